From an optimization exercise on the open Yosys and OpenROAD flow, aimed at small area, a short achievable clock period and few clock cycles; shortcuts taken in it are not production practice.
Function was checked by simulation only, so behaviour that the tests miss may differ from the original.
Order is by start time. A run may have started before the one above it ended, and the first run may already hold edits.
Some runs may be left out. An edit can pass the tests and still lose a function that they never use.
Power figures rest on the tool's default switching activity, not on a simulated workload.

==> flow/design.v <==
package sss_pkg;
  localparam int OUT_COUNT_W   = 8;
  localparam int OUT_VALUE_W   = 16;
  localparam int OUT_AVG_W     = 24;
  localparam int AVG_FRAC_BITS = 8;
endpackage
module sss_cell #(
  parameter int VALUE_BITS = 16
) (
  input  logic                  clk,
  input  logic                  rst_n,
  input  logic [VALUE_BITS-1:0] d_val,
  input  logic [2:0]            d_code,
  input  logic [VALUE_BITS-1:0] bitsel,    
  input  logic                  upd,       
  input  logic                  da,
  input  logic                  db,
  input  logic                  clr,       
  input  logic                  init,      
  output logic [VALUE_BITS-1:0] val,
  output logic [2:0]            code,
  output logic [2:0]            nxt_code,
  output logic                  ta,        
  output logic                  tb         
);
  logic [VALUE_BITS-1:0] val_r;
  logic [2:0]            code_r;
  logic                  b;
  assign val  = val_r;
  assign code = code_r;
  assign b    = |(val_r & bitsel);
  assign ta   = !code_r[2] && code_r[1] && !b;
  assign tb   = !code_r[2] && code_r[0] && !b;
  always_comb begin
    nxt_code = code_r;
    if (code_r[2]) begin
      if (init) nxt_code = (code_r[1:0] == 2'b00) ? 3'b011 : {1'b1, 1'b0, code_r[1]};
    end else if (clr) begin
      nxt_code = 3'b000;
    end else if (upd) begin
      nxt_code[1] = code_r[1] && (b == da);
      nxt_code[0] = code_r[0] && (b == db);
    end
  end
  always_ff @(posedge clk) begin
    val_r <= d_val;
    if (!rst_n) code_r <= '0;
    else code_r <= d_code;
  end
endmodule
module sss_div #(
  parameter int STEPS = 1
) (
  input  logic        clk,
  input  logic        rst_n,
  input  logic        start,
  input  logic [22:0] mag,
  input  logic [7:0]  divisor,
  output logic        busy,
  output logic [23:0] quotient
);
  localparam int NCYC = 24 / STEPS;
  logic [23:0] q_r, q_nxt;
  logic [7:0]  rem_r, rem_nxt;
  logic [7:0]  dvs_r;
  logic [4:0]  cnt_r;
  logic        busy_r;
  assign busy     = busy_r;
  assign quotient = q_r;
  always_comb begin
    logic [8:0] t;
    q_nxt   = q_r;
    rem_nxt = rem_r;
    for (int s = 0; s < STEPS; s++) begin
      t = {rem_nxt, q_nxt[23]} - {1'b0, dvs_r};
      if (!t[8]) begin
        rem_nxt = t[7:0];
        q_nxt   = {q_nxt[22:0], 1'b1};
      end else begin
        rem_nxt = {rem_nxt[6:0], q_nxt[23]};
        q_nxt   = {q_nxt[22:0], 1'b0};
      end
    end
  end
  always_ff @(posedge clk) begin
    if (start) begin
      q_r   <= {mag[15:0], 8'd0};
      rem_r <= {1'b0, mag[22:16]};
      dvs_r <= divisor;
    end else if (busy_r) begin
      q_r   <= q_nxt;
      rem_r <= rem_nxt;
    end
    if (!rst_n) begin
      busy_r <= 1'b0;
      cnt_r  <= '0;
    end else begin
      if (start) begin
        busy_r <= 1'b1;
        cnt_r  <= 5'(NCYC - 1);
      end else if (busy_r) begin
        cnt_r <= cnt_r - 1'b1;
        if (cnt_r == '0) begin
          busy_r <= 1'b0;
        end
      end
    end
  end
endmodule
module sorted_set_statistics_top #(
  parameter int MAX_ITEMS  = 128,
  parameter int VALUE_BITS = 16
) (
  input  logic                                    clk,
  input  logic                                    rst_n,
  input  logic                                    in_valid,
  output logic                                    in_stall,
  input  logic signed [VALUE_BITS-1:0]            in_sample_value,
  input  logic                                    in_set_end,
  output logic                                    out_valid,
  input  logic                                    out_stall,
  output logic [sss_pkg::OUT_COUNT_W-1:0]         out_item_count,
  output logic signed [sss_pkg::OUT_VALUE_W-1:0]  out_smallest,
  output logic signed [sss_pkg::OUT_VALUE_W-1:0]  out_largest,
  output logic signed [sss_pkg::OUT_VALUE_W-1:0]  out_middle_value,
  output logic signed [sss_pkg::OUT_AVG_W-1:0]    out_average_q8,
  output logic                                    out_overflowed
);
  localparam int CW = $clog2(MAX_ITEMS + 1);
  localparam int SW = VALUE_BITS + CW - 1;
  localparam int NQ = 3;                       
  localparam int GS = 16;                      
  localparam int NG = MAX_ITEMS / GS;
  localparam int GW = $clog2(GS + 1);
  typedef enum logic [1:0] {
    ST_IDLE,
    ST_RUN,
    ST_DONE
  } st_t;
  logic                         in_stall_r;
  logic                         accept, wr, fin, full;
  logic [CW-1:0]                cnt_r, cnt_nxt;
  logic signed [SW-1:0]         sum_r, sum_nxt;
  logic signed [VALUE_BITS-1:0] min_r, max_r, min_nxt, max_nxt;
  logic                         drop_r, drop_nxt;
  assign in_stall = in_stall_r;
  assign accept   = in_valid && !in_stall_r;
  assign full     = cnt_r[CW-1];
  assign wr       = accept && !full;
  assign fin      = accept && in_set_end;
  always_comb begin
    cnt_nxt  = cnt_r;
    sum_nxt  = sum_r;
    min_nxt  = min_r;
    max_nxt  = max_r;
    drop_nxt = drop_r;
    if (accept) begin
      if (full) begin
        drop_nxt = 1'b1;
      end else begin
        cnt_nxt = cnt_r + 1'b1;
        sum_nxt = sum_r + SW'(in_sample_value);
        if (cnt_r == '0 || in_sample_value < min_r) min_nxt = in_sample_value;
        if (cnt_r == '0 || in_sample_value > max_r) max_nxt = in_sample_value;
      end
    end
  end
  always_ff @(posedge clk) begin
    min_r <= min_nxt;
    max_r <= max_nxt;
    if (!rst_n || fin) begin
      cnt_r  <= '0;
      sum_r  <= '0;
      drop_r <= 1'b0;
    end else begin
      cnt_r  <= cnt_nxt;
      sum_r  <= sum_nxt;
      drop_r <= drop_nxt;
    end
  end
  logic [CW-1:0]                q_cnt [NQ];
  logic signed [SW-1:0]         q_sum [NQ];
  logic signed [VALUE_BITS-1:0] q_min [NQ];
  logic signed [VALUE_BITS-1:0] q_max [NQ];
  logic                         q_ovf [NQ];
  logic [1:0]                   hd, tl, qc, qc_nxt;
  logic                         pop;
  assign qc_nxt = qc + 2'(fin) - 2'(pop);
  always_ff @(posedge clk) begin
    if (fin) begin
      q_cnt[tl] <= cnt_nxt;
      q_sum[tl] <= sum_nxt;
      q_min[tl] <= min_nxt;
      q_max[tl] <= max_nxt;
      q_ovf[tl] <= drop_nxt;
    end
    if (!rst_n) begin
      hd <= '0;
      tl <= '0;
      qc <= '0;
    end else begin
      if (fin) tl <= (tl == 2'(NQ - 1)) ? '0 : tl + 1'b1;
      if (pop) hd <= (hd == 2'(NQ - 1)) ? '0 : hd + 1'b1;
      qc <= qc_nxt;
    end
  end
  st_t                     st;
  logic [3:0]              stage;
  logic                    ph;
  logic [VALUE_BITS-1:0]   bitsel;
  logic                    init, upd, clr, da, db;
  logic [CW-2:0]           ka, kb;
  logic [VALUE_BITS-1:0]   res_a, res_b;
  logic [GW-1:0]           pa [NG];
  logic [GW-1:0]           pb [NG];
  logic [CW-1:0]           ca, cb;
  logic [1:0]              n_wait, age_w;
  assign init   = (st == ST_IDLE) && (qc != '0);
  assign n_wait = qc - 2'(st != ST_IDLE);
  assign age_w  = n_wait - 2'(init);
  always_comb begin
    ca = '0;
    cb = '0;
    for (int g = 0; g < NG; g++) begin
      ca = ca + CW'(pa[g]);
      cb = cb + CW'(pb[g]);
    end
  end
  assign da  = ({1'b0, ka} >= ca);
  assign db  = ({1'b0, kb} >= cb);
  assign upd = (st == ST_RUN) && ph && (stage != 4'd15);
  assign clr = (st == ST_RUN) && ph && (stage == 4'd15);
  logic [VALUE_BITS-1:0] r_val  [MAX_ITEMS];
  logic [2:0]            r_code [MAX_ITEMS];
  logic [2:0]            r_nxt  [MAX_ITEMS];
  logic [MAX_ITEMS-1:0]  r_ta, r_tb;
  for (genvar i = 0; i < MAX_ITEMS; i++) begin : g_slot
    logic [VALUE_BITS-1:0] dv;
    logic [2:0]            dc;
    if (i == 0) begin : g_wr
      assign dv = wr ? {~in_sample_value[VALUE_BITS-1], in_sample_value[VALUE_BITS-2:0]}
                     : r_val[MAX_ITEMS-1];
      assign dc = wr ? {1'b1, age_w} : r_nxt[MAX_ITEMS-1];
    end else begin : g_pass
      assign dv = r_val[i-1];
      assign dc = r_nxt[i-1];
    end
    sss_cell #(
      .VALUE_BITS(VALUE_BITS)
    ) u_slot (
      .clk     (clk),
      .rst_n   (rst_n),
      .d_val   (dv),
      .d_code  (dc),
      .bitsel  (bitsel),
      .upd     (upd),
      .da      (da),
      .db      (db),
      .clr     (clr),
      .init    (init),
      .val     (r_val[i]),
      .code    (r_code[i]),
      .nxt_code(r_nxt[i]),
      .ta      (r_ta[i]),
      .tb      (r_tb[i])
    );
  end
  function automatic logic [GW-1:0] popcount(input logic [GS-1:0] x);
    popcount = '0;
    for (int k = 0; k < GS; k++) popcount = popcount + GW'(x[k]);
  endfunction
  always_ff @(posedge clk) begin
    for (int g = 0; g < NG; g++) begin
      pa[g] <= popcount(r_ta[g*GS +: GS]);
      pb[g] <= popcount(r_tb[g*GS +: GS]);
    end
  end
  logic                 div_busy;
  logic [23:0]          div_quo;
  logic [SW-1:0]        h_mag;
  logic [CW-1:0]        h_cnt;
  logic                 out_free;
  logic                 ovalid_r;
  assign h_cnt    = q_cnt[hd];
  assign h_mag    = q_sum[hd][SW-1] ? SW'(-q_sum[hd]) : SW'(q_sum[hd]);
  assign out_free = !ovalid_r || !out_stall;
  assign pop      = (st == ST_DONE) && !div_busy && out_free;
  always_ff @(posedge clk) begin
    if (init) begin
      ka     <= (CW - 1)'((h_cnt - 1'b1) >> 1);
      kb     <= (CW - 1)'(h_cnt >> 1);
      bitsel <= VALUE_BITS'(1) << (VALUE_BITS - 1);
      stage  <= '0;
      ph     <= 1'b0;
    end else if (st == ST_RUN) begin
      ph <= !ph;
      if (ph) begin
        stage  <= stage + 1'b1;
        bitsel <= bitsel >> 1;
        res_a  <= {res_a[VALUE_BITS-2:0], da};
        res_b  <= {res_b[VALUE_BITS-2:0], db};
        if (da) ka <= ka - (CW - 1)'(ca);
        if (db) kb <= kb - (CW - 1)'(cb);
      end
    end
    if (!rst_n) begin
      st <= ST_IDLE;
    end else begin
      case (st)
        ST_IDLE: if (init) st <= ST_RUN;
        ST_RUN:  if (clr) st <= ST_DONE;
        ST_DONE: if (pop) st <= ST_IDLE;
        default: st <= ST_IDLE;
      endcase
    end
  end
  sss_div #(
    .STEPS(1)
  ) u_div (
    .clk     (clk),
    .rst_n   (rst_n),
    .start   (init),
    .mag     (h_mag[22:0]),
    .divisor (h_cnt),
    .busy    (div_busy),
    .quotient(div_quo)
  );
  logic cnt_full_nxt;
  assign cnt_full_nxt = !fin && cnt_nxt[CW-1];
  always_ff @(posedge clk) begin
    if (!rst_n) begin
      in_stall_r <= 1'b0;
    end else begin
      in_stall_r <= (qc_nxt == 2'(NQ)) || ((r_code[MAX_ITEMS-2] != 3'b000) && !cnt_full_nxt);
    end
  end
  logic [sss_pkg::OUT_COUNT_W-1:0]        ocount_r;
  logic signed [sss_pkg::OUT_VALUE_W-1:0] omin_r, omax_r, omid_r;
  logic signed [sss_pkg::OUT_AVG_W-1:0]   oavg_r;
  logic                                   oovf_r;
  logic signed [VALUE_BITS:0]             mid_sum, mid_half;
  logic signed [VALUE_BITS-1:0]           med_a, med_b;
  assign med_a    = {~res_a[VALUE_BITS-1], res_a[VALUE_BITS-2:0]};
  assign med_b    = {~res_b[VALUE_BITS-1], res_b[VALUE_BITS-2:0]};
  assign mid_sum  = (VALUE_BITS + 1)'(med_a) + (VALUE_BITS + 1)'(med_b);
  assign mid_half = (mid_sum + $signed({{VALUE_BITS{1'b0}}, mid_sum[VALUE_BITS]})) >>> 1;
  always_ff @(posedge clk) begin
    if (pop) begin
      ocount_r <= sss_pkg::OUT_COUNT_W'(h_cnt);
      omin_r   <= q_min[hd];
      omax_r   <= q_max[hd];
      omid_r   <= sss_pkg::OUT_VALUE_W'(mid_half);
      oavg_r   <= q_sum[hd][SW-1] ? -$signed(div_quo) : $signed(div_quo);
      oovf_r   <= q_ovf[hd];
    end
    if (!rst_n) begin
      ovalid_r <= 1'b0;
    end else if (pop) begin
      ovalid_r <= 1'b1;
    end else if (!out_stall) begin
      ovalid_r <= 1'b0;
    end
  end
  assign out_valid        = ovalid_r;
  assign out_item_count   = ocount_r;
  assign out_smallest     = omin_r;
  assign out_largest      = omax_r;
  assign out_middle_value = omid_r;
  assign out_average_q8   = oavg_r;
  assign out_overflowed   = oovf_r;
endmodule
==> flow/run.sh <==
#!/bin/bash
# synth_recipe.tcl (not shown) runs the flow's synth.tcl, then flattens the netlist and writes it again
# the make line also repeats each setting of config.mk as NAME=value (left out here)
make -C /OpenROAD-flow-scripts/flow DESIGN_CONFIG=/design/flow/config.mk WORK_HOME=/design/flow/orfs CLKGATE_MAP_FILE= SYNTH_SCRIPT=/design/flow/synth_recipe.tcl finish
==> flow/config.mk <==
export PLATFORM = sky130hd
export DESIGN_NAME = sorted_set_statistics_top
export DESIGN_NICKNAME = sorted_set_statistics_top
export VERILOG_FILES = /design/flow/design.v
export SDC_FILE = /design/flow/constraint.sdc
export NUM_CORES = 4
export LEC_CHECK = 0
export CAP_MARGIN = 20
export CORE_MARGIN = 8
export CORE_UTILIZATION = 30
export SLEW_MARGIN = 20
==> flow/constraint.sdc <==
create_clock -name core_clock -period 6.0 [get_ports {clk}]
set_input_delay 1.2000 -clock core_clock [delete_from_list [all_inputs] [get_ports {clk}]]
set_output_delay 1.2000 -clock core_clock [all_outputs]
set_load 0.01 [all_outputs]
==> flow_summary_export.csv, run 1 <==
group,metric,value,unit
sta,setup-tns-final,0,ns
place,dp_cells,13500,
sta,max_freq,177,MHz
die,floorplan.rows,217,
critical_path,worst-r2r-setup-slack,0.35,ns
critical_path,r2r.worst_path.cells,20,
worst_hold_path,worstHoldStart,"g_slot[95].u_slot.val_r[13]$_DFF_P_",
yosys,post_synth_cell_types,99,
detailed_routing,drt-wirelength-per-cell,19.5,um
cts,clock_path_buffers,4,
yosys,synthMostInstantiatedCell,"dfxtp_1",
grt,wire_length_of_the_first_global_routing_pass,423000,um
place,port_buffers,103,
yosys,syn_avg_cell_area,11.5,sq um
power_and_ir_drop,p_sw_frac,0.238,
worst_hold_path,holdPathStages,0,
yosys,synthDominantAreaCellType,"dfxtp_1",
grt,track_usage,0.145,
critical_path,critical_path.cell_chain,"inv_1, fa_1, inv_1, fa_1, fa_1, inv_1, fa_1, inv_1, ha_1, fa_1, inv_1, ha_1, a21oi_2, a21oi_1, o21a_1, o31ai_4, buf_4, buf_6, xor2_1, o41ai_1",
power_and_ir_drop,irDropWorstVdd,0.229,mV
critical_path,path_max_fanout,19,
sta,timing.clock.skew,0.110,ns
worst_hold_path,holdCritPathClass,"register to register",
die,die_w,606,um
detailed_routing,drt_iter0_drc,4947,
worst_hold_path,whs_endpoint,"g_slot[96].u_slot.val_r[13]$_DFF_P_",
power_and_ir_drop,p_int,0.0342,W
detailed_routing,drt_antenna_net_count,0,
power_and_ir_drop,comb_power_share,0.087,
grt,grt_max_degree,176,
critical_path,crit_arrival,6.43,ns
critical_path,crit-reg2reg-capture,"g_slot[96].u_slot.code_r[0]$_SDFF_PN0_",
critical_path,worstPathBufferInverterCount,7,
cts,cts-root-buf,"clkbuf_16",
power_and_ir_drop,power.share.sequential,0.474,
grt,grt_pass1_vias,70000,
critical_path,required,6.79,ns
critical_path,worstSetupEndpointType,"register",
yosys,asyncSetResetFlopFracSynth,0,
sta,final.period_utilization,0.941,
finish,post_layout_nonfiller_instances,14000,
cts,clock_sinks,2974,
critical_path,cp-start-kind,"register",
critical_path,critical-path-top-delay-family,"adder cells",
finish,cell_area_after_layout,123000,sq um
die,dieArea,368000,sq um
die,boundary_pin_count,104,
sta,report.final.slew_viol_count,0,
sta,setup_viol,0,
yosys,synth_edf_count,350,
detailed_routing,drt_pass1_iterations,5,
flow_run,timing.max_cap.violations,0,
yosys,ys_ff_latch,2974,
finish,flow.area_growth_from_synthesis,17.2,%
cts,tritoncts_buffers,315,
grt,grt.overflow.total,0,
sta,worstMarginPinSlew,1.13,ns
place,replace_congestion,0.825,
yosys,ys_seq_area_frac,0.603,
critical_path,worst_path_max_delay_cell,"fa_1",
detailed_routing,drt-total-wl,274000,um
yosys,synthesis.nets,9502,
yosys,synth.cell_area,105000,sq um
die,core_area,348000,sq um
cts,clock_latency,0.97,ns
yosys,synth_top_cells_by_area,"dfxtp_1 50%, edfxtp_1 10%, a22oi_1 4.7%",
die,initial_utilization,0.300,
die,die_y,606,um
power_and_ir_drop,clock_power_share,0.439,
yosys,commonest_cells_in_the_netlist,"2624 x dfxtp_1, 658 x a22oi_1, 481 x inv_1, 448 x nor2_1, 371 x nand2_1",
detailed_routing,num_vias,69400,
detailed_routing,drt-vias-per-instance,4.94,
critical_path,worst_r2r_startpoint,"pb[3][2]$_DFF_P_",
outcome,result_of_the_run,"finished clean",
critical_path,timing.setup.critical_path_class,"register to register",
sta,slew-limit-headroom,0.247,
cts,tritoncts,"done",
power_and_ir_drop,power_density,366,nW/um^2
place,dp.final_hpwl,186000,um
power_and_ir_drop,power.switching,0.0107,W
critical_path,longest_individual_stage_delay_on_the_worst_path,0.54,ns
grt,grt_antenna_before_repair,9,
yosys,synth_top_cell_area_share,0.502,
yosys,synth_warnings,10,
cts,htree_num_levels,5,
sta,rsz0062_at_grt,"false",
sta,timing.final.hold_violations,0,
place,post_dp_cell_area,112000,sq um
finish,layout.nets,9657,
yosys,synth_cells,9059,
power_and_ir_drop,leakagePower,45.8,nW
finish,post_route_cells_drive_above_1_share,0.0871,
yosys,postSynth.topFlopCell,"dfxtp_1",
detailed_routing,drc,0,
sta,layout_min_cycle_time,5.65,ns
power_and_ir_drop,total_power,0.0448,W
cts,clock_slew_at_the_register_clock_pins_of_the_worst_setup_and_hold_paths,0.06,ns
sta,fin_hold_ws,0.298,ns
[stage by stage]
stage               setup slack, ns   util
floorplan                     0.461      -
detailed placement            0.382  0.322
finish                        0.352  0.352
global placement              0.430  0.322
global route                 0.0330  0.352
CTS                           0.267  0.352
[layout by cell type (no fill, tap or decap), drive strengths merged, types with 131 or more instances in the layout]
master / synthesis / routed
a221oi: 185 / 185
edfxtp: 350 / 350
ha: 199 / 199
nor3: 157 / 157
nor2: 450 / 450
nand2: 371 / 371
fa: 223 / 223
xnor2: 265 / 265
a21oi: 372 / 372
dfxtp: 2624 / 2624
nand3: 208 / 208
a22oi: 658 / 658
o211ai: 159 / 159
o21ai: 368 / 368
inv: 482 / 493
buf: 125 / 210
clkbuf: 350 / 440
xor2: 131 / 131
a22o: 184 / 184
[final cells by class]
| class | count | area [sq um] |
|---|---|---|
| multi-input combinational | 5128 | 38000 |
| inverter | 482 | 1820 |
| sequential | 2974 | 63100 |
| antenna | 3 | 7.51 |
| fill | 34000 | 226000 |
| timing repair buffer | 313 | 3340 |
| clock buffer | 439 | 9060 |
| clock inverter | 111 | 1460 |
| tap | 4599 | 5750 |
[power by group through the flow]
stage | sequential, W | clock, W | combinational [W]
2_1_floorplan | 0.0214 | 0 | 0.00273
3_3_place_gp | 0.0217 | 0 | 0.00382
3_5_place_dp | 0.0217 | 0 | 0.00387
4_1_cts | 0.0213 | 0.0200 | 0.00389
5_1_grt | 0.0213 | 0.0209 | 0.00428
6_report | 0.0213 | 0.0197 | 0.00390
[worst max path at each step]
| stage | from | endpoint | slack [ns] | cells after the start |
|---|---|---|---|---|
| 6_report | pb[3][2]$_DFF_P_ | g_slot[96].u_slot.code_r[0]$_SDFF_PN0_ | 0.35 | 20 |
| 5_1_grt | pb[3][2]$_DFF_P_ | g_slot[25].u_slot.code_r[0]$_SDFF_PN0_ | 0.03 | 20 |
| 2_1_floorplan | pa[3][2]$_DFF_P_ | ka[0]$_DFFE_PP_ | 0.46 | 20 |
| 4_1_cts | pb[3][2]$_DFF_P_ | g_slot[85].u_slot.code_r[0]$_SDFF_PN0_ | 0.27 | 20 |
| 3_5_place_dp | pb[3][2]$_DFF_P_ | g_slot[81].u_slot.code_r[0]$_SDFF_PN0_ | 0.38 | 20 |
| 3_3_place_gp | pb[3][2]$_DFF_P_ | g_slot[56].u_slot.code_r[0]$_SDFF_PN0_ | 0.43 | 21 |
[registers in the layout, summed over array words and instances (netlist names), 16 cells and up, named ones only]
| register | cells |
|---|---|
| omax_r | 16 |
| omin_r | 16 |
| u_div.q_r | 24 |
| min_r | 16 |
| res_b | 16 |
| q_max | 48 |
| res_a | 16 |
| g_slot.u_slot.val_r | 2048 |
| q_min | 48 |
| q_sum | 69 |
| bitsel | 16 |
| pa | 40 |
| pb | 40 |
| omid_r | 16 |
| max_r | 16 |
| g_slot.u_slot.code_r | 384 |
| q_cnt | 24 |
| oavg_r | 24 |
| sum_r | 23 |
[per-layer routing]
metal / up-vias / track usage / share of wire
li1: 33000 / - / -
met1: 34100 / 0.195 / 0.45
met2: 1819 / 0.240 / 0.47
met3: 450 / 0.0220 / 0.051
met4: 4 / 0.0425 / 0.027
met5: - / 0 / 0.000095
[timing repair]
| item | CTS | global route |
|---|---|---|
| gates resized for setup | 0 | 3 |
| setup buffers | 0 | 2 |
| hold buffers | 0 | 0 |
| endpoints found under the setup margin | 0 | 4 |
[cells by family (layout without fill, tap and decap cells)]
group                    count (synthesis)  count (layout)  synth area share
multiplexers                           136             136            0.0141
adder cells (fa/ha/maj)                422             422            0.0665
AO/OA/AOI/OAI                         2316            2316             0.154
AND/OR/NAND/NOR                       1858            1858            0.0938
other                                    0               3                 0
flip-flops                            2974            2974             0.603
buffers and inverters                  957            1345            0.0351
XOR/XNOR                               396             396            0.0333
Testbench counts, summed over its fixed seeds: cycles 18,838.
==> run 2, diff against run 1 <==
==> flow/design.v (replaced) <==
package sss_pkg;
  localparam int OUT_COUNT_W   = 8;
  localparam int OUT_VALUE_W   = 16;
  localparam int OUT_AVG_W     = 24;
  localparam int AVG_FRAC_BITS = 8;
endpackage
module sss_cell #(
  parameter int VALUE_BITS = 16
) (
  input  logic                  clk,
  input  logic                  rst_n,
  input  logic [VALUE_BITS-1:0] d_val,
  input  logic [2:0]            d_code,
  input  logic [VALUE_BITS-1:0] bsel,      
  input  logic                  upd,       
  input  logic                  da,
  input  logic                  db,
  input  logic                  clr,       
  input  logic                  init,      
  output logic [VALUE_BITS-1:0] val,
  output logic [2:0]            code,
  output logic [2:0]            nxt_code,
  output logic                  ta,        
  output logic                  tb         
);
  logic [VALUE_BITS-1:0] val_r;
  logic [2:0]            code_r;
  logic                  b_r;
  assign val  = val_r;
  assign code = code_r;
  assign ta   = !code_r[2] && code_r[1] && !b_r;
  assign tb   = !code_r[2] && code_r[0] && !b_r;
  always_comb begin
    nxt_code = code_r;
    if (code_r[2]) begin
      if (init) nxt_code = (code_r[1:0] == 2'b00) ? 3'b011 : {1'b1, 1'b0, code_r[1]};
    end else if (clr) begin
      nxt_code = 3'b000;
    end else if (upd) begin
      nxt_code[1] = code_r[1] && (b_r == da);
      nxt_code[0] = code_r[0] && (b_r == db);
    end
  end
  always_ff @(posedge clk) begin
    val_r <= d_val;
    b_r   <= |(d_val & bsel);
    if (!rst_n) code_r <= '0;
    else code_r <= d_code;
  end
endmodule
module sss_popcount #(
  parameter int N = 16
) (
  input  logic [N-1:0]           x,
  output logic [$clog2(N+1)-1:0] n
);
  localparam int L = $clog2(N);
  for (genvar l = 0; l <= L; l++) begin : g_lvl
    logic [(N >> l) * (l + 1) - 1:0] c;
    if (l == 0) begin : g_in
      assign c = x;
    end else begin : g_add
      for (genvar i = 0; i < (N >> l); i++) begin : g_node
        assign c[i*(l+1) +: l+1] = (l + 1)'(g_lvl[l-1].c[2*i*l +: l])
                                 + (l + 1)'(g_lvl[l-1].c[(2*i+1)*l +: l]);
      end
    end
  end
  assign n = g_lvl[L].c;
endmodule
module sss_div (
  input  logic        clk,
  input  logic        rst_n,
  input  logic        start,
  input  logic [22:0] mag,
  input  logic [7:0]  divisor,
  output logic        busy,
  output logic [23:0] quotient
);
  logic [23:0] q_r;
  logic [7:0]  rem_r;
  logic [7:0]  dvs_r;
  logic [8:0]  t_r;
  logic [5:0]  cnt_r;
  logic        busy_r, ph_r;
  assign busy     = busy_r;
  assign quotient = q_r;
  always_ff @(posedge clk) begin
    t_r <= {rem_r, q_r[23]} - {1'b0, dvs_r};
    if (start) begin
      q_r   <= {mag[15:0], 8'd0};
      rem_r <= {1'b0, mag[22:16]};
      dvs_r <= divisor;
    end else if (busy_r && ph_r) begin
      if (!t_r[8]) begin
        rem_r <= t_r[7:0];
        q_r   <= {q_r[22:0], 1'b1};
      end else begin
        rem_r <= {rem_r[6:0], q_r[23]};
        q_r   <= {q_r[22:0], 1'b0};
      end
    end
    if (!rst_n) begin
      busy_r <= 1'b0;
      ph_r   <= 1'b0;
      cnt_r  <= '0;
    end else begin
      if (start) begin
        busy_r <= 1'b1;
        ph_r   <= 1'b0;
        cnt_r  <= 6'd47;
      end else if (busy_r) begin
        ph_r  <= !ph_r;
        cnt_r <= cnt_r - 1'b1;
        if (cnt_r == '0) busy_r <= 1'b0;
      end
    end
  end
endmodule
module sorted_set_statistics_top #(
  parameter int MAX_ITEMS  = 128,
  parameter int VALUE_BITS = 16
) (
  input  logic                                    clk,
  input  logic                                    rst_n,
  input  logic                                    in_valid,
  output logic                                    in_stall,
  input  logic signed [VALUE_BITS-1:0]            in_sample_value,
  input  logic                                    in_set_end,
  output logic                                    out_valid,
  input  logic                                    out_stall,
  output logic [sss_pkg::OUT_COUNT_W-1:0]         out_item_count,
  output logic signed [sss_pkg::OUT_VALUE_W-1:0]  out_smallest,
  output logic signed [sss_pkg::OUT_VALUE_W-1:0]  out_largest,
  output logic signed [sss_pkg::OUT_VALUE_W-1:0]  out_middle_value,
  output logic signed [sss_pkg::OUT_AVG_W-1:0]    out_average_q8,
  output logic                                    out_overflowed
);
  localparam int CW = $clog2(MAX_ITEMS + 1);
  localparam int SW = VALUE_BITS + CW - 1;
  localparam int NQ = 4;                       
  localparam int GS = 16;                      
  localparam int NG = MAX_ITEMS / GS;
  localparam int GW = $clog2(GS + 1);
  typedef enum logic [1:0] {
    ST_IDLE,
    ST_RUN,
    ST_MID,
    ST_DONE
  } st_t;
  logic                         in_stall_r;
  logic                         accept;
  logic [CW-1:0]                acc_cnt, acc_cnt_nxt;    
  logic                         s0_v, s0_keep, s0_end;
  logic signed [VALUE_BITS-1:0] s0_w;
  assign in_stall    = in_stall_r;
  assign accept      = in_valid && !in_stall_r;
  assign acc_cnt_nxt = !accept ? acc_cnt : in_set_end ? '0 : acc_cnt + CW'(!acc_cnt[CW-1]);
  always_ff @(posedge clk) begin
    if (accept) begin
      s0_w    <= in_sample_value;
      s0_end  <= in_set_end;
      s0_keep <= !acc_cnt[CW-1];
    end
    if (!rst_n) begin
      s0_v    <= 1'b0;
      acc_cnt <= '0;
    end else begin
      s0_v    <= accept;
      acc_cnt <= acc_cnt_nxt;
    end
  end
  logic                         wr, fin;
  logic [CW-1:0]                cnt_r, cnt_nxt;
  logic signed [SW-1:0]         sum_r, sum_nxt;
  logic signed [VALUE_BITS-1:0] min_r, max_r, min_nxt, max_nxt;
  logic                         drop_r, drop_nxt;
  assign wr  = s0_v && s0_keep;
  assign fin = s0_v && s0_end;
  always_comb begin
    cnt_nxt  = cnt_r;
    sum_nxt  = sum_r;
    min_nxt  = min_r;
    max_nxt  = max_r;
    drop_nxt = drop_r;
    if (s0_v) begin
      if (!s0_keep) begin
        drop_nxt = 1'b1;
      end else begin
        cnt_nxt = cnt_r + 1'b1;
        sum_nxt = sum_r + SW'(s0_w);
        if (cnt_r == '0 || s0_w < min_r) min_nxt = s0_w;
        if (cnt_r == '0 || s0_w > max_r) max_nxt = s0_w;
      end
    end
  end
  always_ff @(posedge clk) begin
    min_r <= min_nxt;
    max_r <= max_nxt;
    if (!rst_n || fin) begin
      cnt_r  <= '0;
      sum_r  <= '0;
      drop_r <= 1'b0;
    end else begin
      cnt_r  <= cnt_nxt;
      sum_r  <= sum_nxt;
      drop_r <= drop_nxt;
    end
  end
  logic [CW-1:0]                q_cnt [NQ];
  logic signed [SW-1:0]         q_sum [NQ];
  logic signed [VALUE_BITS-1:0] q_min [NQ];
  logic signed [VALUE_BITS-1:0] q_max [NQ];
  logic                         q_ovf [NQ];
  logic [1:0]                   hd, tl, hd1;
  logic [2:0]                   qc, qc_nxt;
  logic                         pop;
  assign qc_nxt = qc + 3'(fin) - 3'(pop);
  assign hd1    = (hd == 2'(NQ - 1)) ? '0 : hd + 1'b1;
  always_ff @(posedge clk) begin
    if (fin) begin
      q_cnt[tl] <= cnt_nxt;
      q_sum[tl] <= sum_nxt;
      q_min[tl] <= min_nxt;
      q_max[tl] <= max_nxt;
      q_ovf[tl] <= drop_nxt;
    end
    if (!rst_n) begin
      hd <= '0;
      tl <= '0;
      qc <= '0;
    end else begin
      if (fin) tl <= (tl == 2'(NQ - 1)) ? '0 : tl + 1'b1;
      if (pop) hd <= hd1;
      qc <= qc_nxt;
    end
  end
  st_t                     st;
  logic [3:0]              stage;
  logic [1:0]              ph;
  logic                    da_r, db_r, k_pend;
  logic [VALUE_BITS-1:0]   bsel;
  logic                    init, upd, clr, da, db;
  logic [CW-2:0]           ka, kb;
  logic [VALUE_BITS-1:0]   res_a, res_b;
  logic [GW-1:0]           pa [NG];
  logic [GW-1:0]           pb [NG];
  logic [CW-1:0]           ca, cb;
  logic [2:0]              n_wait;
  logic [1:0]              age_w;
  logic [1:0]              ix;
  assign n_wait = qc - 3'(st != ST_IDLE);
  assign init   = (n_wait != '0) && ((st == ST_IDLE) || pop);
  assign age_w  = 2'(n_wait - 3'(init));
  assign ix     = (st == ST_DONE) ? hd1 : hd;
  logic [CW-1:0] ca_s, cb_s;
  always_ff @(posedge clk) begin
    if (ph == 2'd1) begin
      ca <= ca_s;
      cb <= cb_s;
    end
  end
  always_comb begin
    logic [GW:0]   s1a [NG/2];
    logic [GW:0]   s1b [NG/2];
    logic [GW+1:0] s2a [NG/4];
    logic [GW+1:0] s2b [NG/4];
    for (int g = 0; g < NG / 2; g++) begin
      s1a[g] = (GW + 1)'(pa[2*g]) + (GW + 1)'(pa[2*g+1]);
      s1b[g] = (GW + 1)'(pb[2*g]) + (GW + 1)'(pb[2*g+1]);
    end
    for (int g = 0; g < NG / 4; g++) begin
      s2a[g] = (GW + 2)'(s1a[2*g]) + (GW + 2)'(s1a[2*g+1]);
      s2b[g] = (GW + 2)'(s1b[2*g]) + (GW + 2)'(s1b[2*g+1]);
    end
    ca_s = CW'(s2a[0]) + CW'(s2a[1]);
    cb_s = CW'(s2b[0]) + CW'(s2b[1]);
  end
  assign da  = ({1'b0, ka} >= ca);
  assign db  = ({1'b0, kb} >= cb);
  assign upd = (st == ST_RUN) && (ph == 2'd2) && (stage != 4'd15);
  assign clr = (st == ST_RUN) && (ph == 2'd2) && (stage == 4'd15);
  logic [VALUE_BITS-1:0] r_val  [MAX_ITEMS];
  logic [2:0]            r_code [MAX_ITEMS];
  logic [2:0]            r_nxt  [MAX_ITEMS];
  logic [MAX_ITEMS-1:0]  r_ta, r_tb;
  for (genvar i = 0; i < MAX_ITEMS; i++) begin : g_slot
    logic [VALUE_BITS-1:0] dv;
    logic [2:0]            dc;
    if (i == 0) begin : g_wr
      assign dv = wr ? {~s0_w[VALUE_BITS-1], s0_w[VALUE_BITS-2:0]} : r_val[MAX_ITEMS-1];
      assign dc = wr ? {1'b1, age_w} : r_nxt[MAX_ITEMS-1];
    end else begin : g_pass
      assign dv = r_val[i-1];
      assign dc = r_nxt[i-1];
    end
    sss_cell #(
      .VALUE_BITS(VALUE_BITS)
    ) u_slot (
      .clk     (clk),
      .rst_n   (rst_n),
      .d_val   (dv),
      .d_code  (dc),
      .bsel    (bsel),
      .upd     (upd),
      .da      (da),
      .db      (db),
      .clr     (clr),
      .init    (init),
      .val     (r_val[i]),
      .code    (r_code[i]),
      .nxt_code(r_nxt[i]),
      .ta      (r_ta[i]),
      .tb      (r_tb[i])
    );
  end
  for (genvar g = 0; g < NG; g++) begin : g_cnt
    logic [GW-1:0] na, nb;
    sss_popcount #(
      .N(GS)
    ) u_pa (
      .x(r_ta[g*GS +: GS]),
      .n(na)
    );
    sss_popcount #(
      .N(GS)
    ) u_pb (
      .x(r_tb[g*GS +: GS]),
      .n(nb)
    );
    always_ff @(posedge clk) begin
      pa[g] <= na;
      pb[g] <= nb;
    end
  end
  logic                 div_busy;
  logic [23:0]          div_quo;
  logic [SW-1:0]        h_mag;
  logic [CW-1:0]        h_cnt;
  logic                 out_free;
  logic                 ovalid_r;
  assign h_cnt    = q_cnt[ix];
  assign h_mag    = q_sum[ix][SW-1] ? SW'(-q_sum[ix]) : SW'(q_sum[ix]);
  assign out_free = !ovalid_r || !out_stall;
  assign pop      = (st == ST_DONE) && !div_busy && out_free;
  always_ff @(posedge clk) begin
    if (init) begin
      ka     <= (CW - 1)'((h_cnt - 1'b1) >> 1);
      kb     <= (CW - 1)'(h_cnt >> 1);
      stage  <= '0;
      ph     <= '0;
      k_pend <= 1'b0;
    end else if (st == ST_RUN) begin
      ph <= (ph == 2'd2) ? 2'd0 : ph + 1'b1;
      if (ph == 2'd2) begin
        stage  <= stage + 1'b1;
        res_a  <= {res_a[VALUE_BITS-2:0], da};
        res_b  <= {res_b[VALUE_BITS-2:0], db};
        da_r   <= da;
        db_r   <= db;
        k_pend <= 1'b1;
      end
      if (ph == 2'd0 && k_pend) begin
        if (da_r) ka <= ka - (CW - 1)'(ca);
        if (db_r) kb <= kb - (CW - 1)'(cb);
        k_pend <= 1'b0;
      end
    end
    if (!rst_n) begin
      bsel <= VALUE_BITS'(1) << (VALUE_BITS - 1);
    end else if (st == ST_RUN && ph == 2'd1) begin
      bsel <= {bsel[0], bsel[VALUE_BITS-1:1]};
    end
    if (!rst_n) begin
      st <= ST_IDLE;
    end else begin
      case (st)
        ST_IDLE: if (init) st <= ST_RUN;
        ST_RUN:  if (clr) st <= ST_MID;
        ST_MID:  st <= ST_DONE;
        ST_DONE: if (pop) st <= init ? ST_RUN : ST_IDLE;
        default: st <= ST_IDLE;
      endcase
    end
  end
  sss_div u_div (
    .clk     (clk),
    .rst_n   (rst_n),
    .start   (init),
    .mag     (h_mag[22:0]),
    .divisor (h_cnt),
    .busy    (div_busy),
    .quotient(div_quo)
  );
  always_ff @(posedge clk) begin
    if (!rst_n) begin
      in_stall_r <= 1'b0;
    end else begin
      in_stall_r <= ({1'b0, qc_nxt} + 4'(accept && in_set_end) >= 4'(NQ)) ||
                    ((r_code[MAX_ITEMS-3] != 3'b000) && !acc_cnt_nxt[CW-1]);
    end
  end
  logic [sss_pkg::OUT_COUNT_W-1:0]        ocount_r;
  logic signed [sss_pkg::OUT_VALUE_W-1:0] omin_r, omax_r, omid_r;
  logic signed [sss_pkg::OUT_AVG_W-1:0]   oavg_r;
  logic                                   oovf_r;
  logic signed [VALUE_BITS:0]             mid_sum, mid_half;
  logic signed [VALUE_BITS-1:0]           med_a, med_b;
  logic signed [sss_pkg::OUT_AVG_W-1:0]   avg_r;
  assign med_a    = {~res_a[VALUE_BITS-1], res_a[VALUE_BITS-2:0]};
  assign med_b    = {~res_b[VALUE_BITS-1], res_b[VALUE_BITS-2:0]};
  assign mid_half = (mid_sum + $signed({{VALUE_BITS{1'b0}}, mid_sum[VALUE_BITS]})) >>> 1;
  always_ff @(posedge clk) begin
    if (st == ST_MID) begin
      mid_sum <= (VALUE_BITS + 1)'(med_a) + (VALUE_BITS + 1)'(med_b);
      avg_r   <= q_sum[hd][SW-1] ? -$signed(div_quo) : $signed(div_quo);
    end
  end
  always_ff @(posedge clk) begin
    if (pop) begin
      ocount_r <= sss_pkg::OUT_COUNT_W'(q_cnt[hd]);
      omin_r   <= q_min[hd];
      omax_r   <= q_max[hd];
      omid_r   <= sss_pkg::OUT_VALUE_W'(mid_half);
      oavg_r   <= avg_r;
      oovf_r   <= q_ovf[hd];
    end
    if (!rst_n) begin
      ovalid_r <= 1'b0;
    end else if (pop) begin
      ovalid_r <= 1'b1;
    end else if (!out_stall) begin
      ovalid_r <= 1'b0;
    end
  end
  assign out_valid        = ovalid_r;
  assign out_item_count   = ocount_r;
  assign out_smallest     = omin_r;
  assign out_largest      = omax_r;
  assign out_middle_value = omid_r;
  assign out_average_q8   = oavg_r;
  assign out_overflowed   = oovf_r;
endmodule
--- a/flow/config.mk
+++ b/flow/config.mk
@@ -7,5 +7,6 @@
 export LEC_CHECK = 0
 export CAP_MARGIN = 20
 export CORE_MARGIN = 8
-export CORE_UTILIZATION = 30
+export CORE_UTILIZATION = 50
+export SETUP_SLACK_MARGIN = 2.5
 export SLEW_MARGIN = 20
==> flow_summary_export.csv, run 2 <==
group,metric,value,unit
yosys,ys_seq_area_frac,0.633,
critical_path,cp-start-kind,"register",
finish,flow.area_growth_from_synthesis,16.4,%
power_and_ir_drop,leakagePower,49.0,nW
grt,grt_pass1_vias,72500,
yosys,synth_top_cells_by_area,"dfxtp_1 50%, edfxtp_1 13%, a221oi_1 4.0%",
finish,layout_common_cells,"2607 x dfxtp_1, 512 x a22o_1, 512 x a221oi_1",
cts,tritoncts_buffers,339,
finish,fillers,17600,
power_and_ir_drop,power_density,442,nW/um^2
die,die_y,487,um
finish,multi_input_logic_area,38800,sq um
flow_run,timing.max_cap.violations,0,
grt,grt.overflow.total,0,
die,floorplan.rows,173,
critical_path,crit_arrival,4.44,ns
grt,grt_antenna_before_repair,4,
die,core_area,221000,sq um
sta,max_freq,265,MHz
cts,tritoncts,"done",
outcome,result_of_the_run,"finished clean",
sta,report.final.slew_viol_count,0,
finish,ff_latch_area,70600,sq um
critical_path,path_max_fanout,2,
yosys,synth.cell_area,111000,sq um
detailed_routing,drt_pass1_iterations,6,
sta,worstMarginPinSlew,1.21,ns
yosys,synth_cells,9023,
finish,reg_top3,"g_slot.u_slot.val_r (2048), g_slot.u_slot.code_r (384), g_slot.u_slot.b_r (128)",
detailed_routing,drt-wirelength-per-cell,22.5,um
sta,layout_min_cycle_time,3.78,ns
grt,track_usage,0.225,
yosys,synthDominantAreaCellType,"dfxtp_1",
cts,clock_latency,0.96,ns
finish,post_route_cells_drive_above_1_share,0.138,
detailed_routing,drt-vias-per-instance,5.70,
yosys,postSynth.topFlopCell,"dfxtp_1",
yosys,synth_warnings,18,
finish,largest_register_ff_count,2048,
place,port_buffers,103,
sta,timing.clock.skew,0.0754,ns
cts,clock_sinks,3264,
critical_path,timing.setup.critical_path_class,"register to register",
sta,timing.final.hold_violations,0,
sta,smallest_setup_slack_after_layout,2.22,ns
grt,wire_length_of_the_first_global_routing_pass,426000,um
die,initial_utilization,0.501,
grt,grt_max_degree,187,
worst_hold_path,holdCritPathClass,"register to register",
place,dp.final_hpwl,172000,um
detailed_routing,drt_antenna_net_count,0,
detailed_routing,drt-total-wl,279000,um
yosys,syn_avg_cell_area,12.3,sq um
yosys,ys_ff_latch,3264,
critical_path,worst-r2r-setup-slack,2.22,ns
yosys,asyncSetResetFlopFracSynth,0,
cts,htree_num_levels,5,
sta,setup_viol,0,
sta,rsz0062_at_grt,"true",
finish,cell_area_after_layout,129000,sq um
sta,setup-tns-final,0,ns
finish,layout.nets,9644,
die,die_w,487,um
detailed_routing,drc,0,
yosys,synthesis.nets,9480,
yosys,post_synth_cell_types,72,
yosys,synthMostInstantiatedCell,"dfxtp_1",
critical_path,worstSetupEndpointType,"register",
die,boundary_pin_count,104,
yosys,synth_top_cell_area_share,0.501,
yosys,synth_edf_count,489,
sta,slew-limit-headroom,0.193,
detailed_routing,drt_iter0_drc,4942,
die,dieArea,237000,sq um
power_and_ir_drop,irDropWorstVdd,0.409,mV
detailed_routing,num_vias,70900,
finish,mostFrequentLayoutCell,"dfxtp_1",
place,post_dp_cell_area,115000,sq um
finish,top_register,"g_slot.u_slot.val_r",
cts,clock_slew_at_the_register_clock_pins_of_the_worst_setup_and_hold_paths,0.06,ns
critical_path,required,6.67,ns
place,replace_congestion,0.828,
cts,cts-root-buf,"clkbuf_16",
yosys,commonest_cells_in_the_netlist,"2775 x dfxtp_1, 518 x nand2_1, 512 x a221oi_1, 512 x a22o_1, 489 x edfxtp_1",
place,preCtsSetupSlack,1.83,ns
cts,clock_path_buffers,4,
sta,final.period_utilization,0.629,
[run 2: cell count changes after synthesis, moves of 135 or more]
cell / delta
a22o_1: +328
edfxtp_1: +139
nand2_1: +147
a22oi_1: -656
a21oi_1: -135
dfxtp_1: +151
nand3_1: -153
a221oi_1: +327
[run 2: final timing paths]
kind,end,cells after the start,from
min,g_slot[58].u_slot.val_r[9]$_DFF_P_,0,g_slot[57].u_slot.val_r[9]$_DFF_P_
max,cb[6]$_DFFE_PN_,11,pb[2][1]$_DFF_P_
max reg2reg,cb[6]$_DFFE_PN_,11,pb[2][1]$_DFF_P_
min reg2reg,g_slot[58].u_slot.val_r[9]$_DFF_P_,0,g_slot[57].u_slot.val_r[9]$_DFF_P_
[run 2: logic make-up (layout without fill, tap and decap cells)]
kind of cell             after synthesis  count (layout)  share of synthesized area
flip-flops                          3264            3264                      0.633
AO/OA/AOI/OAI                       2289            2292                      0.152
adder cells (fa/ha/maj)              436             436                     0.0644
XOR/XNOR                             420             420                     0.0332
buffers and inverters                830            1249                     0.0288
multiplexers                         165             165                     0.0201
AND/OR/NAND/NOR                     1619            1619                     0.0687
other                                  0               4                          0
[run 2: power breakdown]
group	switching (W)	internal, W	leakage (nW)
registers	0.000900	0.0239	27.1
clock network	0.00853	0.0134	5.77
logic	0.00637	0.00385	16.1
[run 2: area by class of cell]
type	count	area share
flip-flops and latches	3264	0.547
multi-input cells	4932	0.301
clock buffers	447	0.0746
well taps	2975	0.0288
repair buffers	261	0.0208
clock inverters	152	0.0166
inverters	389	0.0114
diodes	4	0.0000776
[run 2: layer usage]
| metal | routed length [um] | global-route usage |
|---|---|---|
| met1 | 128000 | 0.310 |
| met2 | 129000 | 0.367 |
| met3 | 14000 | 0.0336 |
| met4 | 8220 | 0.0707 |
| met5 | 13 | 0 |
[run 2: worst max-delay path, stage by stage (launching register included)]
cell	delay, ns
dfxtp_1	0.50
fa_1	0.54
inv_1	0.11
fa_1	0.44
fa_1	0.49
inv_1	0.05
fa_1	0.42
ha_4	0.20
fa_2	0.36
a21o_1	0.18
a21oi_2	0.14
xnor2_1	0.07
[run 2: repair_timing]
item / CTS / global route
setup endpoints to repair: 233 / 338
pin swaps: 128 / 94
gates resized for setup: 303 / 209
cloned: 5 / 5
setup buffers: 65 / 24
hold buffers: 0 / 0
[run 2: per-stage QoR]
| step | power [W] | hold WS, ns | util | cells |
|---|---|---|---|---|
| after global routing | 0.0593 | 0.305 | 0.583 | 12400 |
| final | 0.0570 | 0.297 | 0.583 | 12400 |
| after global placement | 0.0342 | 0.333 | 0.519 | 11700 |
| after detailed placement | 0.0345 | 0.335 | 0.519 | 11700 |
| after CTS | 0.0567 | 0.295 | 0.578 | 12400 |
| after floorplan | 0.0320 | 0.331 | - | 9023 |
Testbench counts for the RTL of run 2, summed over its fixed seeds: cycles 22,320.
==> run 3, diff against run 2 <==
--- a/flow/design.v
+++ b/flow/design.v
@@ -17,11 +17,14 @@
   input  logic                  db,
   input  logic                  clr,       
   input  logic                  init,      
+  input  logic                  wa,        
+  input  logic                  wb,        
   output logic [VALUE_BITS-1:0] val,
   output logic [2:0]            code,
   output logic [2:0]            nxt_code,
   output logic                  ta,        
-  output logic                  tb         
+  output logic                  oa,        
+  output logic                  ob         
 );
   logic [VALUE_BITS-1:0] val_r;
   logic [2:0]            code_r;
@@ -29,7 +32,8 @@
   assign val  = val_r;
   assign code = code_r;
   assign ta   = !code_r[2] && code_r[1] && !b_r;
-  assign tb   = !code_r[2] && code_r[0] && !b_r;
+  assign oa   = !code_r[2] && code_r[1] && (b_r == wa);
+  assign ob   = !code_r[2] && code_r[0] && (b_r == wb);
   always_comb begin
     nxt_code = code_r;
     if (code_r[2]) begin
@@ -68,7 +72,9 @@
   end
   assign n = g_lvl[L].c;
 endmodule
-module sss_div (
+module sss_div #(
+  parameter int STEPS = 1
+) (
   input  logic        clk,
   input  logic        rst_n,
   input  logic        start,
@@ -77,42 +83,50 @@
   output logic        busy,
   output logic [23:0] quotient
 );
-  logic [23:0] q_r;
-  logic [7:0]  rem_r;
+  localparam int NCYC = 24 / STEPS;
+  logic [23:0] q_r, q_nxt;
+  logic [7:0]  rem_r, rem_nxt;
   logic [7:0]  dvs_r;
-  logic [8:0]  t_r;
-  logic [5:0]  cnt_r;
-  logic        busy_r, ph_r;
+  logic [4:0]  cnt_r;
+  logic        busy_r;
   assign busy     = busy_r;
   assign quotient = q_r;
+  always_comb begin
+    logic [8:0] t;
+    q_nxt   = q_r;
+    rem_nxt = rem_r;
+    for (int s = 0; s < STEPS; s++) begin
+      t = {rem_nxt, q_nxt[23]} - {1'b0, dvs_r};
+      if (!t[8]) begin
+        rem_nxt = t[7:0];
+        q_nxt   = {q_nxt[22:0], 1'b1};
+      end else begin
+        rem_nxt = {rem_nxt[6:0], q_nxt[23]};
+        q_nxt   = {q_nxt[22:0], 1'b0};
+      end
+    end
+  end
   always_ff @(posedge clk) begin
-    t_r <= {rem_r, q_r[23]} - {1'b0, dvs_r};
     if (start) begin
       q_r   <= {mag[15:0], 8'd0};
       rem_r <= {1'b0, mag[22:16]};
       dvs_r <= divisor;
-    end else if (busy_r && ph_r) begin
-      if (!t_r[8]) begin
-        rem_r <= t_r[7:0];
-        q_r   <= {q_r[22:0], 1'b1};
-      end else begin
-        rem_r <= {rem_r[6:0], q_r[23]};
-        q_r   <= {q_r[22:0], 1'b0};
-      end
+    end else if (busy_r) begin
+      q_r   <= q_nxt;
+      rem_r <= rem_nxt;
     end
     if (!rst_n) begin
       busy_r <= 1'b0;
-      ph_r   <= 1'b0;
       cnt_r  <= '0;
     end else begin
       if (start) begin
         busy_r <= 1'b1;
-        ph_r   <= 1'b0;
-        cnt_r  <= 6'd47;
+        cnt_r  <= 5'(NCYC - 1);
       end else if (busy_r) begin
-        ph_r  <= !ph_r;
         cnt_r <= cnt_r - 1'b1;
-        if (cnt_r == '0) busy_r <= 1'b0;
+        if (cnt_r == '0) begin
+          busy_r <= 1'b0;
+        end
       end
     end
   end
@@ -142,11 +156,12 @@
   localparam int GS = 16;                      
   localparam int NG = MAX_ITEMS / GS;
   localparam int GW = $clog2(GS + 1);
-  typedef enum logic [1:0] {
+  typedef enum logic [2:0] {
     ST_IDLE,
     ST_RUN,
     ST_MID,
-    ST_DONE
+    ST_DONE,
+    ST_BYP
   } st_t;
   logic                         in_stall_r;
   logic                         accept;
@@ -239,13 +254,14 @@
   logic [3:0]              stage;
   logic [1:0]              ph;
   logic                    da_r, db_r, k_pend;
+  logic                    fast_a, fast_b, max_a, max_b, fast, dec, any_a, any_b;
+  logic                    fast_a_n, fast_b_n;
   logic [VALUE_BITS-1:0]   bsel;
   logic                    init, upd, clr, da, db;
   logic [CW-2:0]           ka, kb;
   logic [VALUE_BITS-1:0]   res_a, res_b;
   logic [GW-1:0]           pa [NG];
-  logic [GW-1:0]           pb [NG];
-  logic [CW-1:0]           ca, cb;
+  logic [CW-1:0]           ca;
   logic [2:0]              n_wait;
   logic [1:0]              age_w;
   logic [1:0]              ix;
@@ -253,37 +269,32 @@
   assign init   = (n_wait != '0) && ((st == ST_IDLE) || pop);
   assign age_w  = 2'(n_wait - 3'(init));
   assign ix     = (st == ST_DONE) ? hd1 : hd;
-  logic [CW-1:0] ca_s, cb_s;
+  logic [CW-1:0] ca_s, ca_h;
   always_ff @(posedge clk) begin
-    if (ph == 2'd1) begin
-      ca <= ca_s;
-      cb <= cb_s;
-    end
+    ca <= ca_s;
+    if (ph == 2'd2) ca_h <= ca;
   end
   always_comb begin
     logic [GW:0]   s1a [NG/2];
-    logic [GW:0]   s1b [NG/2];
     logic [GW+1:0] s2a [NG/4];
-    logic [GW+1:0] s2b [NG/4];
-    for (int g = 0; g < NG / 2; g++) begin
-      s1a[g] = (GW + 1)'(pa[2*g]) + (GW + 1)'(pa[2*g+1]);
-      s1b[g] = (GW + 1)'(pb[2*g]) + (GW + 1)'(pb[2*g+1]);
-    end
-    for (int g = 0; g < NG / 4; g++) begin
-      s2a[g] = (GW + 2)'(s1a[2*g]) + (GW + 2)'(s1a[2*g+1]);
-      s2b[g] = (GW + 2)'(s1b[2*g]) + (GW + 2)'(s1b[2*g+1]);
-    end
+    for (int g = 0; g < NG / 2; g++) s1a[g] = (GW + 1)'(pa[2*g]) + (GW + 1)'(pa[2*g+1]);
+    for (int g = 0; g < NG / 4; g++) s2a[g] = (GW + 2)'(s1a[2*g]) + (GW + 2)'(s1a[2*g+1]);
     ca_s = CW'(s2a[0]) + CW'(s2a[1]);
-    cb_s = CW'(s2b[0]) + CW'(s2b[1]);
   end
-  assign da  = ({1'b0, ka} >= ca);
-  assign db  = ({1'b0, kb} >= cb);
-  assign upd = (st == ST_RUN) && (ph == 2'd2) && (stage != 4'd15);
-  assign clr = (st == ST_RUN) && (ph == 2'd2) && (stage == 4'd15);
+  assign fast = fast_a && fast_b;
+  assign dec  = (st == ST_RUN) && (fast || ph == 2'd2);
+  assign da   = fast ? (any_a ? max_a : !max_a) : ({1'b0, ka} >= ca);
+  assign db   = fast ? (any_b ? max_b : !max_b) : ({1'b0, kb} >= ca);
+  assign fast_a_n = fast_a || ({1'b0, ka} == ca) || ({1'b0, ka} + 1'b1 == ca);
+  assign fast_b_n = fast_b || ({1'b0, kb} == ca) || ({1'b0, kb} + 1'b1 == ca);
+  assign upd  = dec && (stage != 4'd15);
+  assign clr  = (dec && (stage == 4'd15)) || (st == ST_BYP);
   logic [VALUE_BITS-1:0] r_val  [MAX_ITEMS];
   logic [2:0]            r_code [MAX_ITEMS];
   logic [2:0]            r_nxt  [MAX_ITEMS];
-  logic [MAX_ITEMS-1:0]  r_ta, r_tb;
+  logic [MAX_ITEMS-1:0]  r_ta, r_oa, r_ob;
+  assign any_a = |r_oa;
+  assign any_b = |r_ob;
   for (genvar i = 0; i < MAX_ITEMS; i++) begin : g_slot
     logic [VALUE_BITS-1:0] dv;
     logic [2:0]            dc;
@@ -307,86 +318,97 @@
       .db      (db),
       .clr     (clr),
       .init    (init),
+      .wa      (max_a),
+      .wb      (max_b),
       .val     (r_val[i]),
       .code    (r_code[i]),
       .nxt_code(r_nxt[i]),
       .ta      (r_ta[i]),
-      .tb      (r_tb[i])
+      .oa      (r_oa[i]),
+      .ob      (r_ob[i])
     );
   end
   for (genvar g = 0; g < NG; g++) begin : g_cnt
-    logic [GW-1:0] na, nb;
+    logic [GW-1:0] na;
     sss_popcount #(
       .N(GS)
     ) u_pa (
       .x(r_ta[g*GS +: GS]),
       .n(na)
     );
-    sss_popcount #(
-      .N(GS)
-    ) u_pb (
-      .x(r_tb[g*GS +: GS]),
-      .n(nb)
-    );
     always_ff @(posedge clk) begin
       pa[g] <= na;
-      pb[g] <= nb;
     end
   end
   logic                 div_busy;
   logic [23:0]          div_quo;
   logic [SW-1:0]        h_mag;
   logic [CW-1:0]        h_cnt;
+  logic                 h_byp, byp_r;
   logic                 out_free;
   logic                 ovalid_r;
   assign h_cnt    = q_cnt[ix];
+  assign h_byp    = (h_cnt == CW'(1)) || (h_cnt == CW'(2)) || (h_cnt == CW'(4));
   assign h_mag    = q_sum[ix][SW-1] ? SW'(-q_sum[ix]) : SW'(q_sum[ix]);
   assign out_free = !ovalid_r || !out_stall;
-  assign pop      = (st == ST_DONE) && !div_busy && out_free;
+  assign pop      = (st == ST_DONE) && out_free;
   always_ff @(posedge clk) begin
+    if (init) byp_r <= h_byp;
     if (init) begin
       ka     <= (CW - 1)'((h_cnt - 1'b1) >> 1);
       kb     <= (CW - 1)'(h_cnt >> 1);
       stage  <= '0;
       ph     <= '0;
       k_pend <= 1'b0;
+      fast_a <= 1'b0;
+      fast_b <= 1'b0;
     end else if (st == ST_RUN) begin
-      ph <= (ph == 2'd2) ? 2'd0 : ph + 1'b1;
-      if (ph == 2'd2) begin
+      if (!fast) ph <= (ph == 2'd2) ? 2'd0 : ph + 1'b1;
+      if (dec) begin
         stage  <= stage + 1'b1;
         res_a  <= {res_a[VALUE_BITS-2:0], da};
         res_b  <= {res_b[VALUE_BITS-2:0], db};
+      end
+      if (dec && !fast) begin
         da_r   <= da;
         db_r   <= db;
         k_pend <= 1'b1;
+        fast_a <= fast_a_n;
+        fast_b <= fast_b_n;
+        if (!fast_a) max_a <= ({1'b0, ka} + 1'b1 == ca);
+        if (!fast_b) max_b <= ({1'b0, kb} + 1'b1 == ca);
       end
-      if (ph == 2'd0 && k_pend) begin
-        if (da_r) ka <= ka - (CW - 1)'(ca);
-        if (db_r) kb <= kb - (CW - 1)'(cb);
+      if (ph == 2'd0 && k_pend && !fast) begin
+        if (da_r) ka <= ka - (CW - 1)'(ca_h);
+        if (db_r) kb <= kb - (CW - 1)'(ca_h);
         k_pend <= 1'b0;
       end
     end
     if (!rst_n) begin
       bsel <= VALUE_BITS'(1) << (VALUE_BITS - 1);
-    end else if (st == ST_RUN && ph == 2'd1) begin
+    end else if (st == ST_RUN && ((!fast && ph == 2'd1) ||
+                                  (stage != 4'd15 && (fast || (dec && fast_a_n && fast_b_n))))) begin
       bsel <= {bsel[0], bsel[VALUE_BITS-1:1]};
     end
     if (!rst_n) begin
       st <= ST_IDLE;
     end else begin
       case (st)
-        ST_IDLE: if (init) st <= ST_RUN;
+        ST_IDLE: if (init) st <= h_byp ? ST_BYP : ST_RUN;
         ST_RUN:  if (clr) st <= ST_MID;
-        ST_MID:  st <= ST_DONE;
-        ST_DONE: if (pop) st <= init ? ST_RUN : ST_IDLE;
+        ST_BYP:  st <= ST_MID;
+        ST_MID:  if (byp_r || !div_busy) st <= ST_DONE;
+        ST_DONE: if (pop) st <= !init ? ST_IDLE : h_byp ? ST_BYP : ST_RUN;
         default: st <= ST_IDLE;
       endcase
     end
   end
-  sss_div u_div (
+  sss_div #(
+    .STEPS(1)
+  ) u_div (
     .clk     (clk),
     .rst_n   (rst_n),
-    .start   (init),
+    .start   (init && !h_byp),
     .mag     (h_mag[22:0]),
     .divisor (h_cnt),
     .busy    (div_busy),
@@ -410,10 +432,27 @@
   assign med_a    = {~res_a[VALUE_BITS-1], res_a[VALUE_BITS-2:0]};
   assign med_b    = {~res_b[VALUE_BITS-1], res_b[VALUE_BITS-2:0]};
   assign mid_half = (mid_sum + $signed({{VALUE_BITS{1'b0}}, mid_sum[VALUE_BITS]})) >>> 1;
+  logic signed [VALUE_BITS:0] bx;
+  logic signed [VALUE_BITS:0] h_min, h_max, h_sum;
+  assign h_min = (VALUE_BITS + 1)'(q_min[hd]);
+  assign h_max = (VALUE_BITS + 1)'(q_max[hd]);
+  assign h_sum = q_sum[hd][VALUE_BITS:0];
   always_ff @(posedge clk) begin
+    if (st == ST_BYP) bx <= h_sum - h_max;
     if (st == ST_MID) begin
-      mid_sum <= (VALUE_BITS + 1)'(med_a) + (VALUE_BITS + 1)'(med_b);
-      avg_r   <= q_sum[hd][SW-1] ? -$signed(div_quo) : $signed(div_quo);
+      if (!byp_r) begin   
+        mid_sum <= (VALUE_BITS + 1)'(med_a) + (VALUE_BITS + 1)'(med_b);
+        avg_r   <= q_sum[hd][SW-1] ? -$signed(div_quo) : $signed(div_quo);
+      end else if (q_cnt[hd][2]) begin
+        mid_sum <= bx - h_min;
+        avg_r   <= sss_pkg::OUT_AVG_W'(q_sum[hd]) <<< 6;
+      end else if (q_cnt[hd][1]) begin
+        mid_sum <= h_min + h_max;
+        avg_r   <= sss_pkg::OUT_AVG_W'(q_sum[hd]) <<< 7;
+      end else begin
+        mid_sum <= h_min <<< 1;
+        avg_r   <= sss_pkg::OUT_AVG_W'(q_sum[hd]) <<< 8;
+      end
     end
   end
   always_ff @(posedge clk) begin
--- a/flow/config.mk
+++ b/flow/config.mk
@@ -8,5 +8,5 @@
 export CAP_MARGIN = 20
 export CORE_MARGIN = 8
 export CORE_UTILIZATION = 50
-export SETUP_SLACK_MARGIN = 2.5
+export SETUP_SLACK_MARGIN = 2.4
 export SLEW_MARGIN = 20
==> flow_summary_export.csv, run 3 <==
group,metric,value,unit
sta,smallest_setup_slack_after_layout,1.97,ns
critical_path,timing.setup.critical_path_class,"register to register",
place,dp_cells,12900,
finish,fillers,18900,
sta,worstMarginPinSlew,1.21,ns
yosys,commonest_cells_in_the_netlist,"2735 x dfxtp_1, 515 x a221oi_1, 513 x a22o_1, 502 x edfxtp_1, 498 x clkbuf_1",
grt,grt.overflow.total,0,
sta,rsz0062_at_grt,"true",
critical_path,worst_path_max_delay_cell,"fa_2",
finish,layout.nets,10700,
cts,htree_num_levels,5,
place,replace_congestion,1.05,
die,boundary_pin_count,104,
finish,post_route_cells_drive_above_1_share,0.152,
critical_path,worstSetupEndpointType,"register",
yosys,ys_ff_latch,3237,
finish,post_layout_nonfiller_instances,13800,
yosys,synth_top_cell_area_share,0.466,
finish,layout_common_cells,"2559 x dfxtp_1, 515 x a221oi_1, 513 x a22o_1",
critical_path,critical_path.cell_chain,"nor3b_4, fa_1, fa_1, inv_2, fa_1, inv_2, fa_2, ha_4, inv_2, fa_2, nor2b_1, o21a_1",
critical_path,crit_arrival,4.91,ns
place,dp.final_hpwl,283000,um
sta,timing.clock.skew,0.0768,ns
finish,cell_area_after_layout,138000,sq um
critical_path,critical-path-top-delay-family,"adder cells",
sta,max_freq,248,MHz
yosys,synth_top_cells_by_area,"dfxtp_1 47%, edfxtp_1 13%, a221oi_1 3.8%",
worst_hold_path,holdCritPathClass,"register to register",
finish,mostFrequentLayoutCell,"dfxtp_1",
yosys,synth.cell_area,118000,sq um
cts,postCtsHoldBufs,0,
die,die_w,501,um
cts,cts-root-buf,"clkbuf_16",
critical_path,path_max_fanout,2,
cts,tritoncts,"done",
detailed_routing,drc,0,
detailed_routing,num_vias,88100,
place,post_dp_cell_area,122000,sq um
finish,largest_register_ff_count,2048,
outcome,result_of_the_run,"finished clean",
sta,setup-tns-final,0,ns
yosys,synthMostInstantiatedCell,"dfxtp_1",
place,preCtsSetupSlack,1.20,ns
yosys,asyncSetResetFlopFracSynth,0,
die,initial_utilization,0.501,
finish,top_register,"g_slot.u_slot.val_r",
detailed_routing,drt-wirelength-per-cell,30.9,um
sta,setup_viol,0,
die,die_y,501,um
grt,grt_antenna_before_repair,47,
critical_path,longest_individual_stage_delay_on_the_worst_path,0.66,ns
grt,grt_pass1_vias,84800,
yosys,postSynth.topFlopCell,"dfxtp_1",
flow_run,timing.max_cap.violations,0,
grt,wire_length_of_the_first_global_routing_pass,604000,um
finish,flow.area_growth_from_synthesis,17.8,%
cts,tritoncts_buffers,339,
yosys,synth_cells,10200,
sta,layout_min_cycle_time,4.03,ns
yosys,synthesis.nets,10500,
yosys,post_synth_cell_types,97,
power_and_ir_drop,irDropWorstVdd,0.676,mV
yosys,synth_warnings,12,
grt,track_usage,0.323,
die,floorplan.rows,178,
detailed_routing,drt-total-wl,426000,um
cts,clock_latency,0.98,ns
power_and_ir_drop,power_density,438,nW/um^2
yosys,syn_avg_cell_area,11.6,sq um
detailed_routing,drt-vias-per-instance,6.40,
cts,clock_sinks,3237,
finish,reg_top3,"g_slot.u_slot.val_r (2048), g_slot.u_slot.code_r (384), g_slot.u_slot.b_r (128)",
sta,slew-limit-headroom,0.189,
sta,report.final.slew_viol_count,0,
grt,grt_max_degree,123,
critical_path,worstPathBufferInverterCount,3,
yosys,synthDominantAreaCellType,"dfxtp_1",
critical_path,required,6.89,ns
die,dieArea,251000,sq um
detailed_routing,drt_antenna_net_count,0,
cts,clock_path_buffers,4,
die,core_area,235000,sq um
detailed_routing,drt_pass1_iterations,7,
sta,timing.final.hold_violations,0,
power_and_ir_drop,total_power,0.0607,W
place,port_buffers,103,
cts,clock_slew_at_the_register_clock_pins_of_the_worst_setup_and_hold_paths,0.06,ns
critical_path,cp-start-kind,"register",
detailed_routing,drt_iter0_drc,9961,
yosys,ys_seq_area_frac,0.594,
power_and_ir_drop,leakagePower,51.5,nW
sta,final.period_utilization,0.671,
yosys,synth_edf_count,502,
[run 3: kinds of logic (layout without fill, tap and decap cells)]
group,Yosys count,in the layout,share of synthesized area
muxes,190,190,0.0260
and+or+nand+nor,2322,2325,0.105
adders and majority gates,343,343,0.0440
xor gates and xnor gates,333,333,0.0248
AOI/OAI and AO/OA,2701,2702,0.172
DFF,3237,3237,0.594
buffers and inverters,1028,1480,0.0338
other,0,22,0
[run 3: layer usage]
metal / vias to the layer above / routed length [um] / track usage
li1: 38300 / - / -
met1: 43800 / 175000 / 0.434
met2: 4809 / 181000 / 0.480
met3: 1194 / 45800 / 0.0922
met4: 20 / 24700 / 0.157
met5: - / 134 / 0
[run 3: layout make-up]
class	count	area [sq um]	area share
Multi-Input combinational cell	5893	46200	0.334
Clock inverter	125	1730	0.0125
Timing Repair Buffer	468	5050	0.0365
Clock buffer	469	9650	0.0697
Timing Repair inverter	1	8.76	0.0000633
Antenna cell	22	55.1	0.000398
Inverter	417	1620	0.0117
Sequential cell	3237	70200	0.507
Tap cell	3150	3940	0.0285
[run 3: report_power, final]
group	switching, W	total [W]	internal [W]	leakage, nW
Sequential	0.000922	0.0246	0.0236	26.9
Combinational	0.00977	0.0146	0.00486	19.1
Clock	0.00864	0.0215	0.0128	5.55
Total	0.0193	0.0607	0.0413	51.5
[run 3: timing repair]
action	4_1_cts	5_1_grt
setup buffers	100	93
endpoints found under the setup margin	564	447
gates cloned	20	8
pin swaps	110	154
resized for setup	477	287
[run 3: per-stage QoR]
step / hold slack (ns) / utilization
2_1_floorplan: 0.331 / -
3_3_place_gp: 0.335 / 0.520
3_5_place_dp: 0.336 / 0.520
4_1_cts: 0.302 / 0.581
5_1_grt: 0.314 / 0.590
6_report: 0.304 / 0.590
[run 3: final timing paths]
kind / startpoint / slack, ns / cells past startpoint / end
hold reg to reg: g_slot[118].u_slot.val_r[0]$_DFF_P_ / 0.30 / 0 / g_slot[119].u_slot.val_r[0]$_DFF_P_
hold / removal: g_slot[118].u_slot.val_r[0]$_DFF_P_ / 0.30 / 0 / g_slot[119].u_slot.val_r[0]$_DFF_P_
setup reg to reg: g_slot[109].u_slot.b_r$_DFF_P_ / 1.97 / 12 / pa[6][4]$_DFF_P_
setup / recovery: g_slot[109].u_slot.b_r$_DFF_P_ / 1.97 / 12 / pa[6][4]$_DFF_P_
Testbench counts for the RTL of run 3, summed over its fixed seeds: cycles 18,250.
==> run 4, diff against run 3 <==
--- a/flow/design.v
+++ b/flow/design.v
@@ -72,57 +72,101 @@
   end
   assign n = g_lvl[L].c;
 endmodule
-module sss_div #(
-  parameter int STEPS = 1
+module sss_add #(
+  parameter int W = 8
 ) (
+  input  logic [W-1:0] a,
+  input  logic [W-1:0] b,
+  input  logic         ci,
+  output logic [W-1:0] s,
+  output logic         co
+);
+  localparam int L = $clog2(W);
+  for (genvar l = 0; l <= L; l++) begin : g_lvl
+    logic [W-1:0] g, p;
+    if (l == 0) begin : g_init
+      assign g = a & b;
+      assign p = a ^ b;
+    end else begin : g_comb
+      for (genvar i = 0; i < W; i++) begin : g_bit
+        if ((i >> (l - 1)) % 2 == 1) begin : g_join
+          localparam int J = ((i >> (l - 1)) << (l - 1)) - 1;
+          assign g[i] = g_lvl[l-1].g[i] | (g_lvl[l-1].p[i] & g_lvl[l-1].g[J]);
+          assign p[i] = g_lvl[l-1].p[i] & g_lvl[l-1].p[J];
+        end else begin : g_pass
+          assign g[i] = g_lvl[l-1].g[i];
+          assign p[i] = g_lvl[l-1].p[i];
+        end
+      end
+    end
+  end
+  logic [W:0] c;
+  assign c[0] = ci;
+  for (genvar i = 0; i < W; i++) begin : g_c
+    assign c[i+1] = g_lvl[L].g[i] | (g_lvl[L].p[i] & ci);
+  end
+  assign s  = g_lvl[0].p ^ c[W-1:0];
+  assign co = c[W];
+endmodule
+module sss_div (
   input  logic        clk,
   input  logic        rst_n,
   input  logic        start,
-  input  logic [22:0] mag,
+  input  logic [22:0] sum,
   input  logic [7:0]  divisor,
   output logic        busy,
   output logic [23:0] quotient
 );
-  localparam int NCYC = 24 / STEPS;
+  localparam int NCYC = 24;
   logic [23:0] q_r, q_nxt;
   logic [7:0]  rem_r, rem_nxt;
   logic [7:0]  dvs_r;
   logic [4:0]  cnt_r;
-  logic        busy_r;
+  logic        busy_r, prep_r;
+  logic [22:0] mag;
   assign busy     = busy_r;
   assign quotient = q_r;
+  logic [8:0] t;
+  logic       ge;
+  sss_add #(.W(9)) u_sub (.a({rem_r, q_r[23]}), .b(~{1'b0, dvs_r}), .ci(1'b1), .s(t), .co(ge));
   always_comb begin
-    logic [8:0] t;
-    q_nxt   = q_r;
-    rem_nxt = rem_r;
-    for (int s = 0; s < STEPS; s++) begin
-      t = {rem_nxt, q_nxt[23]} - {1'b0, dvs_r};
-      if (!t[8]) begin
-        rem_nxt = t[7:0];
-        q_nxt   = {q_nxt[22:0], 1'b1};
-      end else begin
-        rem_nxt = {rem_nxt[6:0], q_nxt[23]};
-        q_nxt   = {q_nxt[22:0], 1'b0};
-      end
+    if (ge) begin
+      rem_nxt = t[7:0];
+      q_nxt   = {q_r[22:0], 1'b1};
+    end else begin
+      rem_nxt = {rem_r[6:0], q_r[23]};
+      q_nxt   = {q_r[22:0], 1'b0};
     end
   end
+  sss_add #(.W(23)) u_mag (
+    .a (rem_r[6] ? ~{rem_r[6:0], q_r[23:8]} : {rem_r[6:0], q_r[23:8]}),
+    .b ('0),
+    .ci(rem_r[6]),
+    .s (mag),
+    .co()
+  );
   always_ff @(posedge clk) begin
     if (start) begin
+      q_r   <= {sum[15:0], 8'd0};
+      rem_r <= {1'b0, sum[22:16]};
+      dvs_r <= divisor;
+    end else if (prep_r) begin
       q_r   <= {mag[15:0], 8'd0};
       rem_r <= {1'b0, mag[22:16]};
-      dvs_r <= divisor;
     end else if (busy_r) begin
       q_r   <= q_nxt;
       rem_r <= rem_nxt;
     end
     if (!rst_n) begin
       busy_r <= 1'b0;
+      prep_r <= 1'b0;
       cnt_r  <= '0;
     end else begin
+      prep_r <= start;
       if (start) begin
         busy_r <= 1'b1;
         cnt_r  <= 5'(NCYC - 1);
-      end else if (busy_r) begin
+      end else if (busy_r && !prep_r) begin
         cnt_r <= cnt_r - 1'b1;
         if (cnt_r == '0) begin
           busy_r <= 1'b0;
@@ -153,7 +197,7 @@
   localparam int CW = $clog2(MAX_ITEMS + 1);
   localparam int SW = VALUE_BITS + CW - 1;
   localparam int NQ = 4;                       
-  localparam int GS = 16;                      
+  localparam int GS = 8;                       
   localparam int NG = MAX_ITEMS / GS;
   localparam int GW = $clog2(GS + 1);
   typedef enum logic [2:0] {
@@ -190,6 +234,24 @@
   logic signed [SW-1:0]         sum_r, sum_nxt;
   logic signed [VALUE_BITS-1:0] min_r, max_r, min_nxt, max_nxt;
   logic                         drop_r, drop_nxt;
+  logic [CW-1:0]                neg_r, neg_nxt;           
+  logic signed [SW-1:0] sum_add;
+  logic                 w_ge_min, max_ge_w;
+  sss_add #(.W(SW)) u_sum (.a(sum_r), .b(SW'(s0_w)), .ci(1'b0), .s(sum_add), .co());
+  sss_add #(.W(VALUE_BITS)) u_cmin (
+    .a ({~s0_w[VALUE_BITS-1], s0_w[VALUE_BITS-2:0]}),
+    .b (~{~min_r[VALUE_BITS-1], min_r[VALUE_BITS-2:0]}),
+    .ci(1'b1),
+    .s (),
+    .co(w_ge_min)
+  );
+  sss_add #(.W(VALUE_BITS)) u_cmax (
+    .a ({~max_r[VALUE_BITS-1], max_r[VALUE_BITS-2:0]}),
+    .b (~{~s0_w[VALUE_BITS-1], s0_w[VALUE_BITS-2:0]}),
+    .ci(1'b1),
+    .s (),
+    .co(max_ge_w)
+  );
   assign wr  = s0_v && s0_keep;
   assign fin = s0_v && s0_end;
   always_comb begin
@@ -198,14 +260,16 @@
     min_nxt  = min_r;
     max_nxt  = max_r;
     drop_nxt = drop_r;
+    neg_nxt  = neg_r;
     if (s0_v) begin
       if (!s0_keep) begin
         drop_nxt = 1'b1;
       end else begin
         cnt_nxt = cnt_r + 1'b1;
-        sum_nxt = sum_r + SW'(s0_w);
-        if (cnt_r == '0 || s0_w < min_r) min_nxt = s0_w;
-        if (cnt_r == '0 || s0_w > max_r) max_nxt = s0_w;
+        neg_nxt = neg_r + CW'(s0_w[VALUE_BITS-1]);
+        sum_nxt = sum_add;
+        if (cnt_r == '0 || !w_ge_min) min_nxt = s0_w;
+        if (cnt_r == '0 || !max_ge_w) max_nxt = s0_w;
       end
     end
   end
@@ -216,7 +280,9 @@
       cnt_r  <= '0;
       sum_r  <= '0;
       drop_r <= 1'b0;
+      neg_r  <= '0;
     end else begin
+      neg_r  <= neg_nxt;
       cnt_r  <= cnt_nxt;
       sum_r  <= sum_nxt;
       drop_r <= drop_nxt;
@@ -227,6 +293,7 @@
   logic signed [VALUE_BITS-1:0] q_min [NQ];
   logic signed [VALUE_BITS-1:0] q_max [NQ];
   logic                         q_ovf [NQ];
+  logic [CW-1:0]                q_neg [NQ];
   logic [1:0]                   hd, tl, hd1;
   logic [2:0]                   qc, qc_nxt;
   logic                         pop;
@@ -239,6 +306,7 @@
       q_min[tl] <= min_nxt;
       q_max[tl] <= max_nxt;
       q_ovf[tl] <= drop_nxt;
+      q_neg[tl] <= neg_nxt;
     end
     if (!rst_n) begin
       hd <= '0;
@@ -269,22 +337,27 @@
   assign init   = (n_wait != '0) && ((st == ST_IDLE) || pop);
   assign age_w  = 2'(n_wait - 3'(init));
   assign ix     = (st == ST_DONE) ? hd1 : hd;
-  logic [CW-1:0] ca_s, ca_h;
+  logic [CW-1:0] ca_h;
+  logic [GW+1:0] pq [NG/4];
   always_ff @(posedge clk) begin
-    ca <= ca_s;
-    if (ph == 2'd2) ca_h <= ca;
-  end
-  always_comb begin
-    logic [GW:0]   s1a [NG/2];
-    logic [GW+1:0] s2a [NG/4];
-    for (int g = 0; g < NG / 2; g++) s1a[g] = (GW + 1)'(pa[2*g]) + (GW + 1)'(pa[2*g+1]);
-    for (int g = 0; g < NG / 4; g++) s2a[g] = (GW + 2)'(s1a[2*g]) + (GW + 2)'(s1a[2*g+1]);
-    ca_s = CW'(s2a[0]) + CW'(s2a[1]);
+    for (int g = 0; g < NG / 4; g++) begin
+      pq[g] <= ((GW + 2)'(pa[4*g]) + (GW + 2)'(pa[4*g+1])) + ((GW + 2)'(pa[4*g+2]) + (GW + 2)'(pa[4*g+3]));
+    end
+    ca <= init ? q_neg[ix] : (CW'(pq[0]) + CW'(pq[1])) + (CW'(pq[2]) + CW'(pq[3]));
+    if (ph == 2'd3) ca_h <= ca;
   end
+  logic [CW-2:0] ka_sub, kb_sub, ca_hk;
+  logic          ka_ge, kb_ge;
+  assign ca_hk = ca_h[CW-2:0];
+  logic [CW-1:0] ka_dif, kb_dif;
+  sss_add #(.W(CW - 1)) u_ksa (.a(ka), .b(~ca_hk), .ci(1'b1), .s(ka_sub), .co());
+  sss_add #(.W(CW - 1)) u_ksb (.a(kb), .b(~ca_hk), .ci(1'b1), .s(kb_sub), .co());
+  sss_add #(.W(CW)) u_kga (.a({1'b0, ka}), .b(~ca), .ci(1'b1), .s(ka_dif), .co(ka_ge));
+  sss_add #(.W(CW)) u_kgb (.a({1'b0, kb}), .b(~ca), .ci(1'b1), .s(kb_dif), .co(kb_ge));
   assign fast = fast_a && fast_b;
-  assign dec  = (st == ST_RUN) && (fast || ph == 2'd2);
-  assign da   = fast ? (any_a ? max_a : !max_a) : ({1'b0, ka} >= ca);
-  assign db   = fast ? (any_b ? max_b : !max_b) : ({1'b0, kb} >= ca);
+  assign dec  = (st == ST_RUN) && (fast || ph == 2'd3);
+  assign da   = fast ? (any_a ? max_a : !max_a) : ka_ge;
+  assign db   = fast ? (any_b ? max_b : !max_b) : kb_ge;
   assign fast_a_n = fast_a || ({1'b0, ka} == ca) || ({1'b0, ka} + 1'b1 == ca);
   assign fast_b_n = fast_b || ({1'b0, kb} == ca) || ({1'b0, kb} + 1'b1 == ca);
   assign upd  = dec && (stage != 4'd15);
@@ -342,14 +415,12 @@
   end
   logic                 div_busy;
   logic [23:0]          div_quo;
-  logic [SW-1:0]        h_mag;
   logic [CW-1:0]        h_cnt;
   logic                 h_byp, byp_r;
   logic                 out_free;
   logic                 ovalid_r;
   assign h_cnt    = q_cnt[ix];
   assign h_byp    = (h_cnt == CW'(1)) || (h_cnt == CW'(2)) || (h_cnt == CW'(4));
-  assign h_mag    = q_sum[ix][SW-1] ? SW'(-q_sum[ix]) : SW'(q_sum[ix]);
   assign out_free = !ovalid_r || !out_stall;
   assign pop      = (st == ST_DONE) && out_free;
   always_ff @(posedge clk) begin
@@ -358,12 +429,12 @@
       ka     <= (CW - 1)'((h_cnt - 1'b1) >> 1);
       kb     <= (CW - 1)'(h_cnt >> 1);
       stage  <= '0;
-      ph     <= '0;
+      ph     <= 2'd3;
       k_pend <= 1'b0;
       fast_a <= 1'b0;
       fast_b <= 1'b0;
     end else if (st == ST_RUN) begin
-      if (!fast) ph <= (ph == 2'd2) ? 2'd0 : ph + 1'b1;
+      if (!fast) ph <= ph + 1'b1;
       if (dec) begin
         stage  <= stage + 1'b1;
         res_a  <= {res_a[VALUE_BITS-2:0], da};
@@ -379,15 +450,16 @@
         if (!fast_b) max_b <= ({1'b0, kb} + 1'b1 == ca);
       end
       if (ph == 2'd0 && k_pend && !fast) begin
-        if (da_r) ka <= ka - (CW - 1)'(ca_h);
-        if (db_r) kb <= kb - (CW - 1)'(ca_h);
+        if (da_r) ka <= ka_sub;
+        if (db_r) kb <= kb_sub;
         k_pend <= 1'b0;
       end
     end
     if (!rst_n) begin
       bsel <= VALUE_BITS'(1) << (VALUE_BITS - 1);
-    end else if (st == ST_RUN && ((!fast && ph == 2'd1) ||
-                                  (stage != 4'd15 && (fast || (dec && fast_a_n && fast_b_n))))) begin
+    end else if ((init && !h_byp) ||
+                 (st == ST_RUN && ((!fast && ph == 2'd2) ||
+                  (stage != 4'd15 && (fast || (dec && fast_a_n && fast_b_n)))))) begin
       bsel <= {bsel[0], bsel[VALUE_BITS-1:1]};
     end
     if (!rst_n) begin
@@ -403,13 +475,11 @@
       endcase
     end
   end
-  sss_div #(
-    .STEPS(1)
-  ) u_div (
+  sss_div u_div (
     .clk     (clk),
     .rst_n   (rst_n),
     .start   (init && !h_byp),
-    .mag     (h_mag[22:0]),
+    .sum     (q_sum[ix][22:0]),
     .divisor (h_cnt),
     .busy    (div_busy),
     .quotient(div_quo)
@@ -432,27 +502,38 @@
   assign med_a    = {~res_a[VALUE_BITS-1], res_a[VALUE_BITS-2:0]};
   assign med_b    = {~res_b[VALUE_BITS-1], res_b[VALUE_BITS-2:0]};
   assign mid_half = (mid_sum + $signed({{VALUE_BITS{1'b0}}, mid_sum[VALUE_BITS]})) >>> 1;
-  logic signed [VALUE_BITS:0] bx;
+  logic signed [VALUE_BITS:0] bx, bx_s, ms_s;
   logic signed [VALUE_BITS:0] h_min, h_max, h_sum;
+  logic [sss_pkg::OUT_AVG_W-1:0] nquo;
+  logic                          c4, c2;
   assign h_min = (VALUE_BITS + 1)'(q_min[hd]);
   assign h_max = (VALUE_BITS + 1)'(q_max[hd]);
   assign h_sum = q_sum[hd][VALUE_BITS:0];
+  assign c4    = q_cnt[hd][2];
+  assign c2    = q_cnt[hd][1];
+  sss_add #(.W(VALUE_BITS + 1)) u_bx (
+    .a (c4 ? h_sum : h_min),
+    .b (c4 ? ~h_max : c2 ? h_max : h_min),
+    .ci(c4),
+    .s (bx_s),
+    .co()
+  );
+  sss_add #(.W(VALUE_BITS + 1)) u_ms (
+    .a (byp_r ? bx : (VALUE_BITS + 1)'(med_a)),
+    .b (byp_r ? (c4 ? ~h_min : '0) : (VALUE_BITS + 1)'(med_b)),
+    .ci(byp_r && c4),
+    .s (ms_s),
+    .co()
+  );
+  sss_add #(.W(sss_pkg::OUT_AVG_W)) u_nq (.a(~div_quo), .b('0), .ci(1'b1), .s(nquo), .co());
   always_ff @(posedge clk) begin
-    if (st == ST_BYP) bx <= h_sum - h_max;
+    if (st == ST_BYP) bx <= bx_s;
     if (st == ST_MID) begin
-      if (!byp_r) begin   
-        mid_sum <= (VALUE_BITS + 1)'(med_a) + (VALUE_BITS + 1)'(med_b);
-        avg_r   <= q_sum[hd][SW-1] ? -$signed(div_quo) : $signed(div_quo);
-      end else if (q_cnt[hd][2]) begin
-        mid_sum <= bx - h_min;
-        avg_r   <= sss_pkg::OUT_AVG_W'(q_sum[hd]) <<< 6;
-      end else if (q_cnt[hd][1]) begin
-        mid_sum <= h_min + h_max;
-        avg_r   <= sss_pkg::OUT_AVG_W'(q_sum[hd]) <<< 7;
-      end else begin
-        mid_sum <= h_min <<< 1;
-        avg_r   <= sss_pkg::OUT_AVG_W'(q_sum[hd]) <<< 8;
-      end
+      mid_sum <= ms_s;
+      if (!byp_r) avg_r <= q_sum[hd][SW-1] ? nquo : div_quo;   
+      else if (c4) avg_r <= sss_pkg::OUT_AVG_W'(q_sum[hd]) <<< 6;
+      else if (c2) avg_r <= sss_pkg::OUT_AVG_W'(q_sum[hd]) <<< 7;
+      else avg_r <= sss_pkg::OUT_AVG_W'(q_sum[hd]) <<< 8;
     end
   end
   always_ff @(posedge clk) begin
--- a/flow/config.mk
+++ b/flow/config.mk
@@ -8,5 +8,7 @@
 export CAP_MARGIN = 20
 export CORE_MARGIN = 8
 export CORE_UTILIZATION = 50
-export SETUP_SLACK_MARGIN = 2.4
+export CTS_CLUSTER_DIAMETER = 70
+export CTS_CLUSTER_SIZE = 28
+export SETUP_SLACK_MARGIN = 2.6
 export SLEW_MARGIN = 20
==> flow_summary_export.csv, run 4 <==
group,metric,value,unit
finish,layout_common_cells,"2623 x dfxtp_1, 647 x nand2_1, 568 x nor2_1",
grt,grt_pass1_vias,81800,
sta,max_freq,266,MHz
sta,slew-limit-headroom,0.310,
detailed_routing,drt_antenna_net_count,0,
die,initial_utilization,0.502,
yosys,synth_top_cell_area_share,0.469,
critical_path,worst_path_max_delay_cell,"mux4_2",
cts,clock_path_buffers,3,
outcome,result_of_the_run,"finished clean",
sta,setup_viol,0,
place,replace_congestion,1.05,
yosys,synth_cells,10500,
place,preCtsSetupSlack,1.12,ns
sta,layout_min_cycle_time,3.76,ns
worst_hold_path,holdCritPathClass,"register to register",
yosys,synth_top_cells_by_area,"dfxtp_1 47%, edfxtp_1 13%, a221oi_1 3.8%",
grt,busiest_metal_layer_after_global_routing,"met2",
flow_run,timing.max_cap.violations,0,
grt,wire_length_of_the_first_global_routing_pass,563000,um
critical_path,r2r.worst_path.cells,15,
detailed_routing,drt-wirelength-per-cell,29.0,um
cts,postCtsHoldBufs,0,
yosys,synthMostInstantiatedCell,"dfxtp_1",
worst_hold_path,whs_endpoint,"g_slot[36].u_slot.val_r[11]$_DFF_P_",
sta,timing.clock.skew,0.0540,ns
critical_path,worstSetupEndpointType,"register",
grt,globalRouteMet3Util,0.0615,
grt,grt_util_met2,0.443,
sta,timing.final.hold_violations,0,
grt,grt_max_degree,146,
sta,rsz0062_at_grt,"true",
critical_path,critical_path.cell_chain,"buf_16, buf_4, mux4_2, nor2b_1, a211oi_1, a21oi_1, ha_1, and3_4, o221ai_4, a311oi_4, nor3_2, nor4b_2, o21ai_1, buf_4, a31o_2",
finish,fillers,19800,
yosys,synthDominantAreaCellType,"dfxtp_1",
yosys,post_synth_cell_types,86,
cts,cts-root-buf,"clkbuf_16",
cts,tritoncts_buffers,169,
finish,flow.area_growth_from_synthesis,13.3,%
finish,reg_top3,"g_slot.u_slot.val_r (2048), g_slot.u_slot.code_r (384), g_slot.u_slot.b_r (128)",
yosys,asyncSetResetFlopFracSynth,0,
sta,setup-tns-final,0,ns
finish,cell_area_after_layout,135000,sq um
detailed_routing,drc,0,
finish,largest_register_ff_count,2048,
cts,clock_latency,0.89,ns
cts,htree_num_levels,4,
yosys,commonest_cells_in_the_netlist,"2792 x dfxtp_1, 655 x nand2_1, 583 x nor2_1, 534 x edfxtp_1",
sta,final.period_utilization,0.627,
critical_path,timing.setup.critical_path_class,"register to register",
grt,grt.overflow.total,0,
sta,report.final.slew_viol_count,0,
die,dieArea,254000,sq um
place,dp.final_hpwl,258000,um
finish,layout.nets,10900,
power_and_ir_drop,leakagePower,50.4,nW
grt,track_usage,0.291,
critical_path,critPathMostFrequentCell,"buf_4",
critical_path,crit-reg2reg-capture,"bx[16]$_DFFE_PN_",
cts,clock_sinks,3326,
critical_path,worst-r2r-setup-slack,2.24,ns
cts,clock_slew_at_the_register_clock_pins_of_the_worst_setup_and_hold_paths,0.10,ns
die,floorplan.rows,179,
detailed_routing,num_vias,85900,
finish,mostFrequentLayoutCell,"dfxtp_1",
finish,post_route_cells_drive_above_1_share,0.122,
detailed_routing,drt-total-wl,399000,um
sta,worstMarginPinSlew,1.03,ns
power_and_ir_drop,power_density,349,nW/um^2
power_and_ir_drop,total_power,0.0472,W
grt,grt_antenna_before_repair,32,
die,boundary_pin_count,104,
grt,use_met1,0.397,
yosys,ys_ff_latch,3326,
critical_path,cp-start-kind,"register",
finish,top_register,"g_slot.u_slot.val_r",
power_and_ir_drop,irDropWorstVdd,0.282,mV
yosys,ys_seq_area_frac,0.603,
yosys,postSynth.topFlopCell,"dfxtp_1",
die,core_area,237000,sq um
detailed_routing,drt_iter0_drc,9711,
sta,smallest_setup_slack_after_layout,2.24,ns
yosys,syn_avg_cell_area,11.4,sq um
die,die_w,504,um
worst_hold_path,holdPathStages,0,
place,port_buffers,103,
die,die_y,504,um
yosys,synthesis.nets,10800,
critical_path,crit_arrival,4.41,ns
critical_path,longest_individual_stage_delay_on_the_worst_path,0.60,ns
detailed_routing,drt_pass1_iterations,10,
worst_hold_path,worstHoldStart,"g_slot[35].u_slot.val_r[11]$_DFF_P_",
yosys,synth_edf_count,534,
critical_path,required,6.65,ns
yosys,synth.cell_area,119000,sq um
critical_path,path_max_fanout,8,
yosys,synth_warnings,10,
cts,tritoncts,"done",
detailed_routing,drt-vias-per-instance,6.24,
place,post_dp_cell_area,123000,sq um
## run 4: cell count changes in the layout (fill, tap and decap cells not counted), moves of 53 or more
cell       change
nand2_1      +163
a21oi_1       +53
nor3b_1       +56
clkbuf_16    -149
xnor2_1       +69
buf_4         -53
nor2_1       +119
a2111oi_0     -80
clkbuf_1      -58
nand3_1      +126
dfxtp_1       +64
a221o_1       -64
xor2_1        -83
## run 4: worst max path at each step
stage,from,endpoint
2_1_floorplan,out_stall,in_stall_r$_SDFF_PN0_
3_3_place_gp,g_slot[13].u_slot.b_r$_DFF_P_,g_slot[55].u_slot.code_r[1]$_SDFF_PN0_
3_5_place_dp,out_stall,u_div.q_r[19]$_DFFE_PP_
4_1_cts,register,bx[16]$_DFFE_PN_
5_1_grt,register,bx[16]$_DFFE_PN_
6_report,register,bx[16]$_DFFE_PN_
## run 4: cell families after synthesis
family                     Yosys count  synth area share
DFF                               3326             0.603
and+or+nand+nor                   2785             0.121
AOI/OAI and AO/OA                 2486             0.151
buffers and inverters              998            0.0322
xor gates and xnor gates           368            0.0270
adders and majority gates          348            0.0438
muxes                              169            0.0211
## run 4: per-layer routing
| layer | share of wire | routed length (um) |
|---|---|---|
| met3 | 0.095 | 37700 |
| met2 | 0.44 | 174000 |
| met4 | 0.057 | 22600 |
| met1 | 0.41 | 165000 |
| met5 | 0.00016 | 62 |
## run 4: through the flow
stage	std cells	utilization	hold WS (ns)
after floorplan	10500	-	0.331
after global placement	13200	0.519	0.336
after detailed placement	13200	0.519	0.337
after CTS	13600	0.553	0.345
after global routing	13700	0.569	0.346
final	13800	0.569	0.345
## run 4: layout make-up
cell class | instances | area (sq um) | share of cell area
sequential | 3326 | 72300 | 0.535
multi-input combinational | 6166 | 46200 | 0.342
timing repair buffer | 451 | 5430 | 0.0402
clock buffer | 189 | 4450 | 0.0330
tap | 3167 | 3960 | 0.0293
inverter | 371 | 1460 | 0.0108
clock inverter | 75 | 1200 | 0.00888
antenna | 18 | 45.0 | 0.000334
timing repair inverter | 2 | 17.5 | 0.000130
## run 4: what timing repair did
action,4_1_cts,5_1_grt
cloned,23,34
setup endpoints to repair,554,500
setup buffers,90,107
gates resized for setup,338,467
pin swaps,46,116
## run 4: worst max-delay path, delay by kind of cell (launching register included)
family / cells / cell delay, ns
compound gates: 6 / 0.96
fa+ha+maj: 1 / 0.33
buf+inv: 3 / 0.44
flops: 1 / 0.43
mux: 1 / 0.60
simple gates: 4 / 0.73
## run 4: where the power goes
| part | total [W] | switching [W] | leakage [nW] | internal, W |
|---|---|---|---|---|
| Clock | 0.0136 | 0.00772 | 2.74 | 0.00589 |
| Sequential | 0.0243 | 0.000782 | 27.7 | 0.0235 |
| Combinational | 0.00924 | 0.00533 | 20.0 | 0.00391 |
Testbench counts for the RTL of run 4, summed over its fixed seeds: cycles 18,666.
==> run 5, diff against run 4 <==
--- a/flow/design.v
+++ b/flow/design.v
@@ -216,11 +216,9 @@
   assign accept      = in_valid && !in_stall_r;
   assign acc_cnt_nxt = !accept ? acc_cnt : in_set_end ? '0 : acc_cnt + CW'(!acc_cnt[CW-1]);
   always_ff @(posedge clk) begin
-    if (accept) begin
-      s0_w    <= in_sample_value;
-      s0_end  <= in_set_end;
-      s0_keep <= !acc_cnt[CW-1];
-    end
+    s0_w    <= in_sample_value;
+    s0_end  <= in_set_end;
+    s0_keep <= !acc_cnt[CW-1];
     if (!rst_n) begin
       s0_v    <= 1'b0;
       acc_cnt <= '0;
@@ -498,7 +496,7 @@
   logic                                   oovf_r;
   logic signed [VALUE_BITS:0]             mid_sum, mid_half;
   logic signed [VALUE_BITS-1:0]           med_a, med_b;
-  logic signed [sss_pkg::OUT_AVG_W-1:0]   avg_r;
+  logic signed [sss_pkg::OUT_AVG_W-1:0]   avg_o;
   assign med_a    = {~res_a[VALUE_BITS-1], res_a[VALUE_BITS-2:0]};
   assign med_b    = {~res_b[VALUE_BITS-1], res_b[VALUE_BITS-2:0]};
   assign mid_half = (mid_sum + $signed({{VALUE_BITS{1'b0}}, mid_sum[VALUE_BITS]})) >>> 1;
@@ -528,13 +526,13 @@
   sss_add #(.W(sss_pkg::OUT_AVG_W)) u_nq (.a(~div_quo), .b('0), .ci(1'b1), .s(nquo), .co());
   always_ff @(posedge clk) begin
     if (st == ST_BYP) bx <= bx_s;
-    if (st == ST_MID) begin
-      mid_sum <= ms_s;
-      if (!byp_r) avg_r <= q_sum[hd][SW-1] ? nquo : div_quo;   
-      else if (c4) avg_r <= sss_pkg::OUT_AVG_W'(q_sum[hd]) <<< 6;
-      else if (c2) avg_r <= sss_pkg::OUT_AVG_W'(q_sum[hd]) <<< 7;
-      else avg_r <= sss_pkg::OUT_AVG_W'(q_sum[hd]) <<< 8;
-    end
+    if (st == ST_MID) mid_sum <= ms_s;
+  end
+  always_comb begin
+    if (!byp_r) avg_o = q_sum[hd][SW-1] ? nquo : div_quo;
+    else if (c4) avg_o = sss_pkg::OUT_AVG_W'(q_sum[hd]) <<< 6;
+    else if (c2) avg_o = sss_pkg::OUT_AVG_W'(q_sum[hd]) <<< 7;
+    else avg_o = sss_pkg::OUT_AVG_W'(q_sum[hd]) <<< 8;
   end
   always_ff @(posedge clk) begin
     if (pop) begin
@@ -542,7 +540,7 @@
       omin_r   <= q_min[hd];
       omax_r   <= q_max[hd];
       omid_r   <= sss_pkg::OUT_VALUE_W'(mid_half);
-      oavg_r   <= avg_r;
+      oavg_r   <= avg_o;
       oovf_r   <= q_ovf[hd];
     end
     if (!rst_n) begin
==> flow_summary_export.csv, run 5 <==
group,metric,value,unit
cts,cts-root-buf,"clkbuf_16",
finish,flow.area_growth_from_synthesis,16.0,%
finish,top_register,"g_slot.u_slot.val_r",
yosys,syn_avg_cell_area,11.6,sq um
finish,mostFrequentLayoutCell,"dfxtp_1",
grt,wire_length_of_the_first_global_routing_pass,581000,um
detailed_routing,drt-total-wl,414000,um
critical_path,crit_arrival,4.56,ns
die,boundary_pin_count,104,
cts,clock_slew_at_the_register_clock_pins_of_the_worst_setup_and_hold_paths,0.11,ns
worst_hold_path,holdCritPathClass,"register to register",
detailed_routing,drt_iter0_drc,10200,
finish,largest_register_ff_count,2048,
finish,layout.nets,10600,
power_and_ir_drop,leakagePower,50.7,nW
die,floorplan.rows,177,
yosys,ys_ff_latch,3302,
cts,clock_path_buffers,3,
cts,clock_sinks,3302,
critical_path,worstSetupEndpointType,"register",
cts,clock_latency,0.90,ns
critical_path,required,6.77,ns
sta,setup-tns-final,0,ns
place,dp.final_hpwl,278000,um
critical_path,worst-r2r-setup-slack,2.21,ns
power_and_ir_drop,total_power,0.0551,W
place,preCtsSetupSlack,0.984,ns
yosys,commonest_cells_in_the_netlist,"2810 x dfxtp_1, 696 x nand2_1, 524 x a221oi_1, 520 x a22o_1, 507 x o21ai_0",
grt,grt_pass1_vias,80900,
yosys,synth_top_cells_by_area,"dfxtp_1 48%, edfxtp_1 13%, a221oi_1 3.9%",
power_and_ir_drop,irDropWorstVdd,0.285,mV
critical_path,crit-reg2reg-capture,"g_slot[6].u_slot.code_r[0]$_SDFF_PN0_",
sta,rsz0062_at_grt,"true",
worst_hold_path,worstHoldStart,"g_slot[112].u_slot.val_r[0]$_DFF_P_",
yosys,synth_cells,10000,
yosys,synth.cell_area,117000,sq um
sta,report.final.slew_viol_count,0,
yosys,synth_top_cell_area_share,0.481,
sta,timing.clock.skew,0.0780,ns
sta,final.period_utilization,0.631,
yosys,asyncSetResetFlopFracSynth,0,
die,initial_utilization,0.503,
sta,layout_min_cycle_time,3.79,ns
grt,grt_antenna_before_repair,42,
yosys,synth_edf_count,492,
die,die_y,500,um
yosys,ys_seq_area_frac,0.608,
outcome,result_of_the_run,"finished clean",
power_and_ir_drop,power_density,406,nW/um^2
finish,layout_common_cells,"2638 x dfxtp_1, 675 x nand2_1, 520 x a22o_1",
sta,smallest_setup_slack_after_layout,2.21,ns
cts,tritoncts_buffers,171,
place,port_buffers,103,
detailed_routing,drt-vias-per-instance,6.34,
critical_path,timing.setup.critical_path_class,"register to register",
finish,post_route_cells_drive_above_1_share,0.163,
sta,setup_viol,0,
yosys,synthesis.nets,10400,
worst_hold_path,whs_endpoint,"g_slot[113].u_slot.val_r[0]$_DFF_P_",
yosys,synthDominantAreaCellType,"dfxtp_1",
cts,tritoncts,"done",
sta,max_freq,264,MHz
detailed_routing,drt_pass1_iterations,11,
finish,reg_top3,"g_slot.u_slot.val_r (2048), g_slot.u_slot.code_r (384), g_slot.u_slot.b_r (128)",
critical_path,cp-start-kind,"register",
cts,postCtsHoldBufs,0,
sta,timing.final.hold_violations,0,
flow_run,timing.max_cap.violations,0,
worst_hold_path,holdPathStages,0,
place,replace_congestion,1.09,
cts,htree_num_levels,4,
die,die_w,500,um
detailed_routing,drc,0,
critical_path,r2r.worst_path.cells,14,
yosys,synthMostInstantiatedCell,"dfxtp_1",
grt,track_usage,0.311,
grt,grt_max_degree,130,
yosys,post_synth_cell_types,90,
critical_path,path_max_fanout,6,
grt,grt.overflow.total,0,
detailed_routing,drt_antenna_net_count,0,
sta,worstMarginPinSlew,1.27,ns
detailed_routing,drt-wirelength-per-cell,30.8,um
detailed_routing,num_vias,85100,
die,dieArea,250000,sq um
sta,slew-limit-headroom,0.147,
die,core_area,233000,sq um
yosys,synth_warnings,10,
critical_path,worst_r2r_startpoint,"g_slot[102].u_slot.b_r$_DFF_P_",
yosys,postSynth.topFlopCell,"dfxtp_1",
[run 5: per-stage QoR]
step	std cells	utilization	cell area [sq um]	hold WS [ns]
global route	13400	0.583	136000	0.350
finish	13400	0.583	136000	0.339
detailed placement	12700	0.521	121000	0.336
global placement	12700	0.521	121000	0.335
CTS	13200	0.565	131000	0.338
floorplan	10000	-	117000	0.331
[run 5: what timing repair did]
action | 4_1_cts | 5_1_grt
endpoints found under the setup margin | 580 | 441
setup buffers | 155 | 160
gates cloned | 35 | 31
pin swaps | 152 | 257
resized for setup | 534 | 540
[run 5: cell type report]
class	instances	area, sq um
antenna	20	50.0
multi-input combinational	5799	45800
clock buffer	195	4490
tap	3043	3810
inverter	362	1420
timing repair buffer	605	7340
sequential	3302	71400
clock inverter	86	1240
fill	18800	97000
timing repair inverter	1	8.76
[run 5: worst max-delay path, stage by stage (launching register included)]
cell	delay [ns]
dfxtp_1	0.45
inv_1	0.37
o22ai_1	0.32
a221oi_1	0.38
nand3_1	0.19
a21oi_2	0.26
nand4_1	0.18
a2111oi_4	0.42
a211oi_4	0.08
buf_6	0.18
buf_12	0.13
buf_16	0.15
buf_12	0.15
xor2_1	0.14
o21a_1	0.22
[run 5: cell families (layout without fill, tap and decap cells)]
logic type	after synthesis	in the layout	share of synthesized area
other	0	20	0
AND/OR/NAND/NOR	2383	2386	0.107
flip-flops	3302	3302	0.608
multiplexers	184	186	0.0268
adder cells (fa/ha/maj)	348	348	0.0447
XOR/XNOR	386	386	0.0289
buffers and inverters	944	1249	0.0311
AO/OA/AOI/OAI	2493	2493	0.154
[run 5: how the worst max path moves through the flow]
stage | startpoint | endpoint | slack [ns]
floorplan | out_stall | in_stall_r$_SDFF_PN0_ | 1.97
detailed placement | g_slot[43].u_slot.b_r$_DFF_P_ | g_slot[80].u_slot.code_r[1]$_SDFF_PN0_ | 0.98
finish | g_slot[102].u_slot.b_r$_DFF_P_ | g_slot[6].u_slot.code_r[0]$_SDFF_PN0_ | 2.21
global placement | g_slot[43].u_slot.b_r$_DFF_P_ | g_slot[80].u_slot.code_r[1]$_SDFF_PN0_ | 0.65
CTS | g_slot[89].u_slot.code_r[2]$_SDFF_PN0_ | g_slot[19].u_slot.code_r[1]$_SDFF_PN0_ | 2.27
global route | register | bx[15]$_DFFE_PN_ | 2.12
[run 5: power by group]
part | total, W | switching [W] | leakage (nW) | internal [W]
Sequential | 0.0246 | 0.00111 | 27.4 | 0.0235
Clock | 0.0137 | 0.00779 | 2.78 | 0.00593
Combinational | 0.0167 | 0.00908 | 20.4 | 0.00764
[run 5: routing by layer]
metal  track usage  part of all wire
met1         0.427              0.41
met2         0.479              0.44
met3        0.0721              0.10
met4         0.124             0.050
met5             0           0.00030
Testbench counts for the RTL of run 5, summed over its fixed seeds: cycles 18,666.
==> run 6, diff against run 5 <==
--- a/flow/design.v
+++ b/flow/design.v
@@ -414,15 +414,18 @@
   logic                 div_busy;
   logic [23:0]          div_quo;
   logic [CW-1:0]        h_cnt;
-  logic                 h_byp, byp_r;
+  logic                 h_byp, byp_r, two_r;
   logic                 out_free;
   logic                 ovalid_r;
   assign h_cnt    = q_cnt[ix];
-  assign h_byp    = (h_cnt == CW'(1)) || (h_cnt == CW'(2)) || (h_cnt == CW'(4));
+  assign h_byp    = (h_cnt == CW'(1)) || (h_cnt == CW'(2));
   assign out_free = !ovalid_r || !out_stall;
   assign pop      = (st == ST_DONE) && out_free;
   always_ff @(posedge clk) begin
-    if (init) byp_r <= h_byp;
+    if (init) begin
+      byp_r <= h_byp;
+      two_r <= h_cnt[1];
+    end
     if (init) begin
       ka     <= (CW - 1)'((h_cnt - 1'b1) >> 1);
       kb     <= (CW - 1)'(h_cnt >> 1);
@@ -476,7 +479,7 @@
   sss_div u_div (
     .clk     (clk),
     .rst_n   (rst_n),
-    .start   (init && !h_byp),
+    .start   (init),
     .sum     (q_sum[ix][22:0]),
     .divisor (h_cnt),
     .busy    (div_busy),
@@ -496,43 +499,38 @@
   logic                                   oovf_r;
   logic signed [VALUE_BITS:0]             mid_sum, mid_half;
   logic signed [VALUE_BITS-1:0]           med_a, med_b;
-  logic signed [sss_pkg::OUT_AVG_W-1:0]   avg_o;
+  logic signed [sss_pkg::OUT_AVG_W-1:0]   avg_r;
   assign med_a    = {~res_a[VALUE_BITS-1], res_a[VALUE_BITS-2:0]};
   assign med_b    = {~res_b[VALUE_BITS-1], res_b[VALUE_BITS-2:0]};
   assign mid_half = (mid_sum + $signed({{VALUE_BITS{1'b0}}, mid_sum[VALUE_BITS]})) >>> 1;
   logic signed [VALUE_BITS:0] bx, bx_s, ms_s;
-  logic signed [VALUE_BITS:0] h_min, h_max, h_sum;
+  logic signed [VALUE_BITS:0] h_min, h_max;
   logic [sss_pkg::OUT_AVG_W-1:0] nquo;
-  logic                          c4, c2;
   assign h_min = (VALUE_BITS + 1)'(q_min[hd]);
   assign h_max = (VALUE_BITS + 1)'(q_max[hd]);
-  assign h_sum = q_sum[hd][VALUE_BITS:0];
-  assign c4    = q_cnt[hd][2];
-  assign c2    = q_cnt[hd][1];
   sss_add #(.W(VALUE_BITS + 1)) u_bx (
-    .a (c4 ? h_sum : h_min),
-    .b (c4 ? ~h_max : c2 ? h_max : h_min),
-    .ci(c4),
+    .a (h_min),
+    .b (two_r ? h_max : h_min),
+    .ci(1'b0),
     .s (bx_s),
     .co()
   );
   sss_add #(.W(VALUE_BITS + 1)) u_ms (
     .a (byp_r ? bx : (VALUE_BITS + 1)'(med_a)),
-    .b (byp_r ? (c4 ? ~h_min : '0) : (VALUE_BITS + 1)'(med_b)),
-    .ci(byp_r && c4),
+    .b (byp_r ? '0 : (VALUE_BITS + 1)'(med_b)),
+    .ci(1'b0),
     .s (ms_s),
     .co()
   );
   sss_add #(.W(sss_pkg::OUT_AVG_W)) u_nq (.a(~div_quo), .b('0), .ci(1'b1), .s(nquo), .co());
   always_ff @(posedge clk) begin
     if (st == ST_BYP) bx <= bx_s;
-    if (st == ST_MID) mid_sum <= ms_s;
-  end
-  always_comb begin
-    if (!byp_r) avg_o = q_sum[hd][SW-1] ? nquo : div_quo;
-    else if (c4) avg_o = sss_pkg::OUT_AVG_W'(q_sum[hd]) <<< 6;
-    else if (c2) avg_o = sss_pkg::OUT_AVG_W'(q_sum[hd]) <<< 7;
-    else avg_o = sss_pkg::OUT_AVG_W'(q_sum[hd]) <<< 8;
+    if (st == ST_MID) begin
+      mid_sum <= ms_s;
+      if (!byp_r) avg_r <= q_sum[hd][SW-1] ? nquo : div_quo;   
+      else if (two_r) avg_r <= sss_pkg::OUT_AVG_W'(q_sum[hd]) <<< 7;
+      else avg_r <= sss_pkg::OUT_AVG_W'(q_sum[hd]) <<< 8;
+    end
   end
   always_ff @(posedge clk) begin
     if (pop) begin
@@ -540,7 +538,7 @@
       omin_r   <= q_min[hd];
       omax_r   <= q_max[hd];
       omid_r   <= sss_pkg::OUT_VALUE_W'(mid_half);
-      oavg_r   <= avg_o;
+      oavg_r   <= avg_r;
       oovf_r   <= q_ovf[hd];
     end
     if (!rst_n) begin
==> flow_summary_export.csv, run 6 <==
group,metric,value,unit
power_and_ir_drop,leakagePower,47.8,nW
worst_hold_path,worstHoldStart,"g_slot[42].u_slot.val_r[0]$_DFF_P_",
finish,post_route_cells_drive_above_1_share,0.109,
critical_path,worst-r2r-setup-slack,2.10,ns
yosys,synth_top_cell_area_share,0.483,
worst_hold_path,holdPathStages,0,
worst_hold_path,whs_endpoint,"g_slot[43].u_slot.val_r[0]$_DFF_P_",
sta,worstMarginPinSlew,1.26,ns
yosys,synthXorXnorAreaFrac,0.0298,
yosys,postSynth.topFlopCell,"dfxtp_1",
place,port_buffers,103,
grt,grt.overflow.total,0,
finish,mostFrequentLayoutCell,"dfxtp_1",
yosys,synth_warnings,10,
finish,reg_top3,"g_slot.u_slot.val_r (2048), g_slot.u_slot.code_r (384), g_slot.u_slot.b_r (128)",
detailed_routing,drt-total-wl,372000,um
detailed_routing,drt-wirelength-per-cell,29.0,um
yosys,post_synth_cell_types,80,
finish,flow.area_growth_from_synthesis,10.8,%
sta,setup_viol,0,
detailed_routing,num_vias,80600,
detailed_routing,drt_pass1_iterations,6,
die,die_y,499,um
sta,rsz0062_at_grt,"true",
detailed_routing,drc,0,
sta,timing.clock.skew,0.0636,ns
yosys,synth-compound-area-share,0.146,
yosys,synthMostInstantiatedCell,"dfxtp_1",
sta,report.final.slew_viol_count,0,
critical_path,required,6.74,ns
sta,final.period_utilization,0.650,
detailed_routing,met2RoutedLength,164000,um
critical_path,r2r.worst_path.cells,9,
place,replace_congestion,0.967,
detailed_routing,routed.top_layer,"met5",
flow_run,timing.max_cap.violations,0,
finish,layout.nets,10000,
die,boundary_pin_count,104,
sta,timing.final.hold_violations,0,
sta,setup-tns-final,0,ns
detailed_routing,drt_antenna_net_count,0,
yosys,synth_mux_area_frac,0.0268,
yosys,synth_simple_gate_area_share,0.108,
yosys,synthesis.nets,10100,
yosys,ys_seq_area_frac,0.616,
grt,grt_pass1_vias,77900,
power_and_ir_drop,irDropWorstVdd,0.328,mV
yosys,synth_cells,9739,
yosys,synth.cell_area,117000,sq um
yosys,commonest_cells_in_the_netlist,"2810 x dfxtp_1, 524 x a221oi_1, 516 x edfxtp_1, 515 x a22o_1, 505 x nand2_1",
cts,tritoncts,"done",
finish,largest_register_ff_count,2048,
detailed_routing,drt_iter0_drc,8734,
grt,wire_length_of_the_first_global_routing_pass,534000,um
cts,clock_latency,0.89,ns
yosys,synth_top_cells_by_area,"dfxtp_1 48%, edfxtp_1 13%, a221oi_1 3.9%",
die,dieArea,249000,sq um
cts,tritoncts_buffers,168,
cts,clock_path_buffers,3,
yosys,syn_avg_cell_area,12.0,sq um
critical_path,crit_arrival,4.64,ns
critical_path,crit-reg2reg-capture,"g_slot[76].u_slot.code_r[1]$_SDFF_PN0_",
power_and_ir_drop,total_power,0.0509,W
yosys,synth_adder_area_share,0.0455,
grt,grt_max_degree,145,
sta,layout_min_cycle_time,3.90,ns
sta,fin_hold_ws,0.342,ns
cts,clock_slew_at_the_register_clock_pins_of_the_worst_setup_and_hold_paths,0.10,ns
critical_path,timing.setup.critical_path_class,"register to register",
place,dp.final_hpwl,241000,um
detailed_routing,drt-vias-per-instance,6.28,
critical_path,worstSetupEndpointType,"register",
sta,slew-limit-headroom,0.160,
power_and_ir_drop,power_density,394,nW/um^2
critical_path,worst_r2r_startpoint,"g_slot[18].u_slot.b_r$_DFF_P_",
yosys,dominant_combinational_cell_family_by_area_after_synthesis,"compound AO/OA/AOI/OAI gates",
yosys,ys_ff_latch,3326,
die,core_area,232000,sq um
die,initial_utilization,0.502,
detailed_routing,m1WireLength,160000,um
yosys,synth_edf_count,516,
finish,top_register,"g_slot.u_slot.val_r",
grt,track_usage,0.281,
worst_hold_path,holdCritPathClass,"register to register",
sta,max_freq,256,MHz
die,die_w,499,um
die,floorplan.rows,177,
critical_path,path_max_fanout,9,
yosys,synthDominantAreaCellType,"dfxtp_1",
outcome,result_of_the_run,"finished clean",
critical_path,cp-start-kind,"register",
cts,clock_sinks,3326,
cts,postCtsHoldBufs,0,
yosys,asyncSetResetFlopFracSynth,0,
cts,cts-root-buf,"clkbuf_16",
cts,htree_num_levels,4,
grt,grt_antenna_before_repair,22,
detailed_routing,met3_length,31700,um
finish,layout_common_cells,"2670 x dfxtp_1, 524 x a221oi_1, 516 x edfxtp_1",
==> run 6: worst max-delay path, cell delays in order, from the launching register on <==
cell and delay (ns):
dfxtp_1 0.49, nor3b_1 1.05, nor4_1 0.25, a22oi_1 0.29
a2111o_1 0.25, mux2_2 0.52, clkbuf_16 0.27, or3_1 0.35
a21oi_1 0.16, o22ai_1 0.11
==> run 6: how the worst max path moves through the flow <==
| stage | depth (start not counted) | start | to | slack, ns |
|---|---|---|---|---|
| floorplan | 7 | out_stall | in_stall_r$_SDFF_PN0_ | 1.96 |
| global placement | 9 | max_a$_DFFE_PP_ | g_slot[111].u_slot.code_r[1]$_SDFF_PN0_ | 1.13 |
| detailed placement | 9 | max_a$_DFFE_PP_ | g_slot[6].u_slot.code_r[1]$_SDFF_PN0_ | 1.0 |
| CTS | 10 | g_slot[46].u_slot.code_r[1]$_SDFF_PN0_ | g_slot[114].u_slot.code_r[1]$_SDFF_PN0_ | 2.38 |
| global route | 10 | g_slot[46].u_slot.code_r[1]$_SDFF_PN0_ | g_slot[122].u_slot.code_r[1]$_SDFF_PN0_ | 2.27 |
| finish | 9 | g_slot[18].u_slot.b_r$_DFF_P_ | g_slot[76].u_slot.code_r[1]$_SDFF_PN0_ | 2.10 |
==> run 6: area by class of cell <==
type	count	area, sq um
fill	19200	103000
inverter	311	1200
sequential	3326	72100
tap	3043	3810
clock inverter	84	1200
timing repair buffer	322	3820
multi-input combinational	5544	42600
antenna	15	37.5
clock buffer	188	4430
==> run 6: metrics by stage <==
stage / worst slack, ns / std cells / utilization / cell area, sq um
global route: 2.27 / 12800 / 0.556 / 129000
global placement: 1.13 / 12400 / 0.518 / 120000
floorplan: 1.96 / 9739 / - / 117000
CTS: 2.38 / 12800 / 0.550 / 128000
finish: 2.10 / 12800 / 0.556 / 129000
detailed placement: 0.998 / 12400 / 0.519 / 120000
==> run 6: metal layers <==
| layer | track usage | vias up |
|---|---|---|
| li1 | - | 35700 |
| met1 | 0.396 | 40200 |
| met2 | 0.434 | 3880 |
| met3 | 0.0505 | 834 |
| met4 | 0.107 | 2 |
| met5 | 0 | - |
==> run 6: cell families (layout without fill, tap and decap cells) <==
group / count (synthesis) / in the layout
DFF: 3326 / 3326
AOI/OAI and AO/OA: 2372 / 2375
and+or+nand+nor: 2236 / 2236
buffers and inverters: 873 / 905
xor gates and xnor gates: 396 / 396
adders and majority gates: 351 / 351
muxes: 185 / 186
other: 0 / 15
==> run 6: repair_timing <==
action                     CTS  global route
gates resized for setup    214           256
setup buffers               43            57
setup endpoints to repair  505           488
cloned                      21            11
pin swaps                   47            69
==> run 6: power by group <==
| part | internal [W] | switching [W] | leakage (nW) |
|---|---|---|---|
| combinational | 0.00476 | 0.00791 | 17.4 |
| clock | 0.00579 | 0.00777 | 2.73 |
| sequential | 0.0237 | 0.000932 | 27.6 |
Testbench counts for the RTL of run 6, summed over its fixed seeds: cycles 18,819.
==> run 7, diff against run 6 <==
--- a/flow/config.mk
+++ b/flow/config.mk
@@ -10,5 +10,5 @@
 export CORE_UTILIZATION = 50
 export CTS_CLUSTER_DIAMETER = 70
 export CTS_CLUSTER_SIZE = 28
-export SETUP_SLACK_MARGIN = 2.6
+export SETUP_SLACK_MARGIN = 2.9
 export SLEW_MARGIN = 20
==> flow_summary_export.csv, run 7 <==
group,metric,value,unit
sta,max_freq,272,MHz
power_and_ir_drop,leakagePower,49.5,nW
yosys,synth_cells,9739,
yosys,postSynth.topFlopCell,"dfxtp_1",
finish,flow.area_growth_from_synthesis,14.2,%
die,floorplan.rows,177,
detailed_routing,drt_pass1_iterations,9,
sta,slew-limit-headroom,0.242,
yosys,commonest_cells_in_the_netlist,"2810 x dfxtp_1, 524 x a221oi_1, 516 x edfxtp_1, 515 x a22o_1, 505 x nand2_1",
sta,timing.final.hold_violations,0,
finish,layout.nets,10200,
critical_path,crit_arrival,4.45,ns
cts,tritoncts,"done",
detailed_routing,drt-vias-per-instance,6.32,
yosys,synthesis.nets,10100,
yosys,syn_avg_cell_area,12.0,sq um
yosys,asyncSetResetFlopFracSynth,0,
grt,grt_antenna_before_repair,29,
grt,track_usage,0.290,
finish,layout_common_cells,"2592 x dfxtp_1, 524 x a221oi_1, 516 x edfxtp_1",
cts,cts-root-buf,"clkbuf_16",
critical_path,crit-reg2reg-capture,"g_slot[58].u_slot.code_r[1]$_SDFF_PN0_",
finish,reg_top3,"g_slot.u_slot.val_r (2048), g_slot.u_slot.code_r (384), g_slot.u_slot.b_r (128)",
finish,mostFrequentLayoutCell,"dfxtp_1",
critical_path,r2r.worst_path.cells,12,
die,boundary_pin_count,104,
sta,worstMarginPinSlew,1.12,ns
finish,top_register,"g_slot.u_slot.val_r",
place,dp.final_hpwl,245000,um
place,port_buffers,103,
finish,largest_register_ff_count,2048,
detailed_routing,drt-wirelength-per-cell,29.6,um
die,core_area,232000,sq um
outcome,result_of_the_run,"finished clean",
finish,post_route_cells_drive_above_1_share,0.157,
finish,fillers,19000,
critical_path,timing.setup.critical_path_class,"register to register",
yosys,ys_ff_latch,3326,
yosys,dominant_combinational_cell_family_by_area_after_synthesis,"compound AO/OA/AOI/OAI gates",
cts,htree_num_levels,4,
grt,wire_length_of_the_first_global_routing_pass,547000,um
critical_path,path_max_fanout,9,
yosys,synth_edf_count,516,
worst_hold_path,holdPathStages,0,
yosys,synthXorXnorAreaFrac,0.0298,
yosys,synth_adder_area_share,0.0455,
sta,final.period_utilization,0.614,
cts,tritoncts_buffers,169,
yosys,synth_simple_gate_area_share,0.108,
critical_path,worstSetupEndpointType,"register",
sta,layout_min_cycle_time,3.68,ns
yosys,synth_mux_area_frac,0.0268,
die,die_w,499,um
sta,rsz0062_at_grt,"true",
finish,layout.core_utilization,0.573,
sta,setup_viol,0,
cts,clock_path_buffers,3,
detailed_routing,drt_iter0_drc,9752,
die,dieArea,249000,sq um
die,initial_utilization,0.502,
cts,clock_slew_at_the_register_clock_pins_of_the_worst_setup_and_hold_paths,0.10,ns
yosys,synth_top_cell_area_share,0.483,
detailed_routing,drt_antenna_net_count,0,
worst_hold_path,whs_endpoint,"g_slot[88].u_slot.val_r[6]$_DFF_P_",
place,replace_congestion,1.01,
grt,grt_max_degree,107,
yosys,synthMostInstantiatedCell,"dfxtp_1",
yosys,synth.cell_area,117000,sq um
finish,post_layout_nonfiller_instances,13000,
yosys,synth_warnings,10,
critical_path,cp-start-kind,"register",
cts,clock_latency,0.91,ns
detailed_routing,drt-total-wl,386000,um
grt,grt_pass1_vias,79200,
worst_hold_path,holdCritPathClass,"register to register",
sta,timing.clock.skew,0.0614,ns
grt,grt.overflow.total,0,
yosys,post_synth_cell_types,80,
sta,report.final.slew_viol_count,0,
place,dp_cells,12400,
detailed_routing,num_vias,82300,
critical_path,required,6.77,ns
power_and_ir_drop,power_density,406,nW/um^2
critical_path,worst_r2r_startpoint,"max_a$_DFFE_PP_",
yosys,synth-compound-area-share,0.146,
cts,clock_sinks,3326,
detailed_routing,drc,0,
die,die_y,499,um
yosys,synth_top_cells_by_area,"dfxtp_1 48%, edfxtp_1 13%, a221oi_1 3.9%",
worst_hold_path,worstHoldStart,"g_slot[87].u_slot.val_r[6]$_DFF_P_",
power_and_ir_drop,irDropWorstVdd,0.370,mV
sta,setup-tns-final,0,ns
yosys,synthDominantAreaCellType,"dfxtp_1",
yosys,ys_seq_area_frac,0.616,
critical_path,worst-r2r-setup-slack,2.32,ns
flow_run,timing.max_cap.violations,0,
[run 7: cell count changes in the layout (fill, tap and decap cells not counted), moves of 36 or more]
cell and delta:
o21ai_0 -128, o21ai_1 +113, buf_4 +112, dfxtp_1 -78, dfxtp_4 +56, xnor2_1 -40
a21oi_1 -37, a21oi_2 +36
[run 7: worst max-delay path by stage]
| stage | startpoint | endpoint | cells after the start | slack, ns |
|---|---|---|---|---|
| 2_1_floorplan | out_stall | in_stall_r$_SDFF_PN0_ | 7 | 1.96 |
| 3_3_place_gp | max_a$_DFFE_PP_ | g_slot[83].u_slot.code_r[1]$_SDFF_PN0_ | 9 | 1.58 |
| 3_5_place_dp | max_a$_DFFE_PP_ | g_slot[83].u_slot.code_r[1]$_SDFF_PN0_ | 9 | 1.41 |
| 4_1_cts | g_slot[46].u_slot.code_r[1]$_SDFF_PN0_ | g_slot[74].u_slot.code_r[1]$_SDFF_PN0_ | 12 | 2.47 |
| 5_1_grt | g_slot[46].u_slot.code_r[2]$_SDFF_PN0_ | g_slot[40].u_slot.code_r[1]$_SDFF_PN0_ | 11 | 2.22 |
| 6_report | max_a$_DFFE_PP_ | g_slot[58].u_slot.code_r[1]$_SDFF_PN0_ | 12 | 2.32 |
[run 7: power by group]
group | total (W) | leakage [nW] | internal [W] | switching [W]
Sequential | 0.0247 | 27.7 | 0.0237 | 0.000980
Clock | 0.0137 | 2.77 | 0.00591 | 0.00781
Combinational | 0.0157 | 19.0 | 0.00659 | 0.00911
Total | 0.0541 | 49.5 | 0.0362 | 0.0179
[run 7: cell families after synthesis]
kind of cell | after synthesis
compound gates | 2372
xor+xnor | 396
buf+inv | 873
simple gates | 2236
mux | 185
flops | 3326
fa+ha+maj | 351
[run 7: critical path, cell delays in order, from the launching register on]
cell and delay [ns]:
edfxtp_1 0.52, clkinv_2 0.27, nand2_1 0.10, nor4_1 0.49, a22oi_1 0.22, a2111o_1 0.52, mux2_4 0.41, buf_12 0.16
buf_8 0.12, buf_16 0.15, or3_1 0.36, a21oi_2 0.13, o22ai_1 0.09
[run 7: final cells by class]
class	count	area (sq um)	share of cell area
repair buffers	510	5990	0.0450
multi-input cells	5545	44100	0.331
diodes	5	12.5	0.0000940
clock inverters	82	1210	0.00910
inverters	311	1200	0.00900
well taps	3043	3810	0.0286
flip-flops and latches	3326	72300	0.543
repair inverters	2	17.5	0.000132
clock buffers	196	4510	0.0339
[run 7: layer usage]
metal | global-route usage | part of all wire | up-vias
met5 | 0 | 0.00027 | -
li1 | - | - | 36100
met3 | 0.0624 | 0.095 | 1062
met1 | 0.401 | 0.42 | 40900
met4 | 0.122 | 0.054 | 18
met2 | 0.442 | 0.43 | 4188
[run 7: through the flow]
step           hold WS [ns]  area [sq um]  setup slack [ns]  total power (W)
3_5_place_dp          0.337        121000              1.41           0.0351
5_1_grt               0.342        133000              2.22           0.0558
4_1_cts               0.324        130000              2.47           0.0510
6_report              0.323        133000              2.32           0.0541
3_3_place_gp          0.333        121000              1.58           0.0349
2_1_floorplan         0.331        117000              1.96           0.0320
[run 7: repair_timing]
item / CTS / global route
hold buffers: 0 / 0
cloned: 28 / 27
setup endpoints to repair: 751 / 461
gates resized for setup: 508 / 516
setup buffers: 180 / 86
pin swaps: 194 / 266
==> run 8, diff against run 7 <==
--- a/flow/design.v
+++ b/flow/design.v
@@ -13,8 +13,10 @@
   input  logic [2:0]            d_code,
   input  logic [VALUE_BITS-1:0] bsel,      
   input  logic                  upd,       
-  input  logic                  da,
-  input  logic                  db,
+  input  logic                  want_a,    
+  input  logic                  want_b,
+  input  logic                  all_a,
+  input  logic                  all_b,
   input  logic                  clr,       
   input  logic                  init,      
   input  logic                  wa,        
@@ -41,8 +43,8 @@
     end else if (clr) begin
       nxt_code = 3'b000;
     end else if (upd) begin
-      nxt_code[1] = code_r[1] && (b_r == da);
-      nxt_code[0] = code_r[0] && (b_r == db);
+      nxt_code[1] = code_r[1] && ((b_r == want_a) || all_a);
+      nxt_code[0] = code_r[0] && ((b_r == want_b) || all_b);
     end
   end
   always_ff @(posedge clk) begin
@@ -53,24 +55,20 @@
   end
 endmodule
 module sss_popcount #(
-  parameter int N = 16
+  parameter int N = 8
 ) (
   input  logic [N-1:0]           x,
   output logic [$clog2(N+1)-1:0] n
 );
-  localparam int L = $clog2(N);
-  for (genvar l = 0; l <= L; l++) begin : g_lvl
-    logic [(N >> l) * (l + 1) - 1:0] c;
-    if (l == 0) begin : g_in
-      assign c = x;
-    end else begin : g_add
-      for (genvar i = 0; i < (N >> l); i++) begin : g_node
-        assign c[i*(l+1) +: l+1] = (l + 1)'(g_lvl[l-1].c[2*i*l +: l])
-                                 + (l + 1)'(g_lvl[l-1].c[(2*i+1)*l +: l]);
-      end
-    end
-  end
-  assign n = g_lvl[L].c;
+  logic s1, c1, s2, c2, s3, c3, c4, s5, c5, c6;
+  assign {c1, s1}   = {(x[0] & x[1]) | (x[2] & (x[0] ^ x[1])), x[0] ^ x[1] ^ x[2]};
+  assign {c2, s2}   = {(x[3] & x[4]) | (x[5] & (x[3] ^ x[4])), x[3] ^ x[4] ^ x[5]};
+  assign {c3, s3}   = {(s1 & s2) | (x[6] & (s1 ^ s2)), s1 ^ s2 ^ x[6]};
+  assign {c4, n[0]} = {s3 & x[7], s3 ^ x[7]};
+  assign {c5, s5}   = {(c1 & c2) | (c3 & (c1 ^ c2)), c1 ^ c2 ^ c3};
+  assign {c6, n[1]} = {s5 & c4, s5 ^ c4};
+  assign n[2]       = c5 ^ c6;
+  assign n[3]       = c5 & c6;
 endmodule
 module sss_add #(
   parameter int W = 8
@@ -204,8 +202,7 @@
     ST_IDLE,
     ST_RUN,
     ST_MID,
-    ST_DONE,
-    ST_BYP
+    ST_DONE
   } st_t;
   logic                         in_stall_r;
   logic                         accept;
@@ -322,6 +319,7 @@
   logic                    da_r, db_r, k_pend;
   logic                    fast_a, fast_b, max_a, max_b, fast, dec, any_a, any_b;
   logic                    fast_a_n, fast_b_n;
+  logic                    want_a, want_b, all_a, all_b;
   logic [VALUE_BITS-1:0]   bsel;
   logic                    init, upd, clr, da, db;
   logic [CW-2:0]           ka, kb;
@@ -356,10 +354,14 @@
   assign dec  = (st == ST_RUN) && (fast || ph == 2'd3);
   assign da   = fast ? (any_a ? max_a : !max_a) : ka_ge;
   assign db   = fast ? (any_b ? max_b : !max_b) : kb_ge;
+  assign want_a = fast ? max_a : ka_ge;
+  assign want_b = fast ? max_b : kb_ge;
+  assign all_a  = fast && !any_a;
+  assign all_b  = fast && !any_b;
   assign fast_a_n = fast_a || ({1'b0, ka} == ca) || ({1'b0, ka} + 1'b1 == ca);
   assign fast_b_n = fast_b || ({1'b0, kb} == ca) || ({1'b0, kb} + 1'b1 == ca);
   assign upd  = dec && (stage != 4'd15);
-  assign clr  = (dec && (stage == 4'd15)) || (st == ST_BYP);
+  assign clr  = dec && (stage == 4'd15);
   logic [VALUE_BITS-1:0] r_val  [MAX_ITEMS];
   logic [2:0]            r_code [MAX_ITEMS];
   logic [2:0]            r_nxt  [MAX_ITEMS];
@@ -385,8 +387,10 @@
       .d_code  (dc),
       .bsel    (bsel),
       .upd     (upd),
-      .da      (da),
-      .db      (db),
+      .want_a  (want_a),
+      .want_b  (want_b),
+      .all_a   (all_a),
+      .all_b   (all_b),
       .clr     (clr),
       .init    (init),
       .wa      (max_a),
@@ -414,26 +418,22 @@
   logic                 div_busy;
   logic [23:0]          div_quo;
   logic [CW-1:0]        h_cnt;
-  logic                 h_byp, byp_r, two_r;
   logic                 out_free;
   logic                 ovalid_r;
   assign h_cnt    = q_cnt[ix];
-  assign h_byp    = (h_cnt == CW'(1)) || (h_cnt == CW'(2));
   assign out_free = !ovalid_r || !out_stall;
   assign pop      = (st == ST_DONE) && out_free;
   always_ff @(posedge clk) begin
     if (init) begin
-      byp_r <= h_byp;
-      two_r <= h_cnt[1];
-    end
-    if (init) begin
       ka     <= (CW - 1)'((h_cnt - 1'b1) >> 1);
       kb     <= (CW - 1)'(h_cnt >> 1);
       stage  <= '0;
       ph     <= 2'd3;
       k_pend <= 1'b0;
-      fast_a <= 1'b0;
-      fast_b <= 1'b0;
+      fast_a <= (h_cnt <= CW'(2));
+      fast_b <= (h_cnt <= CW'(2));
+      max_a  <= (h_cnt == CW'(1));
+      max_b  <= 1'b1;
     end else if (st == ST_RUN) begin
       if (!fast) ph <= ph + 1'b1;
       if (dec) begin
@@ -458,7 +458,7 @@
     end
     if (!rst_n) begin
       bsel <= VALUE_BITS'(1) << (VALUE_BITS - 1);
-    end else if ((init && !h_byp) ||
+    end else if (init ||
                  (st == ST_RUN && ((!fast && ph == 2'd2) ||
                   (stage != 4'd15 && (fast || (dec && fast_a_n && fast_b_n)))))) begin
       bsel <= {bsel[0], bsel[VALUE_BITS-1:1]};
@@ -467,11 +467,10 @@
       st <= ST_IDLE;
     end else begin
       case (st)
-        ST_IDLE: if (init) st <= h_byp ? ST_BYP : ST_RUN;
+        ST_IDLE: if (init) st <= ST_RUN;
         ST_RUN:  if (clr) st <= ST_MID;
-        ST_BYP:  st <= ST_MID;
-        ST_MID:  if (byp_r || !div_busy) st <= ST_DONE;
-        ST_DONE: if (pop) st <= !init ? ST_IDLE : h_byp ? ST_BYP : ST_RUN;
+        ST_MID:  if (!div_busy) st <= ST_DONE;
+        ST_DONE: if (pop) st <= init ? ST_RUN : ST_IDLE;
         default: st <= ST_IDLE;
       endcase
     end
@@ -503,33 +502,20 @@
   assign med_a    = {~res_a[VALUE_BITS-1], res_a[VALUE_BITS-2:0]};
   assign med_b    = {~res_b[VALUE_BITS-1], res_b[VALUE_BITS-2:0]};
   assign mid_half = (mid_sum + $signed({{VALUE_BITS{1'b0}}, mid_sum[VALUE_BITS]})) >>> 1;
-  logic signed [VALUE_BITS:0] bx, bx_s, ms_s;
-  logic signed [VALUE_BITS:0] h_min, h_max;
+  logic signed [VALUE_BITS:0]    ms_s;
   logic [sss_pkg::OUT_AVG_W-1:0] nquo;
-  assign h_min = (VALUE_BITS + 1)'(q_min[hd]);
-  assign h_max = (VALUE_BITS + 1)'(q_max[hd]);
-  sss_add #(.W(VALUE_BITS + 1)) u_bx (
-    .a (h_min),
-    .b (two_r ? h_max : h_min),
-    .ci(1'b0),
-    .s (bx_s),
-    .co()
-  );
   sss_add #(.W(VALUE_BITS + 1)) u_ms (
-    .a (byp_r ? bx : (VALUE_BITS + 1)'(med_a)),
-    .b (byp_r ? '0 : (VALUE_BITS + 1)'(med_b)),
+    .a ((VALUE_BITS + 1)'(med_a)),
+    .b ((VALUE_BITS + 1)'(med_b)),
     .ci(1'b0),
     .s (ms_s),
     .co()
   );
   sss_add #(.W(sss_pkg::OUT_AVG_W)) u_nq (.a(~div_quo), .b('0), .ci(1'b1), .s(nquo), .co());
   always_ff @(posedge clk) begin
-    if (st == ST_BYP) bx <= bx_s;
-    if (st == ST_MID) begin
+    if (st == ST_MID) begin   
       mid_sum <= ms_s;
-      if (!byp_r) avg_r <= q_sum[hd][SW-1] ? nquo : div_quo;   
-      else if (two_r) avg_r <= sss_pkg::OUT_AVG_W'(q_sum[hd]) <<< 7;
-      else avg_r <= sss_pkg::OUT_AVG_W'(q_sum[hd]) <<< 8;
+      avg_r   <= q_sum[hd][SW-1] ? nquo : div_quo;
     end
   end
   always_ff @(posedge clk) begin
==> flow_summary_export.csv, run 8 <==
group,metric,value,unit
grt,grt_pass1_vias,75900,
grt,wire_length_of_the_first_global_routing_pass,523000,um
power_and_ir_drop,leakagePower,48.2,nW
yosys,post_synth_cell_types,83,
power_and_ir_drop,total_power,0.0588,W
yosys,postSynth.topFlopCell,"dfxtp_1",
sta,final.period_utilization,0.555,
sta,slew-limit-headroom,0.102,
critical_path,crit_arrival,4.11,ns
yosys,ys_ff_latch,3307,
worst_hold_path,holdCritPathClass,"register to register",
cts,postCtsHoldBufs,0,
sta,smallest_setup_slack_after_layout,2.67,ns
sta,max_freq,300,MHz
yosys,synth_edf_count,499,
yosys,synthXorXnorAreaFrac,0.0310,
cts,clock_sinks,3307,
detailed_routing,drt-vias-per-instance,6.23,
die,core_area,229000,sq um
critical_path,crit-reg2reg-capture,"g_slot[98].u_slot.code_r[0]$_SDFF_PN0_",
yosys,synth_mux_area_frac,0.0136,
critical_path,r2r.worst_path.cells,10,
outcome,result_of_the_run,"finished clean",
detailed_routing,drt_antenna_net_count,0,
die,floorplan.rows,176,
detailed_routing,drt_pass1_iterations,8,
finish,largest_register_ff_count,2048,
yosys,synth_cells,9588,
yosys,synthDominantAreaCellType,"dfxtp_1",
finish,post_route_cells_drive_above_1_share,0.141,
yosys,synth_warnings,10,
finish,layout_common_cells,"2714 x dfxtp_1, 522 x a221oi_1, 520 x a22o_1",
yosys,synthesis.nets,9945,
cts,clock_latency,0.88,ns
critical_path,worstPathBufferInverterCount,2,
yosys,synth_top_cell_area_share,0.488,
place,preCtsSetupSlack,0.934,ns
critical_path,worst_r2r_startpoint,"g_slot[73].u_slot.code_r[2]$_SDFF_PN0_",
sta,timing.clock.skew,0.0325,ns
place,port_buffers,103,
critical_path,cp-start-kind,"register",
sta,timing.final.hold_violations,0,
detailed_routing,drt-total-wl,368000,um
die,die_y,496,um
finish,mostFrequentLayoutCell,"dfxtp_1",
grt,grt.overflow.total,0,
yosys,synth_simple_gate_area_share,0.107,
critical_path,critPathMostFrequentCell,"nand4_1",
yosys,dominant_combinational_cell_family_by_area_after_synthesis,"compound AO/OA/AOI/OAI gates",
detailed_routing,drt_iter0_drc,8384,
worst_hold_path,whs_endpoint,"g_slot[108].u_slot.val_r[3]$_DFF_P_",
sta,fin_hold_ws,0.337,ns
finish,flow.area_growth_from_synthesis,13.0,%
finish,multi_input_logic_area,44100,sq um
die,die_w,496,um
yosys,ys_seq_area_frac,0.618,
cts,cts-root-buf,"clkbuf_16",
detailed_routing,drc,0,
die,initial_utilization,0.502,
yosys,synth_adder_area_share,0.0442,
detailed_routing,drt-wirelength-per-cell,29.0,um
critical_path,critical-path-top-delay-family,"simple AND/OR/NAND/NOR gates",
worst_hold_path,holdPathStages,0,
finish,layout.nets,9908,
sta,worstMarginPinSlew,1.34,ns
cts,htree_num_levels,4,
place,dp.final_hpwl,241000,um
sta,layout_min_cycle_time,3.33,ns
grt,track_usage,0.282,
critical_path,timing.setup.critical_path_class,"register to register",
die,boundary_pin_count,104,
cts,tritoncts,"done",
yosys,syn_avg_cell_area,12.0,sq um
sta,rsz0062_at_grt,"true",
place,replace_congestion,1.03,
cts,tritoncts_buffers,168,
cts,clock_path_buffers,3,
flow_run,timing.max_cap.violations,0,
sta,setup-tns-final,0,ns
cts,clock_slew_at_the_register_clock_pins_of_the_worst_setup_and_hold_paths,0.10,ns
grt,grt_max_degree,125,
critical_path,required,6.78,ns
yosys,synth.cell_area,115000,sq um
critical_path,worstSetupEndpointType,"register",
yosys,commonest_cells_in_the_netlist,"2808 x dfxtp_1, 522 x a221oi_1, 522 x nand2_1, 520 x a22o_1, 499 x edfxtp_1",
yosys,synth_top_cells_by_area,"dfxtp_1 49%, edfxtp_1 13%, a221oi_1 4.0%",
grt,grt_antenna_before_repair,28,
critical_path,worst_path_max_delay_cell,"nor4bb_4",
die,dieArea,246000,sq um
sta,setup_viol,0,
finish,reg_top3,"g_slot.u_slot.val_r (2048), g_slot.u_slot.code_r (384), g_slot.u_slot.b_r (128)",
critical_path,path_max_fanout,6,
sta,report.final.slew_viol_count,0,
finish,ff_latch_area,71400,sq um
yosys,asyncSetResetFlopFracSynth,0,
finish,fillers,18900,
detailed_routing,num_vias,79000,
critical_path,critical_path.cell_chain,"nand3b_1, nand4_1, nor4_1, nand4_1, nor4bb_4, o211a_4, buf_12, clkbuf_16, nor3_1, o22ai_1",
yosys,synth-compound-area-share,0.158,
yosys,synthMostInstantiatedCell,"dfxtp_1",
worst_hold_path,worstHoldStart,"g_slot[107].u_slot.val_r[3]$_DFF_P_",
critical_path,longest_individual_stage_delay_on_the_worst_path,0.46,ns
finish,top_register,"g_slot.u_slot.val_r",
power_and_ir_drop,irDropWorstVdd,0.492,mV
critical_path,worst-r2r-setup-slack,2.67,ns
power_and_ir_drop,power_density,452,nW/um^2
[run 8: kinds of logic after synthesis]
family	Yosys count
flops	3307
compound gates	2316
simple gates	2277
buf+inv	844
xor+xnor	407
fa+ha+maj	336
mux	101
[run 8: worst max path at each step]
stage                                                start                                endpoint  slack [ns]  cells past startpoint
global placement              g_slot[1].u_slot.b_r$_DFF_P_                      res_a[0]$_DFFE_PP_        1.00                      8
CTS                          g_slot[64].u_slot.b_r$_DFF_P_                      res_a[0]$_DFFE_PP_        2.78                     10
global route                            ph[1]$_SDFFE_PP1P_  g_slot[67].u_slot.code_r[1]$_SDFF_PN0_        2.68                      6
detailed placement            g_slot[1].u_slot.b_r$_DFF_P_                      res_a[0]$_DFFE_PP_        0.93                      8
floorplan                                        out_stall                   in_stall_r$_SDFF_PN0_        1.70                     10
finish              g_slot[73].u_slot.code_r[2]$_SDFF_PN0_  g_slot[98].u_slot.code_r[0]$_SDFF_PN0_        2.67                     10
[run 8: routing by layer]
layer  GRT usage  wire length (um)
met1       0.408            164000
met5           0                86
met2       0.418            156000
met4       0.102             15700
met3      0.0601             32600
[run 8: metrics by stage]
step	cell area (sq um)	cells	utilization
6_report	130000	12700	0.567
5_1_grt	130000	12700	0.567
4_1_cts	127000	12600	0.555
3_3_place_gp	120000	12300	0.523
2_1_floorplan	117000	9588	-
3_5_place_dp	120000	12300	0.523
[run 8: timing repair]
item	CTS	global route
setup buffers	60	38
pin swaps	30	169
setup endpoints to repair	642	569
gates resized for setup	273	370
gates cloned	23	33
endpoints found under the hold margin	0	0
[run 8: final cells by class]
| type | count | share of cell area |
|---|---|---|
| repair buffers | 343 | 0.0329 |
| inverters | 280 | 0.00837 |
| multi-input cells | 5450 | 0.339 |
| clock inverters | 86 | 0.00855 |
| well taps | 3026 | 0.0291 |
| repair inverters | 1 | 0.0000865 |
| clock buffers | 184 | 0.0330 |
| flip-flops and latches | 3307 | 0.549 |
| diodes | 8 | 0.000154 |
[run 8: where the power goes]
part           switching [W]  total (W)  internal (W)
clock network        0.00759     0.0132       0.00565
registers            0.00124     0.0254        0.0242
logic                 0.0130     0.0202       0.00717
total                 0.0218     0.0588        0.0370
Testbench counts for the RTL of run 8, summed over its fixed seeds: cycles 19,091.
==> run 9, diff against run 8 <==
--- a/flow/config.mk
+++ b/flow/config.mk
@@ -10,5 +10,5 @@
 export CORE_UTILIZATION = 50
 export CTS_CLUSTER_DIAMETER = 70
 export CTS_CLUSTER_SIZE = 28
-export SETUP_SLACK_MARGIN = 2.9
+export SETUP_SLACK_MARGIN = 3.1
 export SLEW_MARGIN = 20
==> flow_summary_export.csv, run 9 <==
group,metric,value,unit
outcome,result_of_the_run,"finished clean",
die,dieArea,246000,sq um
critical_path,r2r.worst_path.cells,11,
yosys,post_synth_cell_types,83,
cts,cts-root-buf,"clkbuf_16",
sta,report.final.slew_viol_count,0,
critical_path,crit_arrival,4.08,ns
yosys,synthesis.nets,9945,
grt,grt.overflow.total,0,
sta,setup_viol,0,
yosys,synth.cell_area,115000,sq um
flow_run,timing.max_cap.violations,0,
grt,grt_antenna_before_repair,26,
power_and_ir_drop,irDropWorstVdd,0.584,mV
grt,grt_pass1_vias,76800,
finish,flow.area_growth_from_synthesis,15.5,%
finish,post_layout_nonfiller_instances,12800,
detailed_routing,drt_iter0_drc,8714,
critical_path,timing.setup.critical_path_class,"register to register",
sta,worstMarginPinSlew,1.22,ns
finish,mostFrequentLayoutCell,"dfxtp_1",
sta,layout_min_cycle_time,3.28,ns
yosys,postSynth.topFlopCell,"dfxtp_1",
detailed_routing,drt_antenna_net_count,0,
yosys,ys_ff_latch,3307,
detailed_routing,drc,0,
finish,layout.core_utilization,0.580,
finish,top_register,"g_slot.u_slot.val_r",
die,core_area,229000,sq um
finish,layout_common_cells,"2613 x dfxtp_1, 522 x a221oi_1, 520 x a22o_1",
detailed_routing,drt-vias-per-instance,6.26,
yosys,synth_top_cell_area_share,0.488,
cts,clock_latency,0.91,ns
place,dp.final_hpwl,241000,um
die,boundary_pin_count,104,
worst_hold_path,holdCritPathClass,"register to register",
die,die_y,496,um
critical_path,worstPathBufferInverterCount,3,
detailed_routing,drt-total-wl,376000,um
place,port_buffers,103,
die,floorplan.rows,176,
finish,ff_latch_area,71600,sq um
finish,largest_register_ff_count,2048,
yosys,ys_seq_area_frac,0.618,
grt,track_usage,0.290,
critical_path,worst_path_max_delay_cell,"nor4bb_4",
die,die_w,496,um
cts,htree_num_levels,4,
cts,clock_sinks,3307,
critical_path,worstSetupPathDepth,11,
critical_path,critical-path-top-delay-family,"simple AND/OR/NAND/NOR gates",
critical_path,worstSetupEndpointType,"register",
finish,multi_input_logic_area,45300,sq um
grt,grt_max_degree,110,
detailed_routing,drt_pass1_iterations,14,
cts,tritoncts_buffers,168,
yosys,synth_edf_count,499,
critical_path,critical_path.cell_chain,"nand3b_1, nand4_1, nor4_1, nand4_1, nor4bb_4, o211a_4, buf_12, buf_12, buf_16, nor3_2, o22ai_1",
yosys,synth_top_cells_by_area,"dfxtp_1 49%, edfxtp_1 13%, a221oi_1 4.0%",
finish,post_route_cells_drive_above_1_share,0.182,
finish,reg_top3,"g_slot.u_slot.val_r (2048), g_slot.u_slot.code_r (384), g_slot.u_slot.b_r (128)",
power_and_ir_drop,leakagePower,49.4,nW
finish,fillers,18600,
grt,wire_length_of_the_first_global_routing_pass,536000,um
yosys,synth_cells,9588,
die,initial_utilization,0.502,
yosys,commonest_cells_in_the_netlist,"2808 x dfxtp_1, 522 x a221oi_1, 522 x nand2_1, 520 x a22o_1, 499 x edfxtp_1",
sta,max_freq,305,MHz
cts,clock_path_buffers,3,
detailed_routing,num_vias,80200,
yosys,synth_warnings,10,
sta,timing.final.hold_violations,0,
power_and_ir_drop,power_density,458,nW/um^2
critical_path,required,6.80,ns
finish,layout.nets,10000,
place,replace_congestion,1.03,
yosys,synthDominantAreaCellType,"dfxtp_1",
critical_path,longest_individual_stage_delay_on_the_worst_path,0.46,ns
cts,clock_slew_at_the_register_clock_pins_of_the_worst_setup_and_hold_paths,0.10,ns
worst_hold_path,holdPathStages,0,
power_and_ir_drop,total_power,0.0610,W
critical_path,path_max_fanout,6,
cts,tritoncts,"done",
yosys,asyncSetResetFlopFracSynth,0,
sta,rsz0062_at_grt,"true",
critical_path,cp-start-kind,"register",
place,dp_cells,12300,
yosys,synthMostInstantiatedCell,"dfxtp_1",
yosys,syn_avg_cell_area,12.0,sq um
sta,timing.clock.skew,0.0359,ns
sta,setup-tns-final,0,ns
sta,final.period_utilization,0.546,
detailed_routing,drt-wirelength-per-cell,29.3,um
sta,slew-limit-headroom,0.188,
-- run 9: what timing repair did --
| action | CTS | global route |
|---|---|---|
| setup buffers | 125 | 96 |
| setup endpoints to repair | 921 | 612 |
| pin swaps | 231 | 279 |
| hold buffers | 0 | 0 |
| gates cloned | 45 | 23 |
| resized for setup | 757 | 427 |
-- run 9: metrics by stage --
step                cell area [sq um]  worst slack, ns  hold WS, ns
global placement               120000             1.00        0.335
global route                   133000             2.82        0.347
finish                         133000             2.72        0.337
floorplan                      117000             1.70        0.331
detailed placement             120000            0.934        0.337
CTS                            130000             2.86        0.340
-- run 9: report_power, final --
group          switching (W)  total (W)  internal [W]
registers            0.00124     0.0254        0.0242
clock network        0.00759     0.0132       0.00565
logic                 0.0140     0.0223       0.00832
-- run 9: logic make-up after synthesis --
kind of cell	share of synthesized area
flip-flops	0.618
AO/OA/AOI/OAI	0.158
AND/OR/NAND/NOR	0.107
buffers and inverters	0.0287
XOR/XNOR	0.0310
adder cells (fa/ha/maj)	0.0442
multiplexers	0.0136
-- run 9: layout make-up --
type                       count  share of cell area
antenna                       10            0.000188
clock buffer                 184              0.0323
clock inverter                86             0.00836
inverter                     280             0.00824
multi-input combinational   5451               0.341
sequential                  3307               0.538
tap                         3026              0.0285
timing repair buffer         476              0.0436
timing repair inverter         2            0.000207
-- run 9: metal layers --
metal,up-vias,GRT usage,part of all wire
li1,35500,-,-
met1,40300,0.417,0.44
met2,3664,0.426,0.43
met3,794,0.0649,0.091
met4,10,0.111,0.043
met5,-,0,0.00014
-- run 9: final timing paths --
kind	start	to	slack (ns)
worst max-delay path	g_slot[73].u_slot.code_r[2]$_SDFF_PN0_	g_slot[119].u_slot.code_r[0]$_SDFF_PN0_	2.72
worst max register to register	g_slot[73].u_slot.code_r[2]$_SDFF_PN0_	g_slot[119].u_slot.code_r[0]$_SDFF_PN0_	2.72
worst min register to register	g_slot[107].u_slot.val_r[3]$_DFF_P_	g_slot[108].u_slot.val_r[3]$_DFF_P_	0.34
worst min-delay path	g_slot[107].u_slot.val_r[3]$_DFF_P_	g_slot[108].u_slot.val_r[3]$_DFF_P_	0.34
==> run 10, diff against run 9 <==
--- a/flow/design.v
+++ b/flow/design.v
@@ -198,12 +198,16 @@
   localparam int GS = 8;                       
   localparam int NG = MAX_ITEMS / GS;
   localparam int GW = $clog2(GS + 1);
-  typedef enum logic [2:0] {
+  typedef enum logic [1:0] {
     ST_IDLE,
     ST_RUN,
-    ST_MID,
-    ST_DONE
+    ST_HOLD
   } st_t;
+  typedef enum logic [1:0] {
+    OT_EMPTY,
+    OT_MID,
+    OT_DONE
+  } ot_t;
   logic                         in_stall_r;
   logic                         accept;
   logic [CW-1:0]                acc_cnt, acc_cnt_nxt;    
@@ -313,7 +317,10 @@
       qc <= qc_nxt;
     end
   end
-  st_t                     st;
+  st_t                     st;     
+  ot_t                     ot;     
+  logic                    hs;     
+  logic                    sel_busy, out_busy;
   logic [3:0]              stage;
   logic [1:0]              ph;
   logic                    da_r, db_r, k_pend;
@@ -329,10 +336,12 @@
   logic [2:0]              n_wait;
   logic [1:0]              age_w;
   logic [1:0]              ix;
-  assign n_wait = qc - 3'(st != ST_IDLE);
-  assign init   = (n_wait != '0) && ((st == ST_IDLE) || pop);
-  assign age_w  = 2'(n_wait - 3'(init));
-  assign ix     = (st == ST_DONE) ? hd1 : hd;
+  assign sel_busy = (st != ST_IDLE);
+  assign out_busy = (ot != OT_EMPTY);
+  assign n_wait   = qc - 3'(sel_busy) - 3'(out_busy);
+  assign init     = (n_wait != '0) && ((st == ST_IDLE) || hs);
+  assign age_w    = 2'(n_wait - 3'(init));
+  assign ix       = hd + 2'(sel_busy) + 2'(out_busy);
   logic [CW-1:0] ca_h;
   logic [GW+1:0] pq [NG/4];
   always_ff @(posedge clk) begin
@@ -422,7 +431,9 @@
   logic                 ovalid_r;
   assign h_cnt    = q_cnt[ix];
   assign out_free = !ovalid_r || !out_stall;
-  assign pop      = (st == ST_DONE) && out_free;
+  assign pop      = (ot == OT_DONE) && out_free;
+  assign hs       = (clr || st == ST_HOLD) && !div_busy &&
+                    ((ot == OT_EMPTY) || pop);
   always_ff @(posedge clk) begin
     if (init) begin
       ka     <= (CW - 1)'((h_cnt - 1'b1) >> 1);
@@ -436,11 +447,7 @@
       max_b  <= 1'b1;
     end else if (st == ST_RUN) begin
       if (!fast) ph <= ph + 1'b1;
-      if (dec) begin
-        stage  <= stage + 1'b1;
-        res_a  <= {res_a[VALUE_BITS-2:0], da};
-        res_b  <= {res_b[VALUE_BITS-2:0], db};
-      end
+      if (dec) stage <= stage + 1'b1;
       if (dec && !fast) begin
         da_r   <= da;
         db_r   <= db;
@@ -465,14 +472,20 @@
     end
     if (!rst_n) begin
       st <= ST_IDLE;
+      ot <= OT_EMPTY;
     end else begin
       case (st)
         ST_IDLE: if (init) st <= ST_RUN;
-        ST_RUN:  if (clr) st <= ST_MID;
-        ST_MID:  if (!div_busy) st <= ST_DONE;
-        ST_DONE: if (pop) st <= init ? ST_RUN : ST_IDLE;
+        ST_RUN:  if (clr) st <= !hs ? ST_HOLD : init ? ST_RUN : ST_IDLE;
+        ST_HOLD: if (hs) st <= init ? ST_RUN : ST_IDLE;
         default: st <= ST_IDLE;
       endcase
+      case (ot)
+        OT_EMPTY: if (hs) ot <= OT_MID;
+        OT_MID:   ot <= OT_DONE;
+        OT_DONE:  if (pop) ot <= hs ? OT_MID : OT_EMPTY;
+        default:  ot <= OT_EMPTY;
+      endcase
     end
   end
   sss_div u_div (
@@ -513,12 +526,16 @@
   );
   sss_add #(.W(sss_pkg::OUT_AVG_W)) u_nq (.a(~div_quo), .b('0), .ci(1'b1), .s(nquo), .co());
   always_ff @(posedge clk) begin
-    if (st == ST_MID) begin   
-      mid_sum <= ms_s;
-      avg_r   <= q_sum[hd][SW-1] ? nquo : div_quo;
+    if (dec) begin
+      res_a <= {res_a[VALUE_BITS-2:0], da};
+      res_b <= {res_b[VALUE_BITS-2:0], db};
     end
   end
   always_ff @(posedge clk) begin
+    if (hs) avg_r <= q_sum[out_busy ? hd1 : hd][SW-1] ? nquo : div_quo;
+    if (ot == OT_MID) mid_sum <= ms_s;
+  end
+  always_ff @(posedge clk) begin
     if (pop) begin
       ocount_r <= sss_pkg::OUT_COUNT_W'(q_cnt[hd]);
       omin_r   <= q_min[hd];
==> flow_summary_export.csv, run 10 <==
group,metric,value,unit
critical_path,worstPathBufferInverterCount,3,
die,core_area,225000,sq um
finish,layout.core_utilization,0.591,
grt,grt_pass1_vias,76800,
sta,max_freq,283,MHz
power_and_ir_drop,p_sw_frac,0.313,
critical_path,worst_path_max_delay_cell,"or4b_4",
grt,grt_antenna_before_repair,24,
yosys,synth_warnings,10,
cts,clock_latency,0.89,ns
critical_path,critPathMostFrequentCell,"buf_12",
critical_path,critical_path.cell_chain,"or3b_4, nand4_1, or4b_4, nor4b_4, a21oi_2, o31ai_4, buf_12, buf_12, buf_16, o21ai_0, o22ai_1",
yosys,ys_seq_area_frac,0.630,
die,boundary_pin_count,104,
detailed_routing,drt_iter0_drc,8655,
critical_path,cp-start-kind,"register",
finish,largest_register_ff_count,2048,
worst_hold_path,holdPathStages,0,
sta,report.final.slew_viol_count,0,
power_and_ir_drop,power.switching,0.0158,W
sta,rsz0062_at_grt,"true",
finish,post_route_cells_drive_above_1_share,0.187,
die,dieArea,242000,sq um
flow_run,timing.max_cap.violations,0,
grt,grt_max_degree,156,
detailed_routing,drt-wirelength-per-cell,30.9,um
yosys,synthesis.nets,9674,
critical_path,longest_individual_stage_delay_on_the_worst_path,0.66,ns
grt,wire_length_of_the_first_global_routing_pass,556000,um
yosys,commonest_cells_in_the_netlist,"2808 x dfxtp_1, 581 x o21ai_0, 525 x a221oi_1, 517 x a22o_1, 499 x edfxtp_1",
die,initial_utilization,0.503,
critical_path,path_max_fanout,13,
critical_path,worstSetupPathDepth,11,
power_and_ir_drop,power.share.sequential,0.480,
cts,clock_path_buffers,3,
critical_path,critical-path-top-delay-family,"simple AND/OR/NAND/NOR gates",
finish,top_register,"g_slot.u_slot.val_r",
power_and_ir_drop,clock_power_share,0.270,
power_and_ir_drop,p_int,0.0347,W
yosys,synth_top_cells_by_area,"dfxtp_1 50%, edfxtp_1 13%, a221oi_1 4.1%",
place,dp.final_hpwl,242000,um
place,port_buffers,103,
finish,flow.area_growth_from_synthesis,17.6,%
detailed_routing,drt-vias-per-instance,6.31,
finish,layout.nets,9864,
yosys,synth_edf_count,499,
cts,clock_sinks,3307,
sta,timing.clock.skew,0.0554,ns
yosys,postSynth.topFlopCell,"dfxtp_1",
sta,layout_min_cycle_time,3.53,ns
critical_path,timing.setup.critical_path_class,"register to register",
detailed_routing,num_vias,79600,
critical_path,r2r.worst_path.cells,11,
sta,worstMarginPinSlew,1.23,ns
sta,setup-tns-final,0,ns
die,die_y,491,um
sta,timing.final.hold_violations,0,
power_and_ir_drop,comb_power_share,0.250,
detailed_routing,drt_antenna_net_count,0,
cts,tritoncts,"done",
finish,mostFrequentLayoutCell,"dfxtp_1",
yosys,synthMostInstantiatedCell,"dfxtp_1",
grt,grt.overflow.total,0,
outcome,result_of_the_run,"finished clean",
finish,layout_common_cells,"2547 x dfxtp_1, 517 x a22o_1, 514 x a221oi_1",
yosys,syn_avg_cell_area,12.1,sq um
power_and_ir_drop,leakagePower,48.8,nW
power_and_ir_drop,irDropWorstVdd,0.405,mV
yosys,post_synth_cell_types,81,
critical_path,crit_arrival,4.30,ns
finish,reg_top3,"g_slot.u_slot.val_r (2048), g_slot.u_slot.code_r (384), g_slot.u_slot.b_r (128)",
die,floorplan.rows,174,
yosys,asyncSetResetFlopFracSynth,0,
worst_hold_path,holdCritPathClass,"register to register",
sta,slew-limit-headroom,0.175,
grt,track_usage,0.307,
yosys,synthDominantAreaCellType,"dfxtp_1",
cts,clock_slew_at_the_register_clock_pins_of_the_worst_setup_and_hold_paths,0.10,ns
yosys,ys_ff_latch,3307,
place,replace_congestion,1.04,
cts,cts-root-buf,"clkbuf_16",
detailed_routing,drt_pass1_iterations,6,
cts,htree_num_levels,4,
critical_path,required,6.77,ns
yosys,synth_cells,9318,
power_and_ir_drop,power_density,379,nW/um^2
yosys,synth_top_cell_area_share,0.497,
sta,final.period_utilization,0.588,
cts,tritoncts_buffers,170,
detailed_routing,drc,0,
detailed_routing,drt-total-wl,390000,um
critical_path,worstSetupEndpointType,"register",
cts,postCtsHoldBufs,0,
yosys,synth.cell_area,113000,sq um
sta,setup_viol,0,
die,die_w,491,um
-- run 10: worst paths after layout --
kind	startpoint	slack, ns	to
hold reg to reg	g_slot[121].u_slot.val_r[1]$_DFF_P_	0.32	g_slot[122].u_slot.val_r[1]$_DFF_P_
setup reg to reg	g_slot[41].u_slot.b_r$_DFF_P_	2.47	g_slot[36].u_slot.code_r[1]$_SDFF_PN0_
hold / removal	g_slot[121].u_slot.val_r[1]$_DFF_P_	0.32	g_slot[122].u_slot.val_r[1]$_DFF_P_
setup / recovery	g_slot[41].u_slot.b_r$_DFF_P_	2.47	g_slot[36].u_slot.code_r[1]$_SDFF_PN0_
-- run 10: final cells by class --
class	count	area, sq um
flip-flops and latches	3307	71800
diodes	10	25.0
well taps	2992	3740
repair inverters	4	57.6
inverters	344	1320
clock buffers	192	4440
clock inverters	85	1210
multi-input cells	5147	42600
fillers	17900	91900
repair buffers	534	7780
-- run 10: routing by layer --
| metal | vias to the layer above | share of wire | wire length [um] | GRT usage |
|---|---|---|---|---|
| met1 | 39800 | 0.41 | 162000 | 0.423 |
| met3 | 907 | 0.10 | 39000 | 0.0709 |
| met4 | 6 | 0.055 | 21300 | 0.138 |
| met2 | 4079 | 0.43 | 168000 | 0.464 |
| li1 | 34800 | - | - | - |
| met5 | - | 0.00010 | 40 | 0 |
-- run 10: power by group through the flow --
stage	combinational (W)	sequential, W	clock [W]
floorplan	0.00594	0.0243	0
global placement	0.00775	0.0247	0
detailed placement	0.00787	0.0247	0
CTS	0.0115	0.0242	0.0138
global route	0.0130	0.0243	0.0146
finish	0.0126	0.0242	0.0136
-- run 10: cell families (layout without fill, tap and decap cells) --
logic type / count (synthesis) / after routing / synth area share
AO/OA/AOI/OAI: 2205 / 2206 / 0.141
XOR/XNOR: 408 / 408 / 0.0316
adder cells (fa/ha/maj): 335 / 335 / 0.0450
buffers and inverters: 869 / 1159 / 0.0292
flip-flops: 3307 / 3307 / 0.630
multiplexers: 140 / 140 / 0.0216
other: 0 / 10 / 0
AND/OR/NAND/NOR: 2054 / 2058 / 0.101
-- run 10: worst reg2reg max path, stage by stage (launching register included) --
cell,delay [ns]
dfxtp_2,0.49
or3b_4,0.24
nand4_1,0.44
or4b_4,0.67
nor4b_4,0.32
a21oi_2,0.12
o31ai_4,0.30
buf_12,0.19
buf_12,0.16
buf_16,0.19
o21ai_0,0.14
o22ai_1,0.18
-- run 10: stage by stage --
step | power, W | cell area, sq um | cells | hold slack, ns | setup slack, ns
final | 0.0504 | 133000 | 12600 | 0.323 | 2.47
after global routing | 0.0519 | 133000 | 12600 | 0.325 | 2.49
after CTS | 0.0494 | 131000 | 12500 | 0.323 | 2.80
after detailed placement | 0.0326 | 117000 | 12000 | 0.337 | 1.85
after global placement | 0.0325 | 117000 | 12000 | 0.335 | 1.93
after floorplan | 0.0302 | 113000 | 9318 | 0.331 | 1.73
-- run 10: timing repair --
action	CTS	global route
setup endpoints to repair	894	741
setup buffers	182	59
cloned	102	14
resized for setup	1522	423
hold endpoints to repair	0	0
pin swaps	195	156
Testbench counts for the RTL of run 10, summed over its fixed seeds: cycles 18,946.
==> run 11, diff against run 10 <==
--- a/flow/config.mk
+++ b/flow/config.mk
@@ -10,5 +10,5 @@
 export CORE_UTILIZATION = 50
 export CTS_CLUSTER_DIAMETER = 70
 export CTS_CLUSTER_SIZE = 28
-export SETUP_SLACK_MARGIN = 3.1
+export SETUP_SLACK_MARGIN = 3.3
 export SLEW_MARGIN = 20
==> flow_summary_export.csv, run 11 <==
group,metric,value,unit
outcome,result_of_the_run,"finished clean",
critical_path,path_max_fanout,7,
critical_path,required,6.80,ns
yosys,ys_ff_latch,3307,
yosys,syn_avg_cell_area,12.1,sq um
sta,rsz0062_at_grt,"true",
finish,layout.core_utilization,0.601,
finish,post_route_cells_drive_above_1_share,0.221,
power_and_ir_drop,clock_power_share,0.262,
cts,clock_sinks,3307,
die,floorplan.rows,174,
flow_run,timing.max_cap.violations,0,
yosys,synthMostInstantiatedCell,"dfxtp_1",
sta,timing.final.hold_violations,0,
power_and_ir_drop,power.share.sequential,0.478,
critical_path,crit_arrival,4.10,ns
critical_path,worst_path_max_delay_cell,"dfxtp_1",
grt,wire_length_of_the_first_global_routing_pass,557000,um
sta,report.final.slew_viol_count,0,
detailed_routing,drc,0,
power_and_ir_drop,power.switching,0.0159,W
grt,grt_antenna_before_repair,28,
yosys,synth_cells,9318,
yosys,synthesis.nets,9674,
yosys,asyncSetResetFlopFracSynth,0,
finish,layout_common_cells,"2509 x dfxtp_1, 521 x a221oi_1, 516 x a22o_1",
critical_path,longest_individual_stage_delay_on_the_worst_path,0.47,ns
finish,fillers,17700,
place,replace_congestion,1.03,
power_and_ir_drop,irDropWorstVdd,0.416,mV
die,core_area,225000,sq um
finish,flow.area_growth_from_synthesis,19.5,%
cts,clock_latency,0.89,ns
yosys,synth.cell_area,113000,sq um
critical_path,worstPathBufferInverterCount,5,
sta,slew-limit-headroom,0.221,
cts,htree_num_levels,4,
finish,mostFrequentLayoutCell,"dfxtp_1",
die,dieArea,242000,sq um
yosys,postSynth.topFlopCell,"dfxtp_1",
cts,postCtsHoldBufs,0,
finish,largest_register_ff_count,2048,
cts,tritoncts_buffers,165,
yosys,synth_top_cell_area_share,0.497,
cts,clock_slew_at_the_register_clock_pins_of_the_worst_setup_and_hold_paths,0.10,ns
place,dp.final_hpwl,244000,um
grt,grt_pass1_vias,77500,
detailed_routing,drt_iter0_drc,8879,
finish,ff_latch_area,71900,sq um
cts,cts-root-buf,"clkbuf_16",
detailed_routing,drt_antenna_net_count,0,
power_and_ir_drop,comb_power_share,0.260,
grt,track_usage,0.308,
grt,grt_max_degree,167,
power_and_ir_drop,p_int,0.0348,W
yosys,synthDominantAreaCellType,"dfxtp_1",
yosys,synth_top_cells_by_area,"dfxtp_1 50%, edfxtp_1 13%, a221oi_1 4.1%",
finish,top_register,"g_slot.u_slot.val_r",
cts,clock_path_buffers,3,
sta,setup_viol,0,
cts,tritoncts,"done",
yosys,synth_warnings,10,
detailed_routing,drt-wirelength-per-cell,31.0,um
power_and_ir_drop,leakagePower,49.5,nW
detailed_routing,drt_pass1_iterations,6,
detailed_routing,num_vias,80000,
critical_path,critical-path-top-delay-family,"simple AND/OR/NAND/NOR gates",
place,port_buffers,103,
critical_path,critical_path.cell_chain,"nand3b_1, o2111ai_1, nor3_2, and4_1, a21oi_2, o31ai_4, buf_6, buf_16, buf_16, buf_6, buf_8, o2111ai_2, o21ai_1",
sta,setup-tns-final,0,ns
die,die_y,491,um
die,initial_utilization,0.503,
detailed_routing,drt-total-wl,395000,um
die,boundary_pin_count,104,
sta,final.period_utilization,0.550,
yosys,post_synth_cell_types,81,
finish,reg_top3,"g_slot.u_slot.val_r (2048), g_slot.u_slot.code_r (384), g_slot.u_slot.b_r (128)",
grt,grt.overflow.total,0,
finish,multi_input_logic_area,43700,sq um
yosys,synth_edf_count,499,
finish,layout.nets,9971,
critical_path,cp-start-kind,"register",
power_and_ir_drop,p_sw_frac,0.313,
yosys,ys_seq_area_frac,0.630,
worst_hold_path,holdCritPathClass,"register to register",
critical_path,worstSetupEndpointType,"register",
detailed_routing,drt-vias-per-instance,6.28,
yosys,commonest_cells_in_the_netlist,"2808 x dfxtp_1, 581 x o21ai_0, 525 x a221oi_1, 517 x a22o_1, 499 x edfxtp_1",
die,die_w,491,um
sta,layout_min_cycle_time,3.30,ns
critical_path,timing.setup.critical_path_class,"register to register",
sta,worstMarginPinSlew,1.17,ns
power_and_ir_drop,power_density,375,nW/um^2
sta,timing.clock.skew,0.0549,ns
sta,max_freq,303,MHz
[run 11: kinds of logic (layout without fill, tap and decap cells)]
kind of cell,after synthesis,in the layout,synth area share
xor gates and xnor gates,408,408,0.0316
adders and majority gates,335,335,0.0450
AOI/OAI and AO/OA,2205,2206,0.141
and+or+nand+nor,2054,2059,0.101
muxes,140,142,0.0216
other,0,19,0
DFF,3307,3307,0.630
buffers and inverters,869,1258,0.0292
[run 11: through the flow]
stage	setup WS, ns	std cells	hold slack, ns	area [sq um]	power, W
global route	2.61	12700	0.333	135000	0.0522
CTS	2.88	12600	0.325	132000	0.0495
detailed placement	1.61	12000	0.337	117000	0.0327
finish	2.70	12700	0.338	135000	0.0506
global placement	1.67	12000	0.333	117000	0.0326
floorplan	1.73	9318	0.331	114000	0.0303
[run 11: timing repair]
action,in CTS,in global routing
gates resized for setup,1756,669
endpoints found under the setup margin,921,834
gates cloned,105,26
pin swaps,280,195
hold endpoints to repair,0,0
setup buffers,257,88
[run 11: worst paths after layout]
path	to	cells after the start	startpoint	slack [ns]
max	g_slot[9].u_slot.code_r[1]$_SDFF_PN0_	13	g_slot[110].u_slot.code_r[2]$_SDFF_PN0_	2.70
max reg2reg	g_slot[9].u_slot.code_r[1]$_SDFF_PN0_	13	g_slot[110].u_slot.code_r[2]$_SDFF_PN0_	2.70
min reg2reg	g_slot[107].u_slot.val_r[14]$_DFF_P_	0	g_slot[106].u_slot.val_r[14]$_DFF_P_	0.34
min	g_slot[107].u_slot.val_r[14]$_DFF_P_	0	g_slot[106].u_slot.val_r[14]$_DFF_P_	0.34
[run 11: power by group through the flow]
stage | logic [W] | clock network [W] | registers (W)
2_1_floorplan | 0.00606 | 0 | 0.0243
3_3_place_gp | 0.00783 | 0 | 0.0248
3_5_place_dp | 0.00795 | 0 | 0.0248
4_1_cts | 0.0118 | 0.0134 | 0.0242
5_1_grt | 0.0137 | 0.0142 | 0.0243
6_report | 0.0132 | 0.0133 | 0.0242
[run 11: area by class of cell]
type                       count  area share
timing repair buffer         645      0.0660
multi-input combinational   5150       0.323
sequential                  3307       0.532
timing repair inverter         2    0.000185
inverter                     344     0.00987
clock inverter                77     0.00815
clock buffer                 190      0.0322
tap                         2992      0.0277
antenna                       19    0.000352
[run 11: metal layers]
layer  routed length, um  track usage  share of wire  up-vias
met2              172000        0.470           0.44     3922
met3               34900       0.0645          0.088     1055
met4               24900        0.153          0.063        6
met1              163000        0.419           0.41    40000
met5                  52            0        0.00013        -
li1                    -            -              -    35000
==> run 12, diff against run 11 <==
--- a/flow/config.mk
+++ b/flow/config.mk
@@ -7,8 +7,8 @@
 export LEC_CHECK = 0
 export CAP_MARGIN = 20
 export CORE_MARGIN = 8
-export CORE_UTILIZATION = 50
+export CORE_UTILIZATION = 60
 export CTS_CLUSTER_DIAMETER = 70
 export CTS_CLUSTER_SIZE = 28
-export SETUP_SLACK_MARGIN = 3.3
+export SETUP_SLACK_MARGIN = 3.1
 export SLEW_MARGIN = 20
==> flow_summary_export.csv, run 12 <==
group,metric,value,unit
outcome,result_of_the_run,"finished clean",
critical_path,timing.setup.critical_path_class,"register to register",
grt,grt_max_degree,103,
place,replace_congestion,1.08,
grt,grt.overflow.total,0,
critical_path,cp-start-kind,"register",
detailed_routing,drc,0,
power_and_ir_drop,comb_power_share,0.253,
place,dp.final_hpwl,224000,um
yosys,ys_seq_area_frac,0.630,
critical_path,worstSetupEndpointType,"register",
critical_path,required,6.72,ns
power_and_ir_drop,power.share.sequential,0.486,
die,die_w,450,um
yosys,synth_warnings,10,
sta,worstMarginPinSlew,1.23,ns
critical_path,r2r.worst_path.cells,11,
yosys,syn_avg_cell_area,12.1,sq um
sta,layout_min_cycle_time,3.33,ns
detailed_routing,num_vias,80600,
cts,clock_path_buffers,3,
yosys,asyncSetResetFlopFracSynth,0,
worst_hold_path,whs_endpoint,"g_slot[71].u_slot.val_r[8]$_DFF_P_",
cts,tritoncts_buffers,164,
sta,setup_viol,0,
cts,tritoncts,"done",
die,floorplan.rows,159,
sta,setup-tns-final,0,ns
sta,slew-limit-headroom,0.181,
finish,reg_top3,"g_slot.u_slot.val_r (2048), g_slot.u_slot.code_r (384), g_slot.u_slot.b_r (128)",
sta,timing.final.hold_violations,0,
grt,wire_length_of_the_first_global_routing_pass,524000,um
cts,cts-root-buf,"clkbuf_16",
sta,report.final.slew_viol_count,0,
yosys,synth.cell_area,113000,sq um
die,dieArea,203000,sq um
yosys,synth_cells,9318,
finish,fillers,13000,
power_and_ir_drop,clock_power_share,0.261,
finish,ff_latch_area,71900,sq um
worst_hold_path,holdCritPathClass,"register to register",
power_and_ir_drop,total_power,0.0498,W
grt,track_usage,0.338,
critical_path,worst_r2r_startpoint,"g_slot[85].u_slot.code_r[0]$_SDFF_PN0_",
finish,multi_input_logic_area,42900,sq um
power_and_ir_drop,p_int,0.0342,W
yosys,ys_ff_latch,3307,
finish,flow.area_growth_from_synthesis,17.7,%
die,boundary_pin_count,104,
detailed_routing,drt-vias-per-instance,6.61,
cts,htree_num_levels,4,
detailed_routing,drt-total-wl,369000,um
sta,final.period_utilization,0.554,
power_and_ir_drop,irDropWorstVdd,0.426,mV
worst_hold_path,worstHoldStart,"g_slot[70].u_slot.val_r[8]$_DFF_P_",
die,initial_utilization,0.603,
yosys,synth_top_cells_by_area,"dfxtp_1 50%, edfxtp_1 13%, a221oi_1 4.1%",
yosys,synthMostInstantiatedCell,"dfxtp_1",
yosys,synthesis.nets,9674,
power_and_ir_drop,p_sw_frac,0.312,
sta,smallest_setup_slack_after_layout,2.67,ns
yosys,synth_edf_count,499,
finish,largest_register_ff_count,2048,
sta,rsz0062_at_grt,"true",
yosys,post_synth_cell_types,81,
worst_hold_path,holdPathStages,0,
finish,layout_common_cells,"2526 x dfxtp_1, 517 x a22o_1, 514 x a221oi_1",
cts,clock_slew_at_the_register_clock_pins_of_the_worst_setup_and_hold_paths,0.10,ns
sta,max_freq,301,MHz
critical_path,crit_arrival,4.04,ns
yosys,synthDominantAreaCellType,"dfxtp_1",
critical_path,path_max_fanout,6,
detailed_routing,drt-wirelength-per-cell,30.3,um
finish,cell_area_after_layout,133000,sq um
cts,clock_sinks,3307,
power_and_ir_drop,leakagePower,49.0,nW
power_and_ir_drop,power_density,374,nW/um^2
finish,layout.nets,9941,
place,post_dp_cell_area,116000,sq um
detailed_routing,drt_pass1_iterations,8,
yosys,commonest_cells_in_the_netlist,"2808 x dfxtp_1, 581 x o21ai_0, 525 x a221oi_1, 517 x a22o_1, 499 x edfxtp_1",
yosys,postSynth.topFlopCell,"dfxtp_1",
power_and_ir_drop,power.switching,0.0155,W
cts,clock_latency,0.89,ns
grt,grt_antenna_before_repair,24,
critical_path,crit-reg2reg-capture,"g_slot[53].u_slot.code_r[0]$_SDFF_PN0_",
detailed_routing,drt_antenna_net_count,0,
yosys,synth_top_cell_area_share,0.497,
finish,post_route_cells_drive_above_1_share,0.198,
finish,mostFrequentLayoutCell,"dfxtp_1",
detailed_routing,drt_iter0_drc,10100,
critical_path,worst-r2r-setup-slack,2.67,ns
grt,grt_pass1_vias,77200,
finish,layout.core_utilization,0.710,
place,port_buffers,103,
die,die_y,450,um
place,preCtsSetupSlack,1.50,ns
finish,top_register,"g_slot.u_slot.val_r",
sta,timing.clock.skew,0.0392,ns
flow_run,timing.max_cap.violations,0,
die,core_area,187000,sq um
==> run 12: routing by layer <==
metal,part of all wire,track usage,vias up
met5,0.00032,0,-
met4,0.062,0.168,18
met3,0.11,0.0927,1185
met2,0.43,0.498,4659
met1,0.40,0.462,39800
li1,-,-,34900
==> run 12: cell families (layout without fill, tap and decap cells) <==
group,Yosys count,in the layout,share of synthesized area
multiplexers,140,140,0.0216
buffers and inverters,869,1225,0.0292
AND/OR/NAND/NOR,2054,2059,0.101
AO/OA/AOI/OAI,2205,2206,0.141
XOR/XNOR,408,408,0.0316
adder cells (fa/ha/maj),335,335,0.0450
flip-flops,3307,3307,0.630
other,0,9,0
==> run 12: layout make-up <==
cell class / instances / area share
clock buffer: 186 / 0.0319
sequential: 3307 / 0.541
inverter: 344 / 0.00990
timing repair inverter: 2 / 0.000310
antenna: 9 / 0.000169
clock inverter: 75 / 0.00761
multi-input combinational: 5148 / 0.322
tap: 2495 / 0.0235
timing repair buffer: 618 / 0.0639
==> run 12: timing repair <==
item | 4_1_cts | 5_1_grt
setup buffers | 162 | 151
resized for setup | 1115 | 935
hold buffers | 0 | 0
gates cloned | 86 | 36
pin swaps | 111 | 230
endpoints found under the setup margin | 864 | 752
==> run 12: power groups by stage <==
stage          Clock, W  Sequential, W  Combinational, W
3_3_place_gp          0         0.0247           0.00767
4_1_cts          0.0130         0.0242            0.0106
2_1_floorplan         0         0.0243           0.00594
3_5_place_dp          0         0.0247           0.00784
6_report         0.0130         0.0242            0.0126
5_1_grt          0.0139         0.0243            0.0130
==> run 12: how the worst max path moves through the flow <==
| stage | start | end | slack, ns | depth (start not counted) |
|---|---|---|---|---|
| 2_1_floorplan | out_stall | in_stall_r$_SDFF_PN0_ | 1.73 | 10 |
| 3_3_place_gp | out_stall | g_slot[0].u_slot.code_r[1]$_SDFF_PN0_ | 1.57 | 10 |
| 3_5_place_dp | out_stall | g_slot[0].u_slot.code_r[1]$_SDFF_PN0_ | 1.50 | 10 |
| 4_1_cts | ot[1]$_SDFFE_PN0P_ | fast_b$_DFFE_PP_ | 2.81 | 10 |
| 5_1_grt | st[0]$_SDFFE_PN0P_ | g_slot[38].u_slot.code_r[0]$_SDFF_PN0_ | 2.61 | 18 |
| 6_report | g_slot[85].u_slot.code_r[0]$_SDFF_PN0_ | g_slot[53].u_slot.code_r[0]$_SDFF_PN0_ | 2.67 | 11 |
==> run 12: critical path, cell delays in order (launching register included) <==
cell,delay (ns)
dfxtp_1,0.52
nor3b_1,0.73
nor4_1,0.14
buf_4,0.21
nand4_1,0.19
nor4_2,0.08
nand3b_1,0.13
a21oi_4,0.08
buf_4,0.18
nor2_2,0.51
buf_4,0.32
o31ai_1,0.10
==> run 12: per-stage QoR <==
stage	hold WS, ns	instances
6_report	0.343	12200
5_1_grt	0.346	12200
4_1_cts	0.330	12000
3_5_place_dp	0.337	11500
3_3_place_gp	0.335	11500
2_1_floorplan	0.331	9318
==> run 13, diff against run 12 <==
--- a/flow/config.mk
+++ b/flow/config.mk
@@ -7,8 +7,8 @@
 export LEC_CHECK = 0
 export CAP_MARGIN = 20
 export CORE_MARGIN = 8
-export CORE_UTILIZATION = 60
+export CORE_UTILIZATION = 55
 export CTS_CLUSTER_DIAMETER = 70
 export CTS_CLUSTER_SIZE = 28
-export SETUP_SLACK_MARGIN = 3.1
+export SETUP_SLACK_MARGIN = 3.0
 export SLEW_MARGIN = 20
==> flow_summary_export.csv, run 13 <==
group,metric,value,unit
yosys,synth_edf_count,499,
cts,clock_slew_at_the_register_clock_pins_of_the_worst_setup_and_hold_paths,0.10,ns
yosys,synth_top_cell_area_share,0.497,
sta,timing.clock.skew,0.0438,ns
detailed_routing,drc,0,
finish,largest_register_ff_count,2048,
yosys,syn_avg_cell_area,12.1,sq um
grt,wire_length_of_the_first_global_routing_pass,531000,um
sta,worstMarginPinSlew,1.26,ns
detailed_routing,drt_pass1_iterations,9,
sta,slew-limit-headroom,0.160,
outcome,result_of_the_run,"finished clean",
grt,grt.overflow.total,0,
flow_run,timing.max_cap.violations,0,
finish,layout_common_cells,"2600 x dfxtp_1, 518 x a221oi_1, 516 x a22o_1",
detailed_routing,drt-vias-per-instance,6.43,
yosys,synth_cells,9318,
critical_path,cp-start-kind,"register",
detailed_routing,drt_antenna_net_count,0,
yosys,post_synth_cell_types,81,
yosys,synth.cell_area,113000,sq um
finish,post_layout_nonfiller_instances,12200,
yosys,ys_ff_latch,3307,
place,port_buffers,103,
cts,clock_sinks,3307,
detailed_routing,drt_iter0_drc,8713,
critical_path,critical_path.cell_chain,"nand3b_1, o2111ai_4, nor4_2, and3_1, a21oi_1, o31ai_4, buf_12, buf_12, buf_12, buf_16, o21ai_0, o22ai_1",
critical_path,longest_individual_stage_delay_on_the_worst_path,0.63,ns
critical_path,path_max_fanout,7,
yosys,postSynth.topFlopCell,"dfxtp_1",
detailed_routing,drt-total-wl,370000,um
cts,clock_path_buffers,3,
yosys,synthesis.nets,9674,
cts,htree_num_levels,4,
yosys,asyncSetResetFlopFracSynth,0,
die,floorplan.rows,166,
finish,fillers,15700,
sta,fin_hold_ws,0.346,ns
sta,setup-tns-final,0,ns
sta,layout_min_cycle_time,3.42,ns
die,boundary_pin_count,104,
die,core_area,204000,sq um
die,initial_utilization,0.553,
finish,post_route_cells_drive_above_1_share,0.161,
critical_path,timing.setup.critical_path_class,"register to register",
critical_path,critical-path-top-delay-family,"simple AND/OR/NAND/NOR gates",
grt,grt_antenna_before_repair,30,
cts,tritoncts_buffers,169,
yosys,synthMostInstantiatedCell,"dfxtp_1",
sta,max_freq,293,MHz
detailed_routing,num_vias,78700,
place,dp.final_hpwl,235000,um
worst_hold_path,holdCritPathClass,"register to register",
yosys,synthDominantAreaCellType,"dfxtp_1",
finish,layout.core_utilization,0.638,
yosys,synth_warnings,10,
sta,timing.final.hold_violations,0,
finish,layout.nets,9778,
grt,grt_pass1_vias,75900,
grt,track_usage,0.317,
cts,tritoncts,"done",
critical_path,critPathMostFrequentCell,"buf_12",
place,replace_congestion,1.07,
die,die_y,469,um
finish,flow.area_growth_from_synthesis,15.3,%
die,dieArea,220000,sq um
die,die_w,469,um
power_and_ir_drop,leakagePower,48.0,nW
yosys,ys_seq_area_frac,0.630,
critical_path,worst_path_max_delay_cell,"nand3b_1",
sta,rsz0062_at_grt,"true",
power_and_ir_drop,power_density,382,nW/um^2
sta,report.final.slew_viol_count,0,
critical_path,crit_arrival,4.21,ns
detailed_routing,drt-wirelength-per-cell,30.3,um
place,dp_cells,11700,
finish,reg_top3,"g_slot.u_slot.val_r (2048), g_slot.u_slot.code_r (384), g_slot.u_slot.b_r (128)",
yosys,synth_top_cells_by_area,"dfxtp_1 50%, edfxtp_1 13%, a221oi_1 4.1%",
finish,mostFrequentLayoutCell,"dfxtp_1",
cts,clock_latency,0.88,ns
critical_path,worstSetupEndpointType,"register",
critical_path,worstPathBufferInverterCount,4,
power_and_ir_drop,irDropWorstVdd,0.347,mV
sta,final.period_utilization,0.569,
yosys,commonest_cells_in_the_netlist,"2808 x dfxtp_1, 581 x o21ai_0, 525 x a221oi_1, 517 x a22o_1, 499 x edfxtp_1",
finish,top_register,"g_slot.u_slot.val_r",
grt,grt_max_degree,127,
sta,setup_viol,0,
critical_path,required,6.80,ns
cts,cts-root-buf,"clkbuf_16",
[run 13: worst paths after layout]
| path | to | slack [ns] | from | cells after the start |
|---|---|---|---|---|
| hold reg to reg | g_slot[126].u_slot.val_r[3]$_DFF_P_ | 0.35 | g_slot[125].u_slot.val_r[3]$_DFF_P_ | 0 |
| setup reg to reg | g_slot[37].u_slot.code_r[1]$_SDFF_PN0_ | 2.58 | g_slot[9].u_slot.code_r[2]$_SDFF_PN0_ | 12 |
| setup / recovery | g_slot[37].u_slot.code_r[1]$_SDFF_PN0_ | 2.58 | g_slot[9].u_slot.code_r[2]$_SDFF_PN0_ | 12 |
| hold / removal | g_slot[126].u_slot.val_r[3]$_DFF_P_ | 0.35 | g_slot[125].u_slot.val_r[3]$_DFF_P_ | 0 |
[run 13: cell families after synthesis]
logic type | synth area share
flip-flops | 0.630
AO/OA/AOI/OAI | 0.141
AND/OR/NAND/NOR | 0.101
buffers and inverters | 0.0292
XOR/XNOR | 0.0316
adder cells (fa/ha/maj) | 0.0450
multiplexers | 0.0216
[run 13: layer usage]
layer	up-vias	part of all wire	global-route usage
li1	34600	-	-
met1	39200	0.42	0.445
met2	3938	0.43	0.474
met3	895	0.095	0.0691
met4	14	0.052	0.139
met5	-	0.00030	0
[run 13: repair_timing]
item | in CTS | in global routing
gates cloned | 76 | 22
gates resized for setup | 907 | 566
setup buffers | 106 | 65
hold buffers | 0 | 0
pin swaps | 160 | 122
endpoints found under the setup margin | 814 | 684
[run 13: final cells by class]
cell class              count  area (sq um)  area share
diodes                     17          42.5    0.000327
clock buffers             193          4490      0.0344
clock inverters            81          1140     0.00878
inverters                 344          1320      0.0102
multi-input cells        5148         41600       0.320
flip-flops and latches   3307         71600       0.550
well taps                2688          3360      0.0258
repair buffers            450          6620      0.0508
repair inverters            2          17.5    0.000134
[run 13: power by group]
group	total [W]	internal, W	leakage, nW	switching [W]
logic	0.0120	0.00508	17.7	0.00690
clock network	0.0135	0.00585	2.74	0.00765
registers	0.0242	0.0234	27.6	0.000847
total	0.0497	0.0343	48.0	0.0154
[run 13: metrics by stage]
| step | instance area, sq um | total power, W | setup slack [ns] |
|---|---|---|---|
| floorplan | 113000 | 0.0302 | 1.73 |
| global placement | 117000 | 0.0326 | 1.32 |
| detailed placement | 117000 | 0.0328 | 1.28 |
| CTS | 127000 | 0.0487 | 2.80 |
| global route | 130000 | 0.0513 | 2.67 |
| finish | 130000 | 0.0497 | 2.58 |
[run 13: worst reg2reg max path: cells and delay by family, from the launching register on]
family / cells / cell delay [ns]
buffers and inverters: 4 / 0.58
AO/OA/AOI/OAI: 5 / 1.07
flip-flops: 1 / 0.43
AND/OR/NAND/NOR: 3 / 1.26

==> what the ideal ports hide <==
The flow's constraints put no driver on any port. The routed layouts listed below were extracted and timed again, unchanged, in two steps. Step 1, drivers: a clkbuf_16 drives clk and a buf_2 each remaining input, both assumed. Step 2 adds t to the input delays and takes it off the output delays; t is the mean of the earliest and latest rising clock arrival at the registers after step 1. Input paths then give back, and output paths get back, about the clock's delay inside the block. a / b / c = ideal ports / drivers / drivers and shift; a / b = the first two.
run | t, ns | slack for setup (ns) | worst setup path at the end
run 1 | 1.006 | 0.352 / 0.352 / 0.352 | register to register
run 2 | 1.012 | 2.224 / 2.224 / 2.224 | register to register
run 3 | 1.034 | 1.975 / 1.975 / 1.646 | input to register
run 4 | 0.955 | 2.238 / 2.238 / 1.707 | input to register
run 5 | 0.956 | 2.211 / 2.211 / 1.861 | input to register
run 6 | 0.954 | 2.098 / 2.098 / 1.916 | input to register
run 7 | 0.974 | 2.319 / 2.319 / 1.991 | input to register
run 8 | 0.955 | 2.668 / 2.668 / 2.099 | input to register
run 9 | 0.968 | 2.724 / 2.724 / 2.167 | input to register
run 10 | 0.947 | 2.472 / 2.472 / 2.267 | input to register
run 11 | 0.956 | 2.703 / 2.703 / 2.248 | input to register
run 12 | 0.953 | 2.674 / 2.674 / 2.279 | input to register
run 13 | 0.950 | 2.584 / 2.584 / 1.870 | input to register
After both steps setup and hold are still met in every run listed. The setup slack of run 13, which loses most, moves by 0.000 ns with the drivers and by -0.714 ns with both steps.
